Context: an optimization exercise on an open-source flow, tuned for small area, a short achievable clock period and few clock cycles. The choices shown serve that exercise and are no tape-out recipe. Only simulation tests tie the RTL to the original design; equivalence was not proved. The runs stand in the order in which they began. Some may have run side by side, so a run need not build on the results above it, and the first need not be the original design. Not every run is shown, and edits may drop behaviour that the tests do not exercise. Power is estimated from default activity; no workload was simulated.

===== flow/design.v =====
package atm_pkg;
    localparam int DATA_W  = 32;
    localparam int DIV_NW  = 49;
    localparam int DIV_DW  = 16;
    localparam int DIV_CW  = $clog2(DIV_NW + 1);
    localparam int HC_W    = 5;
    localparam int CFG_IW  = 4;
    localparam int CFG_DW  = 16;
    localparam logic [9:0]        MS_PER_S     = 10'd1000;
    localparam logic [3:0]        DEPTH_RESET  = 4'd5;
    localparam logic [15:0]       WINDOW_RESET = 16'd1000;
    localparam logic [CFG_IW-1:0] CFG_DEPTH    = 4'd0;
    localparam logic [CFG_IW-1:0] CFG_WINDOW   = 4'd1;
    typedef enum logic [1:0] {
        K_BYTES   = 2'd0,
        K_TIME    = 2'd1,
        K_RESTART = 2'd2
    } t_kind;
    typedef enum logic [3:0] {
        S_IDLE,
        S_SPEED,
        S_CHECK,
        S_CMP_RD,
        S_CMP_CHK,
        S_CMP_END,
        S_RATE_MUL,
        S_RATE_GO,
        S_RATE_WAIT,
        S_STORE,
        S_MEAN_MUL,
        S_MEAN_GO,
        S_MEAN_WAIT,
        S_OUT
    } t_state;
    typedef struct packed {
        logic              start;
        logic [DIV_NW-1:0] dividend;
        logic [DIV_DW-1:0] divisor;
    } t_div_req;
    typedef struct packed {
        logic              done;
        logic [DIV_NW-1:0] quotient;
    } t_div_rsp;
endpackage
import atm_pkg::*;
module atm_div (
    input  logic              i_clk,
    input  logic              i_rst_n,
    input  atm_pkg::t_div_req i_req,
    output atm_pkg::t_div_rsp o_rsp
);
    logic              r_busy;
    logic              r_done;
    logic [DIV_CW-1:0] r_cnt;
    logic [DIV_DW-1:0] r_rem;
    logic [DIV_NW-1:0] r_quo;
    logic [DIV_DW-1:0] r_dvs;
    logic [DIV_DW:0]   w_rem_sh;
    logic [DIV_DW:0]   w_diff;
    logic              w_ge;
    logic [DIV_DW-1:0] n_rem;
    logic [DIV_NW-1:0] n_quo;
    always_comb begin
        w_rem_sh = {r_rem, r_quo[DIV_NW-1]};
        w_ge     = w_rem_sh >= {1'b0, r_dvs};
        w_diff   = w_rem_sh - {1'b0, r_dvs};
        n_rem    = w_ge ? w_diff[DIV_DW-1:0] : w_rem_sh[DIV_DW-1:0];
        n_quo    = {r_quo[DIV_NW-2:0], w_ge};
    end
    always_ff @(posedge i_clk) begin
        if (!i_rst_n) begin
            r_busy <= 1'b0;
            r_done <= 1'b0;
            r_cnt  <= '0;
        end else begin
            r_done <= 1'b0;
            if (i_req.start) begin
                r_busy <= 1'b1;
                r_cnt  <= DIV_CW'(DIV_NW);
            end else if (r_busy) begin
                r_cnt <= r_cnt - DIV_CW'(1);
                if (r_cnt == DIV_CW'(1)) begin
                    r_busy <= 1'b0;
                    r_done <= 1'b1;
                end
            end
        end
    end
    always_ff @(posedge i_clk) begin
        if (i_req.start) begin
            r_rem <= '0;
            r_quo <= i_req.dividend;
            r_dvs <= i_req.divisor;
        end else if (r_busy) begin
            r_rem <= n_rem;
            r_quo <= n_quo;
        end
    end
    assign o_rsp.done     = r_done;
    assign o_rsp.quotient = r_quo;
endmodule
import atm_pkg::*;
module atm_hist #(
    parameter int SLOTS = 10,
    parameter int AW    = 4
) (
    input  logic                       i_clk,
    input  logic                       i_wr_en,
    input  logic [AW-1:0]              i_wr_addr,
    input  logic [atm_pkg::DATA_W-1:0] i_wr_data,
    input  logic [AW-1:0]              i_rd_addr,
    output logic [atm_pkg::DATA_W-1:0] o_rd_data
);
    logic [DATA_W-1:0] r_mem [SLOTS];
    logic [DATA_W-1:0] r_rd_data;
    always_ff @(posedge i_clk) begin
        if (i_wr_en) begin
            r_mem[i_wr_addr] <= i_wr_data;
        end
        r_rd_data <= r_mem[i_rd_addr];
    end
    assign o_rd_data = r_rd_data;
endmodule
import atm_pkg::*;
module adaptive_throughput_meter #(
    parameter int HISTORY_SLOTS = 10
) (
    input  logic        i_clk,
    input  logic        i_rst_n,
    input  logic        i_in_valid,
    output logic        o_in_stall,
    input  logic [1:0]  i_kind,
    input  logic [15:0] i_byte_count,
    input  logic [9:0]  i_tick_ms,
    output logic        o_out_valid,
    input  logic        i_out_stall,
    output logic [31:0] o_speed,
    output logic        o_window_closed,
    output logic        o_averaged,
    input  logic        i_cfg_valid,
    output logic        o_cfg_ready,
    input  logic [atm_pkg::CFG_IW-1:0] i_cfg_index,
    input  logic [atm_pkg::CFG_DW-1:0] i_cfg_data
);
    localparam int            HIST_AW = (HISTORY_SLOTS > 1) ? $clog2(HISTORY_SLOTS) : 1;
    localparam logic [HC_W-1:0] SLOTS_V = HC_W'(HISTORY_SLOTS);
    atm_pkg::t_state r_state;
    atm_pkg::t_state n_state;
    logic [3:0]        r_depth;
    logic [15:0]       r_window;
    logic [HC_W-1:0]   r_hc;
    logic [DATA_W-1:0] r_mean;
    logic [15:0]       r_mcount;
    logic [DATA_W-1:0] r_bytes;
    logic [15:0]       r_elapsed;
    logic              r_closed;
    logic              r_avg;
    logic [DATA_W-1:0] r_speed;
    logic [DATA_W-1:0] r_sample;
    logic [DIV_NW-1:0] r_prod;
    logic [HC_W-1:0]   r_idx;
    logic              r_above;
    logic              r_below;
    logic              r_out_valid;
    logic [DATA_W-1:0] r_out_speed;
    logic              r_out_closed;
    logic              r_out_avg;
    atm_pkg::t_div_req w_div_req;
    atm_pkg::t_div_rsp w_div_rsp;
    logic              w_hist_we;
    logic [HIST_AW-1:0] w_hist_waddr;
    logic [HIST_AW-1:0] w_hist_raddr;
    logic [DATA_W-1:0] w_hist_rdata;
    logic              w_in_acc;
    logic              w_cfg_acc;
    logic              w_out_free;
    logic [16:0]       w_el_sum;
    logic [15:0]       w_el_new;
    logic [32:0]       w_by_sum;
    logic              w_closing;
    logic [HC_W-1:0]   w_lim;
    logic [HC_W-1:0]   w_idx_nxt;
    logic [41:0]       w_rate_prod;
    logic [47:0]       w_mean_prod;
    logic [15:0]       w_mc_m1;
    logic [DATA_W-1:0] w_q_sat;
    atm_div u_div (
        .i_clk   (i_clk),
        .i_rst_n (i_rst_n),
        .i_req   (w_div_req),
        .o_rsp   (w_div_rsp)
    );
    atm_hist #(
        .SLOTS (HISTORY_SLOTS),
        .AW    (HIST_AW)
    ) u_hist (
        .i_clk     (i_clk),
        .i_wr_en   (w_hist_we),
        .i_wr_addr (w_hist_waddr),
        .i_wr_data (r_sample),
        .i_rd_addr (w_hist_raddr),
        .o_rd_data (w_hist_rdata)
    );
    assign o_in_stall  = (r_state != S_IDLE) || i_cfg_valid;
    assign o_cfg_ready = (r_state == S_IDLE);
    assign w_in_acc    = i_in_valid && !o_in_stall;
    assign w_cfg_acc   = i_cfg_valid && o_cfg_ready;
    assign w_out_free  = !r_out_valid || !i_out_stall;
    always_comb begin
        w_el_sum    = {1'b0, r_elapsed} + 17'(i_tick_ms);
        w_el_new    = w_el_sum[16] ? 16'hFFFF : w_el_sum[15:0];
        w_by_sum    = {1'b0, r_bytes} + 33'(i_byte_count);
        w_closing   = (i_kind == K_TIME) && (w_el_new > r_window);
        w_lim       = ({1'b0, r_depth} < SLOTS_V) ? {1'b0, r_depth} : SLOTS_V;
        w_idx_nxt   = r_idx + HC_W'(1);
        w_rate_prod = 42'(r_bytes) * 42'(MS_PER_S);
        w_mc_m1     = r_mcount - 16'd1;
        w_mean_prod = 48'(r_mean) * 48'(w_mc_m1);
        w_q_sat     = (|w_div_rsp.quotient[DIV_NW-1:DATA_W]) ? '1
                    : w_div_rsp.quotient[DATA_W-1:0];
    end
    always_comb begin
        n_state = r_state;
        case (r_state)
            S_IDLE: begin
                if (w_in_acc) begin
                    n_state = w_closing ? S_CHECK : S_SPEED;
                end
            end
            S_SPEED: begin
                if (r_hc != '0 || r_elapsed == '0) begin
                    n_state = S_OUT;
                end else begin
                    n_state = S_RATE_MUL;
                end
            end
            S_CHECK: begin
                if (r_hc > {1'b0, r_depth}) begin
                    n_state = (w_lim == '0) ? S_CMP_END : S_CMP_RD;
                end else begin
                    n_state = S_RATE_MUL;
                end
            end
            S_CMP_RD:    n_state = S_CMP_CHK;
            S_CMP_CHK:   n_state = (w_idx_nxt < w_lim) ? S_CMP_RD : S_CMP_END;
            S_CMP_END:   n_state = S_RATE_MUL;
            S_RATE_MUL:  n_state = S_RATE_GO;
            S_RATE_GO:   n_state = S_RATE_WAIT;
            S_RATE_WAIT: begin
                if (w_div_rsp.done) begin
                    n_state = r_closed ? S_STORE : S_OUT;
                end
            end
            S_STORE:     n_state = S_MEAN_MUL;
            S_MEAN_MUL:  n_state = S_MEAN_GO;
            S_MEAN_GO:   n_state = S_MEAN_WAIT;
            S_MEAN_WAIT: begin
                if (w_div_rsp.done) begin
                    n_state = S_OUT;
                end
            end
            S_OUT: begin
                if (w_out_free) begin
                    n_state = S_IDLE;
                end
            end
            default:     n_state = S_IDLE;
        endcase
    end
    always_comb begin
        w_div_req.start    = (r_state == S_RATE_GO) || (r_state == S_MEAN_GO);
        w_div_req.dividend = (r_state == S_MEAN_GO) ? r_prod + DIV_NW'(r_sample) : r_prod;
        w_div_req.divisor  = (r_state == S_MEAN_GO) ? r_mcount : r_elapsed;
        w_hist_we          = (r_state == S_STORE) && (r_hc < SLOTS_V);
        w_hist_waddr       = r_hc[HIST_AW-1:0];
        w_hist_raddr       = r_idx[HIST_AW-1:0];
    end
    always_ff @(posedge i_clk) begin
        if (!i_rst_n) begin
            r_state <= S_IDLE;
        end else begin
            r_state <= n_state;
        end
    end
    always_ff @(posedge i_clk) begin
        if (!i_rst_n) begin
            r_depth   <= DEPTH_RESET;
            r_window  <= WINDOW_RESET;
            r_hc      <= '0;
            r_mean    <= '0;
            r_mcount  <= '0;
            r_bytes   <= '0;
            r_elapsed <= '0;
        end else begin
            if (w_cfg_acc) begin
                case (i_cfg_index)
                    CFG_DEPTH: begin
                        if ({1'b0, i_cfg_data[3:0]} < SLOTS_V) begin
                            r_depth <= i_cfg_data[3:0];
                            r_hc    <= '0;
                            r_mean  <= '0;
                        end
                    end
                    CFG_WINDOW: r_window <= i_cfg_data;
                    default: ;
                endcase
            end
            case (r_state)
                S_IDLE: begin
                    if (w_in_acc) begin
                        case (i_kind)
                            K_BYTES: r_bytes <= w_by_sum[32] ? '1 : w_by_sum[31:0];
                            K_TIME:  r_elapsed <= w_el_new;
                            K_RESTART: begin
                                r_bytes   <= '0;
                                r_elapsed <= '0;
                                r_hc      <= '0;
                                r_mean    <= '0;
                                r_mcount  <= '0;
                            end
                            default: ;
                        endcase
                    end
                end
                S_CMP_END: begin
                    if (r_above || r_below) begin
                        r_mcount <= '0;
                    end
                    r_hc <= '0;
                end
                S_STORE: begin
                    r_hc <= r_hc + HC_W'(1);
                    if (r_mcount == '0) begin
                        r_mean <= r_sample;
                    end
                    if (r_mcount != 16'hFFFF) begin
                        r_mcount <= r_mcount + 16'd1;
                    end
                end
                S_MEAN_WAIT: begin
                    if (w_div_rsp.done) begin
                        r_mean    <= w_div_rsp.quotient[DATA_W-1:0];
                        r_bytes   <= '0;
                        r_elapsed <= '0;
                    end
                end
                default: ;
            endcase
        end
    end
    always_ff @(posedge i_clk) begin
        case (r_state)
            S_IDLE: begin
                if (w_in_acc) begin
                    r_closed <= w_closing;
                end
            end
            S_SPEED: begin
                r_avg   <= (r_hc != '0);
                r_speed <= (r_hc != '0) ? r_mean : '0;
            end
            S_CHECK: begin
                r_idx   <= '0;
                r_above <= 1'b1;
                r_below <= 1'b1;
            end
            S_CMP_CHK: begin
                if (w_hist_rdata < r_mean) begin
                    r_above <= 1'b0;
                end
                if (w_hist_rdata > r_mean) begin
                    r_below <= 1'b0;
                end
                r_idx <= w_idx_nxt;
            end
            S_RATE_MUL: r_prod <= DIV_NW'(w_rate_prod);
            S_RATE_WAIT: begin
                if (w_div_rsp.done) begin
                    r_sample <= w_q_sat;
                    r_speed  <= w_q_sat;
                    r_avg    <= 1'b0;
                end
            end
            S_MEAN_MUL: r_prod <= DIV_NW'(w_mean_prod);
            S_MEAN_WAIT: begin
                if (w_div_rsp.done) begin
                    r_speed <= w_div_rsp.quotient[DATA_W-1:0];
                    r_avg   <= 1'b1;
                end
            end
            default: ;
        endcase
    end
    always_ff @(posedge i_clk) begin
        if (!i_rst_n) begin
            r_out_valid <= 1'b0;
        end else if (r_state == S_OUT && w_out_free) begin
            r_out_valid <= 1'b1;
        end else if (!i_out_stall) begin
            r_out_valid <= 1'b0;
        end
    end
    always_ff @(posedge i_clk) begin
        if (r_state == S_OUT && w_out_free) begin
            r_out_speed  <= r_speed;
            r_out_closed <= r_closed;
            r_out_avg    <= r_avg;
        end
    end
    assign o_out_valid     = r_out_valid;
    assign o_speed         = r_out_speed;
    assign o_window_closed = r_out_closed;
    assign o_averaged      = r_out_avg;
endmodule

===== flow/config.mk =====
export PLATFORM = sky130hd
export DESIGN_NAME = adaptive_throughput_meter
export DESIGN_NICKNAME = adaptive_throughput_meter
export VERILOG_FILES = /design/flow/design.v
export SDC_FILE = /design/flow/constraint.sdc
export NUM_CORES = 4
export LEC_CHECK = 0
export CAP_MARGIN = 20
export CORE_MARGIN = 2
export CORE_UTILIZATION = 40
export SLEW_MARGIN = 20

===== flow/constraint.sdc =====
create_clock -name core_clock -period 8.5 [get_ports {i_clk}]
set_input_delay 1.7000 -clock core_clock [delete_from_list [all_inputs] [get_ports {i_clk}]]
set_output_delay 1.7000 -clock core_clock [all_outputs]
set_load 0.01 [all_outputs]

===== flow/run.sh =====
#!/bin/bash
# synth_recipe.tcl (not shown) runs the flow's synth.tcl, then flattens the netlist and writes it again
# the make line also repeats each setting of config.mk as NAME=value (left out here)
make -C /OpenROAD-flow-scripts/flow DESIGN_CONFIG=/design/flow/config.mk WORK_HOME=/design/flow/orfs CLKGATE_MAP_FILE= SYNTH_SCRIPT=/design/flow/synth_recipe.tcl finish

==> results.py, run 1 <==
metrics = {
    "critical_path": {
        "worstSetupStartpointType": "flop",
        "cpPeakStageDelay_ns": 0.54,
        "crit_buf_inv": 3,
        "crit_type": "flop to flop",
        "cp_top_family": "adder cells",
        "r2r_cells": 27,
        "critical_path_required_ns": 8.91,
        "arrival_ns": 8.43,
        "cpMostUsedCell": "fa_1",
        "cp_max_fo": 18,
        "cp_num_cells": 27,
        "endpoint_kind": "flop",
        "cp_slowest_cell": "fa_1",
    },
    "cts": {
        "htree_levels": 3,
        "worst_skew_pair.late_latency_ns": 0.72,
        "cts_buffer_depth": 3,
        "cts_root_buffer": "clkbuf_16",
        "numCtsBuffers": 81,
        "clock_sinks": 722,
        "tritoncts": "built",
        "clk_pin_slew_ns": 0.07,
    },
    "route": {
        "wirelength_um": 161000,
        "detail_route.wl_per_cell_um": 23.0,
        "drt_iter0_drc": 3837,
        "drc": 0,
        "final_antenna_net_count": 0,
        "via_per_inst": 5.57,
        "firstDrtPassIters": 7,
        "vias": 39000,
    },
    "logic_synthesis": {
        "synth_commonest_cells": "inv_1, nand2_1, edfxtp_1, fa_1, ha_1",
        "synth_area_leaders": "edfxtp_1, fa_1, ha_1",
        "syn-mean-instance-area_um2": 10.6,
        "synth_edf_count": 540,
        "synthCells": 5130,
        "synth_top_area_share_pct": 29.8,
        "synth_seq_cells": 722,
        "async_reset_ff_share_pct": 0,
        "synth_area_um2": 54500,
        "synth_warnings": 3,
        "yosysTopAreaCell": "edfxtp_1",
        "synth.distinct_cells": 91,
        "syn-num-nets": 6067,
        "synthFlopType": "edfxtp_1",
        "ys_seq_area_share_pct": 36.4,
        "synth.most_common_cell": "inv_1",
    },
    "min_path": {
        "holdPathStages": 0,
        "hold_path.class": "flop to flop",
    },
    "place": {
        "dp_hpwl_um": 119000,
        "place_congestion": 0.980,
        "port-buffer-count": 89,
        "postPlaceCellArea_um2": 57600,
    },
    "die": {
        "pin_count": 90,
        "core-area_um2": 135000,
        "start_util_pct": 40.3,
        "die_w_um": 373,
        "rows": 135,
        "die_h_um": 373,
        "dieArea_um2": 139000,
    },
    "layout": {
        "nets": 6090,
        "fin_area_um2": 60400,
        "fin_util_pct": 44.7,
        "syn_to_final_growth_pct": 10.9,
        "fill_cells": 12700,
        "drive_above_1_share_pct": 6.84,
    },
    "timing": {
        "skew_ns": 0.0541,
        "worst_pin_slew_ns": 1.04,
        "relSlewSlack_pct": 29.8,
        "fin_crit_ns": 8.02,
        "setup_viol": 0,
        "slew_viol_final": 0,
        "final.setup.tns_ns": 0,
        "rsz0062_at_grt": "false",
        "finalHoldViolCount": 0,
        "period_share_pct": 94.4,
        "fmax_mhz": 125,
    },
    "pwr": {
        "leakage_nw": 24.2,
        "ir_drop_v": 0.000160,
        "p_per_area_nw_per_um2": 256,
    },
    "global_routing": {
        "antenna_found_initial": 4,
        "grt_pass1_wl_um": 246000,
        "grt_max_degree": 97,
        "gr-total-overflow": 0,
        "track_usage_pct": 23.3,
        "grt_pass1_vias": 39400,
    },
    "run": {
        "max_cap_viol_count": 0,
    },
    "status": {
        "status": "finished clean",
    },
}
## area by class of cell
type                            instances  area [µm²]  area share [%]
Clock inverter                         42         520           0.861
Inverter                              633        2380            3.93
Antenna cell                            1        2.50         0.00414
Tap cell                             1781        2230            3.69
Sequential cell                       722       19900            32.9
Timing Repair Buffer                  189        1690            2.80
Clock buffer                          110        2250            3.72
Multi-Input combinational cell       3526       31500            52.1
## worst paths after layout
kind               startpoint             end  slack, ns
setup reg to reg  r_mcount[4]      r_prod[47]       0.48
hold / removal     r_speed[5]  r_out_speed[5]       0.39
hold reg to reg    r_speed[5]  r_out_speed[5]       0.39
setup / recovery  r_mcount[4]      r_prod[47]       0.48
## layout by cell type, fill, tap and decap left out, types with 14 or more instances in the layout
cell	Yosys	routed
nand2_1	611	611
a211oi_1	53	53
dfxtp_1	182	182
o21ai_0	122	121
buf_4	0	96
o211ai_1	25	25
edfxtp_1	540	540
inv_1	630	628
and3_1	42	41
a21o_1	97	97
nor2_1	297	294
xnor2_1	104	99
xor2_1	63	57
nand3_1	66	66
o21ai_1	54	54
o21bai_1	15	15
o31ai_1	14	14
mux4_2	64	64
and2_1	96	89
ha_1	344	344
a222oi_1	32	32
fa_1	540	540
o21a_1	20	20
nand4_1	42	42
clkbuf_16	0	82
nor3_1	39	37
nor4_1	18	16
clkdlybuf4s50_1	0	89
a31oi_1	34	33
clkbuf_1	210	19
a21oi_1	294	293
a22o_1	14	14
nor2b_1	73	72
or3_1	18	18
a221o_1	45	45
mux2i_1	47	47
nand2b_1	84	84
## power by group
| part | switching [mW] | leakage, nW | internal, mW | total (mW) |
|---|---|---|---|---|
| logic | 4.82 | 17.7 | 2.61 | 7.44 |
| clock network | 1.53 | 1.34 | 2.10 | 3.63 |
| registers | 0.306 | 5.12 | 4.12 | 4.42 |
## flip-flops by register name, summed over array words and instances (netlist names), 5 cells and up
signal	flops
r_bytes	32
r_elapsed	16
r_hc	5
r_idx	5
r_mcount	16
r_mean	32
r_out_speed	32
r_prod	48
r_sample	32
r_speed	32
r_window	16
u_div.r_cnt	6
u_div.r_dvs	16
u_div.r_quo	49
u_div.r_rem	16
u_hist.r_mem	320
u_hist.r_rd_data	32
## stage by stage
stage / hold WS (ns) / setup WS, ns / total power, mW / instances
2_1_floorplan: 0.400 / 0.894 / 9.15 / 5130
3_3_place_gp: 0.405 / 0.657 / 11.8 / 6851
3_5_place_dp: 0.405 / 0.523 / 11.8 / 6851
4_1_cts: 0.385 / 0.504 / 15.5 / 7003
5_1_grt: 0.410 / 0.0266 / 16.5 / 7003
6_report: 0.393 / 0.476 / 15.5 / 7004
## kinds of logic after synthesis
kind of cell | synth area share [%]
muxes | 3.59
xor gates and xnor gates | 2.71
and+or+nand+nor | 12.2
DFF | 36.4
AOI/OAI and AO/OA | 11.2
adders and majority gates | 27.7
buffers and inverters | 6.12
## routing by layer
layer	up-vias	GRT usage, %	part of all wire [%]
li1	17600	-	-
met1	19600	32.3	43
met2	1564	36.0	45
met3	248	4.70	7.9
met4	4	8.44	4.1
met5	-	0	0.017
## worst reg2reg max path, delay by kind of cell (launching register included)
kind / cells / cell delay (ns)
xor gates and xnor gates: 2 / 0.32
buffers and inverters: 3 / 0.43
adders and majority gates: 7 / 3.32
DFF: 1 / 0.39
AOI/OAI and AO/OA: 6 / 1.35
and+or+nand+nor: 9 / 1.98
## repair_timing
item | in CTS | in global routing
hold buffers | 0 | 0
setup buffers | 0 | 0
endpoints found under the setup margin | 0 | 3
gates resized for setup | 0 | 3
Testbench counts, summed over its fixed seeds: cycles 169,414.
==> run 2: changes to the inputs <==
==> flow/design.v (replaced) <==
package atm_pkg;
    localparam int DATA_W  = 32;
    localparam int CFG_IW  = 4;
    localparam int CFG_DW  = 16;
    localparam logic [3:0]        DEPTH_RESET  = 4'd5;
    localparam logic [15:0]       WINDOW_RESET = 16'd1000;
    localparam logic [CFG_IW-1:0] CFG_DEPTH    = 4'd0;
    localparam logic [CFG_IW-1:0] CFG_WINDOW   = 4'd1;
endpackage
module atm_div #(
    parameter int K = 4
) (
    input  logic [15:0] i_rem,
    input  logic [31:0] i_quo,
    input  logic [15:0] i_dvs,
    output logic [15:0] o_rem,
    output logic [31:0] o_quo
);
    always_comb begin
        logic [16:0] sh;
        logic [16:0] diff;
        logic [15:0] rem;
        logic [31:0] quo;
        rem = i_rem;
        quo = i_quo;
        for (int i = 0; i < K; i++) begin
            sh   = {rem, quo[31]};
            diff = sh - {1'b0, i_dvs};
            quo  = {quo[30:0], ~diff[16]};
            rem  = diff[16] ? sh[15:0] : diff[15:0];
        end
        o_rem = rem;
        o_quo = quo;
    end
endmodule
import atm_pkg::*;
module adaptive_throughput_meter #(
    parameter int HISTORY_SLOTS = 10
) (
    input  logic        i_clk,
    input  logic        i_rst_n,
    input  logic        i_in_valid,
    output logic        o_in_stall,
    input  logic [1:0]  i_kind,
    input  logic [15:0] i_byte_count,
    input  logic [9:0]  i_tick_ms,
    output logic        o_out_valid,
    input  logic        i_out_stall,
    output logic [31:0] o_speed,
    output logic        o_window_closed,
    output logic        o_averaged,
    input  logic        i_cfg_valid,
    output logic        o_cfg_ready,
    input  logic [atm_pkg::CFG_IW-1:0] i_cfg_index,
    input  logic [atm_pkg::CFG_DW-1:0] i_cfg_data
);
    localparam int K     = 4;           
    localparam int NCYC  = 32 / K;      
    localparam int CW    = $clog2(NCYC);
    localparam logic [2:0] S_IDLE = 3'd0;
    localparam logic [2:0] S_LOAD = 3'd1;    
    localparam logic [2:0] S_DIV  = 3'd2;    
    localparam logic [2:0] S_STOR = 3'd3;    
    localparam logic [2:0] S_FIN  = 3'd4;    
    logic [2:0]        r_state;
    logic [3:0]        r_depth;
    logic [15:0]       r_window;
    logic [3:0]        r_hc;
    logic [31:0]       r_mean;
    logic [15:0]       r_mcount;
    logic [31:0]       r_bytes;
    logic [15:0]       r_elapsed;
    logic [31:0]       r_hmin;
    logic [31:0]       r_hmax;
    logic              r_closed;
    logic              r_mdiv;       
    logic              r_neg;        
    logic [CW-1:0]     r_cnt;
    logic [15:0]       r_rem;
    logic [31:0]       r_quo;
    logic              r_out_valid;
    logic              w_out_free;
    logic              w_acc;
    logic              w_cfg_acc;
    logic [16:0]       w_el_sum;
    logic [15:0]       w_el_new;
    logic [32:0]       w_by_sum;
    logic [31:0]       w_by_new;
    logic              w_closing;
    logic [41:0]       w_x;
    logic              w_sat;
    logic              w_trend;
    logic [32:0]       w_diff;
    logic [15:0]       w_dvs;
    logic [15:0]       w_rem_n;
    logic [31:0]       w_quo_n;
    assign w_out_free  = !r_out_valid || !i_out_stall;
    assign o_in_stall  = i_cfg_valid || (r_state != S_IDLE) || !w_out_free;
    assign o_cfg_ready = (r_state == S_IDLE) && !r_out_valid;
    assign w_acc       = i_in_valid && !o_in_stall;
    assign w_cfg_acc   = i_cfg_valid && o_cfg_ready;
    assign o_out_valid     = r_out_valid;
    assign o_averaged      = (r_hc != 4'd0);
    assign o_speed         = (r_hc != 4'd0) ? r_mean : r_quo;
    assign o_window_closed = r_closed;
    always_comb begin
        w_el_sum  = {1'b0, r_elapsed} + 17'(i_tick_ms);
        w_el_new  = w_el_sum[16] ? 16'hFFFF : w_el_sum[15:0];
        w_by_sum  = {1'b0, r_bytes} + 33'(i_byte_count);
        w_by_new  = w_by_sum[32] ? 32'hFFFF_FFFF : w_by_sum[31:0];
        w_closing = (i_kind == 2'd1) && (w_el_new > r_window);
        w_x       = {(42'(r_bytes) << 7) - (42'(r_bytes) << 1) - 42'(r_bytes)} << 3;
        w_sat     = (w_x[41:32] >= r_elapsed[9:0] && r_elapsed[15:10] == 6'd0);
        w_trend   = (r_depth == 4'd0) || (r_hmin >= r_mean) || (r_hmax <= r_mean);
        w_diff    = {1'b0, r_quo} - {1'b0, r_mean};
        w_dvs     = r_mdiv ? r_mcount : r_elapsed;
    end
    atm_div #(.K(K)) u_div (
        .i_rem (r_rem),
        .i_quo (r_quo),
        .i_dvs (w_dvs),
        .o_rem (w_rem_n),
        .o_quo (w_quo_n)
    );
    always_ff @(posedge i_clk) begin
        if (!i_rst_n) begin
            r_state     <= S_IDLE;
            r_depth     <= DEPTH_RESET;
            r_window    <= WINDOW_RESET;
            r_hc        <= '0;
            r_mean      <= '0;
            r_mcount    <= '0;
            r_bytes     <= '0;
            r_elapsed   <= '0;
            r_out_valid <= 1'b0;
        end else begin
            if (r_out_valid && !i_out_stall) begin
                r_out_valid <= 1'b0;
            end
            if (w_cfg_acc) begin
                case (i_cfg_index)
                    CFG_DEPTH: begin
                        if (i_cfg_data[3:0] < 4'(HISTORY_SLOTS)) begin
                            r_depth <= i_cfg_data[3:0];
                            r_hc    <= '0;
                            r_mean  <= '0;
                        end
                    end
                    CFG_WINDOW: r_window <= i_cfg_data;
                    default: ;
                endcase
            end
            case (r_state)
                S_IDLE: begin
                    if (w_acc) begin
                        case (i_kind)
                            2'd0: begin
                                r_bytes <= w_by_new;
                                if (r_hc == 4'd0 && r_elapsed != 16'd0) begin
                                    r_state <= S_LOAD;
                                end else begin
                                    r_out_valid <= 1'b1;
                                end
                            end
                            2'd1: begin
                                r_elapsed <= w_el_new;
                                if (w_closing || (r_hc == 4'd0 && w_el_new != 16'd0)) begin
                                    r_state <= S_LOAD;
                                end else begin
                                    r_out_valid <= 1'b1;
                                end
                            end
                            2'd2: begin
                                r_bytes     <= '0;
                                r_elapsed   <= '0;
                                r_hc        <= '0;
                                r_mean      <= '0;
                                r_mcount    <= '0;
                                r_out_valid <= 1'b1;
                            end
                            default: begin
                                if (r_hc == 4'd0 && r_elapsed != 16'd0) begin
                                    r_state <= S_LOAD;
                                end else begin
                                    r_out_valid <= 1'b1;
                                end
                            end
                        endcase
                    end
                end
                S_LOAD: begin
                    if (r_closed && r_hc > r_depth) begin
                        r_hc <= '0;
                        if (w_trend) begin
                            r_mcount <= '0;
                        end
                    end
                    if (w_sat) begin
                        if (r_closed) begin
                            r_state <= S_STOR;
                        end else begin
                            r_state     <= S_IDLE;
                            r_out_valid <= 1'b1;
                        end
                    end else begin
                        r_state <= S_DIV;
                    end
                end
                S_DIV: begin
                    if (r_cnt == CW'(NCYC - 1)) begin
                        if (r_mdiv) begin
                            r_state <= S_FIN;
                        end else if (r_closed) begin
                            r_state <= S_STOR;
                        end else begin
                            r_state     <= S_IDLE;
                            r_out_valid <= 1'b1;
                        end
                    end
                end
                S_STOR: begin
                    r_hc      <= r_hc + 4'd1;
                    r_bytes   <= '0;
                    r_elapsed <= '0;
                    if (r_mcount != 16'hFFFF) begin
                        r_mcount <= r_mcount + 16'd1;
                    end
                    if (r_mcount == 16'd0) begin
                        r_mean      <= r_quo;
                        r_state     <= S_IDLE;
                        r_out_valid <= 1'b1;
                    end else begin
                        r_state <= S_DIV;
                    end
                end
                S_FIN: begin
                    r_mean      <= r_mean + (r_quo ^ {32{r_neg}});
                    r_state     <= S_IDLE;
                    r_out_valid <= 1'b1;
                end
                default: r_state <= S_IDLE;
            endcase
        end
    end
    always_ff @(posedge i_clk) begin
        case (r_state)
            S_IDLE: begin
                if (w_acc) begin
                    r_closed <= w_closing;
                    r_mdiv   <= 1'b0;
                    r_quo    <= '0;
                end
            end
            S_LOAD: begin
                r_cnt <= '0;
                if (w_sat) begin
                    r_quo <= '1;
                end else begin
                    r_rem <= 16'(w_x[41:32]);
                    r_quo <= w_x[31:0];
                end
            end
            S_DIV: begin
                r_cnt <= r_cnt + CW'(1);
                r_rem <= w_rem_n;
                r_quo <= w_quo_n;
            end
            S_STOR: begin
                if (r_hc < r_depth) begin
                    if (r_hc == 4'd0 || r_quo < r_hmin) r_hmin <= r_quo;
                    if (r_hc == 4'd0 || r_quo > r_hmax) r_hmax <= r_quo;
                end
                r_cnt  <= '0;
                r_mdiv <= 1'b1;
                r_neg  <= w_diff[32];
                r_rem  <= '0;
                r_quo  <= w_diff[32] ? ~w_diff[31:0] : w_diff[31:0];
            end
            default: ;
        endcase
    end
endmodule
==> run 2 against run 1 <==
  * The layout now fails its checks (negative setup slack)
  * Worst setup slack got worse by 1.2 ns
  * Critical path type unchanged
  * Sequential power shrank 67%
  * Synthesized cell count fell by 42%
==> results.py, run 2 <==
metrics = {
    "pwr": {
        "pwr-share-comb_pct": 74.5,
        "p_per_area_nw_per_um2": 366,
        "clkPwrFrac_pct": 12.6,
        "ir_drop_v": 0.000380,
        "p_switching_mw": 4.82,
        "p_int_mw": 6.39,
        "leakage_nw": 13.3,
        "seq_power_share_pct": 12.9,
        "power.share.switching_pct": 43.0,
    },
    "global_routing": {
        "track_usage_pct": 24.6,
        "gr-total-overflow": 0,
        "antenna_found_initial": 0,
        "grt_max_degree": 70,
        "grt_pass1_wl_um": 126000,
        "grt_pass1_vias": 23300,
    },
    "logic_synthesis": {
        "synth.most_common_cell": "ha_1",
        "synth_edf_count": 118,
        "syn-mean-instance-area_um2": 8.44,
        "synth_commonest_cells": "ha_1, inv_1, o21ai_0, nand2_1, a21oi_1",
        "syn-num-nets": 3423,
        "synth_seq_cells": 242,
        "synth_area_leaders": "ha_1, edfxtp_1, dfxtp_1",
        "synth.distinct_cells": 83,
        "async_reset_ff_share_pct": 0,
        "synth_top_area_share_pct": 18.9,
        "synth_warnings": 2,
        "ys_seq_area_share_pct": 24.1,
        "yosysTopAreaCell": "ha_1",
        "synthFlopType": "dfxtp_1",
        "synth_area_um2": 25000,
        "synthCells": 2960,
    },
    "timing": {
        "rsz0062_at_grt": "true",
        "setup_ws_ns": -0.768,
        "fmax_mhz": 108,
        "setup_viol": 17,
        "fin_crit_ns": 9.27,
        "finalHoldViolCount": 0,
        "period_share_pct": 109,
        "slew_viol_final": 0,
        "worst_pin_slew_ns": 1.11,
        "relSlewSlack_pct": 25.4,
        "skew_ns": 0.0271,
        "final.setup.tns_ns": -12.18,
    },
    "status": {
        "status": "complete, but fails checks",
        "so_faults": "negative setup slack",
    },
    "layout": {
        "fin_area_um2": 30600,
        "syn_to_final_growth_pct": 22.6,
        "drive_above_1_share_pct": 14.9,
        "nets": 3758,
        "fill_cells": 5884,
        "final_cell_mix": "ha_1, buf_4, inv_1, nand2_1, o21ai_0",
        "final_common_cell": "ha_1",
        "diodes": 0,
        "instances_no_fill": 4158,
    },
    "die": {
        "core-area_um2": 61700,
        "dieArea_um2": 64500,
        "rows": 91,
        "die_h_um": 254,
        "start_util_pct": 40.5,
        "die_w_um": 254,
        "pin_count": 90,
    },
    "cts": {
        "clock_sinks": 242,
        "tritoncts": "built",
        "htree_levels": 2,
        "cts_buffer_depth": 3,
        "worst_skew_pair.late_latency_ns": 0.56,
        "clk_pin_slew_ns": 0.06,
        "numCtsBuffers": 34,
        "cts_root_buffer": "clkbuf_16",
    },
    "min_path": {
        "min_to": "r_window[10]",
        "hold_path.class": "flop to flop",
        "worstHoldStart": "r_window[10]",
        "holdPathStages": 2,
    },
    "critical_path": {
        "cp_top_family": "compound AO/OA/AOI/OAI gates",
        "critical_path_required_ns": 8.79,
        "r2r_cells": 46,
        "cp_slowest_cell": "edfxtp_1",
        "r2r_start": "r_mdiv",
        "cp_num_cells": 46,
        "cp_max_fo": 7,
        "crit_type": "flop to flop",
        "r2r_slack_ns": -0.77,
        "endpoint_kind": "flop",
        "crit_buf_inv": 4,
        "arrival_ns": 9.56,
        "worstSetupStartpointType": "flop",
        "r2r-end": "r_rem[2]",
        "cp-startpoint": "r_mdiv",
        "cpMostUsedCell": "o21ai_2",
        "cpPeakStageDelay_ns": 0.51,
    },
    "route": {
        "detail_route.wl_per_cell_um": 19.4,
        "final_antenna_net_count": 0,
        "drt_iter0_drc": 2102,
        "via_per_inst": 5.69,
        "wirelength_um": 80700,
        "drc": 0,
        "firstDrtPassIters": 6,
        "vias": 23700,
    },
    "place": {
        "dp_hpwl_um": 63000,
        "port-buffer-count": 89,
        "place_ws_ns": -1.31,
        "place_congestion": 0.967,
        "dp.cells": 4065,
        "postPlaceCellArea_um2": 28800,
    },
    "run": {
        "max_cap_viol_count": 0,
    },
}
run 2: layout make-up:
cell class                 instances  area, µm²  area share [%]
timing repair buffer             393       3250            10.6
tap                              837       1050            3.42
inverter                         265        995            3.25
clock inverter                    18        156           0.511
sequential                       242       6030            19.7
clock buffer                      44        908            2.97
multi-input combinational       2359      18200            59.6
run 2: worst reg2reg max path, delay by kind of cell, from the launching register on:
kind	cells	cell delay [ns]
AO/OA/AOI/OAI	25	4.20
adder cells (fa/ha/maj)	5	1.39
AND/OR/NAND/NOR	6	0.96
buffers and inverters	4	0.43
flip-flops	1	0.51
XOR/XNOR	2	0.41
multiplexers	4	1.11
run 2: worst max path at each step:
stage | to | slack [ns]
final | r_rem[2] | -0.77
after global routing | r_rem[2] | -1.21
after CTS | r_rem[2] | -0.91
after detailed placement | r_rem[2] | -1.31
after global placement | r_quo[0] | -0.98
after floorplan | r_rem[2] | -1.0
run 2: metrics by stage:
step                utilization (%)  hold slack (ns)  total power, mW
floorplan                         -            0.436             5.83
global placement               46.6            0.449             8.62
detailed placement             46.6            0.447             8.75
CTS                            49.0            0.455             10.7
global route                   49.6            0.471             12.0
finish                         49.6            0.459             11.2
run 2: repair_timing:
| action | CTS | global route |
|---|---|---|
| gates resized for setup | 52 | 71 |
| setup buffers | 22 | 10 |
| pin swaps | 27 | 36 |
| gates cloned | 1 | 1 |
| endpoints found under the setup margin | 17 | 17 |
| hold buffers | 0 | 0 |
run 2: kinds of logic (layout without fill, tap and decap cells):
logic type / after synthesis / count (layout) / synth area share (%)
adder cells (fa/ha/maj): 410 / 410 / 21.5
multiplexers: 50 / 50 / 2.15
buffers and inverters: 359 / 720 / 5.47
XOR/XNOR: 209 / 209 / 7.44
flip-flops: 242 / 242 / 24.1
AND/OR/NAND/NOR: 761 / 761 / 15.0
AO/OA/AOI/OAI: 929 / 929 / 24.3
run 2: per-layer routing:
metal,up-vias,part of all wire (%),global-route usage [%]
li1,11500,-,-
met5,-,0,0
met1,11300,46,33.7
met4,0,2.2,6.57
met3,120,6.0,3.02
met2,734,46,40.6
run 2: power groups by stage:
stage / Sequential [mW] / Combinational, mW / Clock [mW]
finish: 1.45 / 8.36 / 1.41
global route: 1.45 / 9.06 / 1.48
CTS: 1.44 / 7.80 / 1.44
detailed placement: 1.47 / 7.28 / 0
global placement: 1.46 / 7.16 / 0
floorplan: 1.41 / 4.42 / 0
Testbench counts for the RTL of run 2, summed over its fixed seeds: cycles 35,205.
==> run 3: changes to the inputs <==
--- a/flow/design.v
+++ b/flow/design.v
@@ -7,30 +7,36 @@
     localparam logic [CFG_IW-1:0] CFG_DEPTH    = 4'd0;
     localparam logic [CFG_IW-1:0] CFG_WINDOW   = 4'd1;
 endpackage
-module atm_div #(
-    parameter int K = 4
-) (
+module atm_div (
     input  logic [15:0] i_rem,
     input  logic [31:0] i_quo,
     input  logic [15:0] i_dvs,
+    input  logic [17:0] i_dvs3,      
     output logic [15:0] o_rem,
     output logic [31:0] o_quo
 );
+    logic [17:0] w_sh;
+    logic [18:0] w_t1;
+    logic [18:0] w_t2;
+    logic [18:0] w_t3;
     always_comb begin
-        logic [16:0] sh;
-        logic [16:0] diff;
-        logic [15:0] rem;
-        logic [31:0] quo;
-        rem = i_rem;
-        quo = i_quo;
-        for (int i = 0; i < K; i++) begin
-            sh   = {rem, quo[31]};
-            diff = sh - {1'b0, i_dvs};
-            quo  = {quo[30:0], ~diff[16]};
-            rem  = diff[16] ? sh[15:0] : diff[15:0];
+        w_sh = {i_rem, i_quo[31:30]};
+        w_t1 = {1'b0, w_sh} - {3'b0, i_dvs};
+        w_t2 = {1'b0, w_sh} - {2'b0, i_dvs, 1'b0};
+        w_t3 = {1'b0, w_sh} - {1'b0, i_dvs3};
+        if (!w_t3[18]) begin
+            o_rem = w_t3[15:0];
+            o_quo = {i_quo[29:0], 2'd3};
+        end else if (!w_t2[18]) begin
+            o_rem = w_t2[15:0];
+            o_quo = {i_quo[29:0], 2'd2};
+        end else if (!w_t1[18]) begin
+            o_rem = w_t1[15:0];
+            o_quo = {i_quo[29:0], 2'd1};
+        end else begin
+            o_rem = w_sh[15:0];
+            o_quo = {i_quo[29:0], 2'd0};
         end
-        o_rem = rem;
-        o_quo = quo;
     end
 endmodule
 import atm_pkg::*;
@@ -54,14 +60,12 @@
     input  logic [atm_pkg::CFG_IW-1:0] i_cfg_index,
     input  logic [atm_pkg::CFG_DW-1:0] i_cfg_data
 );
-    localparam int K     = 4;           
-    localparam int NCYC  = 32 / K;      
-    localparam int CW    = $clog2(NCYC);
     localparam logic [2:0] S_IDLE = 3'd0;
     localparam logic [2:0] S_LOAD = 3'd1;    
-    localparam logic [2:0] S_DIV  = 3'd2;    
-    localparam logic [2:0] S_STOR = 3'd3;    
-    localparam logic [2:0] S_FIN  = 3'd4;    
+    localparam logic [2:0] S_NORM = 3'd2;    
+    localparam logic [2:0] S_DIV  = 3'd3;    
+    localparam logic [2:0] S_STOR = 3'd4;    
+    localparam logic [2:0] S_FIN  = 3'd5;    
     logic [2:0]        r_state;
     logic [3:0]        r_depth;
     logic [15:0]       r_window;
@@ -74,8 +78,9 @@
     logic [31:0]       r_hmax;
     logic              r_closed;
     logic              r_mdiv;       
+    logic              r_first;      
     logic              r_neg;        
-    logic [CW-1:0]     r_cnt;
+    logic [3:0]        r_cnt;
     logic [15:0]       r_rem;
     logic [31:0]       r_quo;
     logic              r_out_valid;
@@ -86,14 +91,37 @@
     logic [15:0]       w_el_new;
     logic [32:0]       w_by_sum;
     logic [31:0]       w_by_new;
+    logic [16:0]       w_gap;
     logic              w_closing;
+    logic              w_el_nz;
     logic [41:0]       w_x;
-    logic              w_sat;
     logic              w_trend;
+    logic              w_reset_n;
     logic [32:0]       w_diff;
     logic [15:0]       w_dvs;
+    logic [17:0]       w_dvs3;
+    logic [5:0]        w_lx;
+    logic [4:0]        w_ld;
+    logic [6:0]        w_nq;
+    logic [2:0]        w_chunks;
+    logic              w_sat;
+    logic [47:0]       w_norm;
     logic [15:0]       w_rem_n;
     logic [31:0]       w_quo_n;
+    logic [2:0]        w_after;      
+    logic              w_after_out;  
+    function automatic logic [5:0] bitlen48(input logic [47:0] v);
+        bitlen48 = '0;
+        for (int i = 0; i < 48; i++) begin
+            if (v[i]) bitlen48 = 6'(i + 1);
+        end
+    endfunction
+    function automatic logic [4:0] bitlen16(input logic [15:0] v);
+        bitlen16 = '0;
+        for (int i = 0; i < 16; i++) begin
+            if (v[i]) bitlen16 = 5'(i + 1);
+        end
+    endfunction
     assign w_out_free  = !r_out_valid || !i_out_stall;
     assign o_in_stall  = i_cfg_valid || (r_state != S_IDLE) || !w_out_free;
     assign o_cfg_ready = (r_state == S_IDLE) && !r_out_valid;
@@ -108,19 +136,47 @@
         w_el_new  = w_el_sum[16] ? 16'hFFFF : w_el_sum[15:0];
         w_by_sum  = {1'b0, r_bytes} + 33'(i_byte_count);
         w_by_new  = w_by_sum[32] ? 32'hFFFF_FFFF : w_by_sum[31:0];
-        w_closing = (i_kind == 2'd1) && (w_el_new > r_window);
+        w_gap     = {1'b0, r_window} - {1'b0, r_elapsed};
+        w_closing = (i_kind == 2'd1) && (r_window != 16'hFFFF)
+                 && (w_gap[16] || (16'(i_tick_ms) > w_gap[15:0]));
+        w_el_nz   = (r_elapsed != 16'd0) || (i_tick_ms != 10'd0);
         w_x       = {(42'(r_bytes) << 7) - (42'(r_bytes) << 1) - 42'(r_bytes)} << 3;
-        w_sat     = (w_x[41:32] >= r_elapsed[9:0] && r_elapsed[15:10] == 6'd0);
         w_trend   = (r_depth == 4'd0) || (r_hmin >= r_mean) || (r_hmax <= r_mean);
+        w_reset_n = r_closed && (r_hc > r_depth) && w_trend;
         w_diff    = {1'b0, r_quo} - {1'b0, r_mean};
         w_dvs     = r_mdiv ? r_mcount : r_elapsed;
+        w_dvs3    = 18'(w_dvs) + {1'b0, w_dvs, 1'b0};
+        w_lx      = bitlen48({r_rem, r_quo});
+        w_ld      = bitlen16(w_dvs);
+        w_nq      = 7'(w_lx) - 7'(w_ld) + 7'd1;
+        if (w_nq[6] || w_nq == 7'd0)  w_chunks = 3'd0;
+        else if (w_nq <= 7'd8)        w_chunks = 3'd1;
+        else if (w_nq <= 7'd16)       w_chunks = 3'd2;
+        else if (w_nq <= 7'd24)       w_chunks = 3'd3;
+        else                          w_chunks = 3'd4;
+        case (w_chunks)
+            3'd1:    w_norm = {r_rem, r_quo} << 24;
+            3'd2:    w_norm = {r_rem, r_quo} << 16;
+            3'd3:    w_norm = {r_rem, r_quo} << 8;
+            default: w_norm = {r_rem, r_quo};
+        endcase
+        w_sat     = (r_rem >= w_dvs);
+        if (r_mdiv) begin
+            w_after = S_FIN;
+        end else if (r_closed) begin
+            w_after = S_STOR;
+        end else begin
+            w_after = S_IDLE;
+        end
+        w_after_out = !r_mdiv && !r_closed;
     end
-    atm_div #(.K(K)) u_div (
-        .i_rem (r_rem),
-        .i_quo (r_quo),
-        .i_dvs (w_dvs),
-        .o_rem (w_rem_n),
-        .o_quo (w_quo_n)
+    atm_div u_div (
+        .i_rem  (r_rem),
+        .i_quo  (r_quo),
+        .i_dvs  (w_dvs),
+        .i_dvs3 (w_dvs3),
+        .o_rem  (w_rem_n),
+        .o_quo  (w_quo_n)
     );
     always_ff @(posedge i_clk) begin
         if (!i_rst_n) begin
@@ -164,7 +220,7 @@
                             end
                             2'd1: begin
                                 r_elapsed <= w_el_new;
-                                if (w_closing || (r_hc == 4'd0 && w_el_new != 16'd0)) begin
+                                if (w_closing || (r_hc == 4'd0 && w_el_nz)) begin
                                     r_state <= S_LOAD;
                                 end else begin
                                     r_out_valid <= 1'b1;
@@ -189,17 +245,22 @@
                     end
                 end
                 S_LOAD: begin
-                    if (r_closed && r_hc > r_depth) begin
-                        r_hc <= '0;
-                        if (w_trend) begin
-                            r_mcount <= '0;
+                    if (r_closed) begin
+                        if (r_hc > r_depth) begin
+                            r_hc <= '0;
+                        end
+                        if (w_reset_n || r_mcount == 16'd0) begin
+                            r_mcount <= 16'd1;
+                        end else if (r_mcount != 16'hFFFF) begin
+                            r_mcount <= r_mcount + 16'd1;
                         end
                     end
-                    if (w_sat) begin
-                        if (r_closed) begin
-                            r_state <= S_STOR;
-                        end else begin
-                            r_state     <= S_IDLE;
+                    r_state <= S_NORM;
+                end
+                S_NORM: begin
+                    if (w_sat || w_chunks == 3'd0) begin
+                        r_state <= w_after;
+                        if (w_after_out) begin
                             r_out_valid <= 1'b1;
                         end
                     end else begin
@@ -207,13 +268,9 @@
                     end
                 end
                 S_DIV: begin
-                    if (r_cnt == CW'(NCYC - 1)) begin
-                        if (r_mdiv) begin
-                            r_state <= S_FIN;
-                        end else if (r_closed) begin
-                            r_state <= S_STOR;
-                        end else begin
-                            r_state     <= S_IDLE;
+                    if (r_cnt == 4'd0) begin
+                        r_state <= w_after;
+                        if (w_after_out) begin
                             r_out_valid <= 1'b1;
                         end
                     end
@@ -222,15 +279,12 @@
                     r_hc      <= r_hc + 4'd1;
                     r_bytes   <= '0;
                     r_elapsed <= '0;
-                    if (r_mcount != 16'hFFFF) begin
-                        r_mcount <= r_mcount + 16'd1;
-                    end
-                    if (r_mcount == 16'd0) begin
+                    if (r_first) begin
                         r_mean      <= r_quo;
                         r_state     <= S_IDLE;
                         r_out_valid <= 1'b1;
                     end else begin
-                        r_state <= S_DIV;
+                        r_state <= S_NORM;
                     end
                 end
                 S_FIN: begin
@@ -252,16 +306,22 @@
                 end
             end
             S_LOAD: begin
-                r_cnt <= '0;
+                r_first <= w_reset_n || r_mcount == 16'd0;
+                r_rem   <= 16'(w_x[41:32]);
+                r_quo   <= w_x[31:0];
+            end
+            S_NORM: begin
+                r_cnt <= {2'(w_chunks - 3'd1), 2'b11};
                 if (w_sat) begin
                     r_quo <= '1;
+                end else if (w_chunks == 3'd0) begin
+                    r_quo <= '0;
                 end else begin
-                    r_rem <= 16'(w_x[41:32]);
-                    r_quo <= w_x[31:0];
+                    {r_rem, r_quo} <= w_norm;
                 end
             end
             S_DIV: begin
-                r_cnt <= r_cnt + CW'(1);
+                r_cnt <= r_cnt - 4'd1;
                 r_rem <= w_rem_n;
                 r_quo <= w_quo_n;
             end
@@ -270,7 +330,6 @@
                     if (r_hc == 4'd0 || r_quo < r_hmin) r_hmin <= r_quo;
                     if (r_hc == 4'd0 || r_quo > r_hmax) r_hmax <= r_quo;
                 end
-                r_cnt  <= '0;
                 r_mdiv <= 1'b1;
                 r_neg  <= w_diff[32];
                 r_rem  <= '0;
==> run 3 against run 2 <==
  * The run now finishes clean
  * Final cell count shrank 0.38%
  * Design area fell by 3.3%
  * Die area increased by 6.9%
  * Wire length up 6.1%
  * First-iteration DRC count up 3.1%
  * Sequential share of layout area increased by 0.88 points
  * Worst setup slack gained 2.3 ns
  * Critical path depth down 19
  * Critical endpoint is now r_quo[8]
==> results.py, run 3 <==
metrics = {
    "status": {
        "status": "finished clean",
    },
    "run": {
        "max_cap_viol_count": 0,
    },
    "timing": {
        "fin_crit_ns": 6.98,
        "period_share_pct": 82.1,
        "slew_viol_final": 0,
        "final.setup.tns_ns": 0,
        "fmax_mhz": 143,
        "finalHoldViolCount": 0,
        "skew_ns": 0.0213,
        "rsz0062_at_grt": "false",
        "worst_pin_slew_ns": 0.949,
        "setup_ws_ns": 1.52,
        "relSlewSlack_pct": 34.9,
        "whs_ns": 0.475,
        "setup_viol": 0,
    },
    "die": {
        "rows": 94,
        "dieArea_um2": 69000,
        "pin_count": 90,
        "die_h_um": 263,
        "start_util_pct": 40.5,
        "core-area_um2": 66000,
        "die_w_um": 263,
    },
    "pwr": {
        "leakage_nw": 12.1,
        "ir_drop_v": 0.000198,
        "p_per_area_nw_per_um2": 362,
    },
    "logic_synthesis": {
        "syn-mean-instance-area_um2": 8.34,
        "synth.most_common_cell": "ha_1",
        "synth_commonest_cells": "ha_1, nand2_1, a21oi_1, inv_1, o21ai_0",
        "synth_seq_cells": 244,
        "synth_top_area_share_pct": 18.6,
        "ys_seq_area_share_pct": 22.8,
        "synthCells": 3208,
        "yosysTopAreaCell": "ha_1",
        "synth_edf_count": 120,
        "synth_area_leaders": "ha_1, edfxtp_1, dfxtp_1",
        "synth_area_um2": 26700,
        "synth.distinct_cells": 94,
        "syn-num-nets": 3706,
        "synth_warnings": 2,
        "synthFlopType": "dfxtp_1",
        "async_reset_ff_share_pct": 0,
    },
    "route": {
        "via_per_inst": 5.88,
        "wirelength_um": 85600,
        "firstDrtPassIters": 7,
        "final_antenna_net_count": 0,
        "detail_route.wl_per_cell_um": 20.7,
        "drc": 0,
        "drt_iter0_drc": 2167,
        "vias": 24400,
    },
    "place": {
        "place_ws_ns": 1.39,
        "dp_hpwl_um": 65100,
        "place_congestion": 0.884,
        "dp.cells": 4085,
        "port-buffer-count": 89,
    },
    "cts": {
        "clock_sinks": 244,
        "clk_pin_slew_ns": 0.06,
        "cts_buffer_depth": 3,
        "cts_resized": 0,
        "cts_root_buffer": "clkbuf_16",
        "worst_skew_pair.late_latency_ns": 0.60,
        "cts_setup_buffers": 0,
        "numCtsBuffers": 31,
        "tritoncts": "built",
        "htree_levels": 1,
        "ctsHoldBuffers": 0,
    },
    "global_routing": {
        "gr-total-overflow": 0,
        "antenna_found_initial": 1,
        "grt_pass1_wl_um": 134000,
        "grt_pass1_vias": 23400,
        "track_usage_pct": 24.1,
        "grt_max_degree": 67,
    },
    "critical_path": {
        "crit_buf_inv": 4,
        "cpPeakStageDelay_ns": 0.84,
        "endpoint_kind": "flop",
        "cp_slowest_cell": "o221a_2",
        "cp_top_family": "compound AO/OA/AOI/OAI gates",
        "worstSetupStartpointType": "flop",
        "crit_type": "flop to flop",
        "critical_path_required_ns": 8.71,
        "cp_max_fo": 32,
        "arrival_ns": 7.18,
    },
    "layout": {
        "nets": 3752,
        "syn_to_final_growth_pct": 10.7,
        "final_cell_mix": "ha_1, nand2_1, a21oi_1, inv_1, o21ai_0",
        "drive_above_1_share_pct": 4.48,
        "instances_no_fill": 4142,
        "final_common_cell": "ha_1",
        "fill_cells": 6531,
        "diodes": 0,
    },
    "min_path": {
        "hold_path.class": "flop to flop",
    },
}
==> run 3: cell types whose count changed in the layout (fill, tap and decap cells not counted), moves of 20 or more <==
cell and delta:
a21o_1 -60, a21oi_1 +57, a221oi_1 +21, buf_4 -246, ha_1 +29, nand2_1 +38, nor2_1 +24, nor3_1 +34
nor4_1 +23, o21ai_0 +44, xnor2_1 +20
==> run 3: tightest hold or removal path: cells and delay by family (launching register included) <==
family	cells	cell delay, ns
AO/OA/AOI/OAI	1	0.05
AND/OR/NAND/NOR	1	0.06
flip-flops	1	0.32
==> run 3: final timing paths <==
| kind | start | end | slack (ns) | depth (start not counted) |
|---|---|---|---|---|
| min reg2reg | r_mean[1] | r_mean[1] | 0.48 | 2 |
| min | r_mean[1] | r_mean[1] | 0.48 | 2 |
| max | r_quo[1] | r_quo[8] | 1.52 | 27 |
| max reg2reg | r_quo[1] | r_quo[8] | 1.52 | 27 |
==> run 3: layout make-up <==
cell class	instances	area, µm²	share of cell area [%]
timing repair buffer	133	1220	4.13
clock buffer	46	902	3.05
multi-input combinational	2590	19200	65.0
clock inverter	11	115	0.389
sequential	244	6090	20.6
tap	864	1080	3.65
inverter	254	955	3.22
==> run 3: where the power goes <==
group / internal (mW) / switching (mW)
sequential: 1.60 / 0.476
combinational: 2.95 / 4.35
clock: 0.790 / 0.559
==> run 3: cell families after synthesis <==
group | Yosys count | synth area share, %
compound gates | 1044 | 25.9
fa+ha+maj | 445 | 22.2
simple gates | 846 | 15.3
xor+xnor | 226 | 7.40
flops | 244 | 22.8
mux | 29 | 1.10
buf+inv | 374 | 5.40
==> run 3: stage by stage <==
step	power, mW	area (µm²)	utilization (%)
floorplan	7.15	26700	-
global placement	9.21	28600	43.3
detailed placement	9.21	28600	43.3
CTS	10.6	29600	44.8
global route	11.5	29600	44.9
finish	10.7	29600	44.9
==> run 3: per-layer routing <==
layer	global-route usage (%)	wire length [µm]
met1	33.6	39500
met2	38.1	37300
met3	4.24	6310
met4	6.54	2470
met5	0	13
Testbench counts for the RTL of run 3, summed over its fixed seeds: cycles 43,059.
==> run 4: changes to the inputs <==
==> flow/design.v (replaced) <==
package atm_pkg;
    localparam int DATA_W  = 32;
    localparam int CFG_IW  = 4;
    localparam int CFG_DW  = 16;
    localparam logic [3:0]        DEPTH_RESET  = 4'd5;
    localparam logic [15:0]       WINDOW_RESET = 16'd1000;
    localparam logic [CFG_IW-1:0] CFG_DEPTH    = 4'd0;
    localparam logic [CFG_IW-1:0] CFG_WINDOW   = 4'd1;
endpackage
module atm_div (
    input  logic [15:0] i_rem,
    input  logic [31:0] i_quo,
    input  logic [15:0] i_dvs,
    output logic [15:0] o_rem,
    output logic [31:0] o_quo
);
    logic [17:0] w_sh;
    logic [18:0] w_t1;
    logic [18:0] w_t2;
    logic [18:0] w_t3;
    logic [18:0] w_a;
    logic [18:0] w_b;
    logic [18:0] w_c;
    logic [18:0] w_s;
    logic [18:0] w_k;
    always_comb begin
        w_sh = {i_rem, i_quo[31:30]};
        w_t1 = {1'b0, w_sh} - {3'b0, i_dvs};
        w_t2 = {1'b0, w_sh} - {2'b0, i_dvs, 1'b0};
        w_a  = {1'b0, w_sh};
        w_b  = ~{3'b0, i_dvs};
        w_c  = ~{2'b0, i_dvs, 1'b0};
        w_s  = w_a ^ w_b ^ w_c;
        w_k  = {(w_a[17:0] & w_b[17:0]) | (w_a[17:0] & w_c[17:0]) | (w_b[17:0] & w_c[17:0]), 1'b1};
        w_t3 = w_s + w_k + 19'd1;
        if (!w_t3[18]) begin
            o_rem = w_t3[15:0];
            o_quo = {i_quo[29:0], 2'd3};
        end else if (!w_t2[18]) begin
            o_rem = w_t2[15:0];
            o_quo = {i_quo[29:0], 2'd2};
        end else if (!w_t1[18]) begin
            o_rem = w_t1[15:0];
            o_quo = {i_quo[29:0], 2'd1};
        end else begin
            o_rem = w_sh[15:0];
            o_quo = {i_quo[29:0], 2'd0};
        end
    end
endmodule
import atm_pkg::*;
module adaptive_throughput_meter #(
    parameter int HISTORY_SLOTS = 10
) (
    input  logic        i_clk,
    input  logic        i_rst_n,
    input  logic        i_in_valid,
    output logic        o_in_stall,
    input  logic [1:0]  i_kind,
    input  logic [15:0] i_byte_count,
    input  logic [9:0]  i_tick_ms,
    output logic        o_out_valid,
    input  logic        i_out_stall,
    output logic [31:0] o_speed,
    output logic        o_window_closed,
    output logic        o_averaged,
    input  logic        i_cfg_valid,
    output logic        o_cfg_ready,
    input  logic [atm_pkg::CFG_IW-1:0] i_cfg_index,
    input  logic [atm_pkg::CFG_DW-1:0] i_cfg_data
);
    logic              r_idle;
    logic              r_load;       
    logic              r_norm;       
    logic              r_div;        
    logic              r_stor;       
    logic              r_fin;        
    logic [3:0]        r_depth;
    logic [15:0]       r_window;
    logic [3:0]        r_hc;
    logic [31:0]       r_mean;
    logic [15:0]       r_mcount;
    logic [31:0]       r_bytes;
    logic [15:0]       r_elapsed;
    logic [31:0]       r_hmin;
    logic [31:0]       r_hmax;
    logic              r_closed;
    logic              r_mdiv;       
    logic              r_first;      
    logic              r_neg;        
    logic [3:0]        r_cnt;        
    logic [15:0]       r_rem;
    logic [31:0]       r_quo;
    logic              r_out_valid;
    logic              w_acc;
    logic              w_cfg_acc;
    logic              w_hc_z;
    logic [16:0]       w_el_sum;
    logic [15:0]       w_el_new;
    logic [32:0]       w_by_sum;
    logic [31:0]       w_by_new;
    logic [16:0]       w_gap;
    logic              w_closing;
    logic              w_need_div;
    logic [41:0]       w_x;
    logic              w_ge_min;
    logic              w_le_max;
    logic              w_trend;
    logic              w_reset_n;
    logic              w_a_inv;
    logic              w_b_inv;
    logic [32:0]       w_sum;
    logic [47:0]       w_rq;
    logic              w_x_nz;
    logic [5:0]        w_x_msb;
    logic [3:0]        w_d_msb;
    logic [6:0]        w_t;
    logic              w_q_zero;
    logic              w_big;
    logic [2:0]        w_cm1;        
    logic [47:0]       w_sh1;
    logic [47:0]       w_sh2;
    logic [47:0]       w_sh3;
    logic              w_sat;
    logic              w_done;
    logic [15:0]       w_rem_n;
    logic [31:0]       w_quo_n;
    function automatic logic [6:0] msb64(input logic [63:0] v);
        logic [15:0][5:0] p;
        logic [15:0]      z;
        for (int k = 0; k < 16; k++) begin
            z[k] = |v[4*k +: 4];
            p[k] = v[4*k+3] ? 6'd3 : v[4*k+2] ? 6'd2 : v[4*k+1] ? 6'd1 : 6'd0;
        end
        for (int w = 8; w >= 1; w = w / 2) begin
            for (int k = 0; k < w; k++) begin
                p[k] = z[2*k+1] ? (p[2*k+1] | 6'(32 / w)) : p[2*k];
                z[k] = z[2*k+1] | z[2*k];
            end
        end
        msb64 = {z[0], p[0]};
    endfunction
    assign o_in_stall  = i_cfg_valid || !r_idle || (r_out_valid && i_out_stall);
    assign o_cfg_ready = r_idle && !r_out_valid;
    assign w_acc       = i_in_valid && !o_in_stall;
    assign w_cfg_acc   = i_cfg_valid && o_cfg_ready;
    assign w_hc_z          = (r_hc == 4'd0);
    assign o_out_valid     = r_out_valid;
    assign o_averaged      = !w_hc_z;
    assign o_speed         = w_hc_z ? r_quo : r_mean;
    assign o_window_closed = r_closed;
    always_comb begin
        w_el_sum  = {1'b0, r_elapsed} + 17'(i_tick_ms);
        w_el_new  = w_el_sum[16] ? 16'hFFFF : w_el_sum[15:0];
        w_by_sum  = {1'b0, r_bytes} + 33'(i_byte_count);
        w_by_new  = w_by_sum[32] ? 32'hFFFF_FFFF : w_by_sum[31:0];
        w_gap     = {1'b0, r_window} - {1'b0, r_elapsed};
        w_closing = (i_kind == 2'd1) && (r_window != 16'hFFFF)
                 && (w_gap[16] || (16'(i_tick_ms) > w_gap[15:0]));
        case (i_kind)
            2'd1:    w_need_div = w_closing
                               || (w_hc_z && (r_elapsed != 16'd0 || i_tick_ms != 10'd0));
            2'd2:    w_need_div = 1'b0;
            default: w_need_div = w_hc_z && (r_elapsed != 16'd0);
        endcase
        w_x       = {(42'(r_bytes) << 7) - (42'(r_bytes) << 1) - 42'(r_bytes)} << 3;
        w_ge_min  = (r_hmin >= r_quo);
        w_le_max  = (r_hmax <= r_quo);
        w_trend   = (r_depth == 4'd0) || w_ge_min || w_le_max;
        w_reset_n = r_closed && (r_hc > r_depth) && w_trend;
        w_a_inv   = r_fin && r_neg;
        w_b_inv   = r_stor;
        w_sum     = {1'b0, r_quo ^ {32{w_a_inv}}} + {1'b0, r_mean ^ {32{w_b_inv}}}
                  + 33'(w_b_inv);
        w_rq      = {r_rem, r_quo};
        {w_x_nz, w_x_msb} = msb64({16'd0, w_rq});
        w_d_msb   = 4'(msb64({48'd0, r_elapsed}));
        w_t       = {1'b0, w_x_msb} - {3'b0, w_d_msb};
        w_q_zero  = !w_x_nz || w_t[6];
        w_big     = !w_t[6] && w_t[5];
        w_cm1     = w_big ? 3'd7 : w_t[4:2];
        w_sh1     = w_cm1[0] ? w_rq  : (w_rq  << 4);
        w_sh2     = w_cm1[1] ? w_sh1 : (w_sh1 << 8);
        w_sh3     = w_cm1[2] ? w_sh2 : (w_sh2 << 16);
        w_sat     = (r_rem >= r_elapsed);
        w_done    = (r_norm && (w_sat || w_q_zero)) || (r_div && r_cnt == 4'd0);
    end
    atm_div u_div (
        .i_rem  (r_rem),
        .i_quo  (r_quo),
        .i_dvs  (r_elapsed),
        .o_rem  (w_rem_n),
        .o_quo  (w_quo_n)
    );
    always_ff @(posedge i_clk) begin
        if (!i_rst_n) begin
            r_idle      <= 1'b1;
            r_load      <= 1'b0;
            r_norm      <= 1'b0;
            r_div       <= 1'b0;
            r_stor      <= 1'b0;
            r_fin       <= 1'b0;
            r_depth     <= DEPTH_RESET;
            r_window    <= WINDOW_RESET;
            r_hc        <= '0;
            r_mean      <= '0;
            r_mcount    <= '0;
            r_bytes     <= '0;
            r_elapsed   <= '0;
            r_out_valid <= 1'b0;
        end else begin
            if (r_out_valid && !i_out_stall) begin
                r_out_valid <= 1'b0;
            end
            if (w_cfg_acc) begin
                case (i_cfg_index)
                    CFG_DEPTH: begin
                        if (i_cfg_data[3:0] < 4'(HISTORY_SLOTS)) begin
                            r_depth <= i_cfg_data[3:0];
                            r_hc    <= '0;
                            r_mean  <= '0;
                        end
                    end
                    CFG_WINDOW: r_window <= i_cfg_data;
                    default: ;
                endcase
            end
            if (w_acc) begin
                case (i_kind)
                    2'd0: r_bytes <= w_by_new;
                    2'd1: r_elapsed <= w_el_new;
                    2'd2: begin
                        r_bytes   <= '0;
                        r_elapsed <= '0;
                        r_hc      <= '0;
                        r_mean    <= '0;
                        r_mcount  <= '0;
                    end
                    default: ;
                endcase
                if (w_need_div) begin
                    r_idle <= 1'b0;
                    r_load <= 1'b1;
                end else begin
                    r_out_valid <= 1'b1;
                end
            end
            if (r_load) begin
                if (r_closed) begin
                    if (r_hc > r_depth) begin
                        r_hc <= '0;
                    end
                    if (w_reset_n || r_mcount == 16'd0) begin
                        r_mcount <= 16'd1;
                    end else if (r_mcount != 16'hFFFF) begin
                        r_mcount <= r_mcount + 16'd1;
                    end
                end
                r_load <= 1'b0;
                r_norm <= 1'b1;
            end
            if (r_norm) begin
                r_norm <= 1'b0;
                if (!(w_sat || w_q_zero)) begin
                    r_div <= 1'b1;
                end
            end
            if (r_div && r_cnt == 4'd0) begin
                r_div <= 1'b0;
            end
            if (w_done) begin
                if (r_mdiv) begin
                    r_fin <= 1'b1;
                end else if (r_closed) begin
                    r_stor <= 1'b1;
                end else begin
                    r_idle      <= 1'b1;
                    r_out_valid <= 1'b1;
                end
            end
            if (r_stor) begin
                r_stor    <= 1'b0;
                r_hc      <= r_hc + 4'd1;
                r_bytes   <= '0;
                if (r_first) begin
                    r_mean      <= r_quo;
                    r_elapsed   <= '0;
                    r_idle      <= 1'b1;
                    r_out_valid <= 1'b1;
                end else begin
                    r_elapsed <= r_mcount;
                    r_norm    <= 1'b1;
                end
            end
            if (r_fin) begin
                r_fin       <= 1'b0;
                r_elapsed   <= '0;
                r_mean      <= w_sum[31:0];
                r_idle      <= 1'b1;
                r_out_valid <= 1'b1;
            end
        end
    end
    always_ff @(posedge i_clk) begin
        if (w_acc) begin
            r_closed <= w_closing;
            r_mdiv   <= 1'b0;
            r_quo    <= (w_hc_z || i_kind == 2'd2) ? 32'd0 : r_mean;
        end
        if (r_load) begin
            r_first <= w_reset_n || r_mcount == 16'd0;
            r_rem   <= 16'(w_x[41:32]);
            r_quo   <= w_x[31:0];
        end
        if (r_norm) begin
            r_cnt <= {w_cm1, 1'b1};
            if (w_sat) begin
                r_quo <= '1;
            end else if (w_q_zero) begin
                r_quo <= '0;
            end else begin
                {r_rem, r_quo} <= w_sh3;
            end
        end
        if (r_div) begin
            r_cnt <= r_cnt - 4'd1;
            r_rem <= w_rem_n;
            r_quo <= w_quo_n;
        end
        if (r_stor) begin
            if (r_hc < r_depth) begin
                if (w_hc_z || w_ge_min) r_hmin <= r_quo;
                if (w_hc_z || w_le_max) r_hmax <= r_quo;
            end
            r_mdiv <= 1'b1;
            r_neg  <= !w_sum[32];
            r_rem  <= '0;
            r_quo  <= w_sum[32] ? w_sum[31:0] : ~w_sum[31:0];
        end
    end
endmodule
--- a/flow/config.mk
+++ b/flow/config.mk
@@ -8,4 +8,5 @@
 export CAP_MARGIN = 20
 export CORE_MARGIN = 2
 export CORE_UTILIZATION = 40
+export SETUP_SLACK_MARGIN = 4.5
 export SLEW_MARGIN = 20
==> run 4 against run 3 <==
  * Hold slack improved by 0.0026 ns
  * Combinational power down 24%
  * Highest routed layer is now met4
  * Critical endpoint is now r_rem[15]
  * Sequential cell count increased by 3
  * Total power down 21%
  * Maximum frequency rose by 50%
  * Largest cell class unchanged
  * Sequential share of layout area shrank 2.1 points
  * Synthesized cell count shrank 5.3%
==> results.py, run 4 <==
metrics = {
    "pwr": {
        "leakage_nw": 13.2,
        "p_per_area_nw_per_um2": 259,
        "ir_drop_v": 0.000204,
        "total_power_mw": 8.45,
    },
    "layout": {
        "final_common_cell": "ha_1",
        "diodes": 0,
        "drive_above_1_share_pct": 20.7,
        "final_cell_mix": "ha_1, nand2_1, o21ai_0, a21oi_1, buf_4",
        "fill_cells": 5711,
        "fin_area_um2": 32700,
        "nets": 3694,
        "syn_to_final_growth_pct": 29.4,
    },
    "route": {
        "via_per_inst": 6.31,
        "drc": 0,
        "detail_route.wl_per_cell_um": 24.9,
        "final_antenna_net_count": 0,
        "vias": 26300,
        "wirelength_um": 104000,
        "drt_iter0_drc": 2852,
        "firstDrtPassIters": 7,
    },
    "timing": {
        "relSlewSlack_pct": 25.8,
        "finalHoldViolCount": 0,
        "worst_pin_slew_ns": 1.11,
        "period_share_pct": 54.6,
        "slew_viol_final": 0,
        "fmax_mhz": 216,
        "rsz0062_at_grt": "true",
        "fin_crit_ns": 4.64,
        "final.setup.tns_ns": 0,
        "skew_ns": 0.0386,
        "whs_ns": 0.478,
        "setup_viol": 0,
    },
    "cts": {
        "tritoncts": "built",
        "cts_root_buffer": "clkbuf_16",
        "cts_buffer_depth": 3,
        "clk_pin_slew_ns": 0.06,
        "numCtsBuffers": 30,
        "clock_sinks": 247,
        "ctsHoldBuffers": 0,
        "worst_skew_pair.late_latency_ns": 0.63,
        "htree_levels": 1,
    },
    "logic_synthesis": {
        "synth.distinct_cells": 93,
        "synth_area_leaders": "ha_1, edfxtp_1, dfxtp_1",
        "syn-mean-instance-area_um2": 8.31,
        "synth_area_um2": 25200,
        "yosysTopAreaCell": "ha_1",
        "synth.most_common_cell": "ha_1",
        "synth_commonest_cells": "ha_1, o21ai_0, a21oi_1, nand2_1, nor2_1",
        "synthFlopType": "dfxtp_1",
        "syn-num-nets": 3426,
        "async_reset_ff_share_pct": 0,
        "synth_top_area_share_pct": 14.3,
        "synth_warnings": 2,
        "synthCells": 3038,
        "synth_edf_count": 103,
        "ys_seq_area_share_pct": 23.7,
        "synth_seq_cells": 247,
    },
    "die": {
        "dieArea_um2": 65100,
        "die_w_um": 255,
        "die_h_um": 255,
        "start_util_pct": 40.2,
        "rows": 92,
        "core-area_um2": 62700,
        "pin_count": 90,
    },
    "global_routing": {
        "grt_max_degree": 52,
        "antenna_found_initial": 2,
        "gr-total-overflow": 0,
        "grt_pass1_wl_um": 154000,
        "track_usage_pct": 30.7,
        "grt_pass1_vias": 24900,
    },
    "min_path": {
        "hold_path.class": "flop to flop",
    },
    "critical_path": {
        "crit_type": "flop to flop",
        "cp_max_fo": 10,
        "arrival_ns": 5.13,
        "critical_path_required_ns": 8.99,
        "worstSetupStartpointType": "flop",
        "endpoint_kind": "flop",
    },
    "place": {
        "place_congestion": 1.00,
        "postPlaceCellArea_um2": 27100,
        "port-buffer-count": 89,
        "dp_hpwl_um": 69600,
    },
    "run": {
        "max_cap_viol_count": 0,
    },
    "status": {
        "status": "finished clean",
    },
}
-- run 4: final cells by class --
class | instances | area [µm²] | area share, %
multi-input combinational | 2480 | 20000 | 61.2
sequential | 247 | 6020 | 18.4
timing repair buffer | 389 | 3920 | 12.0
tap | 846 | 1060 | 3.24
clock buffer | 32 | 768 | 2.35
inverter | 158 | 641 | 1.96
clock inverter | 24 | 277 | 0.847
-- run 4: worst paths after layout --
path | startpoint | endpoint | slack [ns] | depth (start not counted)
worst max-delay path | r_rem[11] | r_rem[15] | 3.86 | 18
worst min-delay path | r_window[0] | r_window[0] | 0.48 | 2
worst max register to register | r_rem[11] | r_rem[15] | 3.86 | 18
worst min register to register | r_window[0] | r_window[0] | 0.48 | 2
-- run 4: report_power, final --
part | switching [mW] | internal (mW)
logic | 2.96 | 2.56
clock network | 0.600 | 0.808
registers | 0.195 | 1.33
-- run 4: per-stage QoR --
stage	worst slack, ns	utilization (%)	cells
floorplan	4.38	-	3038
finish	3.86	52.0	4176
global placement	3.13	43.2	3852
global route	3.78	52.0	4176
detailed placement	2.98	43.2	3853
CTS	3.93	49.9	4084
-- run 4: worst max-delay path, cell delays in order, from the launching register on --
cell and delay (ns):
dfxtp_1 0.48, or4_4 0.55, nand4bb_4 0.30, nor2_4 0.14
o2111ai_2 0.16, o41ai_4 0.11, a31oi_1 0.09, ha_1 0.37
a41oi_2 0.31, o31ai_4 0.16, buf_6 0.17, buf_6 0.11
buf_4 0.12, mux2i_1 0.31, a21oi_2 0.17, and2_1 0.22
a2111oi_2 0.37, a311oi_1 0.10, a32o_1 0.28
-- run 4: cells by family after synthesis --
group	count (synthesis)	synth area share, %
AOI/OAI and AO/OA	1009	26.2
and+or+nand+nor	825	15.9
adders and majority gates	335	18.0
buffers and inverters	315	4.99
DFF	247	23.7
xor gates and xnor gates	222	7.71
muxes	85	3.48
-- run 4: layer usage --
layer / global-route usage [%] / vias to the layer above / share of wire, % / routed length, µm
met3: 6.91 / 338 / 9.9 / 10300
met2: 48.2 / 1445 / 44 / 45500
met1: 40.7 / 12700 / 41 / 42800
met5: 0 / - / 0 / 0
met4: 12.6 / 0 / 5.1 / 5280
li1: - / 11900 / - / -
-- run 4: what timing repair did --
action	in CTS	in global routing
endpoints found under the setup margin	207	172
gates resized for setup	399	168
pin swaps	96	90
cloned	17	3
setup buffers	158	89
Testbench counts for the RTL of run 4, summed over its fixed seeds: cycles 39,635.
==> run 5: changes to the inputs <==
--- a/flow/design.v
+++ b/flow/design.v
@@ -69,8 +69,13 @@
     input  logic [atm_pkg::CFG_IW-1:0] i_cfg_index,
     input  logic [atm_pkg::CFG_DW-1:0] i_cfg_data
 );
+    logic              r_iv;
+    logic [1:0]        r_kind;
+    logic [15:0]       r_byte_count;
+    logic [9:0]        r_tick_ms;
     logic              r_idle;
     logic              r_load;       
+    logic              r_msb;        
     logic              r_norm;       
     logic              r_div;        
     logic              r_stor;       
@@ -88,18 +93,21 @@
     logic              r_mdiv;       
     logic              r_first;      
     logic              r_neg;        
+    logic              r_qz;         
+    logic [2:0]        r_cm1;        
     logic [3:0]        r_cnt;        
     logic [15:0]       r_rem;
     logic [31:0]       r_quo;
     logic              r_out_valid;
-    logic              w_acc;
+    logic              w_can_go;
+    logic              w_go;
+    logic              w_take;
     logic              w_cfg_acc;
     logic              w_hc_z;
     logic [16:0]       w_el_sum;
     logic [15:0]       w_el_new;
     logic [32:0]       w_by_sum;
     logic [31:0]       w_by_new;
-    logic [16:0]       w_gap;
     logic              w_closing;
     logic              w_need_div;
     logic [41:0]       w_x;
@@ -110,14 +118,14 @@
     logic              w_a_inv;
     logic              w_b_inv;
     logic [32:0]       w_sum;
-    logic [47:0]       w_rq;
-    logic              w_x_nz;
-    logic [5:0]        w_x_msb;
+    logic [31:0]       w_lz_in;
+    logic              w_n_nz;
+    logic [5:0]        w_n_msb;
     logic [3:0]        w_d_msb;
     logic [6:0]        w_t;
-    logic              w_q_zero;
-    logic              w_big;
-    logic [2:0]        w_cm1;        
+    logic              w_qz;
+    logic [2:0]        w_cm1;
+    logic [47:0]       w_rq;
     logic [47:0]       w_sh1;
     logic [47:0]       w_sh2;
     logic [47:0]       w_sh3;
@@ -140,9 +148,11 @@
         end
         msb64 = {z[0], p[0]};
     endfunction
-    assign o_in_stall  = i_cfg_valid || !r_idle || (r_out_valid && i_out_stall);
-    assign o_cfg_ready = r_idle && !r_out_valid;
-    assign w_acc       = i_in_valid && !o_in_stall;
+    assign w_can_go    = r_idle && (!r_out_valid || !i_out_stall);
+    assign w_go        = r_iv && w_can_go;
+    assign o_in_stall  = i_cfg_valid || (r_iv && !w_can_go);
+    assign w_take      = i_in_valid && !o_in_stall;
+    assign o_cfg_ready = r_idle && !r_iv && !r_out_valid;
     assign w_cfg_acc   = i_cfg_valid && o_cfg_ready;
     assign w_hc_z          = (r_hc == 4'd0);
     assign o_out_valid     = r_out_valid;
@@ -150,16 +160,14 @@
     assign o_speed         = w_hc_z ? r_quo : r_mean;
     assign o_window_closed = r_closed;
     always_comb begin
-        w_el_sum  = {1'b0, r_elapsed} + 17'(i_tick_ms);
+        w_el_sum  = {1'b0, r_elapsed} + 17'(r_tick_ms);
         w_el_new  = w_el_sum[16] ? 16'hFFFF : w_el_sum[15:0];
-        w_by_sum  = {1'b0, r_bytes} + 33'(i_byte_count);
+        w_by_sum  = {1'b0, r_bytes} + 33'(r_byte_count);
         w_by_new  = w_by_sum[32] ? 32'hFFFF_FFFF : w_by_sum[31:0];
-        w_gap     = {1'b0, r_window} - {1'b0, r_elapsed};
-        w_closing = (i_kind == 2'd1) && (r_window != 16'hFFFF)
-                 && (w_gap[16] || (16'(i_tick_ms) > w_gap[15:0]));
-        case (i_kind)
+        w_closing = (r_kind == 2'd1) && (w_el_new > r_window);
+        case (r_kind)
             2'd1:    w_need_div = w_closing
-                               || (w_hc_z && (r_elapsed != 16'd0 || i_tick_ms != 10'd0));
+                               || (w_hc_z && (r_elapsed != 16'd0 || r_tick_ms != 10'd0));
             2'd2:    w_need_div = 1'b0;
             default: w_need_div = w_hc_z && (r_elapsed != 16'd0);
         endcase
@@ -172,18 +180,18 @@
         w_b_inv   = r_stor;
         w_sum     = {1'b0, r_quo ^ {32{w_a_inv}}} + {1'b0, r_mean ^ {32{w_b_inv}}}
                   + 33'(w_b_inv);
-        w_rq      = {r_rem, r_quo};
-        {w_x_nz, w_x_msb} = msb64({16'd0, w_rq});
+        w_lz_in   = r_load ? r_bytes : r_quo;
+        {w_n_nz, w_n_msb} = msb64({32'd0, w_lz_in});
         w_d_msb   = 4'(msb64({48'd0, r_elapsed}));
-        w_t       = {1'b0, w_x_msb} - {3'b0, w_d_msb};
-        w_q_zero  = !w_x_nz || w_t[6];
-        w_big     = !w_t[6] && w_t[5];
-        w_cm1     = w_big ? 3'd7 : w_t[4:2];
-        w_sh1     = w_cm1[0] ? w_rq  : (w_rq  << 4);
-        w_sh2     = w_cm1[1] ? w_sh1 : (w_sh1 << 8);
-        w_sh3     = w_cm1[2] ? w_sh2 : (w_sh2 << 16);
+        w_t       = {1'b0, w_n_msb} + (r_load ? 7'd10 : 7'd0) - {3'b0, w_d_msb};
+        w_qz      = !w_n_nz || w_t[6];
+        w_cm1     = (!w_t[6] && w_t[5]) ? 3'd7 : w_t[4:2];
+        w_rq      = {r_rem, r_quo};
+        w_sh1     = r_cm1[0] ? w_rq  : (w_rq  << 4);
+        w_sh2     = r_cm1[1] ? w_sh1 : (w_sh1 << 8);
+        w_sh3     = r_cm1[2] ? w_sh2 : (w_sh2 << 16);
         w_sat     = (r_rem >= r_elapsed);
-        w_done    = (r_norm && (w_sat || w_q_zero)) || (r_div && r_cnt == 4'd0);
+        w_done    = (r_norm && (w_sat || r_qz)) || (r_div && r_cnt == 4'd0);
     end
     atm_div u_div (
         .i_rem  (r_rem),
@@ -194,8 +202,10 @@
     );
     always_ff @(posedge i_clk) begin
         if (!i_rst_n) begin
+            r_iv        <= 1'b0;
             r_idle      <= 1'b1;
             r_load      <= 1'b0;
+            r_msb       <= 1'b0;
             r_norm      <= 1'b0;
             r_div       <= 1'b0;
             r_stor      <= 1'b0;
@@ -209,6 +219,11 @@
             r_elapsed   <= '0;
             r_out_valid <= 1'b0;
         end else begin
+            if (w_take) begin
+                r_iv <= 1'b1;
+            end else if (w_go) begin
+                r_iv <= 1'b0;
+            end
             if (r_out_valid && !i_out_stall) begin
                 r_out_valid <= 1'b0;
             end
@@ -225,8 +240,8 @@
                     default: ;
                 endcase
             end
-            if (w_acc) begin
-                case (i_kind)
+            if (w_go) begin
+                case (r_kind)
                     2'd0: r_bytes <= w_by_new;
                     2'd1: r_elapsed <= w_el_new;
                     2'd2: begin
@@ -259,9 +274,13 @@
                 r_load <= 1'b0;
                 r_norm <= 1'b1;
             end
+            if (r_msb) begin
+                r_msb  <= 1'b0;
+                r_norm <= 1'b1;
+            end
             if (r_norm) begin
                 r_norm <= 1'b0;
-                if (!(w_sat || w_q_zero)) begin
+                if (!(w_sat || r_qz)) begin
                     r_div <= 1'b1;
                 end
             end
@@ -289,7 +308,7 @@
                     r_out_valid <= 1'b1;
                 end else begin
                     r_elapsed <= r_mcount;
-                    r_norm    <= 1'b1;
+                    r_msb     <= 1'b1;
                 end
             end
             if (r_fin) begin
@@ -302,10 +321,19 @@
         end
     end
     always_ff @(posedge i_clk) begin
-        if (w_acc) begin
+        if (w_take) begin
+            r_kind       <= i_kind;
+            r_byte_count <= i_byte_count;
+            r_tick_ms    <= i_tick_ms;
+        end
+        if (w_go) begin
             r_closed <= w_closing;
             r_mdiv   <= 1'b0;
-            r_quo    <= (w_hc_z || i_kind == 2'd2) ? 32'd0 : r_mean;
+            r_quo    <= (w_hc_z || r_kind == 2'd2) ? 32'd0 : r_mean;
+        end
+        if (r_load || r_msb) begin
+            r_qz  <= w_qz;
+            r_cm1 <= w_cm1;
         end
         if (r_load) begin
             r_first <= w_reset_n || r_mcount == 16'd0;
@@ -313,10 +341,10 @@
             r_quo   <= w_x[31:0];
         end
         if (r_norm) begin
-            r_cnt <= {w_cm1, 1'b1};
+            r_cnt <= {r_cm1, 1'b1};
             if (w_sat) begin
                 r_quo <= '1;
-            end else if (w_q_zero) begin
+            end else if (r_qz) begin
                 r_quo <= '0;
             end else begin
                 {r_rem, r_quo} <= w_sh3;
==> run 5 against run 4 <==
  * Design area down 5.8%
  * First-iteration DRC count down 8.3%
  * Non-clock buffer count down 139
  * Register-to-register slack better by 0.47 ns
  * Highest routed layer unchanged
  * Synthesized cell count down 1.2%
  * Count of clock-buffer cells in the layout up 19
==> results.py, run 5 <==
metrics = {
    "logic_synthesis": {
        "async_reset_ff_share_pct": 0,
        "synth_commonest_cells": "ha_1, a21oi_1, nand2_1, o21ai_0, inv_1",
        "synth_top_area_share_pct": 15.7,
        "syn-mean-instance-area_um2": 8.61,
        "synth.distinct_cells": 88,
        "yosys.area_share.adder_pct": 17.3,
        "yosys-mux-area-fraction_pct": 3.67,
        "synth_warnings": 2,
        "ys_seq_area_share_pct": 27.0,
        "yosysTopAreaCell": "edfxtp_1",
        "synth-simple-area-share_pct": 14.2,
        "synthXorXnorAreaFrac_pct": 7.22,
        "synth_seq_cells": 281,
        "synth_area_um2": 25800,
        "synth_edf_count": 135,
        "synth_area_leaders": "edfxtp_1, ha_1, dfxtp_1",
        "synthCells": 3002,
        "synth.most_common_cell": "ha_1",
        "synth_comb_area_leader": "compound AO/OA/AOI/OAI gates",
        "synth-compound-area-share_pct": 25.7,
        "synthFlopType": "dfxtp_1",
        "syn-num-nets": 3383,
    },
    "cts": {
        "cts_root_buffer": "clkbuf_16",
        "tritoncts": "built",
        "worst_skew_pair.late_latency_ns": 0.58,
        "clk_pin_slew_ns": 0.06,
        "htree_levels": 2,
        "cts_buffer_depth": 3,
        "clock_sinks": 281,
        "numCtsBuffers": 37,
        "ctsHoldBuffers": 0,
    },
    "die": {
        "die_w_um": 258,
        "pin_count": 90,
        "rows": 93,
        "dieArea_um2": 66600,
        "die_h_um": 258,
        "start_util_pct": 40.3,
        "core-area_um2": 64100,
    },
    "place": {
        "place_congestion": 0.960,
        "dp_hpwl_um": 67600,
        "port-buffer-count": 89,
    },
    "global_routing": {
        "track_usage_pct": 27.3,
        "gr-total-overflow": 0,
        "grt_max_degree": 60,
        "antenna_found_initial": 1,
        "grt_pass1_vias": 23800,
        "grt_pass1_wl_um": 143000,
    },
    "status": {
        "status": "finished clean",
    },
    "critical_path": {
        "arrival_ns": 4.58,
        "crit_type": "flop to flop",
        "r2r_slack_ns": 4.33,
        "endpoint_kind": "flop",
        "r2r_start": "r_tick_ms[0]",
        "cp_max_fo": 8,
        "r2r-end": "r_out_valid",
        "critical_path_required_ns": 8.91,
        "r2r_cells": 20,
        "cp-startpoint": "r_tick_ms[0]",
        "worstSetupStartpointType": "flop",
    },
    "pwr": {
        "p_int_mw": 3.71,
        "leakage_nw": 12.7,
        "p_per_area_nw_per_um2": 196,
        "clkPwrFrac_pct": 30.2,
        "ir_drop_v": 0.000120,
        "p_switching_mw": 2.33,
        "power.share.switching_pct": 38.6,
        "pwr-share-comb_pct": 42.7,
        "seq_power_share_pct": 27.1,
    },
    "route": {
        "drc": 0,
        "vias": 24900,
        "detail_route.wl_per_cell_um": 23.7,
        "final_antenna_net_count": 0,
        "drt_iter0_drc": 2615,
        "top_layer": "met4",
        "wl_met2_um": 42200,
        "via_per_inst": 6.19,
        "wirelength_um": 95100,
        "firstDrtPassIters": 9,
        "wl_met1_um": 41900,
        "met3WireLength_um": 7790,
    },
    "min_path": {
        "hold_path.class": "flop to flop",
        "min_to": "r_window[8]",
        "worstHoldStart": "r_window[8]",
        "holdPathStages": 2,
    },
    "layout": {
        "multi_input_area_um2": 18300,
        "final_cell_mix": "ha_1, a21oi_1, nand2_1, o21ai_0, nor2_1",
        "diodes": 0,
        "seq_area_um2": 7010,
        "syn_to_final_growth_pct": 19.1,
        "nets": 3517,
        "drive_above_1_share_pct": 13.4,
        "fill_cells": 6053,
        "final_common_cell": "ha_1",
    },
    "timing": {
        "relSlewSlack_pct": 23.5,
        "final.setup.tns_ns": 0,
        "skew_ns": 0.0175,
        "fin_crit_ns": 4.17,
        "slew_viol_final": 0,
        "rsz0062_at_grt": "true",
        "whs_ns": 0.481,
        "worst_pin_slew_ns": 1.12,
        "fmax_mhz": 240,
        "finalHoldViolCount": 0,
        "period_share_pct": 49.1,
        "setup_viol": 0,
    },
    "run": {
        "max_cap_viol_count": 0,
    },
}
==> run 5: changes by cell type after synthesis, sizes merged, moves of 15 or more <==
cell	delta
nor2	-44
o21ai	-36
edfxtp	+32
a211oi	+29
a221oi	-21
a21o	+20
xor2	-20
o31ai	-15
==> run 5: power by group through the flow <==
stage | clock, mW | sequential [mW] | combinational (mW)
floorplan | 0 | 1.58 | 1.78
global placement | 0 | 1.67 | 2.34
detailed placement | 0 | 1.67 | 2.39
CTS | 1.84 | 1.63 | 2.45
global route | 1.89 | 1.64 | 2.81
finish | 1.82 | 1.64 | 2.58
==> run 5: routing by layer <==
layer,track usage [%],up-vias
met1,38.0,12000
met3,4.50,211
met2,42.9,1149
li1,-,11500
met4,8.93,0
met5,0,-
==> run 5: kinds of logic (layout without fill, tap and decap cells) <==
group / count (synthesis) / in the layout
multiplexers: 93 / 93
adder cells (fa/ha/maj): 328 / 328
buffers and inverters: 326 / 486
XOR/XNOR: 213 / 213
AO/OA/AOI/OAI: 1001 / 1002
AND/OR/NAND/NOR: 760 / 762
flip-flops: 281 / 281
==> run 5: worst max-delay path by stage <==
| stage | to | depth (start not counted) |
|---|---|---|
| after floorplan | r_quo[17] | 16 |
| after global placement | r_quo[25] | 13 |
| after detailed placement | r_quo[25] | 13 |
| after CTS | o_speed[15] | 8 |
| after global routing | r_out_valid | 22 |
| final | r_out_valid | 20 |
==> run 5: final cells by class <==
| cell class | instances | area share (%) |
|---|---|---|
| multi-input combinational | 2398 | 59.3 |
| timing repair inverter | 2 | 0.0529 |
| inverter | 166 | 2.15 |
| tap | 855 | 3.48 |
| timing repair buffer | 250 | 7.63 |
| clock buffer | 51 | 3.62 |
| clock inverter | 17 | 0.943 |
| sequential | 281 | 22.8 |
==> run 5: critical path, cell delays in order, from the launching register on <==
cell	delay, ns
edfxtp_1	0.41
ha_2	0.22
fa_2	0.34
a21o_1	0.17
a21oi_2	0.15
nor2b_2	0.07
o21a_1	0.23
o211ai_1	0.30
nand2_2	0.17
nand3_4	0.15
buf_12	0.14
nand2_1	0.12
ha_1	0.33
nand4_1	0.12
nor2_2	0.13
nand3_2	0.12
o21bai_1	0.17
o211ai_1	0.16
o21ai_2	0.12
a211oi_2	0.29
a21oi_1	0.10
==> run 5: what timing repair did <==
item | in CTS | in global routing
setup buffers | 38 | 87
endpoints found under the hold margin | 0 | 0
pin swaps | 23 | 26
cloned | 6 | 5
endpoints found under the setup margin | 139 | 105
gates resized for setup | 157 | 113
==> run 5: metrics by stage <==
step	instance area [µm²]	utilization (%)	total power, mW	setup slack, ns	cells
finish	30800	48.0	6.04	4.33	4020
global route	30800	48.0	6.35	4.20	4020
CTS	29600	46.2	5.92	4.34	3928
detailed placement	27400	42.8	4.05	3.24	3816
global placement	27400	42.8	4.00	3.38	3816
floorplan	25800	-	3.36	4.50	3002
Testbench counts for the RTL of run 5, summed over its fixed seeds: cycles 40,459.
==> run 6: changes to the inputs <==
--- a/flow/design.v
+++ b/flow/design.v
@@ -94,7 +94,7 @@
     logic              r_first;      
     logic              r_neg;        
     logic              r_qz;         
-    logic [2:0]        r_cm1;        
+    logic [3:0]        r_cp;         
     logic [3:0]        r_cnt;        
     logic [15:0]       r_rem;
     logic [31:0]       r_quo;
@@ -124,7 +124,8 @@
     logic [3:0]        w_d_msb;
     logic [6:0]        w_t;
     logic              w_qz;
-    logic [2:0]        w_cm1;
+    logic [3:0]        w_cp;
+    logic [47:0]       w_sh0;
     logic [47:0]       w_rq;
     logic [47:0]       w_sh1;
     logic [47:0]       w_sh2;
@@ -185,11 +186,12 @@
         w_d_msb   = 4'(msb64({48'd0, r_elapsed}));
         w_t       = {1'b0, w_n_msb} + (r_load ? 7'd10 : 7'd0) - {3'b0, w_d_msb};
         w_qz      = !w_n_nz || w_t[6];
-        w_cm1     = (!w_t[6] && w_t[5]) ? 3'd7 : w_t[4:2];
+        w_cp      = (!w_t[6] && w_t[5]) ? 4'd15 : w_t[4:1];
         w_rq      = {r_rem, r_quo};
-        w_sh1     = r_cm1[0] ? w_rq  : (w_rq  << 4);
-        w_sh2     = r_cm1[1] ? w_sh1 : (w_sh1 << 8);
-        w_sh3     = r_cm1[2] ? w_sh2 : (w_sh2 << 16);
+        w_sh0     = r_cp[0] ? w_rq  : (w_rq  << 2);
+        w_sh1     = r_cp[1] ? w_sh0 : (w_sh0 << 4);
+        w_sh2     = r_cp[2] ? w_sh1 : (w_sh1 << 8);
+        w_sh3     = r_cp[3] ? w_sh2 : (w_sh2 << 16);
         w_sat     = (r_rem >= r_elapsed);
         w_done    = (r_norm && (w_sat || r_qz)) || (r_div && r_cnt == 4'd0);
     end
@@ -333,7 +335,7 @@
         end
         if (r_load || r_msb) begin
             r_qz  <= w_qz;
-            r_cm1 <= w_cm1;
+            r_cp  <= w_cp;
         end
         if (r_load) begin
             r_first <= w_reset_n || r_mcount == 16'd0;
@@ -341,7 +343,7 @@
             r_quo   <= w_x[31:0];
         end
         if (r_norm) begin
-            r_cnt <= {r_cm1, 1'b1};
+            r_cnt <= r_cp;
             if (w_sat) begin
                 r_quo <= '1;
             end else if (r_qz) begin
==> run 6 against run 5 <==
  * Still clean
  * Via count rose by 5.7%
  * Count of clock-buffer cells in the layout rose by 2
  * Wire length rose by 6.2%
  * Clock skew rose by 0.0051 ns
  * Combinational power rose by about 40%
  * First-iteration DRC count rose by 12%
  * Sequential cell count rose by 1
  * Core utilization rose by 0.28 points
  * Sequential power barely moved
  * Sequential share of layout area fell by 0.99 points
  * Maximum frequency rose by 0.20%
  * Synthesized area rose by 4.5%
  * Largest cell class unchanged
  * Highest routed layer is now met5
==> results.py, run 6 <==
metrics = {
    "logic_synthesis": {
        "yosysTopAreaCell": "edfxtp_1",
        "synthCells": 3217,
        "async_reset_ff_share_pct": 0,
        "synth.distinct_cells": 97,
        "syn-num-nets": 3599,
        "ys_seq_area_share_pct": 26.0,
        "synth_seq_cells": 282,
        "synth_top_area_share_pct": 15.1,
        "synth_commonest_cells": "a21oi_1, ha_1, nand2_1, nor2_1, inv_1",
        "synthFlopType": "dfxtp_1",
        "synth_edf_count": 136,
        "synth_area_um2": 27000,
        "synth_warnings": 2,
        "synth_area_leaders": "edfxtp_1, ha_1, dfxtp_1",
        "syn-mean-instance-area_um2": 8.39,
    },
    "critical_path": {
        "endpoint_kind": "flop",
        "cp_max_fo": 2,
        "worstSetupStartpointType": "flop",
        "crit_type": "flop to flop",
        "critical_path_required_ns": 9.02,
        "arrival_ns": 4.68,
    },
    "timing": {
        "slew_viol_final": 0,
        "period_share_pct": 49.0,
        "skew_ns": 0.0226,
        "fmax_mhz": 240,
        "setup_viol": 0,
        "final.setup.tns_ns": 0,
        "worst_pin_slew_ns": 1.09,
        "relSlewSlack_pct": 26.6,
        "fin_crit_ns": 4.16,
        "finalHoldViolCount": 0,
        "whs_ns": 0.455,
        "rsz0062_at_grt": "true",
    },
    "global_routing": {
        "grt_max_degree": 67,
        "grt_pass1_wl_um": 151000,
        "track_usage_pct": 27.7,
        "gr-total-overflow": 0,
        "grt_pass1_vias": 24600,
        "antenna_found_initial": 2,
    },
    "layout": {
        "fill_cells": 6479,
        "syn_to_final_growth_pct": 19.9,
        "diodes": 0,
        "nets": 3757,
        "final_cell_mix": "ha_1, a21oi_1, nand2_1, nor2_1, buf_4",
        "drive_above_1_share_pct": 15.9,
        "final_common_cell": "ha_1",
    },
    "min_path": {
        "hold_path.class": "flop to flop",
    },
    "die": {
        "pin_count": 90,
        "die_w_um": 264,
        "start_util_pct": 40.3,
        "core-area_um2": 67000,
        "rows": 95,
        "die_h_um": 264,
        "dieArea_um2": 69600,
    },
    "cts": {
        "tritoncts": "built",
        "numCtsBuffers": 38,
        "ctsHoldBuffers": 0,
        "cts_root_buffer": "clkbuf_16",
        "clk_pin_slew_ns": 0.06,
        "worst_skew_pair.late_latency_ns": 0.58,
        "clock_sinks": 282,
        "cts_buffer_depth": 3,
        "htree_levels": 2,
    },
    "place": {
        "dp_hpwl_um": 70400,
        "place_congestion": 0.994,
        "port-buffer-count": 89,
    },
    "route": {
        "drc": 0,
        "vias": 26300,
        "via_per_inst": 6.15,
        "firstDrtPassIters": 8,
        "final_antenna_net_count": 0,
        "wirelength_um": 101000,
        "detail_route.wl_per_cell_um": 23.6,
        "drt_iter0_drc": 2917,
    },
    "pwr": {
        "total_power_mw": 6.89,
        "leakage_nw": 13.8,
        "p_per_area_nw_per_um2": 213,
        "ir_drop_v": 0.000271,
    },
    "status": {
        "status": "finished clean",
    },
    "run": {
        "max_cap_viol_count": 0,
    },
}
==> run 6: changes by cell type after synthesis, moves of 20 or more <==
| cell | change |
|---|---|
| o21ai_1 | +90 |
| o21ai_0 | -86 |
| nor2_1 | +56 |
| a21oi_1 | +34 |
| nand2_1 | +32 |
| mux2_2 | +24 |
| a31oi_1 | +23 |
| clkbuf_1 | +20 |
==> run 6: path summary, 6_finish.rpt <==
kind                 from          end  slack (ns)  depth (start not counted)
max reg2reg  r_tick_ms[0]  r_out_valid        4.34                         23
max          r_tick_ms[0]  r_out_valid        4.34                         23
min reg2reg       r_first        r_msb        0.46                          1
min               r_first        r_msb        0.46                          1
==> run 6: cell type report <==
type	instances	area, µm²	share of cell area (%)
Timing Repair Buffer	309	2980	9.22
Clock inverter	17	163	0.503
Multi-Input combinational cell	2567	19300	59.6
Inverter	177	683	2.11
Tap cell	873	1090	3.38
Sequential cell	282	7060	21.8
Clock buffer	53	1110	3.43
==> run 6: critical path, cell delays in order (launching register included) <==
cell and delay, ns:
edfxtp_1 0.44, ha_4 0.20, fa_2 0.34, a21o_1 0.17
a21oi_2 0.19, o21bai_2 0.10, buf_4 0.14, buf_4 0.12
buf_4 0.12, buf_4 0.12, buf_4 0.12, buf_4 0.12
a21oi_2 0.14, xnor2_1 0.09, or2_4 0.25, ha_4 0.22
a21o_1 0.15, a21oi_1 0.15, o21ai_1 0.09, a31oi_2 0.26
a31oi_2 0.14, nor2_1 0.17, nor3_2 0.08, a21oi_1 0.15
==> run 6: power breakdown <==
group	total [mW]	switching [mW]	leakage [nW]	internal, mW
Clock	1.63	0.677	0.633	0.952
Sequential	1.65	0.155	2.45	1.50
Combinational	3.61	2.13	10.7	1.48
==> run 6: timing repair <==
item	4_1_cts	5_1_grt
setup endpoints to repair	164	145
pin swaps	30	38
resized for setup	210	152
cloned	8	4
setup buffers	91	69
==> run 6: cell families after synthesis <==
group / synth area share, %
AO/OA/AOI/OAI: 25.5
adder cells (fa/ha/maj): 16.6
AND/OR/NAND/NOR: 15.0
XOR/XNOR: 7.04
buffers and inverters: 5.32
multiplexers: 4.59
flip-flops: 26.0
==> run 6: per-layer routing <==
layer	vias up	part of all wire [%]	track usage [%]	wire, µm
li1	12200	-	-	-
met1	12600	43	38.4	43700
met2	1205	44	43.6	44700
met3	235	8.8	5.02	8900
met4	4	3.6	8.78	3630
met5	-	0.027	0	27
==> run 6: through the flow <==
stage / worst slack (ns) / instance area (µm²) / util [%] / instances
after global placement: 3.80 / 28700 / 42.7 / 4035
after global routing: 4.12 / 32400 / 48.3 / 4278
final: 4.34 / 32400 / 48.3 / 4278
after floorplan: 4.53 / 27000 / - / 3217
after detailed placement: 3.78 / 28700 / 42.7 / 4035
after CTS: 4.26 / 31200 / 46.5 / 4204
Testbench counts for the RTL of run 6, summed over its fixed seeds: cycles 39,172.
==> run 7: changes to the inputs <==
--- a/flow/design.v
+++ b/flow/design.v
@@ -94,7 +94,7 @@
     logic              r_first;      
     logic              r_neg;        
     logic              r_qz;         
-    logic [3:0]        r_cp;         
+    logic [2:0]        r_cm1;        
     logic [3:0]        r_cnt;        
     logic [15:0]       r_rem;
     logic [31:0]       r_quo;
@@ -124,8 +124,7 @@
     logic [3:0]        w_d_msb;
     logic [6:0]        w_t;
     logic              w_qz;
-    logic [3:0]        w_cp;
-    logic [47:0]       w_sh0;
+    logic [2:0]        w_cm1;
     logic [47:0]       w_rq;
     logic [47:0]       w_sh1;
     logic [47:0]       w_sh2;
@@ -186,12 +185,11 @@
         w_d_msb   = 4'(msb64({48'd0, r_elapsed}));
         w_t       = {1'b0, w_n_msb} + (r_load ? 7'd10 : 7'd0) - {3'b0, w_d_msb};
         w_qz      = !w_n_nz || w_t[6];
-        w_cp      = (!w_t[6] && w_t[5]) ? 4'd15 : w_t[4:1];
+        w_cm1     = (!w_t[6] && w_t[5]) ? 3'd7 : w_t[4:2];
         w_rq      = {r_rem, r_quo};
-        w_sh0     = r_cp[0] ? w_rq  : (w_rq  << 2);
-        w_sh1     = r_cp[1] ? w_sh0 : (w_sh0 << 4);
-        w_sh2     = r_cp[2] ? w_sh1 : (w_sh1 << 8);
-        w_sh3     = r_cp[3] ? w_sh2 : (w_sh2 << 16);
+        w_sh1     = r_cm1[0] ? w_rq  : (w_rq  << 4);
+        w_sh2     = r_cm1[1] ? w_sh1 : (w_sh1 << 8);
+        w_sh3     = r_cm1[2] ? w_sh2 : (w_sh2 << 16);
         w_sat     = (r_rem >= r_elapsed);
         w_done    = (r_norm && (w_sat || r_qz)) || (r_div && r_cnt == 4'd0);
     end
@@ -335,7 +333,7 @@
         end
         if (r_load || r_msb) begin
             r_qz  <= w_qz;
-            r_cp  <= w_cp;
+            r_cm1 <= w_cm1;
         end
         if (r_load) begin
             r_first <= w_reset_n || r_mcount == 16'd0;
@@ -343,7 +341,7 @@
             r_quo   <= w_x[31:0];
         end
         if (r_norm) begin
-            r_cnt <= r_cp;
+            r_cnt <= {r_cm1, 1'b1};
             if (w_sat) begin
                 r_quo <= '1;
             end else if (r_qz) begin
--- a/flow/config.mk
+++ b/flow/config.mk
@@ -10,3 +10,4 @@
 export CORE_UTILIZATION = 40
 export SETUP_SLACK_MARGIN = 4.5
 export SLEW_MARGIN = 20
+export TNS_END_PERCENT = 5
==> run 7 against run 6 <==
  * Still clean
  * Die area fell by 4.2%
  * Hold slack improved by 0.024 ns
  * Design area down 6.7%
  * Via count is 6.4% lower
  * Final cell count fell by 7.1%
  * Worst setup slack got worse by 0.13 ns
  * Synthesized cell count is 6.7% lower
  * Clock power rose by 6%
  * First-iteration DRC count decreased by 8.1%
  * Critical path type unchanged
  * Critical endpoint is now r_mcount[11]
  * Largest cell class unchanged
  * Largest power group unchanged
  * Highest routed layer unchanged
==> results.py, run 7 <==
metrics = {
    "place": {
        "port-buffer-count": 89,
        "place_congestion": 0.944,
        "dp_hpwl_um": 67600,
        "dp.cells": 3816,
    },
    "pwr": {
        "power.share.switching_pct": 39.5,
        "seq_power_share_pct": 27.6,
        "p_int_mw": 3.59,
        "p_per_area_nw_per_um2": 197,
        "p_switching_mw": 2.35,
        "clkPwrFrac_pct": 29.0,
        "leakage_nw": 12.3,
        "pwr-share-comb_pct": 43.4,
        "ir_drop_v": 0.000150,
    },
    "logic_synthesis": {
        "synth_top_area_share_pct": 15.7,
        "synthCells": 3002,
        "synth_area_um2": 25800,
        "syn-mean-instance-area_um2": 8.61,
        "synth_edf_count": 135,
        "synth_warnings": 2,
        "ys_seq_area_share_pct": 27.0,
        "synth.distinct_cells": 88,
        "async_reset_ff_share_pct": 0,
        "synthFlopType": "dfxtp_1",
        "synth_area_leaders": "edfxtp_1, ha_1, dfxtp_1",
        "synth_seq_cells": 281,
        "synth.most_common_cell": "ha_1",
        "syn-num-nets": 3383,
        "yosysTopAreaCell": "edfxtp_1",
        "synth_commonest_cells": "ha_1, a21oi_1, nand2_1, o21ai_0, inv_1",
    },
    "global_routing": {
        "grt_max_degree": 60,
        "grt_pass1_wl_um": 142000,
        "track_usage_pct": 27.1,
        "antenna_found_initial": 3,
        "grt_pass1_vias": 23700,
        "gr-total-overflow": 0,
    },
    "run": {
        "max_cap_viol_count": 0,
    },
    "timing": {
        "fmax_mhz": 233,
        "period_share_pct": 50.5,
        "fin_crit_ns": 4.30,
        "worst_pin_slew_ns": 1.12,
        "final.setup.tns_ns": 0,
        "skew_ns": 0.0444,
        "rsz0062_at_grt": "true",
        "slew_viol_final": 0,
        "relSlewSlack_pct": 25.0,
        "finalHoldViolCount": 0,
        "setup_viol": 0,
    },
    "cts": {
        "numCtsBuffers": 38,
        "cts_buffer_depth": 3,
        "htree_levels": 2,
        "cts_root_buffer": "clkbuf_16",
        "tritoncts": "built",
        "clk_pin_slew_ns": 0.06,
        "worst_skew_pair.late_latency_ns": 0.60,
        "clock_sinks": 281,
    },
    "die": {
        "die_w_um": 258,
        "rows": 93,
        "die_h_um": 258,
        "core-area_um2": 64100,
        "dieArea_um2": 66600,
        "pin_count": 90,
        "start_util_pct": 40.3,
    },
    "critical_path": {
        "worstSetupStartpointType": "flop",
        "critical_path_required_ns": 9.00,
        "crit_buf_inv": 1,
        "cp_slowest_cell": "edfxtp_1",
        "cpMostUsedCell": "or3_1",
        "cpPeakStageDelay_ns": 0.63,
        "cp_max_fo": 9,
        "crit_type": "flop to flop",
        "arrival_ns": 4.80,
        "cp_top_family": "compound AO/OA/AOI/OAI gates",
        "endpoint_kind": "flop",
        "crit_chain": "inv_1, ha_1, and3_1, a2111o_1, a221oi_2, o221ai_2, a21oi_4, a32oi_4, or3_1, or3_1, o21ai_1",
    },
    "layout": {
        "final_cell_mix": "ha_1, a21oi_1, nand2_1, o21ai_0, inv_1",
        "instances_no_fill": 3975,
        "syn_to_final_growth_pct": 16.8,
        "fill_cells": 6107,
        "diodes": 0,
        "nets": 3471,
        "drive_above_1_share_pct": 10.4,
        "final_common_cell": "ha_1",
    },
    "route": {
        "vias": 24600,
        "via_per_inst": 6.20,
        "detail_route.wl_per_cell_um": 23.5,
        "wirelength_um": 93600,
        "drt_iter0_drc": 2681,
        "firstDrtPassIters": 6,
        "final_antenna_net_count": 0,
        "drc": 0,
    },
    "status": {
        "status": "finished clean",
    },
    "min_path": {
        "hold_path.class": "flop to flop",
    },
}
## run 7: cell count changes in the layout (fill, tap and decap cells not counted), moves of 15 or more
cell,delta
inv_2,-15
o21ai_0,+73
nor2_1,-54
buf_4,-80
dfxtp_1,+19
a31oi_1,-19
nand2_1,-31
buf_6,-25
a222oi_1,+15
o21ai_1,-82
a21oi_1,-27
dfxtp_2,-18
clkdlybuf4s50_1,+18
## run 7: layout make-up
type                            count  area, µm²  share of cell area (%)
Clock buffer                       48       1060                    3.51
Sequential cell                   281       7000                    23.2
Timing Repair inverter              1       8.76                  0.0290
Tap cell                          855       1070                    3.54
Inverter                          166        654                    2.17
Timing Repair Buffer              203       1990                    6.60
Multi-Input combinational cell   2399      18100                    60.1
Clock inverter                     22        256                   0.850
## run 7: worst reg2reg max path: cells and delay by family (launching register included)
kind	cells	cell delay, ns
adder cells (fa/ha/maj)	1	0.35
flip-flops	1	0.63
buffers and inverters	1	0.28
AO/OA/AOI/OAI	6	1.78
AND/OR/NAND/NOR	3	1.15
## run 7: kinds of logic (layout without fill, tap and decap cells)
kind of cell	after synthesis	in the layout	share of synthesized area (%)
adder cells (fa/ha/maj)	328	328	17.3
buffers and inverters	326	440	4.83
multiplexers	93	93	3.67
flip-flops	281	281	27.0
XOR/XNOR	213	213	7.22
AO/OA/AOI/OAI	1001	1003	25.7
AND/OR/NAND/NOR	760	762	14.2
## run 7: repair_timing
action / 4_1_cts / 5_1_grt
pin swaps: 7 / 26
gates cloned: 5 / 6
hold buffers: 0 / 0
gates resized for setup: 87 / 88
setup buffers: 17 / 61
endpoints found under the setup margin: 151 / 194
## run 7: through the flow
stage	setup WS [ns]	util (%)	hold WS, ns	cell area, µm²	power [mW]
2_1_floorplan	4.49	-	0.438	25800	3.36
3_3_place_gp	3.40	42.8	0.462	27400	4.02
3_5_place_dp	3.30	42.8	0.467	27500	4.06
4_1_cts	4.24	45.6	0.487	29200	5.80
5_1_grt	4.13	47.1	0.510	30200	6.25
6_report	4.20	47.1	0.479	30200	5.94
## run 7: path summary, 6_finish.rpt
kind                                   from            to  slack (ns)  depth (start not counted)
worst min register to register  r_window[9]   r_window[9]        0.48                          2
worst max register to register    r_quo[13]  r_mcount[11]        4.20                         11
worst max-delay path              r_quo[13]  r_mcount[11]        4.20                         11
worst min-delay path            r_window[9]   r_window[9]        0.48                          2
## run 7: routing by layer
layer	track usage, %	vias up	wire (µm)
met5	0	-	37
met4	8.53	2	2890
met3	4.76	189	7900
met2	42.1	1085	41600
met1	38.0	12000	41200
li1	-	11400	-
## run 7: power by group through the flow
stage / registers [mW] / logic (mW) / clock network, mW
floorplan: 1.58 / 1.78 / 0
global placement: 1.67 / 2.36 / 0
detailed placement: 1.67 / 2.39 / 0
CTS: 1.64 / 2.42 / 1.75
global route: 1.65 / 2.81 / 1.79
finish: 1.64 / 2.58 / 1.72
Testbench counts for the RTL of run 7, summed over its fixed seeds: cycles 40,459.
==> run 8: changes to the inputs <==
--- a/flow/design.v
+++ b/flow/design.v
@@ -73,6 +73,10 @@
     logic [1:0]        r_kind;
     logic [15:0]       r_byte_count;
     logic [9:0]        r_tick_ms;
+    logic              r_iv2;
+    logic [1:0]        r_kind2;
+    logic [15:0]       r_byte_count2;
+    logic [9:0]        r_tick_ms2;
     logic              r_idle;
     logic              r_load;       
     logic              r_msb;        
@@ -80,6 +84,11 @@
     logic              r_div;        
     logic              r_stor;       
     logic              r_fin;        
+    logic              r_cls;        
+    logic              r_dv;         
+    logic              r_c0;         
+    logic [5:0]        r_n0;         
+    logic [5:0]        r_n1;         
     logic [3:0]        r_depth;
     logic [15:0]       r_window;
     logic [3:0]        r_hc;
@@ -89,18 +98,31 @@
     logic [15:0]       r_elapsed;
     logic [31:0]       r_hmin;
     logic [31:0]       r_hmax;
-    logic              r_closed;
     logic              r_mdiv;       
     logic              r_first;      
     logic              r_neg;        
     logic              r_qz;         
-    logic [2:0]        r_cm1;        
+    logic [3:0]        r_cp;         
     logic [3:0]        r_cnt;        
+    logic [15:0]       r_dvs;        
     logic [15:0]       r_rem;
     logic [31:0]       r_quo;
-    logic              r_out_valid;
-    logic              w_can_go;
+    logic              w_pop;
+    logic              w_pop_n0;
+    logic              w_drained;
+    logic              w_cip;
+    logic              w_cls_fast;
+    logic              w_cls_restart;
+    logic              w_go_idle;
+    logic              w_go_cip;
+    logic [17:0]       w_ga;
+    logic [17:0]       w_gb;
+    logic [17:0]       w_gc;
+    logic [17:0]       w_gs;
+    logic [17:0]       w_gk;
+    logic [17:0]       w_gap;
     logic              w_go;
+    logic              w_fin;
     logic              w_take;
     logic              w_cfg_acc;
     logic              w_hc_z;
@@ -109,7 +131,7 @@
     logic [32:0]       w_by_sum;
     logic [31:0]       w_by_new;
     logic              w_closing;
-    logic              w_need_div;
+    logic              w_rate;       
     logic [41:0]       w_x;
     logic              w_ge_min;
     logic              w_le_max;
@@ -124,8 +146,9 @@
     logic [3:0]        w_d_msb;
     logic [6:0]        w_t;
     logic              w_qz;
-    logic [2:0]        w_cm1;
+    logic [3:0]        w_cp;
     logic [47:0]       w_rq;
+    logic [47:0]       w_sh0;
     logic [47:0]       w_sh1;
     logic [47:0]       w_sh2;
     logic [47:0]       w_sh3;
@@ -148,84 +171,110 @@
         end
         msb64 = {z[0], p[0]};
     endfunction
-    assign w_can_go    = r_idle && (!r_out_valid || !i_out_stall);
-    assign w_go        = r_iv && w_can_go;
-    assign o_in_stall  = i_cfg_valid || (r_iv && !w_can_go);
-    assign w_take      = i_in_valid && !o_in_stall;
-    assign o_cfg_ready = r_idle && !r_iv && !r_out_valid;
-    assign w_cfg_acc   = i_cfg_valid && o_cfg_ready;
-    assign w_hc_z          = (r_hc == 4'd0);
-    assign o_out_valid     = r_out_valid;
-    assign o_averaged      = !w_hc_z;
-    assign o_speed         = w_hc_z ? r_quo : r_mean;
-    assign o_window_closed = r_closed;
+    assign w_hc_z = (r_hc == 4'd0);
+    assign o_out_valid     = r_dv || r_c0 || (r_n0 != 6'd0);
+    assign o_window_closed = !r_dv && r_c0;
+    assign o_averaged      = !r_dv;
+    assign o_speed         = r_dv ? r_quo : r_mean;
+    assign w_pop           = o_out_valid && !i_out_stall;
+    assign w_pop_n0        = w_pop && !r_dv && !r_c0;
+    assign w_drained       = !r_dv && !r_c0 && (r_n0 == 6'd0);
+    assign w_cip = r_cls && !r_idle;
     always_comb begin
         w_el_sum  = {1'b0, r_elapsed} + 17'(r_tick_ms);
         w_el_new  = w_el_sum[16] ? 16'hFFFF : w_el_sum[15:0];
         w_by_sum  = {1'b0, r_bytes} + 33'(r_byte_count);
         w_by_new  = w_by_sum[32] ? 32'hFFFF_FFFF : w_by_sum[31:0];
-        w_closing = (r_kind == 2'd1) && (w_el_new > r_window);
-        case (r_kind)
-            2'd1:    w_need_div = w_closing
-                               || (w_hc_z && (r_elapsed != 16'd0 || r_tick_ms != 10'd0));
-            2'd2:    w_need_div = 1'b0;
-            default: w_need_div = w_hc_z && (r_elapsed != 16'd0);
-        endcase
+        w_ga      = {2'b0, r_window};
+        w_gb      = ~{2'b0, r_elapsed};
+        w_gc      = ~{8'b0, r_tick_ms};
+        w_gs      = w_ga ^ w_gb ^ w_gc;
+        w_gk      = {(w_ga[16:0] & w_gb[16:0]) | (w_ga[16:0] & w_gc[16:0])
+                     | (w_gb[16:0] & w_gc[16:0]), 1'b1};
+        w_gap     = w_gs + w_gk + 18'd1;
+        w_closing = (r_kind == 2'd1) && (r_window != 16'hFFFF) && w_gap[17];
+        w_rate    = (r_kind == 2'd1) ? (r_elapsed != 16'd0 || r_tick_ms != 10'd0)
+                                     : (r_elapsed != 16'd0);
+        w_cls_restart = (r_kind == 2'd2);
+        w_cls_fast    = !w_closing && !w_cls_restart && (w_cip || !w_hc_z);
+        w_go_idle     = r_idle && (w_hc_z ? (!r_c0 && (r_n0 == 6'd0) && (!r_dv || !i_out_stall))
+                                          : (w_cls_restart ? w_drained : (r_n0 != 6'd63)));
+        w_go_cip      = w_cip && !r_load && (r_n1 != 6'd63) && !w_closing && !w_cls_restart;
+        w_go          = r_iv && (w_go_idle || w_go_cip);
+        w_fin         = r_fin && w_drained;
         w_x       = {(42'(r_bytes) << 7) - (42'(r_bytes) << 1) - 42'(r_bytes)} << 3;
         w_ge_min  = (r_hmin >= r_quo);
         w_le_max  = (r_hmax <= r_quo);
         w_trend   = (r_depth == 4'd0) || w_ge_min || w_le_max;
-        w_reset_n = r_closed && (r_hc > r_depth) && w_trend;
+        w_reset_n = (r_hc > r_depth) && w_trend;
         w_a_inv   = r_fin && r_neg;
         w_b_inv   = r_stor;
         w_sum     = {1'b0, r_quo ^ {32{w_a_inv}}} + {1'b0, r_mean ^ {32{w_b_inv}}}
                   + 33'(w_b_inv);
         w_lz_in   = r_load ? r_bytes : r_quo;
         {w_n_nz, w_n_msb} = msb64({32'd0, w_lz_in});
-        w_d_msb   = 4'(msb64({48'd0, r_elapsed}));
+        w_d_msb   = 4'(msb64({48'd0, r_dvs}));
         w_t       = {1'b0, w_n_msb} + (r_load ? 7'd10 : 7'd0) - {3'b0, w_d_msb};
         w_qz      = !w_n_nz || w_t[6];
-        w_cm1     = (!w_t[6] && w_t[5]) ? 3'd7 : w_t[4:2];
+        w_cp      = (!w_t[6] && w_t[5]) ? 4'd15 : w_t[4:1];
         w_rq      = {r_rem, r_quo};
-        w_sh1     = r_cm1[0] ? w_rq  : (w_rq  << 4);
-        w_sh2     = r_cm1[1] ? w_sh1 : (w_sh1 << 8);
-        w_sh3     = r_cm1[2] ? w_sh2 : (w_sh2 << 16);
-        w_sat     = (r_rem >= r_elapsed);
+        w_sh0     = r_cp[0] ? w_rq  : (w_rq  << 2);
+        w_sh1     = r_cp[1] ? w_sh0 : (w_sh0 << 4);
+        w_sh2     = r_cp[2] ? w_sh1 : (w_sh1 << 8);
+        w_sh3     = r_cp[3] ? w_sh2 : (w_sh2 << 16);
+        w_sat     = (r_rem >= r_dvs);
         w_done    = (r_norm && (w_sat || r_qz)) || (r_div && r_cnt == 4'd0);
     end
+    assign o_in_stall  = i_cfg_valid || r_iv2;
+    assign w_take      = i_in_valid && !o_in_stall;
+    assign o_cfg_ready = r_idle && !r_iv && w_drained;
+    assign w_cfg_acc   = i_cfg_valid && o_cfg_ready;
     atm_div u_div (
         .i_rem  (r_rem),
         .i_quo  (r_quo),
-        .i_dvs  (r_elapsed),
+        .i_dvs  (r_dvs),
         .o_rem  (w_rem_n),
         .o_quo  (w_quo_n)
     );
     always_ff @(posedge i_clk) begin
         if (!i_rst_n) begin
-            r_iv        <= 1'b0;
-            r_idle      <= 1'b1;
-            r_load      <= 1'b0;
-            r_msb       <= 1'b0;
-            r_norm      <= 1'b0;
-            r_div       <= 1'b0;
-            r_stor      <= 1'b0;
-            r_fin       <= 1'b0;
-            r_depth     <= DEPTH_RESET;
-            r_window    <= WINDOW_RESET;
-            r_hc        <= '0;
-            r_mean      <= '0;
-            r_mcount    <= '0;
-            r_bytes     <= '0;
-            r_elapsed   <= '0;
-            r_out_valid <= 1'b0;
+            r_iv      <= 1'b0;
+            r_iv2     <= 1'b0;
+            r_idle    <= 1'b1;
+            r_load    <= 1'b0;
+            r_msb     <= 1'b0;
+            r_norm    <= 1'b0;
+            r_div     <= 1'b0;
+            r_stor    <= 1'b0;
+            r_fin     <= 1'b0;
+            r_dv      <= 1'b0;
+            r_c0      <= 1'b0;
+            r_n0      <= '0;
+            r_n1      <= '0;
+            r_depth   <= DEPTH_RESET;
+            r_window  <= WINDOW_RESET;
+            r_hc      <= '0;
+            r_mean    <= '0;
+            r_mcount  <= '0;
+            r_bytes   <= '0;
+            r_elapsed <= '0;
         end else begin
-            if (w_take) begin
-                r_iv <= 1'b1;
-            end else if (w_go) begin
-                r_iv <= 1'b0;
+            r_iv  <= w_go ? (r_iv2 || w_take) : (r_iv || w_take);
+            r_iv2 <= w_go ? 1'b0 : (r_iv2 || (w_take && r_iv));
+            if (w_pop) begin
+                if (r_dv) begin
+                    r_dv <= 1'b0;
+                end else if (r_c0) begin
+                    r_c0 <= 1'b0;
+                end
             end
-            if (r_out_valid && !i_out_stall) begin
-                r_out_valid <= 1'b0;
+            if (w_fin) begin
+                r_c0 <= 1'b1;
+                r_n0 <= r_n1 + 6'(w_go);
+                r_n1 <= '0;
+            end else begin
+                r_n0 <= r_n0 + 6'(w_go && r_idle && w_cls_fast) - 6'(w_pop_n0);
+                r_n1 <= r_n1 + 6'(w_go && !r_idle);
             end
             if (w_cfg_acc) begin
                 case (i_cfg_index)
@@ -253,15 +302,15 @@
                     end
                     default: ;
                 endcase
-                if (w_need_div) begin
+                if (r_idle && (w_closing || (w_hc_z && !w_cls_restart && w_rate))) begin
                     r_idle <= 1'b0;
                     r_load <= 1'b1;
-                end else begin
-                    r_out_valid <= 1'b1;
+                end else if (r_idle && (w_cls_restart || w_hc_z)) begin
+                    r_dv <= 1'b1;
                 end
             end
             if (r_load) begin
-                if (r_closed) begin
+                if (r_cls) begin
                     if (r_hc > r_depth) begin
                         r_hc <= '0;
                     end
@@ -270,6 +319,8 @@
                     end else if (r_mcount != 16'hFFFF) begin
                         r_mcount <= r_mcount + 16'd1;
                     end
+                    r_bytes   <= '0;
+                    r_elapsed <= '0;
                 end
                 r_load <= 1'b0;
                 r_norm <= 1'b1;
@@ -290,50 +341,49 @@
             if (w_done) begin
                 if (r_mdiv) begin
                     r_fin <= 1'b1;
-                end else if (r_closed) begin
+                end else if (r_cls) begin
                     r_stor <= 1'b1;
                 end else begin
-                    r_idle      <= 1'b1;
-                    r_out_valid <= 1'b1;
+                    r_idle <= 1'b1;
+                    r_dv   <= 1'b1;
                 end
             end
             if (r_stor) begin
-                r_stor    <= 1'b0;
-                r_hc      <= r_hc + 4'd1;
-                r_bytes   <= '0;
+                r_stor <= 1'b0;
+                r_hc   <= r_hc + 4'd1;
                 if (r_first) begin
-                    r_mean      <= r_quo;
-                    r_elapsed   <= '0;
-                    r_idle      <= 1'b1;
-                    r_out_valid <= 1'b1;
+                    r_fin <= 1'b1;
                 end else begin
-                    r_elapsed <= r_mcount;
-                    r_msb     <= 1'b1;
+                    r_msb <= 1'b1;
                 end
             end
-            if (r_fin) begin
-                r_fin       <= 1'b0;
-                r_elapsed   <= '0;
-                r_mean      <= w_sum[31:0];
-                r_idle      <= 1'b1;
-                r_out_valid <= 1'b1;
+            if (w_fin) begin
+                r_fin  <= 1'b0;
+                r_mean <= r_first ? r_quo : w_sum[31:0];
+                r_idle <= 1'b1;
             end
         end
     end
     always_ff @(posedge i_clk) begin
-        if (w_take) begin
-            r_kind       <= i_kind;
-            r_byte_count <= i_byte_count;
-            r_tick_ms    <= i_tick_ms;
-        end
-        if (w_go) begin
-            r_closed <= w_closing;
-            r_mdiv   <= 1'b0;
-            r_quo    <= (w_hc_z || r_kind == 2'd2) ? 32'd0 : r_mean;
+        if ((w_go && (r_iv2 || w_take)) || (!r_iv && w_take)) begin
+            r_kind       <= r_iv2 ? r_kind2 : i_kind;
+            r_byte_count <= r_iv2 ? r_byte_count2 : i_byte_count;
+            r_tick_ms    <= r_iv2 ? r_tick_ms2 : i_tick_ms;
+        end
+        if (w_take && r_iv) begin
+            r_kind2       <= i_kind;
+            r_byte_count2 <= i_byte_count;
+            r_tick_ms2    <= i_tick_ms;
+        end
+        if (w_go && r_idle) begin
+            r_cls  <= w_closing;
+            r_mdiv <= 1'b0;
+            r_dvs  <= (r_kind == 2'd1) ? w_el_new : r_elapsed;
+            r_quo  <= (w_hc_z || w_cls_restart) ? 32'd0 : r_mean;
         end
         if (r_load || r_msb) begin
-            r_qz  <= w_qz;
-            r_cm1 <= w_cm1;
+            r_qz <= w_qz;
+            r_cp <= w_cp;
         end
         if (r_load) begin
             r_first <= w_reset_n || r_mcount == 16'd0;
@@ -341,7 +391,7 @@
             r_quo   <= w_x[31:0];
         end
         if (r_norm) begin
-            r_cnt <= {r_cm1, 1'b1};
+            r_cnt <= r_cp;
             if (w_sat) begin
                 r_quo <= '1;
             end else if (r_qz) begin
@@ -360,10 +410,13 @@
                 if (w_hc_z || w_ge_min) r_hmin <= r_quo;
                 if (w_hc_z || w_le_max) r_hmax <= r_quo;
             end
-            r_mdiv <= 1'b1;
-            r_neg  <= !w_sum[32];
-            r_rem  <= '0;
-            r_quo  <= w_sum[32] ? w_sum[31:0] : ~w_sum[31:0];
+            if (!r_first) begin
+                r_mdiv <= 1'b1;
+                r_neg  <= !w_sum[32];
+                r_dvs  <= r_mcount;
+                r_rem  <= '0;
+                r_quo  <= w_sum[32] ? w_sum[31:0] : ~w_sum[31:0];
+            end
         end
     end
 endmodule
--- a/flow/config.mk
+++ b/flow/config.mk
@@ -10,4 +10,3 @@
 export CORE_UTILIZATION = 40
 export SETUP_SLACK_MARGIN = 4.5
 export SLEW_MARGIN = 20
-export TNS_END_PERCENT = 5
==> run 8 against run 7 <==
  * Synthesized cell count up 20%
  * Sequential share of layout area is 0.15 points higher
  * First-iteration DRC count up 1.3%
  * Worst setup slack gained 0.35 ns
  * Critical path depth down 7
  * Sequential cell count rose by 59
  * Hold slack better by 0.013 ns
  * Synthesized area increased by 17%
  * Non-clock buffer count up 33
  * Core utilization grew 0.28 points
  * Critical path type is now primary input to primary output
  * Clock skew shrank 0.018 ns
  * Total power is 75% higher
==> results.py, run 8 <==
metrics = {
    "layout": {
        "diodes": 0,
        "syn_to_final_growth_pct": 17.2,
        "fin_area_um2": 35300,
        "final_cell_mix": "a21oi_1, nand2_1, ha_1, nor2_1, o21ai_0",
        "final_common_cell": "a21oi_1",
        "nets": 4084,
        "drive_above_1_share_pct": 14.2,
    },
    "place": {
        "place_congestion": 0.971,
        "dp_hpwl_um": 74800,
        "postPlaceCellArea_um2": 31900,
        "port-buffer-count": 89,
    },
    "cts": {
        "tritoncts": "built",
        "clk_pin_slew_ns": 0.05,
        "worst_skew_pair.late_latency_ns": 0.59,
        "numCtsBuffers": 42,
        "htree_levels": 2,
        "cts_buffer_depth": 3,
        "cts_root_buffer": "clkbuf_16",
        "clock_sinks": 340,
    },
    "logic_synthesis": {
        "synthFlopType": "dfxtp_1",
        "synth_commonest_cells": "a21oi_1, ha_1, nand2_1, nor2_1, inv_1",
        "syn-mean-instance-area_um2": 8.40,
        "syn-num-nets": 4009,
        "synth.distinct_cells": 85,
        "yosysTopAreaCell": "dfxtp_1",
        "synth_top_area_share_pct": 13.8,
        "synth_area_leaders": "dfxtp_1, edfxtp_1, ha_1",
        "async_reset_ff_share_pct": 0,
        "synthCells": 3589,
        "synth_edf_count": 132,
        "synth.most_common_cell": "a21oi_1",
        "synth_warnings": 2,
        "synth_area_um2": 30100,
        "ys_seq_area_share_pct": 27.0,
        "synth_seq_cells": 340,
    },
    "timing": {
        "skew_ns": 0.0265,
        "rsz0062_at_grt": "true",
        "fmax_mhz": 254,
        "relSlewSlack_pct": 20.1,
        "worst_pin_slew_ns": 1.18,
        "final.setup.tns_ns": 0,
        "period_share_pct": 46.4,
        "setup_viol": 0,
        "finalHoldViolCount": 0,
        "slew_viol_final": 0,
        "fin_crit_ns": 3.94,
    },
    "pwr": {
        "p_per_area_nw_per_um2": 294,
        "leakage_nw": 14.6,
        "total_power_mw": 10.4,
        "ir_drop_v": 0.000191,
    },
    "route": {
        "firstDrtPassIters": 6,
        "vias": 28000,
        "via_per_inst": 6.01,
        "final_antenna_net_count": 0,
        "drt_iter0_drc": 2715,
        "wirelength_um": 105000,
        "detail_route.wl_per_cell_um": 22.4,
        "drc": 0,
    },
    "critical_path": {
        "crit_type": "primary input to primary output",
        "cp-startpoint": "i_cfg_valid",
        "arrival_ns": 2.24,
        "worstSetupStartpointType": "primary input",
        "endpoint_kind": "primary output",
        "r2r_start": "r_neg",
        "cp_max_fo": 2,
        "critical_path_required_ns": 6.80,
    },
    "die": {
        "die_h_um": 279,
        "pin_count": 90,
        "die_w_um": 279,
        "start_util_pct": 40.4,
        "rows": 100,
        "core-area_um2": 74600,
        "dieArea_um2": 77600,
    },
    "global_routing": {
        "antenna_found_initial": 1,
        "gr-total-overflow": 0,
        "grt_max_degree": 70,
        "grt_pass1_wl_um": 156000,
        "grt_pass1_vias": 26200,
        "track_usage_pct": 25.8,
    },
    "run": {
        "max_cap_viol_count": 0,
    },
    "min_path": {
        "worstHoldStart": "r_window[6]",
        "hold_path.class": "flop to flop",
    },
    "status": {
        "status": "finished clean",
    },
}
[run 8: changes by cell type after synthesis, sizes merged, moves of 41 or more]
cell    delta
dfxtp     +62
a221oi    -41
a21oi    +104
nor2      +78
nand2     +69
inv       +70
mux2      +50
clkbuf    +41
[run 8: layout make-up]
type / count / area [µm²]
tap: 969 / 1210
fill: 7254 / 39300
sequential: 340 / 8240
multi-input combinational: 2807 / 21200
timing repair buffer: 236 / 2260
clock buffer: 57 / 1240
clock inverter: 20 / 211
inverter: 237 / 922
[run 8: worst max-delay path, cell delays in order]
cell and delay (ns):
dlygate4sd2_1 0.24, nor2_1 0.12, inv_1 0.05, buf_2 0.13
[run 8: metrics by stage]
stage	util [%]	worst slack, ns	std cells	hold slack (ns)
final	47.4	4.56	4666	0.492
after global routing	47.4	4.42	4666	0.530
after CTS	45.8	4.50	4598	0.498
after detailed placement	42.8	3.41	4491	0.487
after global placement	42.8	3.52	4491	0.485
after floorplan	-	4.53	3589	0.420
[run 8: report_power, final]
part           switching, mW  internal [mW]
sequential             0.390           1.93
combinational           3.59           2.57
clock                  0.773           1.15
total                   4.75           5.65
[run 8: per-layer routing]
metal | wire [µm] | global-route usage (%) | vias up
met4 | 3940 | 9.36 | 2
met1 | 45900 | 35.6 | 13500
li1 | - | - | 13200
met2 | 46800 | 40.5 | 1137
met5 | 12 | 0 | -
met3 | 8030 | 4.22 | 211
[run 8: kinds of logic (layout without fill, tap and decap cells)]
family / count (synthesis) / count (layout) / share of synthesized area [%]
buffers and inverters: 444 / 550 / 5.61
flip-flops: 340 / 340 / 27.0
XOR/XNOR: 224 / 224 / 6.51
adder cells (fa/ha/maj): 367 / 367 / 16.7
AO/OA/AOI/OAI: 1109 / 1110 / 23.6
AND/OR/NAND/NOR: 939 / 940 / 14.5
multiplexers: 166 / 166 / 6.07
[run 8: final timing paths]
| kind | end | slack, ns | cells past startpoint |
|---|---|---|---|
| min | r_window[6] | 0.49 | 2 |
| max reg2reg | r_quo[5] | 4.56 | 17 |
| max | o_in_stall | 4.56 | 4 |
| min reg2reg | r_window[6] | 0.49 | 2 |
[run 8: repair_timing]
item                       4_1_cts  5_1_grt
hold endpoints to repair         0        0
hold buffers                     0        0
resized for setup              153      140
gates cloned                     3        6
pin swaps                       23       79
setup endpoints to repair      221      145
setup buffers                   27       62
Testbench counts for the RTL of run 8, summed over its fixed seeds: cycles 30,114.
==> run 9: changes to the inputs <==
--- a/flow/design.v
+++ b/flow/design.v
@@ -71,12 +71,13 @@
 );
     logic              r_iv;
     logic [1:0]        r_kind;
-    logic [15:0]       r_byte_count;
-    logic [9:0]        r_tick_ms;
+    logic [15:0]       r_val;
     logic              r_iv2;
     logic [1:0]        r_kind2;
-    logic [15:0]       r_byte_count2;
-    logic [9:0]        r_tick_ms2;
+    logic [15:0]       r_val2;
+    logic [15:0]       w_in_val;
+    logic [15:0]       r_byte_count;
+    logic [9:0]        r_tick_ms;
     logic              r_idle;
     logic              r_load;       
     logic              r_msb;        
@@ -87,8 +88,8 @@
     logic              r_cls;        
     logic              r_dv;         
     logic              r_c0;         
-    logic [5:0]        r_n0;         
-    logic [5:0]        r_n1;         
+    logic [4:0]        r_n0;         
+    logic [4:0]        r_n1;         
     logic [3:0]        r_depth;
     logic [15:0]       r_window;
     logic [3:0]        r_hc;
@@ -172,13 +173,16 @@
         msb64 = {z[0], p[0]};
     endfunction
     assign w_hc_z = (r_hc == 4'd0);
-    assign o_out_valid     = r_dv || r_c0 || (r_n0 != 6'd0);
+    assign w_in_val     = (i_kind == 2'd1) ? 16'(i_tick_ms) : i_byte_count;
+    assign r_byte_count = r_val;
+    assign r_tick_ms    = r_val[9:0];
+    assign o_out_valid     = r_dv || r_c0 || (r_n0 != 5'd0);
     assign o_window_closed = !r_dv && r_c0;
     assign o_averaged      = !r_dv;
     assign o_speed         = r_dv ? r_quo : r_mean;
     assign w_pop           = o_out_valid && !i_out_stall;
     assign w_pop_n0        = w_pop && !r_dv && !r_c0;
-    assign w_drained       = !r_dv && !r_c0 && (r_n0 == 6'd0);
+    assign w_drained       = !r_dv && !r_c0 && (r_n0 == 5'd0);
     assign w_cip = r_cls && !r_idle;
     always_comb begin
         w_el_sum  = {1'b0, r_elapsed} + 17'(r_tick_ms);
@@ -193,13 +197,13 @@
                      | (w_gb[16:0] & w_gc[16:0]), 1'b1};
         w_gap     = w_gs + w_gk + 18'd1;
         w_closing = (r_kind == 2'd1) && (r_window != 16'hFFFF) && w_gap[17];
-        w_rate    = (r_kind == 2'd1) ? (r_elapsed != 16'd0 || r_tick_ms != 10'd0)
-                                     : (r_elapsed != 16'd0);
+        w_rate    = (r_kind == 2'd1) ? (r_elapsed != 15'd0 || r_tick_ms != 10'd0)
+                                     : (r_elapsed != 15'd0);
         w_cls_restart = (r_kind == 2'd2);
         w_cls_fast    = !w_closing && !w_cls_restart && (w_cip || !w_hc_z);
-        w_go_idle     = r_idle && (w_hc_z ? (!r_c0 && (r_n0 == 6'd0) && (!r_dv || !i_out_stall))
-                                          : (w_cls_restart ? w_drained : (r_n0 != 6'd63)));
-        w_go_cip      = w_cip && !r_load && (r_n1 != 6'd63) && !w_closing && !w_cls_restart;
+        w_go_idle     = r_idle && (w_hc_z ? (!r_c0 && (r_n0 == 5'd0) && (!r_dv || !i_out_stall))
+                                          : (w_cls_restart ? w_drained : (r_n0 != 5'd31)));
+        w_go_cip      = w_cip && !r_load && (r_n1 != 5'd31) && !w_closing && !w_cls_restart;
         w_go          = r_iv && (w_go_idle || w_go_cip);
         w_fin         = r_fin && w_drained;
         w_x       = {(42'(r_bytes) << 7) - (42'(r_bytes) << 1) - 42'(r_bytes)} << 3;
@@ -270,11 +274,11 @@
             end
             if (w_fin) begin
                 r_c0 <= 1'b1;
-                r_n0 <= r_n1 + 6'(w_go);
+                r_n0 <= r_n1 + 5'(w_go);
                 r_n1 <= '0;
             end else begin
-                r_n0 <= r_n0 + 6'(w_go && r_idle && w_cls_fast) - 6'(w_pop_n0);
-                r_n1 <= r_n1 + 6'(w_go && !r_idle);
+                r_n0 <= r_n0 + 5'(w_go && r_idle && w_cls_fast) - 5'(w_pop_n0);
+                r_n1 <= r_n1 + 5'(w_go && !r_idle);
             end
             if (w_cfg_acc) begin
                 case (i_cfg_index)
@@ -314,7 +318,7 @@
                     if (r_hc > r_depth) begin
                         r_hc <= '0;
                     end
-                    if (w_reset_n || r_mcount == 16'd0) begin
+                    if (w_reset_n || r_mcount == 15'd0) begin
                         r_mcount <= 16'd1;
                     end else if (r_mcount != 16'hFFFF) begin
                         r_mcount <= r_mcount + 16'd1;
@@ -366,14 +370,12 @@
     end
     always_ff @(posedge i_clk) begin
         if ((w_go && (r_iv2 || w_take)) || (!r_iv && w_take)) begin
-            r_kind       <= r_iv2 ? r_kind2 : i_kind;
-            r_byte_count <= r_iv2 ? r_byte_count2 : i_byte_count;
-            r_tick_ms    <= r_iv2 ? r_tick_ms2 : i_tick_ms;
+            r_kind <= r_iv2 ? r_kind2 : i_kind;
+            r_val  <= r_iv2 ? r_val2 : w_in_val;
         end
         if (w_take && r_iv) begin
-            r_kind2       <= i_kind;
-            r_byte_count2 <= i_byte_count;
-            r_tick_ms2    <= i_tick_ms;
+            r_kind2 <= i_kind;
+            r_val2  <= w_in_val;
         end
         if (w_go && r_idle) begin
             r_cls  <= w_closing;
@@ -386,7 +388,7 @@
             r_cp <= w_cp;
         end
         if (r_load) begin
-            r_first <= w_reset_n || r_mcount == 16'd0;
+            r_first <= w_reset_n || r_mcount == 15'd0;
             r_rem   <= 16'(w_x[41:32]);
             r_quo   <= w_x[31:0];
         end
--- a/flow/config.mk
+++ b/flow/config.mk
@@ -8,5 +8,5 @@
 export CAP_MARGIN = 20
 export CORE_MARGIN = 2
 export CORE_UTILIZATION = 40
-export SETUP_SLACK_MARGIN = 4.5
+export SETUP_SLACK_MARGIN = 4.7
 export SLEW_MARGIN = 20
==> run 9 against run 8 <==
  * Via count is 1.4% lower
  * Critical path type is now flop to flop
  * Still clean on timing, DRC and antenna
  * Clock power is 7% lower
  * Total power is 8.2% higher
  * Critical endpoint is now r_hmin[19]
==> results.py, run 9 <==
metrics = {
    "status": {
        "status": "finished clean",
    },
    "route": {
        "vias": 27600,
        "wirelength_um": 103000,
        "detail_route.wl_per_cell_um": 22.3,
        "drt_iter0_drc": 2904,
        "final_antenna_net_count": 0,
        "via_per_inst": 6.02,
        "drc": 0,
        "firstDrtPassIters": 7,
    },
    "global_routing": {
        "grt_max_degree": 71,
        "track_usage_pct": 26.1,
        "grt_pass1_vias": 25900,
        "gr-total-overflow": 0,
        "grt_pass1_wl_um": 155000,
        "antenna_found_initial": 2,
    },
    "logic_synthesis": {
        "synth_area_leaders": "dfxtp_1, ha_1, edfxtp_1",
        "synth_area_um2": 29600,
        "synthCells": 3550,
        "synth.distinct_cells": 93,
        "synth_warnings": 2,
        "synth_seq_cells": 318,
        "synth_edf_count": 112,
        "async_reset_ff_share_pct": 0,
        "ys_seq_area_share_pct": 25.3,
        "syn-num-nets": 3967,
        "yosysTopAreaCell": "dfxtp_1",
        "synthFlopType": "dfxtp_1",
        "synth.most_common_cell": "a21oi_1",
        "syn-mean-instance-area_um2": 8.33,
        "synth_commonest_cells": "a21oi_1, nand2_1, ha_1, nor2_1, o21ai_0",
        "synth_top_area_share_pct": 13.9,
    },
    "cts": {
        "ctsHoldBuffers": 0,
        "worst_skew_pair.late_latency_ns": 0.59,
        "htree_levels": 2,
        "cts_root_buffer": "clkbuf_16",
        "tritoncts": "built",
        "clock_sinks": 318,
        "cts_buffer_depth": 3,
        "clk_pin_slew_ns": 0.06,
        "numCtsBuffers": 40,
    },
    "place": {
        "port-buffer-count": 89,
        "place_congestion": 0.962,
        "postPlaceCellArea_um2": 31300,
        "dp.cells": 4451,
        "dp_hpwl_um": 74000,
        "place_ws_ns": 3.25,
    },
    "pwr": {
        "ir_drop_v": 0.000255,
        "leakage_nw": 14.1,
        "p_per_area_nw_per_um2": 329,
    },
    "critical_path": {
        "cp_slowest_cell": "dfxtp_2",
        "cp-startpoint": "r_quo[2]",
        "cpPeakStageDelay_ns": 0.54,
        "r2r_start": "r_quo[2]",
        "endpoint_kind": "flop",
        "crit_chain": "inv_1, ha_1, a21o_1, a21oi_1, o21ai_0, nand4_1, a31oi_4, nand2b_1, o21a_1, buf_6",
        "worstSetupStartpointType": "flop",
        "crit_type": "flop to flop",
        "arrival_ns": 4.09,
        "critical_path_required_ns": 8.73,
        "cp_max_fo": 30,
    },
    "timing": {
        "relSlewSlack_pct": 24.9,
        "setup_ws_ns": 4.65,
        "finalHoldViolCount": 0,
        "worst_pin_slew_ns": 1.11,
        "final.setup.tns_ns": 0,
        "rsz0062_at_grt": "true",
        "slew_viol_final": 0,
        "fmax_mhz": 260,
        "period_share_pct": 45.3,
        "fin_crit_ns": 3.85,
        "setup_viol": 0,
        "skew_ns": 0.0252,
    },
    "die": {
        "die_h_um": 276,
        "start_util_pct": 40.5,
        "rows": 99,
        "pin_count": 90,
        "core-area_um2": 73100,
        "dieArea_um2": 76100,
        "die_w_um": 276,
    },
    "layout": {
        "syn_to_final_growth_pct": 15.7,
        "drive_above_1_share_pct": 13.0,
        "instances_no_fill": 4594,
        "final_common_cell": "a21oi_1",
        "final_cell_mix": "a21oi_1, nand2_1, ha_1, nor2_1, o21ai_0",
        "nets": 4019,
        "fin_area_um2": 34200,
        "fill_cells": 7121,
    },
    "min_path": {
        "hold_path.class": "flop to flop",
        "worstHoldStart": "r_mdiv",
    },
    "run": {
        "max_cap_viol_count": 0,
    },
}
==> run 9: cell count changes in the layout (fill, tap and decap cells not counted), sizes merged, moves of 17 or more <==
| cell | before | now |
|---|---|---|
| a31oi | 26 | 43 |
| o2bb2ai | 18 | 1 |
| edfxtp | 132 | 112 |
| inv | 234 | 215 |
| nand2 | 298 | 320 |
| a21oi | 352 | 333 |
| buf | 142 | 117 |
==> run 9: per-layer routing <==
metal | up-vias | track usage (%) | routed length [µm]
met1 | 13200 | 36.0 | 44500
met3 | 211 | 5.32 | 9380
met5 | - | 0 | 0
li1 | 13000 | - | -
met2 | 1177 | 40.6 | 45100
met4 | 0 | 8.86 | 3660
==> run 9: final cells by class <==
cell class / instances / area, µm² / share of cell area [%]
Clock inverter: 19 / 211 / 0.618
Sequential cell: 318 / 7580 / 22.2
Clock buffer: 55 / 1140 / 3.33
Timing Repair Buffer: 209 / 2050 / 5.99
Antenna cell: 1 / 2.50 / 0.00731
Inverter: 219 / 841 / 2.46
Tap cell: 959 / 1200 / 3.51
Multi-Input combinational cell: 2814 / 21200 / 61.9
==> run 9: worst max-delay path, delay by kind of cell, from the launching register on <==
kind,cells,cell delay [ns]
AO/OA/AOI/OAI,5,1.32
AND/OR/NAND/NOR,2,0.66
buffers and inverters,2,0.59
flip-flops,1,0.54
adder cells (fa/ha/maj),1,0.33
==> run 9: kinds of logic (layout without fill, tap and decap cells) <==
| kind of cell | Yosys count | in the layout | synth area share, % |
|---|---|---|---|
| AOI/OAI and AO/OA | 1054 | 1054 | 23.0 |
| and+or+nand+nor | 1010 | 1011 | 16.3 |
| buffers and inverters | 419 | 502 | 5.44 |
| adders and majority gates | 364 | 364 | 16.9 |
| DFF | 318 | 318 | 25.3 |
| xor gates and xnor gates | 219 | 219 | 6.56 |
| muxes | 166 | 166 | 6.53 |
| other | 0 | 1 | 0 |
==> run 9: repair_timing <==
item | in CTS | in global routing
setup buffers | 29 | 31
endpoints found under the setup margin | 228 | 168
pin swaps | 11 | 29
resized for setup | 132 | 128
gates cloned | 5 | 3
==> run 9: power breakdown <==
group / switching (mW) / leakage, nW / internal [mW] / total [mW]
logic: 4.23 / 10.7 / 3.02 / 7.24
registers: 0.399 / 2.73 / 1.82 / 2.22
clock network: 0.743 / 0.660 / 1.04 / 1.78
==> run 9: final timing paths <==
check | slack (ns) | cells past startpoint | end
min reg2reg | 0.47 | 2 | r_mdiv
max | 4.65 | 10 | r_hmin[19]
max reg2reg | 4.65 | 10 | r_hmin[19]
min | 0.47 | 2 | r_mdiv
==> run 9: per-stage QoR <==
step | util [%] | total power [mW] | hold WS (ns)
2_1_floorplan | - | 6.86 | 0.424
3_3_place_gp | 42.8 | 8.64 | 0.460
3_5_place_dp | 42.8 | 8.67 | 0.460
4_1_cts | 45.7 | 10.7 | 0.467
5_1_grt | 46.8 | 12.0 | 0.519
6_report | 46.8 | 11.2 | 0.471
Testbench counts for the RTL of run 9, summed over its fixed seeds: cycles 30,114.
==> run 10: changes to the inputs <==
--- a/flow/design.v
+++ b/flow/design.v
@@ -9,42 +9,45 @@
 endpackage
 module atm_div (
     input  logic [15:0] i_rem,
-    input  logic [31:0] i_quo,
+    input  logic [32:0] i_quo,
     input  logic [15:0] i_dvs,
     output logic [15:0] o_rem,
-    output logic [31:0] o_quo
+    output logic [32:0] o_quo
 );
-    logic [17:0] w_sh;
-    logic [18:0] w_t1;
-    logic [18:0] w_t2;
-    logic [18:0] w_t3;
-    logic [18:0] w_a;
-    logic [18:0] w_b;
-    logic [18:0] w_c;
-    logic [18:0] w_s;
-    logic [18:0] w_k;
+    logic [19:0] w_w;
+    logic [19:0] w_d1;
+    logic [19:0] w_d2;
+    logic [19:0] w_d4;
+    logic [19:0] w_d8;
+    logic [19:0] w_t [1:7];
+    function automatic logic [19:0] add3(input logic [19:0] a, input logic [19:0] b,
+                                         input logic [19:0] c, input logic two);
+        logic [19:0] s;
+        logic [19:0] m;
+        s = a ^ b ^ c;
+        m = {(a[18:0] & b[18:0]) | (a[18:0] & c[18:0]) | (b[18:0] & c[18:0]), two};
+        add3 = s + m + 20'd1;
+    endfunction
     always_comb begin
-        w_sh = {i_rem, i_quo[31:30]};
-        w_t1 = {1'b0, w_sh} - {3'b0, i_dvs};
-        w_t2 = {1'b0, w_sh} - {2'b0, i_dvs, 1'b0};
-        w_a  = {1'b0, w_sh};
-        w_b  = ~{3'b0, i_dvs};
-        w_c  = ~{2'b0, i_dvs, 1'b0};
-        w_s  = w_a ^ w_b ^ w_c;
-        w_k  = {(w_a[17:0] & w_b[17:0]) | (w_a[17:0] & w_c[17:0]) | (w_b[17:0] & w_c[17:0]), 1'b1};
-        w_t3 = w_s + w_k + 19'd1;
-        if (!w_t3[18]) begin
-            o_rem = w_t3[15:0];
-            o_quo = {i_quo[29:0], 2'd3};
-        end else if (!w_t2[18]) begin
-            o_rem = w_t2[15:0];
-            o_quo = {i_quo[29:0], 2'd2};
-        end else if (!w_t1[18]) begin
-            o_rem = w_t1[15:0];
-            o_quo = {i_quo[29:0], 2'd1};
-        end else begin
-            o_rem = w_sh[15:0];
-            o_quo = {i_quo[29:0], 2'd0};
+        w_w    = {1'b0, i_rem, i_quo[32:30]};
+        w_d1   = {4'b0, i_dvs};
+        w_d2   = {3'b0, i_dvs, 1'b0};
+        w_d4   = {2'b0, i_dvs, 2'b0};
+        w_d8   = {1'b0, i_dvs, 3'b0};
+        w_t[1] = w_w - w_d1;
+        w_t[2] = w_w - w_d2;
+        w_t[4] = w_w - w_d4;
+        w_t[3] = add3(w_w, ~w_d1, ~w_d2, 1'b1);
+        w_t[5] = add3(w_w, ~w_d1, ~w_d4, 1'b1);
+        w_t[6] = add3(w_w, ~w_d2, ~w_d4, 1'b1);
+        w_t[7] = add3(w_w, w_d1, ~w_d8, 1'b0);
+        o_rem  = w_w[15:0];
+        o_quo  = {i_quo[29:0], 3'd0};
+        for (int j = 1; j <= 7; j++) begin
+            if (!w_t[j][19]) begin
+                o_rem = w_t[j][15:0];
+                o_quo = {i_quo[29:0], 3'(j)};
+            end
         end
     end
 endmodule
@@ -107,7 +110,7 @@
     logic [3:0]        r_cnt;        
     logic [15:0]       r_dvs;        
     logic [15:0]       r_rem;
-    logic [31:0]       r_quo;
+    logic [32:0]       r_quo;        
     logic              w_pop;
     logic              w_pop_n0;
     logic              w_drained;
@@ -148,15 +151,16 @@
     logic [6:0]        w_t;
     logic              w_qz;
     logic [3:0]        w_cp;
-    logic [47:0]       w_rq;
-    logic [47:0]       w_sh0;
-    logic [47:0]       w_sh1;
-    logic [47:0]       w_sh2;
-    logic [47:0]       w_sh3;
+    logic [3:0]        w_u;
+    logic [48:0]       w_rq;
+    logic [48:0]       w_sh0;
+    logic [48:0]       w_sh1;
+    logic [48:0]       w_sh2;
+    logic [48:0]       w_sh3;
     logic              w_sat;
     logic              w_done;
     logic [15:0]       w_rem_n;
-    logic [31:0]       w_quo_n;
+    logic [32:0]       w_quo_n;
     function automatic logic [6:0] msb64(input logic [63:0] v);
         logic [15:0][5:0] p;
         logic [15:0]      z;
@@ -179,7 +183,7 @@
     assign o_out_valid     = r_dv || r_c0 || (r_n0 != 5'd0);
     assign o_window_closed = !r_dv && r_c0;
     assign o_averaged      = !r_dv;
-    assign o_speed         = r_dv ? r_quo : r_mean;
+    assign o_speed         = r_dv ? r_quo[31:0] : r_mean;
     assign w_pop           = o_out_valid && !i_out_stall;
     assign w_pop_n0        = w_pop && !r_dv && !r_c0;
     assign w_drained       = !r_dv && !r_c0 && (r_n0 == 5'd0);
@@ -207,26 +211,40 @@
         w_go          = r_iv && (w_go_idle || w_go_cip);
         w_fin         = r_fin && w_drained;
         w_x       = {(42'(r_bytes) << 7) - (42'(r_bytes) << 1) - 42'(r_bytes)} << 3;
-        w_ge_min  = (r_hmin >= r_quo);
-        w_le_max  = (r_hmax <= r_quo);
+        w_ge_min  = (r_hmin >= r_quo[31:0]);
+        w_le_max  = (r_hmax <= r_quo[31:0]);
         w_trend   = (r_depth == 4'd0) || w_ge_min || w_le_max;
         w_reset_n = (r_hc > r_depth) && w_trend;
         w_a_inv   = r_fin && r_neg;
         w_b_inv   = r_stor;
-        w_sum     = {1'b0, r_quo ^ {32{w_a_inv}}} + {1'b0, r_mean ^ {32{w_b_inv}}}
+        w_sum     = {1'b0, r_quo[31:0] ^ {32{w_a_inv}}} + {1'b0, r_mean ^ {32{w_b_inv}}}
                   + 33'(w_b_inv);
-        w_lz_in   = r_load ? r_bytes : r_quo;
+        w_lz_in   = r_load ? r_bytes : r_quo[31:0];
         {w_n_nz, w_n_msb} = msb64({32'd0, w_lz_in});
         w_d_msb   = 4'(msb64({48'd0, r_dvs}));
         w_t       = {1'b0, w_n_msb} + (r_load ? 7'd10 : 7'd0) - {3'b0, w_d_msb};
         w_qz      = !w_n_nz || w_t[6];
-        w_cp      = (!w_t[6] && w_t[5]) ? 4'd15 : w_t[4:1];
+        case (w_t[4:0])
+            5'd0, 5'd1, 5'd2:    w_cp = 4'd0;
+            5'd3, 5'd4, 5'd5:    w_cp = 4'd1;
+            5'd6, 5'd7, 5'd8:    w_cp = 4'd2;
+            5'd9, 5'd10, 5'd11:  w_cp = 4'd3;
+            5'd12, 5'd13, 5'd14: w_cp = 4'd4;
+            5'd15, 5'd16, 5'd17: w_cp = 4'd5;
+            5'd18, 5'd19, 5'd20: w_cp = 4'd6;
+            5'd21, 5'd22, 5'd23: w_cp = 4'd7;
+            5'd24, 5'd25, 5'd26: w_cp = 4'd8;
+            5'd27, 5'd28, 5'd29: w_cp = 4'd9;
+            default:             w_cp = 4'd10;
+        endcase
+        if (w_t[6] || w_t[5]) w_cp = 4'd10;
+        w_u       = 4'd10 - r_cp;
         w_rq      = {r_rem, r_quo};
-        w_sh0     = r_cp[0] ? w_rq  : (w_rq  << 2);
-        w_sh1     = r_cp[1] ? w_sh0 : (w_sh0 << 4);
-        w_sh2     = r_cp[2] ? w_sh1 : (w_sh1 << 8);
-        w_sh3     = r_cp[3] ? w_sh2 : (w_sh2 << 16);
-        w_sat     = (r_rem >= r_dvs);
+        w_sh0     = w_u[0] ? (w_rq  << 3)  : w_rq;
+        w_sh1     = w_u[1] ? (w_sh0 << 6)  : w_sh0;
+        w_sh2     = w_u[2] ? (w_sh1 << 12) : w_sh1;
+        w_sh3     = w_u[3] ? (w_sh2 << 24) : w_sh2;
+        w_sat     = ({r_rem, r_quo[32]} >= {1'b0, r_dvs});
         w_done    = (r_norm && (w_sat || r_qz)) || (r_div && r_cnt == 4'd0);
     end
     assign o_in_stall  = i_cfg_valid || r_iv2;
@@ -363,7 +381,7 @@
             end
             if (w_fin) begin
                 r_fin  <= 1'b0;
-                r_mean <= r_first ? r_quo : w_sum[31:0];
+                r_mean <= r_first ? r_quo[31:0] : w_sum[31:0];
                 r_idle <= 1'b1;
             end
         end
@@ -381,7 +399,7 @@
             r_cls  <= w_closing;
             r_mdiv <= 1'b0;
             r_dvs  <= (r_kind == 2'd1) ? w_el_new : r_elapsed;
-            r_quo  <= (w_hc_z || w_cls_restart) ? 32'd0 : r_mean;
+            r_quo  <= (w_hc_z || w_cls_restart) ? 33'd0 : {1'b0, r_mean};
         end
         if (r_load || r_msb) begin
             r_qz <= w_qz;
@@ -389,13 +407,13 @@
         end
         if (r_load) begin
             r_first <= w_reset_n || r_mcount == 15'd0;
-            r_rem   <= 16'(w_x[41:32]);
-            r_quo   <= w_x[31:0];
+            r_rem   <= 16'(w_x[41:33]);
+            r_quo   <= w_x[32:0];
         end
         if (r_norm) begin
             r_cnt <= r_cp;
             if (w_sat) begin
-                r_quo <= '1;
+                r_quo <= {1'b0, 32'hFFFF_FFFF};
             end else if (r_qz) begin
                 r_quo <= '0;
             end else begin
@@ -409,15 +427,15 @@
         end
         if (r_stor) begin
             if (r_hc < r_depth) begin
-                if (w_hc_z || w_ge_min) r_hmin <= r_quo;
-                if (w_hc_z || w_le_max) r_hmax <= r_quo;
+                if (w_hc_z || w_ge_min) r_hmin <= r_quo[31:0];
+                if (w_hc_z || w_le_max) r_hmax <= r_quo[31:0];
             end
             if (!r_first) begin
                 r_mdiv <= 1'b1;
                 r_neg  <= !w_sum[32];
                 r_dvs  <= r_mcount;
                 r_rem  <= '0;
-                r_quo  <= w_sum[32] ? w_sum[31:0] : ~w_sum[31:0];
+                r_quo  <= {1'b0, w_sum[32] ? w_sum[31:0] : ~w_sum[31:0]};
             end
         end
     end
==> run 10 against run 9 <==
  * Via count increased by 23%
  * Synthesized cell count increased by 17%
  * Count of clock-buffer cells in the layout increased by 2
  * Critical path type unchanged
  * Highest routed layer is now met5
==> results.py, run 10 <==
metrics = {
    "status": {
        "status": "finished clean",
    },
    "min_path": {
        "holdPathStages": 2,
        "hold_path.class": "flop to flop",
        "worstHoldStart": "r_mdiv",
    },
    "critical_path": {
        "worstSetupStartpointType": "flop",
        "crit_chain": "buf_12, buf_16, nor3_1, a31o_2, o21ai_2, or3_1, mux2i_2, a21oi_1, ha_1, ha_1, a21o_1, a21oi_4, xnor2_4, nand2_2, a21oi_2, o221ai_1, o21ai_1, a21oi_1",
        "crit_type": "flop to flop",
        "cpPeakStageDelay_ns": 0.47,
        "critical_path_required_ns": 8.81,
        "cp_top_family": "compound AO/OA/AOI/OAI gates",
        "cp_slowest_cell": "or3_1",
        "endpoint_kind": "flop",
        "r2r_cells": 18,
        "cp_num_cells": 18,
        "arrival_ns": 4.44,
        "crit_buf_inv": 2,
        "r2r_start": "r_load",
        "cp_max_fo": 17,
        "cp-startpoint": "r_load",
    },
    "logic_synthesis": {
        "syn-mean-instance-area_um2": 8.18,
        "syn-num-nets": 4680,
        "synthCells": 4153,
        "synth_area_um2": 34000,
        "synth_area_leaders": "ha_1, dfxtp_1, edfxtp_1",
        "synth.distinct_cells": 96,
        "synthFlopType": "dfxtp_1",
        "ys_seq_area_share_pct": 22.1,
        "synth_edf_count": 112,
        "synth_commonest_cells": "nand2_1, ha_1, a21oi_1, inv_1, o21ai_0",
        "synth_warnings": 3,
        "synth.most_common_cell": "nand2_1",
        "async_reset_ff_share_pct": 0,
        "synth_top_area_share_pct": 13.6,
        "yosysTopAreaCell": "ha_1",
        "synth_seq_cells": 319,
    },
    "cts": {
        "numCtsBuffers": 42,
        "clk_pin_slew_ns": 0.06,
        "cts_buffer_depth": 3,
        "clock_sinks": 319,
        "htree_levels": 2,
        "tritoncts": "built",
        "cts_root_buffer": "clkbuf_16",
        "worst_skew_pair.late_latency_ns": 0.58,
    },
    "route": {
        "detail_route.wl_per_cell_um": 23.8,
        "final_antenna_net_count": 0,
        "via_per_inst": 6.12,
        "drt_iter0_drc": 3629,
        "wirelength_um": 132000,
        "firstDrtPassIters": 8,
        "vias": 33900,
        "drc": 0,
    },
    "run": {
        "max_cap_viol_count": 0,
    },
    "timing": {
        "worst_pin_slew_ns": 0.967,
        "fmax_mhz": 243,
        "final.setup.tns_ns": 0,
        "finalHoldViolCount": 0,
        "slew_viol_final": 0,
        "period_share_pct": 48.5,
        "skew_ns": 0.0250,
        "fin_crit_ns": 4.12,
        "setup_viol": 0,
        "relSlewSlack_pct": 34.7,
        "rsz0062_at_grt": "true",
    },
    "die": {
        "die_w_um": 295,
        "core-area_um2": 83800,
        "start_util_pct": 40.5,
        "die_h_um": 295,
        "pin_count": 90,
        "dieArea_um2": 87200,
        "rows": 106,
    },
    "layout": {
        "final_common_cell": "nand2_1",
        "nets": 4902,
        "syn_to_final_growth_pct": 26.5,
        "regMostFlops": "r_quo",
        "seq_area_um2": 7690,
        "fill_cells": 7858,
        "largest_reg_flops": 33,
        "drive_above_1_share_pct": 21.3,
        "final_cell_mix": "nand2_1, ha_1, a21oi_1, inv_1, o21ai_0",
        "multi_input_area_um2": 27300,
    },
    "global_routing": {
        "antenna_found_initial": 4,
        "grt_pass1_vias": 31700,
        "gr-total-overflow": 0,
        "track_usage_pct": 28.9,
        "grt_max_degree": 78,
        "grt_pass1_wl_um": 194000,
    },
    "place": {
        "port-buffer-count": 89,
        "dp_hpwl_um": 91000,
        "place_congestion": 1.00,
    },
}
run 10: cell types whose count changed in the layout (fill, tap and decap cells not counted), sizes merged, moves of 20 or more:
| cell | previous run | this run |
|---|---|---|
| buf | 117 | 306 |
| nand2 | 320 | 392 |
| ha | 305 | 369 |
| inv | 215 | 267 |
| xnor2 | 123 | 170 |
| fa | 59 | 105 |
| o21ai | 227 | 267 |
| a211oi | 69 | 100 |
| nor2b | 35 | 65 |
| a21oi | 333 | 361 |
| clkinvlp | 4 | 27 |
| and3 | 38 | 60 |
| a31oi | 43 | 63 |
run 10: path summary, 6_finish.rpt:
| path | slack (ns) | to |
|---|---|---|
| worst max-delay path | 4.38 | r_cp[0] |
| worst min-delay path | 0.46 | r_mdiv |
| worst max register to register | 4.38 | r_cp[0] |
| worst min register to register | 0.46 | r_mdiv |
run 10: area by class of cell:
type | count | area share (%)
antenna | 2 | 0.0117
sequential | 319 | 17.9
clock buffer | 57 | 2.82
inverter | 289 | 2.78
multi-input combinational | 3325 | 63.5
timing repair buffer | 397 | 9.25
tap | 1134 | 3.30
clock inverter | 21 | 0.408
timing repair inverter | 1 | 0.0699
run 10: worst register-to-register path, delay by kind of cell, from the launching register on:
family	cells	cell delay, ns
adders and majority gates	2	0.67
buffers and inverters	2	0.30
xor gates and xnor gates	1	0.19
DFF	1	0.37
and+or+nand+nor	3	0.81
AOI/OAI and AO/OA	9	1.29
muxes	1	0.26
run 10: repair_timing:
action                                  CTS  global route
hold endpoints to repair                  0             0
resized for setup                       422           330
endpoints found under the setup margin  255           183
setup buffers                           151            75
hold buffers                              0             0
gates cloned                             14             4
pin swaps                               121           193
run 10: per-layer routing:
layer / vias up / track usage (%) / routed length, µm
met5: - / 0 / 147
met4: 8 / 10.4 / 5940
met3: 351 / 5.41 / 12100
met2: 1583 / 45.8 / 58700
met1: 16400 / 39.1 / 55200
li1: 15600 / - / -
run 10: kinds of logic (layout without fill, tap and decap cells):
group | Yosys count | after routing | synth area share, %
AO/OA/AOI/OAI | 1282 | 1284 | 24.6
AND/OR/NAND/NOR | 1161 | 1162 | 16.4
buffers and inverters | 512 | 765 | 5.78
adder cells (fa/ha/maj) | 474 | 474 | 19.8
flip-flops | 319 | 319 | 22.1
XOR/XNOR | 275 | 275 | 7.09
multiplexers | 130 | 130 | 4.21
other | 0 | 2 | 0
run 10: stage by stage:
stage	hold slack [ns]	instance area (µm²)	instances	worst slack [ns]	util [%]
finish	0.465	43000	5545	4.38	51.2
global route	0.499	42900	5543	4.24	51.2
CTS	0.463	40700	5462	4.49	48.5
detailed placement	0.454	36000	5219	2.88	42.9
global placement	0.453	36000	5219	2.94	42.9
floorplan	0.424	34100	4153	4.59	-
Testbench counts for the RTL of run 10, summed over its fixed seeds: cycles 25,062.
Power of run 10 is not shown: the default activity estimate is doubtful for this run.
==> run 11: changes to the inputs <==
==> flow/design.v: back to that of run 9 <==
--- a/flow/config.mk
+++ b/flow/config.mk
@@ -8,5 +8,6 @@
 export CAP_MARGIN = 20
 export CORE_MARGIN = 2
 export CORE_UTILIZATION = 40
+export CTS_BUF_LIST = sky130_fd_sc_hd__clkbuf_4 sky130_fd_sc_hd__clkbuf_8
 export SETUP_SLACK_MARGIN = 4.7
 export SLEW_MARGIN = 20
==> run 11 against run 10 <==
  * Sequential cell count fell by 1
  * Wire length fell by 22%
  * Highest routed layer unchanged
  * Synthesized area is 13% lower
  * First-iteration DRC count down 14%
  * Critical endpoint is now o_speed[3]
  * Synthesized cell count fell by 15%
  * Still clean
  * Hold slack better by 0.0023 ns
  * Critical path depth decreased by 13
==> results.py, run 11 <==
metrics = {
    "status": {
        "status": "finished clean",
    },
    "route": {
        "final_antenna_net_count": 0,
        "vias": 27900,
        "wirelength_um": 103000,
        "firstDrtPassIters": 6,
        "drc": 0,
        "drt_iter0_drc": 3113,
        "detail_route.wl_per_cell_um": 22.2,
        "via_per_inst": 6.00,
    },
    "die": {
        "die_w_um": 276,
        "die_h_um": 276,
        "dieArea_um2": 76100,
        "core-area_um2": 73100,
        "pin_count": 90,
        "start_util_pct": 40.5,
        "rows": 99,
    },
    "pwr": {
        "power.share.switching_pct": 48.5,
        "p_switching_mw": 5.36,
        "clkPwrFrac_pct": 14.4,
        "leakage_nw": 14.4,
        "total_power_mw": 11.0,
        "seq_power_share_pct": 20.2,
        "pwr-share-comb_pct": 65.4,
        "p_int_mw": 5.68,
        "p_per_area_nw_per_um2": 322,
        "ir_drop_v": 0.000244,
    },
    "layout": {
        "final_common_cell": "a21oi_1",
        "syn_to_final_growth_pct": 16.0,
        "drive_above_1_share_pct": 14.7,
        "final_cell_mix": "a21oi_1, nand2_1, ha_1, nor2_1, o21ai_0",
        "fin_area_um2": 34300,
        "nets": 4052,
    },
    "critical_path": {
        "cp_max_fo": 19,
        "endpoint_kind": "primary output",
        "cp_slowest_cell": "dfxtp_4",
        "critical_path_required_ns": 6.80,
        "crit_buf_inv": 4,
        "r2r_start": "r_bytes[11]",
        "cpPeakStageDelay_ns": 0.42,
        "r2r-end": "r_rem[6]",
        "arrival_ns": 2.17,
        "r2r_cells": 12,
        "crit_type": "flop to primary output",
        "cp_top_family": "buffers and inverters",
        "crit_chain": "buf_4, buf_12, buf_16, mux2_2, dlygate4sd2_1",
        "r2r_slack_ns": 4.70,
        "worstSetupStartpointType": "flop",
    },
    "cts": {
        "clk_pin_slew_ns": 0.06,
        "cts_root_buffer": "clkbuf_8",
        "worst_skew_pair.late_latency_ns": 0.72,
        "tritoncts": "built",
        "htree_levels": 2,
        "ctsHoldBuffers": 0,
        "clock_sinks": 318,
        "numCtsBuffers": 60,
        "cts_buffer_depth": 3,
    },
    "global_routing": {
        "gr-total-overflow": 0,
        "track_usage_pct": 26.3,
        "grt_max_degree": 71,
        "grt_pass1_wl_um": 156000,
        "antenna_found_initial": 4,
        "grt_pass1_vias": 26100,
    },
    "logic_synthesis": {
        "synth_area_um2": 29600,
        "synth_seq_cells": 318,
        "synth_warnings": 2,
        "syn-num-nets": 3967,
        "yosysTopAreaCell": "dfxtp_1",
        "synth.distinct_cells": 93,
        "synth_edf_count": 112,
        "ys_seq_area_share_pct": 25.3,
        "synthFlopType": "dfxtp_1",
        "synth_commonest_cells": "a21oi_1, nand2_1, ha_1, nor2_1, o21ai_0",
        "synth_area_leaders": "dfxtp_1, ha_1, edfxtp_1",
        "synthCells": 3550,
        "syn-mean-instance-area_um2": 8.33,
        "synth.most_common_cell": "a21oi_1",
        "async_reset_ff_share_pct": 0,
        "synth_top_area_share_pct": 13.9,
    },
    "timing": {
        "fin_crit_ns": 3.87,
        "slew_viol_final": 0,
        "finalHoldViolCount": 0,
        "worst_pin_slew_ns": 1.07,
        "rsz0062_at_grt": "true",
        "setup_viol": 0,
        "fmax_mhz": 259,
        "period_share_pct": 45.5,
        "skew_ns": 0.0633,
        "final.setup.tns_ns": 0,
        "relSlewSlack_pct": 28.7,
    },
    "place": {
        "dp_hpwl_um": 74000,
        "place_congestion": 0.962,
        "postPlaceCellArea_um2": 31300,
        "port-buffer-count": 89,
    },
    "min_path": {
        "holdPathStages": 2,
        "hold_path.class": "flop to flop",
        "worstHoldStart": "r_mdiv",
        "min_to": "r_mdiv",
    },
    "run": {
        "max_cap_viol_count": 0,
    },
}
[run 11: cell types whose count changed in the layout (fill, tap and decap cells not counted), moves of 40 or more]
cell | before | now
inv_1 | 254 | 201
buf_4 | 213 | 110
nand2_1 | 383 | 315
buf_6 | 52 | 7
clkbuf_16 | 46 | 1
fa_1 | 96 | 56
clkbuf_8 | 4 | 66
[run 11: worst reg2reg max path: cells and delay by family (launching register included)]
family                     cells  cell delay (ns)
adders and majority gates      2             0.84
AOI/OAI and AO/OA              8             2.07
DFF                            1             0.41
buffers and inverters          1             0.11
and+or+nand+nor                1             0.25
[run 11: per-layer routing]
| layer | vias to the layer above | global-route usage (%) | wire length (µm) |
|---|---|---|---|
| met1 | 13300 | 36.3 | 44800 |
| met2 | 1193 | 40.8 | 45500 |
| met4 | 2 | 9.34 | 3710 |
| met3 | 232 | 5.00 | 9010 |
| met5 | - | 0 | 12 |
| li1 | 13100 | - | - |
[run 11: final cells by class]
class                           count  area [µm²]
Fill cell                        7160       38800
Multi-Input combinational cell   2814       21300
Sequential cell                   318        7590
Timing Repair Buffer              222        2140
Tap cell                          959        1200
Clock buffer                       81        1020
Inverter                          219         843
Clock inverter                     31         216
Antenna cell                        2        5.00
[run 11: power by group through the flow]
stage / Combinational, mW / Sequential (mW) / Clock (mW)
2_1_floorplan: 4.88 / 1.99 / 0
3_3_place_gp: 6.43 / 2.21 / 0
3_5_place_dp: 6.46 / 2.21 / 0
4_1_cts: 6.76 / 2.19 / 1.61
5_1_grt: 7.88 / 2.24 / 1.68
6_report: 7.22 / 2.23 / 1.59
[run 11: worst max-delay path by stage]
stage / start / end / depth (start not counted)
3_3_place_gp: i_out_stall / r_quo[0] / 12
6_report: r_dv / o_speed[3] / 5
3_5_place_dp: i_out_stall / r_quo[0] / 12
2_1_floorplan: r_load / r_cp[0] / 22
4_1_cts: r_c0 / o_cfg_ready / 5
5_1_grt: r_bytes[2] / r_rem[9] / 14
[run 11: logic make-up after synthesis]
logic type	share of synthesized area [%]
mux	6.53
fa+ha+maj	16.9
compound gates	23.0
buf+inv	5.44
simple gates	16.3
flops	25.3
xor+xnor	6.56
[run 11: stage by stage]
step	setup slack, ns	std cells	util [%]	hold slack (ns)
3_3_place_gp	3.20	4451	42.8	0.460
3_5_place_dp	3.25	4451	42.8	0.460
6_report	4.63	4646	46.9	0.467
5_1_grt	4.54	4646	46.9	0.523
4_1_cts	4.51	4604	45.7	0.467
2_1_floorplan	4.71	3550	-	0.424
[run 11: timing repair]
item,4_1_cts,5_1_grt
cloned,7,1
setup buffers,34,39
gates resized for setup,167,145
setup endpoints to repair,231,190
pin swaps,15,35
Testbench counts for the RTL of run 11, summed over its fixed seeds: cycles 30,114.
==> run 12: changes to the inputs <==
--- a/flow/design.v
+++ b/flow/design.v
@@ -100,7 +100,6 @@
     logic [31:0]       r_hmin;
     logic [31:0]       r_hmax;
     logic              r_mdiv;       
-    logic              r_first;      
     logic              r_neg;        
     logic              r_qz;         
     logic [3:0]        r_cp;         
@@ -138,6 +137,11 @@
     logic              w_le_max;
     logic              w_trend;
     logic              w_reset_n;
+    logic              r_hc_gt;      
+    logic              r_h_first;    
+    logic              r_h_upd;      
+    logic              w_first;
+    logic [31:0]       w_cmp_y;
     logic              w_a_inv;
     logic              w_b_inv;
     logic [32:0]       w_sum;
@@ -184,6 +188,7 @@
     assign w_pop_n0        = w_pop && !r_dv && !r_c0;
     assign w_drained       = !r_dv && !r_c0 && (r_n0 == 5'd0);
     assign w_cip = r_cls && !r_idle;
+    assign w_fin = r_fin && w_drained;
     always_comb begin
         w_el_sum  = {1'b0, r_elapsed} + 17'(r_tick_ms);
         w_el_new  = w_el_sum[16] ? 16'hFFFF : w_el_sum[15:0];
@@ -197,20 +202,21 @@
                      | (w_gb[16:0] & w_gc[16:0]), 1'b1};
         w_gap     = w_gs + w_gk + 18'd1;
         w_closing = (r_kind == 2'd1) && (r_window != 16'hFFFF) && w_gap[17];
-        w_rate    = (r_kind == 2'd1) ? (r_elapsed != 15'd0 || r_tick_ms != 10'd0)
-                                     : (r_elapsed != 15'd0);
+        w_rate    = (r_kind == 2'd1) ? (r_elapsed != 16'd0 || r_tick_ms != 10'd0)
+                                     : (r_elapsed != 16'd0);
         w_cls_restart = (r_kind == 2'd2);
         w_cls_fast    = !w_closing && !w_cls_restart && (w_cip || !w_hc_z);
         w_go_idle     = r_idle && (w_hc_z ? (!r_c0 && (r_n0 == 5'd0) && (!r_dv || !i_out_stall))
                                           : (w_cls_restart ? w_drained : (r_n0 != 5'd31)));
         w_go_cip      = w_cip && !r_load && (r_n1 != 5'd31) && !w_closing && !w_cls_restart;
-        w_go          = r_iv && (w_go_idle || w_go_cip);
-        w_fin         = r_fin && w_drained;
+        w_go          = r_iv && (w_go_idle || w_go_cip || (w_fin && w_closing));
         w_x       = {(42'(r_bytes) << 7) - (42'(r_bytes) << 1) - 42'(r_bytes)} << 3;
-        w_ge_min  = (r_hmin >= r_quo);
-        w_le_max  = (r_hmax <= r_quo);
+        w_cmp_y   = r_hc_gt ? r_mean : r_quo;
+        w_ge_min  = (r_hmin >= w_cmp_y);
+        w_le_max  = (r_hmax <= w_cmp_y);
         w_trend   = (r_depth == 4'd0) || w_ge_min || w_le_max;
-        w_reset_n = (r_hc > r_depth) && w_trend;
+        w_reset_n = r_hc_gt && w_trend;
+        w_first   = w_reset_n || (r_mcount == 16'd0);
         w_a_inv   = r_fin && r_neg;
         w_b_inv   = r_stor;
         w_sum     = {1'b0, r_quo ^ {32{w_a_inv}}} + {1'b0, r_mean ^ {32{w_b_inv}}}
@@ -274,7 +280,7 @@
             end
             if (w_fin) begin
                 r_c0 <= 1'b1;
-                r_n0 <= r_n1 + 5'(w_go);
+                r_n0 <= r_n1 + 5'(w_go && !w_closing);
                 r_n1 <= '0;
             end else begin
                 r_n0 <= r_n0 + 5'(w_go && r_idle && w_cls_fast) - 5'(w_pop_n0);
@@ -306,7 +312,7 @@
                     end
                     default: ;
                 endcase
-                if (r_idle && (w_closing || (w_hc_z && !w_cls_restart && w_rate))) begin
+                if (w_closing || (r_idle && w_hc_z && !w_cls_restart && w_rate)) begin
                     r_idle <= 1'b0;
                     r_load <= 1'b1;
                 end else if (r_idle && (w_cls_restart || w_hc_z)) begin
@@ -315,14 +321,6 @@
             end
             if (r_load) begin
                 if (r_cls) begin
-                    if (r_hc > r_depth) begin
-                        r_hc <= '0;
-                    end
-                    if (w_reset_n || r_mcount == 15'd0) begin
-                        r_mcount <= 16'd1;
-                    end else if (r_mcount != 16'hFFFF) begin
-                        r_mcount <= r_mcount + 16'd1;
-                    end
                     r_bytes   <= '0;
                     r_elapsed <= '0;
                 end
@@ -354,8 +352,13 @@
             end
             if (r_stor) begin
                 r_stor <= 1'b0;
-                r_hc   <= r_hc + 4'd1;
-                if (r_first) begin
+                r_hc   <= r_hc_gt ? 4'd1 : r_hc + 4'd1;
+                if (w_first) begin
+                    r_mcount <= 16'd1;
+                end else if (r_mcount != 16'hFFFF) begin
+                    r_mcount <= r_mcount + 16'd1;
+                end
+                if (w_first) begin
                     r_fin <= 1'b1;
                 end else begin
                     r_msb <= 1'b1;
@@ -363,8 +366,8 @@
             end
             if (w_fin) begin
                 r_fin  <= 1'b0;
-                r_mean <= r_first ? r_quo : w_sum[31:0];
-                r_idle <= 1'b1;
+                r_mean <= w_sum[31:0];
+                r_idle <= !(w_go && w_closing);
             end
         end
     end
@@ -377,18 +380,20 @@
             r_kind2 <= i_kind;
             r_val2  <= w_in_val;
         end
-        if (w_go && r_idle) begin
+        if (w_go && (r_idle || w_closing)) begin
             r_cls  <= w_closing;
             r_mdiv <= 1'b0;
             r_dvs  <= (r_kind == 2'd1) ? w_el_new : r_elapsed;
-            r_quo  <= (w_hc_z || w_cls_restart) ? 32'd0 : r_mean;
+            r_quo  <= '0;
         end
         if (r_load || r_msb) begin
             r_qz <= w_qz;
             r_cp <= w_cp;
         end
         if (r_load) begin
-            r_first <= w_reset_n || r_mcount == 15'd0;
+            r_hc_gt   <= (r_hc > r_depth);
+            r_h_first <= (r_hc > r_depth) || (r_hc == 4'd0);
+            r_h_upd   <= (r_hc > r_depth) ? (r_depth != 4'd0) : (r_hc < r_depth);
             r_rem   <= 16'(w_x[41:32]);
             r_quo   <= w_x[31:0];
         end
@@ -408,17 +413,15 @@
             r_quo <= w_quo_n;
         end
         if (r_stor) begin
-            if (r_hc < r_depth) begin
-                if (w_hc_z || w_ge_min) r_hmin <= r_quo;
-                if (w_hc_z || w_le_max) r_hmax <= r_quo;
-            end
-            if (!r_first) begin
-                r_mdiv <= 1'b1;
-                r_neg  <= !w_sum[32];
-                r_dvs  <= r_mcount;
-                r_rem  <= '0;
-                r_quo  <= w_sum[32] ? w_sum[31:0] : ~w_sum[31:0];
-            end
+            if (r_h_upd) begin
+                if (r_h_first || w_ge_min) r_hmin <= r_quo;
+                if (r_h_first || w_le_max) r_hmax <= r_quo;
+            end
+            r_mdiv <= 1'b1;
+            r_neg  <= !w_sum[32];
+            r_dvs  <= r_mcount + 16'(r_mcount != 16'hFFFF);
+            r_rem  <= '0;
+            r_quo  <= w_sum[32] ? w_sum[31:0] : ~w_sum[31:0];
         end
     end
 endmodule
--- a/flow/config.mk
+++ b/flow/config.mk
@@ -8,6 +8,5 @@
 export CAP_MARGIN = 20
 export CORE_MARGIN = 2
 export CORE_UTILIZATION = 40
-export CTS_BUF_LIST = sky130_fd_sc_hd__clkbuf_4 sky130_fd_sc_hd__clkbuf_8
 export SETUP_SLACK_MARGIN = 4.7
 export SLEW_MARGIN = 20
==> run 12 against run 11 <==
  * Count of clock-buffer cells in the layout shrank 30
  * Clock power grew 11%
  * Design area grew 2.7%
  * First-iteration DRC count shrank 18%
  * Register-to-register slack lost 0.28 ns
  * Highest routed layer is now met4
  * Synthesized cell count shrank 3.2%
  * Largest cell class unchanged
  * Hold slack gained 0.023 ns
==> results.py, run 12 <==
metrics = {
    "cts": {
        "cts_root_buffer": "clkbuf_16",
        "ctsHoldBuffers": 0,
        "tritoncts": "built",
        "cts_buffer_depth": 3,
        "worst_skew_pair.late_latency_ns": 0.58,
        "clock_sinks": 320,
        "clk_pin_slew_ns": 0.06,
        "numCtsBuffers": 39,
        "htree_levels": 2,
    },
    "place": {
        "dp.cells": 4357,
        "port-buffer-count": 89,
        "place_congestion": 0.952,
        "dp_hpwl_um": 72500,
    },
    "layout": {
        "diodes": 0,
        "fin_util_pct": 47.5,
        "final_common_cell": "nand2_1",
        "nets": 4000,
        "final_cell_mix": "nand2_1, ha_1, a21oi_1, o21ai_0, nor2_1",
        "syn_to_final_growth_pct": 17.8,
        "fill_cells": 7103,
        "instances_no_fill": 4579,
        "drive_above_1_share_pct": 15.2,
    },
    "critical_path": {
        "critical_path_required_ns": 8.94,
        "endpoint_kind": "flop",
        "r2r-end": "r_n0[2]",
        "r2r_slack_ns": 4.42,
        "crit_type": "flop to flop",
        "r2r_start": "r_val[9]",
        "arrival_ns": 4.52,
        "worstSetupStartpointType": "flop",
        "cp_max_fo": 3,
        "r2r_cells": 20,
    },
    "global_routing": {
        "use_met1_pct": 33.2,
        "gr-total-overflow": 0,
        "antenna_found_initial": 0,
        "gr-usage-met2_pct": 41.8,
        "grt_max_degree": 71,
        "track_usage_pct": 25.4,
        "grt_pass1_wl_um": 155000,
        "top_usage_layer": "met2",
        "grt_pass1_vias": 25900,
        "grt_util_met3_pct": 3.94,
    },
    "logic_synthesis": {
        "synthFlopType": "edfxtp_1",
        "synth_warnings": 2,
        "syn-mean-instance-area_um2": 8.71,
        "synth_commonest_cells": "ha_1, nand2_1, a21oi_1, inv_1, o21ai_0",
        "synth_edf_count": 162,
        "yosysTopAreaCell": "edfxtp_1",
        "synthCells": 3437,
        "syn-num-nets": 3858,
        "synth_top_area_share_pct": 16.3,
        "ys_seq_area_share_pct": 26.8,
        "synth_area_leaders": "edfxtp_1, ha_1, dfxtp_1",
        "synth_seq_cells": 320,
        "synth_area_um2": 29900,
        "async_reset_ff_share_pct": 0,
        "synth.distinct_cells": 98,
        "synth.most_common_cell": "ha_1",
    },
    "route": {
        "vias": 27400,
        "final_antenna_net_count": 0,
        "wirelength_um": 102000,
        "drt_iter0_drc": 2540,
        "detail_route.wl_per_cell_um": 22.3,
        "drc": 0,
        "via_per_inst": 5.98,
        "firstDrtPassIters": 8,
    },
    "timing": {
        "skew_ns": 0.0371,
        "period_share_pct": 48.0,
        "fmax_mhz": 245,
        "slew_viol_final": 0,
        "rsz0062_at_grt": "true",
        "fin_crit_ns": 4.08,
        "finalHoldViolCount": 0,
        "final.setup.tns_ns": 0,
        "worst_pin_slew_ns": 1.07,
        "relSlewSlack_pct": 28.4,
        "setup_viol": 0,
    },
    "pwr": {
        "pwr-share-comb_pct": 48.8,
        "p_int_mw": 4.28,
        "seq_power_share_pct": 26.6,
        "p_switching_mw": 2.91,
        "leakage_nw": 15.0,
        "clkPwrFrac_pct": 24.5,
        "power.share.switching_pct": 40.5,
        "ir_drop_v": 0.000145,
        "p_per_area_nw_per_um2": 204,
    },
    "die": {
        "die_h_um": 278,
        "rows": 100,
        "pin_count": 90,
        "core-area_um2": 74200,
        "die_w_um": 278,
        "start_util_pct": 40.3,
        "dieArea_um2": 77000,
    },
    "run": {
        "max_cap_viol_count": 0,
    },
    "status": {
        "status": "finished clean",
    },
    "min_path": {
        "worstHoldStart": "r_window[6]",
        "hold_path.class": "flop to flop",
        "holdPathStages": 2,
        "min_to": "r_window[6]",
    },
}
==> run 12: worst max path at each step <==
stage,startpoint,cells after the start,endpoint
5_1_grt,r_val[9],22,r_n0[4]
3_5_place_dp,i_rst_n,7,r_bytes[29]
2_1_floorplan,r_val[8],23,r_n0[4]
4_1_cts,r_val[8],22,r_n0[4]
3_3_place_gp,i_rst_n,7,r_bytes[29]
6_report,r_val[9],20,r_n0[2]
==> run 12: cells by family after synthesis <==
| kind of cell | synth area share, % |
|---|---|
| compound gates | 21.6 |
| simple gates | 14.9 |
| buf+inv | 5.25 |
| fa+ha+maj | 16.9 |
| flops | 26.8 |
| xor+xnor | 6.82 |
| mux | 7.75 |
==> run 12: power by group through the flow <==
stage	sequential [mW]	clock, mW	combinational (mW)
6_report	1.91	1.77	3.51
5_1_grt	1.92	1.86	3.79
3_5_place_dp	1.99	0	3.02
3_3_place_gp	1.99	0	3.00
2_1_floorplan	1.85	0	2.27
4_1_cts	1.91	1.79	3.29
==> run 12: stage by stage <==
stage	area (µm²)	setup WS [ns]	power, mW	hold slack, ns
finish	35200	4.42	7.19	0.490
global route	35200	4.25	7.57	0.523
CTS	34300	4.35	6.99	0.493
detailed placement	31700	3.49	5.01	0.483
global placement	31700	3.56	4.99	0.473
floorplan	30000	4.55	4.13	0.432
==> run 12: what timing repair did <==
item / CTS / global route
resized for setup: 148 / 142
setup endpoints to repair: 275 / 281
cloned: 9 / 2
pin swaps: 35 / 34
setup buffers: 87 / 52
==> run 12: metal layers <==
metal | part of all wire (%) | wire (µm) | up-vias
li1 | - | - | 13000
met1 | 43 | 44300 | 13300
met3 | 6.1 | 6230 | 224
met2 | 46 | 47100 | 952
met4 | 4.4 | 4540 | 0
met5 | 0 | 0 | -
==> run 12: area by class of cell <==
cell class / count / area, µm² / area share [%]
Clock buffer: 51 / 1060 / 3.01
Tap cell: 969 / 1210 / 3.44
Inverter: 212 / 828 / 2.35
Multi-Input combinational cell: 2727 / 21100 / 59.9
Clock inverter: 21 / 277 / 0.785
Timing Repair Buffer: 279 / 2620 / 7.44
Sequential cell: 320 / 8120 / 23.0
==> run 12: critical path: stages (launching register included) <==
cell and delay [ns]:
edfxtp_1 0.49, fa_1 0.44, inv_1 0.06, ha_1 0.25, a21o_1 0.20, a21oi_2 0.15, o211ai_1 0.11, o211ai_1 0.30
a31oi_4 0.15, mux2_4 0.30, nand2_8 0.08, nor2_4 0.09, and3_4 0.19, ha_4 0.13, inv_2 0.04, fa_2 0.37
buf_4 0.15, buf_4 0.12, xnor2_1 0.12, a21oi_1 0.13, nor2_1 0.06
Testbench counts for the RTL of run 12, summed over its fixed seeds: cycles 29,492.
==> run 13: changes to the inputs <==
--- a/flow/design.v
+++ b/flow/design.v
@@ -108,6 +108,9 @@
     logic [15:0]       r_rem;
     logic [31:0]       r_quo;
     logic              w_pop;
+    logic [4:0]        w_n0_p1;
+    logic [4:0]        w_n0_m1;
+    logic [4:0]        w_n1_p1;
     logic              w_pop_n0;
     logic              w_drained;
     logic              w_cip;
@@ -185,6 +188,9 @@
     assign o_averaged      = !r_dv;
     assign o_speed         = r_dv ? r_quo : r_mean;
     assign w_pop           = o_out_valid && !i_out_stall;
+    assign w_n0_p1         = r_n0 + 5'd1;
+    assign w_n0_m1         = r_n0 - 5'd1;
+    assign w_n1_p1         = r_n1 + 5'd1;
     assign w_pop_n0        = w_pop && !r_dv && !r_c0;
     assign w_drained       = !r_dv && !r_c0 && (r_n0 == 5'd0);
     assign w_cip = r_cls && !r_idle;
@@ -280,11 +286,17 @@
             end
             if (w_fin) begin
                 r_c0 <= 1'b1;
-                r_n0 <= r_n1 + 5'(w_go && !w_closing);
+                r_n0 <= (w_go && !w_closing) ? w_n1_p1 : r_n1;
                 r_n1 <= '0;
             end else begin
-                r_n0 <= r_n0 + 5'(w_go && r_idle && w_cls_fast) - 5'(w_pop_n0);
-                r_n1 <= r_n1 + 5'(w_go && !r_idle);
+                if (w_go && r_idle && w_cls_fast && !w_pop_n0) begin
+                    r_n0 <= w_n0_p1;
+                end else if (w_pop_n0 && !(w_go && r_idle && w_cls_fast)) begin
+                    r_n0 <= w_n0_m1;
+                end
+                if (w_go && !r_idle) begin
+                    r_n1 <= w_n1_p1;
+                end
             end
             if (w_cfg_acc) begin
                 case (i_cfg_index)
==> run 13 against run 12 <==
  * Maximum frequency rose by 1.1%
  * Total power rose by 9.3%
  * Wire length rose by 0.20%
  * Synthesized cell count rose by 1.8%
  * Still clean on timing, DRC and antenna
  * Design area rose by 3.2%
  * Largest power group unchanged
  * Clock skew fell by 0.012 ns
  * First-iteration DRC count rose by 4.3%
==> results.py, run 13 <==
metrics = {
    "layout": {
        "final_cell_mix": "nand2_1, a21oi_1, ha_1, buf_4, nor2_1",
        "syn_to_final_growth_pct": 22.2,
        "drive_above_1_share_pct": 18.4,
        "seq_area_um2": 8120,
        "fin_util_pct": 49.1,
        "nets": 4109,
        "multi_input_area_um2": 21700,
        "fin_area_um2": 36400,
        "fill_cells": 7097,
        "final_common_cell": "nand2_1",
        "diodes": 0,
    },
    "die": {
        "start_util_pct": 40.2,
        "die_w_um": 277,
        "dieArea_um2": 76700,
        "die_h_um": 277,
        "pin_count": 90,
        "core-area_um2": 74100,
        "rows": 100,
    },
    "logic_synthesis": {
        "synth.distinct_cells": 100,
        "async_reset_ff_share_pct": 0,
        "syn-num-nets": 3913,
        "ys_seq_area_share_pct": 27.0,
        "synthXorXnorAreaFrac_pct": 6.79,
        "synth_top_area_share_pct": 16.3,
        "yosysTopAreaCell": "edfxtp_1",
        "synth_comb_area_leader": "compound AO/OA/AOI/OAI gates",
        "synth_seq_cells": 320,
        "synthCells": 3498,
        "synth-compound-area-share_pct": 22.4,
        "yosys-mux-area-fraction_pct": 6.52,
        "syn-mean-instance-area_um2": 8.51,
        "synth_warnings": 2,
        "synth_area_leaders": "edfxtp_1, ha_1, dfxtp_1",
        "yosys.area_share.adder_pct": 16.7,
        "synth_commonest_cells": "nand2_1, a21oi_1, ha_1, o21ai_0, nor2_1",
        "synth.most_common_cell": "nand2_1",
        "synth_area_um2": 29800,
        "synth_edf_count": 162,
        "synthFlopType": "edfxtp_1",
        "synth-simple-area-share_pct": 15.3,
    },
    "route": {
        "final_antenna_net_count": 0,
        "firstDrtPassIters": 6,
        "drc": 0,
        "via_per_inst": 5.88,
        "detail_route.wl_per_cell_um": 21.8,
        "drt_iter0_drc": 2648,
        "wirelength_um": 102000,
        "vias": 27600,
    },
    "cts": {
        "clk_pin_slew_ns": 0.06,
        "numCtsBuffers": 39,
        "cts_root_buffer": "clkbuf_16",
        "tritoncts": "built",
        "clock_sinks": 320,
        "worst_skew_pair.late_latency_ns": 0.58,
        "ctsHoldBuffers": 0,
        "cts_buffer_depth": 3,
        "htree_levels": 2,
    },
    "timing": {
        "final.setup.tns_ns": 0,
        "fin_crit_ns": 4.03,
        "relSlewSlack_pct": 26.6,
        "worst_pin_slew_ns": 1.10,
        "setup_viol": 0,
        "rsz0062_at_grt": "true",
        "fmax_mhz": 248,
        "period_share_pct": 47.4,
        "finalHoldViolCount": 0,
        "skew_ns": 0.0250,
        "setup_ws_ns": 4.47,
        "slew_viol_final": 0,
    },
    "status": {
        "status": "finished clean",
    },
    "critical_path": {
        "crit_type": "flop to flop",
        "cpMostUsedCell": "buf_12",
        "crit_buf_inv": 4,
        "cp_slowest_cell": "o41a_1",
        "crit_chain": "buf_6, buf_12, buf_16, buf_12, mux2i_1, ha_1, o21a_1, o211ai_1, a31oi_2, o2111ai_2, and3_4, o41a_1, or3_4, or4_4, o211ai_2",
        "worstSetupStartpointType": "flop",
        "endpoint_kind": "flop",
        "cp_top_family": "compound AO/OA/AOI/OAI gates",
        "arrival_ns": 4.53,
        "critical_path_required_ns": 9.00,
        "cpPeakStageDelay_ns": 0.51,
        "cp_max_fo": 8,
    },
    "place": {
        "port-buffer-count": 89,
        "dp_hpwl_um": 69700,
        "postPlaceCellArea_um2": 31500,
        "place_congestion": 0.941,
        "place_ws_ns": 3.42,
    },
    "pwr": {
        "ir_drop_v": 0.000167,
        "leakage_nw": 15.3,
        "total_power_mw": 7.87,
        "p_per_area_nw_per_um2": 216,
    },
    "global_routing": {
        "grt_max_degree": 74,
        "grt_pass1_wl_um": 153000,
        "gr-total-overflow": 0,
        "grt_pass1_vias": 26000,
        "track_usage_pct": 25.1,
        "antenna_found_initial": 1,
    },
    "run": {
        "max_cap_viol_count": 0,
    },
    "min_path": {
        "hold_path.class": "flop to flop",
    },
}
==> run 13: cell types whose count changed in the layout (fill, tap and decap cells not counted), moves of 16 or more <==
cell	delta
a31oi_1	-28
nand2_1	+37
a211oi_1	-19
o21ai_1	+16
buf_4	+40
a21oi_1	+22
mux2i_1	-19
nand3_1	-26
==> run 13: timing repair <==
action                     in CTS  in global routing
pin swaps                      52                122
resized for setup             171                232
setup endpoints to repair     310                244
setup buffers                 107                 87
gates cloned                   12                 17
==> run 13: power breakdown <==
| group | internal (mW) | total, mW | switching, mW |
|---|---|---|---|
| registers | 1.75 | 1.94 | 0.187 |
| clock network | 0.964 | 1.67 | 0.711 |
| logic | 1.82 | 4.26 | 2.44 |
==> run 13: layout make-up <==
class,count,share of cell area [%]
clock buffer,51,2.97
clock inverter,21,0.495
inverter,207,2.20
multi-input combinational,2785,59.6
sequential,320,22.3
tap,969,3.33
timing repair buffer,341,9.09
==> run 13: final timing paths <==
| kind | startpoint | endpoint | slack [ns] | cells after the start |
|---|---|---|---|---|
| worst min register to register | r_mdiv | r_mdiv | 0.48 | 2 |
| worst min-delay path | r_mdiv | r_mdiv | 0.48 | 2 |
| worst max-delay path | r_hc_gt | r_mcount[9] | 4.47 | 15 |
| worst max register to register | r_hc_gt | r_mcount[9] | 4.47 | 15 |
==> run 13: worst reg2reg max path, stage by stage, from the launching register on <==
cell and delay, ns:
edfxtp_1 0.38, buf_6 0.17, buf_12 0.14, buf_16 0.15, buf_12 0.14, mux2i_1 0.15, ha_1 0.33, o21a_1 0.12
o211ai_1 0.10, a31oi_2 0.27, o2111ai_2 0.20, and3_4 0.22, o41a_1 0.51, or3_4 0.48, or4_4 0.50, o211ai_2 0.08
==> run 13: kinds of logic after synthesis <==
kind of cell | count (synthesis)
XOR/XNOR | 231
adder cells (fa/ha/maj) | 362
buffers and inverters | 405
flip-flops | 320
multiplexers | 183
AND/OR/NAND/NOR | 960
AO/OA/AOI/OAI | 1037
==> run 13: routing by layer <==
| layer | track usage [%] | wire length (µm) |
|---|---|---|
| met5 | 0 | 0 |
| met4 | 10.3 | 4690 |
| met3 | 3.31 | 6360 |
| met2 | 40.5 | 46600 |
| met1 | 33.8 | 44700 |
==> run 13: metrics by stage <==
stage / hold WS (ns) / std cells
finish: 0.479 / 4694
global placement: 0.465 / 4399
CTS: 0.474 / 4590
floorplan: 0.431 / 3498
global route: 0.504 / 4694
detailed placement: 0.466 / 4399
Testbench counts for the RTL of run 13, summed over its fixed seeds: cycles 29,492.
==> run 14: changes to the inputs <==
--- a/flow/design.v
+++ b/flow/design.v
@@ -100,6 +100,7 @@
     logic [31:0]       r_hmin;
     logic [31:0]       r_hmax;
     logic              r_mdiv;       
+    logic              r_first;      
     logic              r_neg;        
     logic              r_qz;         
     logic [3:0]        r_cp;         
@@ -108,9 +109,6 @@
     logic [15:0]       r_rem;
     logic [31:0]       r_quo;
     logic              w_pop;
-    logic [4:0]        w_n0_p1;
-    logic [4:0]        w_n0_m1;
-    logic [4:0]        w_n1_p1;
     logic              w_pop_n0;
     logic              w_drained;
     logic              w_cip;
@@ -118,6 +116,13 @@
     logic              w_cls_restart;
     logic              w_go_idle;
     logic              w_go_cip;
+    logic              w_go_pop;
+    logic [4:0]        w_n0_p1;
+    logic [4:0]        w_n0_m1;
+    logic [4:0]        w_n1_p1;
+    logic              r_cfg_d;      
+    logic              r_cfg_w;      
+    logic [15:0]       r_cfg_data;
     logic [17:0]       w_ga;
     logic [17:0]       w_gb;
     logic [17:0]       w_gc;
@@ -140,11 +145,6 @@
     logic              w_le_max;
     logic              w_trend;
     logic              w_reset_n;
-    logic              r_hc_gt;      
-    logic              r_h_first;    
-    logic              r_h_upd;      
-    logic              w_first;
-    logic [31:0]       w_cmp_y;
     logic              w_a_inv;
     logic              w_b_inv;
     logic [32:0]       w_sum;
@@ -164,6 +164,14 @@
     logic              w_done;
     logic [15:0]       w_rem_n;
     logic [31:0]       w_quo_n;
+    function automatic logic [4:0] step5(input logic [4:0] v, input logic up);
+        logic c;
+        c = 1'b1;
+        for (int i = 0; i < 5; i++) begin
+            step5[i] = v[i] ^ c;
+            c        = c && (v[i] == up);
+        end
+    endfunction
     function automatic logic [6:0] msb64(input logic [63:0] v);
         logic [15:0][5:0] p;
         logic [15:0]      z;
@@ -188,13 +196,12 @@
     assign o_averaged      = !r_dv;
     assign o_speed         = r_dv ? r_quo : r_mean;
     assign w_pop           = o_out_valid && !i_out_stall;
-    assign w_n0_p1         = r_n0 + 5'd1;
-    assign w_n0_m1         = r_n0 - 5'd1;
-    assign w_n1_p1         = r_n1 + 5'd1;
+    assign w_n0_p1         = step5(r_n0, 1'b1);
+    assign w_n0_m1         = step5(r_n0, 1'b0);
+    assign w_n1_p1         = step5(r_n1, 1'b1);
     assign w_pop_n0        = w_pop && !r_dv && !r_c0;
     assign w_drained       = !r_dv && !r_c0 && (r_n0 == 5'd0);
     assign w_cip = r_cls && !r_idle;
-    assign w_fin = r_fin && w_drained;
     always_comb begin
         w_el_sum  = {1'b0, r_elapsed} + 17'(r_tick_ms);
         w_el_new  = w_el_sum[16] ? 16'hFFFF : w_el_sum[15:0];
@@ -212,17 +219,17 @@
                                      : (r_elapsed != 16'd0);
         w_cls_restart = (r_kind == 2'd2);
         w_cls_fast    = !w_closing && !w_cls_restart && (w_cip || !w_hc_z);
-        w_go_idle     = r_idle && (w_hc_z ? (!r_c0 && (r_n0 == 5'd0) && (!r_dv || !i_out_stall))
+        w_go_idle     = r_idle && (w_hc_z ? (!r_c0 && (r_n0 == 5'd0) && !r_dv)
                                           : (w_cls_restart ? w_drained : (r_n0 != 5'd31)));
         w_go_cip      = w_cip && !r_load && (r_n1 != 5'd31) && !w_closing && !w_cls_restart;
-        w_go          = r_iv && (w_go_idle || w_go_cip || (w_fin && w_closing));
+        w_go_pop      = r_iv && r_idle && w_hc_z && !r_c0 && (r_n0 == 5'd0) && r_dv;
+        w_go          = (r_iv && (w_go_idle || w_go_cip)) || (w_go_pop && !i_out_stall);
+        w_fin         = r_fin && w_drained;
         w_x       = {(42'(r_bytes) << 7) - (42'(r_bytes) << 1) - 42'(r_bytes)} << 3;
-        w_cmp_y   = r_hc_gt ? r_mean : r_quo;
-        w_ge_min  = (r_hmin >= w_cmp_y);
-        w_le_max  = (r_hmax <= w_cmp_y);
+        w_ge_min  = (r_hmin >= r_quo);
+        w_le_max  = (r_hmax <= r_quo);
         w_trend   = (r_depth == 4'd0) || w_ge_min || w_le_max;
-        w_reset_n = r_hc_gt && w_trend;
-        w_first   = w_reset_n || (r_mcount == 16'd0);
+        w_reset_n = (r_hc > r_depth) && w_trend;
         w_a_inv   = r_fin && r_neg;
         w_b_inv   = r_stor;
         w_sum     = {1'b0, r_quo ^ {32{w_a_inv}}} + {1'b0, r_mean ^ {32{w_b_inv}}}
@@ -256,6 +263,8 @@
         if (!i_rst_n) begin
             r_iv      <= 1'b0;
             r_iv2     <= 1'b0;
+            r_cfg_d   <= 1'b0;
+            r_cfg_w   <= 1'b0;
             r_idle    <= 1'b1;
             r_load    <= 1'b0;
             r_msb     <= 1'b0;
@@ -286,7 +295,7 @@
             end
             if (w_fin) begin
                 r_c0 <= 1'b1;
-                r_n0 <= (w_go && !w_closing) ? w_n1_p1 : r_n1;
+                r_n0 <= w_go ? w_n1_p1 : r_n1;
                 r_n1 <= '0;
             end else begin
                 if (w_go && r_idle && w_cls_fast && !w_pop_n0) begin
@@ -298,18 +307,16 @@
                     r_n1 <= w_n1_p1;
                 end
             end
-            if (w_cfg_acc) begin
-                case (i_cfg_index)
-                    CFG_DEPTH: begin
-                        if (i_cfg_data[3:0] < 4'(HISTORY_SLOTS)) begin
-                            r_depth <= i_cfg_data[3:0];
-                            r_hc    <= '0;
-                            r_mean  <= '0;
-                        end
-                    end
-                    CFG_WINDOW: r_window <= i_cfg_data;
-                    default: ;
-                endcase
+            r_cfg_d <= w_cfg_acc && (i_cfg_index == CFG_DEPTH)
+                    && (i_cfg_data[3:0] < 4'(HISTORY_SLOTS));
+            r_cfg_w <= w_cfg_acc && (i_cfg_index == CFG_WINDOW);
+            if (r_cfg_d) begin
+                r_depth <= r_cfg_data[3:0];
+                r_hc    <= '0;
+                r_mean  <= '0;
+            end
+            if (r_cfg_w) begin
+                r_window <= r_cfg_data;
             end
             if (w_go) begin
                 case (r_kind)
@@ -324,7 +331,7 @@
                     end
                     default: ;
                 endcase
-                if (w_closing || (r_idle && w_hc_z && !w_cls_restart && w_rate)) begin
+                if (r_idle && (w_closing || (w_hc_z && !w_cls_restart && w_rate))) begin
                     r_idle <= 1'b0;
                     r_load <= 1'b1;
                 end else if (r_idle && (w_cls_restart || w_hc_z)) begin
@@ -333,6 +340,14 @@
             end
             if (r_load) begin
                 if (r_cls) begin
+                    if (r_hc > r_depth) begin
+                        r_hc <= '0;
+                    end
+                    if (w_reset_n || r_mcount == 16'd0) begin
+                        r_mcount <= 16'd1;
+                    end else if (r_mcount != 16'hFFFF) begin
+                        r_mcount <= r_mcount + 16'd1;
+                    end
                     r_bytes   <= '0;
                     r_elapsed <= '0;
                 end
@@ -364,13 +379,8 @@
             end
             if (r_stor) begin
                 r_stor <= 1'b0;
-                r_hc   <= r_hc_gt ? 4'd1 : r_hc + 4'd1;
-                if (w_first) begin
-                    r_mcount <= 16'd1;
-                end else if (r_mcount != 16'hFFFF) begin
-                    r_mcount <= r_mcount + 16'd1;
-                end
-                if (w_first) begin
+                r_hc   <= r_hc + 4'd1;
+                if (r_first) begin
                     r_fin <= 1'b1;
                 end else begin
                     r_msb <= 1'b1;
@@ -378,8 +388,8 @@
             end
             if (w_fin) begin
                 r_fin  <= 1'b0;
-                r_mean <= w_sum[31:0];
-                r_idle <= !(w_go && w_closing);
+                r_mean <= r_first ? r_quo : w_sum[31:0];
+                r_idle <= 1'b1;
             end
         end
     end
@@ -392,20 +402,19 @@
             r_kind2 <= i_kind;
             r_val2  <= w_in_val;
         end
-        if (w_go && (r_idle || w_closing)) begin
+        r_cfg_data <= i_cfg_data;
+        if (w_go && r_idle) begin
             r_cls  <= w_closing;
             r_mdiv <= 1'b0;
             r_dvs  <= (r_kind == 2'd1) ? w_el_new : r_elapsed;
-            r_quo  <= '0;
+            r_quo  <= (w_hc_z || w_cls_restart) ? 32'd0 : r_mean;
         end
         if (r_load || r_msb) begin
             r_qz <= w_qz;
             r_cp <= w_cp;
         end
         if (r_load) begin
-            r_hc_gt   <= (r_hc > r_depth);
-            r_h_first <= (r_hc > r_depth) || (r_hc == 4'd0);
-            r_h_upd   <= (r_hc > r_depth) ? (r_depth != 4'd0) : (r_hc < r_depth);
+            r_first <= w_reset_n || r_mcount == 16'd0;
             r_rem   <= 16'(w_x[41:32]);
             r_quo   <= w_x[31:0];
         end
@@ -425,15 +434,17 @@
             r_quo <= w_quo_n;
         end
         if (r_stor) begin
-            if (r_h_upd) begin
-                if (r_h_first || w_ge_min) r_hmin <= r_quo;
-                if (r_h_first || w_le_max) r_hmax <= r_quo;
-            end
-            r_mdiv <= 1'b1;
-            r_neg  <= !w_sum[32];
-            r_dvs  <= r_mcount + 16'(r_mcount != 16'hFFFF);
-            r_rem  <= '0;
-            r_quo  <= w_sum[32] ? w_sum[31:0] : ~w_sum[31:0];
+            if (r_hc < r_depth) begin
+                if (w_hc_z || w_ge_min) r_hmin <= r_quo;
+                if (w_hc_z || w_le_max) r_hmax <= r_quo;
+            end
+            if (!r_first) begin
+                r_mdiv <= 1'b1;
+                r_neg  <= !w_sum[32];
+                r_dvs  <= r_mcount;
+                r_rem  <= '0;
+                r_quo  <= w_sum[32] ? w_sum[31:0] : ~w_sum[31:0];
+            end
         end
     end
 endmodule
==> run 14 against run 13 <==
  * Register-to-register slack gained 0.15 ns
  * Non-clock buffer count shrank 97
  * Critical endpoint is now o_cfg_ready
  * Highest routed layer unchanged
  * Largest cell class unchanged
  * Worst setup slack gained 0.15 ns
  * Via count grew 2.7%
  * Wire length grew 6.4%
  * Synthesized cell count grew 2.9%
==> results.py, run 14 <==
metrics = {
    "route": {
        "via_per_inst": 6.04,
        "vias": 28400,
        "final_antenna_net_count": 0,
        "drt_iter0_drc": 3030,
        "drc": 0,
        "wirelength_um": 109000,
        "detail_route.wl_per_cell_um": 23.2,
        "firstDrtPassIters": 7,
    },
    "global_routing": {
        "top_usage_layer": "met2",
        "grt_max_degree": 71,
        "antenna_found_initial": 0,
        "grt_util_met3_pct": 4.77,
        "grt_pass1_wl_um": 164000,
        "track_usage_pct": 27.2,
        "use_met1_pct": 36.5,
        "gr-usage-met2_pct": 43.9,
        "grt_pass1_vias": 26600,
        "gr-total-overflow": 0,
    },
    "timing": {
        "worst_pin_slew_ns": 1.17,
        "final.setup.tns_ns": 0,
        "period_share_pct": 45.7,
        "whs_ns": 0.450,
        "fmax_mhz": 257,
        "fin_crit_ns": 3.88,
        "slew_viol_final": 0,
        "relSlewSlack_pct": 21.9,
        "finalHoldViolCount": 0,
        "skew_ns": 0.0729,
        "setup_viol": 0,
        "rsz0062_at_grt": "true",
    },
    "logic_synthesis": {
        "synth_warnings": 2,
        "yosys.area_share.adder_pct": 16.3,
        "syn-mean-instance-area_um2": 8.38,
        "synth-compound-area-share_pct": 24.3,
        "synth-simple-area-share_pct": 15.2,
        "synth_comb_area_leader": "compound AO/OA/AOI/OAI gates",
        "synth_top_area_share_pct": 14.9,
        "ys_seq_area_share_pct": 26.0,
        "synth.most_common_cell": "nand2_1",
        "syn-num-nets": 4010,
        "synth_edf_count": 112,
        "synth_commonest_cells": "nand2_1, a21oi_1, ha_1, o21ai_0, inv_1",
        "synth.distinct_cells": 107,
        "synthCells": 3600,
        "async_reset_ff_share_pct": 0,
        "synth_area_leaders": "dfxtp_1, ha_1, edfxtp_1",
        "synthFlopType": "dfxtp_1",
        "synthXorXnorAreaFrac_pct": 6.36,
        "synth_area_um2": 30200,
        "yosys-mux-area-fraction_pct": 5.98,
        "synth_seq_cells": 336,
        "yosysTopAreaCell": "dfxtp_1",
    },
    "run": {
        "max_cap_viol_count": 0,
    },
    "layout": {
        "syn_to_final_growth_pct": 16.8,
        "instances_no_fill": 4695,
        "drive_above_1_share_pct": 14.4,
        "fin_area_um2": 35200,
        "nets": 4101,
        "final_common_cell": "nand2_1",
        "fill_cells": 7183,
        "final_cell_mix": "nand2_1, a21oi_1, ha_1, o21ai_0, inv_1",
    },
    "critical_path": {
        "critical_path_required_ns": 6.80,
        "cp_max_fo": 3,
        "r2r_slack_ns": 4.62,
        "arrival_ns": 2.18,
        "r2r-end": "r_cp[3]",
        "r2r_cells": 22,
        "crit_type": "flop to primary output",
        "endpoint_kind": "primary output",
        "r2r_start": "r_load",
        "worstSetupStartpointType": "flop",
    },
    "die": {
        "die_w_um": 279,
        "die_h_um": 279,
        "pin_count": 90,
        "dieArea_um2": 77600,
        "core-area_um2": 74600,
        "rows": 100,
        "start_util_pct": 40.4,
    },
    "cts": {
        "numCtsBuffers": 42,
        "cts_buffer_depth": 3,
        "worst_skew_pair.late_latency_ns": 0.62,
        "tritoncts": "built",
        "htree_levels": 2,
        "clock_sinks": 336,
        "ctsHoldBuffers": 0,
        "clk_pin_slew_ns": 0.06,
        "cts_root_buffer": "clkbuf_16",
    },
    "pwr": {
        "ir_drop_v": 0.000260,
        "leakage_nw": 14.1,
        "p_per_area_nw_per_um2": 330,
        "total_power_mw": 11.6,
    },
    "min_path": {
        "worstHoldStart": "r_cfg_data[8]",
        "holdPathStages": 2,
        "hold_path.class": "flop to flop",
        "min_to": "r_window[8]",
    },
    "place": {
        "dp_hpwl_um": 79900,
        "port-buffer-count": 89,
        "place_congestion": 1.02,
        "dp.cells": 4509,
        "postPlaceCellArea_um2": 31900,
    },
    "status": {
        "status": "finished clean",
    },
}
==> run 14: worst max-delay path by stage <==
stage,from,endpoint,depth (start not counted),slack [ns]
2_1_floorplan,r_load,r_cp[0],23,4.71
3_3_place_gp,i_out_stall,r_mean[28],9,3.37
3_5_place_dp,i_out_stall,r_mean[23],9,3.34
4_1_cts,r_n0[3],o_cfg_ready,5,4.43
5_1_grt,r_load,r_cp[3],22,4.48
6_report,r_n0[3],o_cfg_ready,5,4.62
==> run 14: through the flow <==
step | setup WS (ns) | utilization [%]
floorplan | 4.71 | -
global placement | 3.37 | 42.7
detailed placement | 3.34 | 42.7
CTS | 4.43 | 46.1
global route | 4.48 | 47.2
finish | 4.62 | 47.2
==> run 14: cell type report <==
class	instances	area [µm²]	share of cell area, %
Multi-Input combinational cell	2829	21300	60.4
Sequential cell	336	7950	22.6
Timing Repair Buffer	244	2380	6.75
Tap cell	969	1210	3.44
Clock buffer	53	1140	3.25
Inverter	238	943	2.68
Clock inverter	25	327	0.927
Antenna cell	1	2.50	0.00710
==> run 14: kinds of logic after synthesis <==
family,after synthesis
AND/OR/NAND/NOR,984
AO/OA/AOI/OAI,1113
multiplexers,154
XOR/XNOR,219
adder cells (fa/ha/maj),357
flip-flops,336
buffers and inverters,437
==> run 14: critical path: stages, from the launching register on <==
cell	delay [ns]
dfxtp_2	0.32
or4_4	0.56
nor4_4	0.21
inv_2	0.11
nor3b_4	0.21
buf_2	0.17
==> run 14: routing by layer <==
layer	wire length [µm]	vias to the layer above
li1	-	13300
met2	49300	1186
met3	8990	213
met4	4210	0
met1	46400	13700
met5	0	-
==> run 14: report_power, final <==
part | switching [mW] | internal [mW] | leakage, nW | total, mW
logic | 4.29 | 3.05 | 10.5 | 7.33
clock network | 0.805 | 1.13 | 0.724 | 1.93
registers | 0.429 | 1.91 | 2.88 | 2.34
total | 5.52 | 6.09 | 14.1 | 11.6
==> run 14: repair_timing <==
action | CTS | global route
setup buffers | 52 | 48
resized for setup | 142 | 117
gates cloned | 5 | 2
setup endpoints to repair | 246 | 207
pin swaps | 26 | 45
Testbench counts for the RTL of run 14, summed over its fixed seeds: cycles 30,114.
==> run 15: changes to the inputs <==
==> flow/design.v: back to that of run 9 <==
--- a/flow/config.mk
+++ b/flow/config.mk
@@ -8,5 +8,8 @@
 export CAP_MARGIN = 20
 export CORE_MARGIN = 2
 export CORE_UTILIZATION = 40
+export CTS_BUF_LIST = sky130_fd_sc_hd__clkbuf_8 sky130_fd_sc_hd__clkbuf_16
+export CTS_CLUSTER_DIAMETER = 100
+export CTS_CLUSTER_SIZE = 30
 export SETUP_SLACK_MARGIN = 4.7
 export SLEW_MARGIN = 20
==> run 15 against run 14 <==
  * Sequential power down 5%
  * Combinational power is essentially flat
  * Critical path depth shrank 2
  * Via count is 2.8% lower
  * Sequential cell count down 18
  * Clock skew fell by 0.032 ns
  * Core utilization is 0.79 points lower
  * Register-to-register slack better by 0.15 ns
  * Sequential share of layout area is 0.21 points lower
  * Largest cell class unchanged
==> results.py, run 15 <==
metrics = {
    "critical_path": {
        "cp_max_fo": 10,
        "endpoint_kind": "primary output",
        "crit_type": "flop to primary output",
        "r2r-end": "r_rem[9]",
        "critical_path_required_ns": 6.80,
        "worstSetupStartpointType": "flop",
        "endpoint": "o_speed[23]",
        "cp-startpoint": "r_dv",
        "r2r_slack_ns": 4.77,
        "r2r_start": "r_bytes[7]",
        "arrival_ns": 2.09,
        "r2r_cells": 15,
    },
    "cts": {
        "numCtsBuffers": 20,
        "worst_skew_pair.late_latency_ns": 0.59,
        "cts_buffer_depth": 3,
        "ctsHoldBuffers": 0,
        "clk_pin_slew_ns": 0.11,
        "cts_root_buffer": "clkbuf_16",
        "htree_levels": 1,
        "tritoncts": "built",
        "clock_sinks": 318,
    },
    "timing": {
        "period_share_pct": 44.5,
        "finalHoldViolCount": 0,
        "slew_viol_final": 0,
        "whs_ns": 0.479,
        "worst_pin_slew_ns": 1.08,
        "skew_ns": 0.0411,
        "final.setup.tns_ns": 0,
        "fmax_mhz": 264,
        "relSlewSlack_pct": 28.1,
        "setup_viol": 0,
        "fin_crit_ns": 3.79,
        "rsz0062_at_grt": "true",
    },
    "min_path": {
        "hold_path.class": "flop to flop",
    },
    "pwr": {
        "total_power_mw": 10.8,
        "leakage_nw": 14.0,
        "p_per_area_nw_per_um2": 317,
        "ir_drop_v": 0.000251,
    },
    "route": {
        "firstDrtPassIters": 7,
        "via_per_inst": 6.04,
        "final_antenna_net_count": 0,
        "drc": 0,
        "detail_route.wl_per_cell_um": 22.4,
        "wirelength_um": 102000,
        "drt_iter0_drc": 2816,
        "vias": 27600,
    },
    "place": {
        "port-buffer-count": 89,
        "place_congestion": 0.962,
        "dp_hpwl_um": 74000,
        "postPlaceCellArea_um2": 31300,
    },
    "layout": {
        "final_common_cell": "a21oi_1",
        "fin_util_pct": 46.5,
        "nets": 4011,
        "final_cell_mix": "a21oi_1, nand2_1, ha_1, nor2_1, o21ai_0",
        "drive_above_1_share_pct": 13.2,
        "fill_cells": 7156,
        "syn_to_final_growth_pct": 14.8,
        "fin_area_um2": 34000,
    },
    "logic_synthesis": {
        "synth_area_um2": 29600,
        "syn-mean-instance-area_um2": 8.33,
        "synth_top_area_share_pct": 13.9,
        "synth_edf_count": 112,
        "yosysTopAreaCell": "dfxtp_1",
        "synth.most_common_cell": "a21oi_1",
        "synth_seq_cells": 318,
        "synth_area_leaders": "dfxtp_1, ha_1, edfxtp_1",
        "async_reset_ff_share_pct": 0,
        "syn-num-nets": 3967,
        "synth.distinct_cells": 93,
        "synth_warnings": 2,
        "synthFlopType": "dfxtp_1",
        "ys_seq_area_share_pct": 25.3,
        "synthCells": 3550,
        "synth_commonest_cells": "a21oi_1, nand2_1, ha_1, nor2_1, o21ai_0",
    },
    "die": {
        "rows": 99,
        "die_w_um": 276,
        "die_h_um": 276,
        "dieArea_um2": 76100,
        "pin_count": 90,
        "start_util_pct": 40.5,
        "core-area_um2": 73100,
    },
    "global_routing": {
        "grt_pass1_vias": 25600,
        "antenna_found_initial": 3,
        "gr-total-overflow": 0,
        "grt_pass1_wl_um": 155000,
        "grt_max_degree": 71,
        "track_usage_pct": 26.0,
    },
    "status": {
        "status": "finished clean",
    },
    "run": {
        "max_cap_viol_count": 0,
    },
}
run 15: timing repair:
item / CTS / global route
setup buffers: 30 / 41
setup endpoints to repair: 230 / 215
cloned: 7 / 2
gates resized for setup: 138 / 155
pin swaps: 15 / 37
run 15: worst min-delay path by stage:
stage | start | end | slack [ns] | cells past startpoint
final | r_mdiv | r_mdiv | 0.48 | 2
after global placement | r_mdiv | r_mdiv | 0.46 | 2
after detailed placement | r_mdiv | r_mdiv | 0.46 | 2
after global routing | r_elapsed[3] | r_elapsed[3] | 0.53 | 2
after floorplan | r_quo[10] | r_hmax[10] | 0.42 | 0
after CTS | r_mdiv | r_mdiv | 0.47 | 2
run 15: logic make-up (layout without fill, tap and decap cells):
family | Yosys count | in the layout | synth area share, %
compound gates | 1054 | 1054 | 23.0
simple gates | 1010 | 1011 | 16.3
buf+inv | 419 | 476 | 5.44
fa+ha+maj | 364 | 364 | 16.9
flops | 318 | 318 | 25.3
xor+xnor | 219 | 219 | 6.56
mux | 166 | 166 | 6.53
other cells | 0 | 2 | 0
run 15: power breakdown:
group          leakage (nW)  switching (mW)  total, mW  internal (mW)
Sequential             2.73           0.399       2.22           1.82
Clock                 0.362           0.653       1.20          0.546
Combinational          11.0            4.26       7.33           3.08
run 15: area by class of cell:
cell class	count	area, µm²	area share [%]
diodes	2	5.00	0.0147
clock buffers	21	526	1.55
clock inverters	15	216	0.638
inverters	219	838	2.47
multi-input cells	2814	21400	62.9
flip-flops and latches	318	7590	22.3
well taps	959	1200	3.53
repair buffers	221	2210	6.52
run 15: metal layers:
layer	vias to the layer above	global-route usage (%)	routed length, µm
met4	2	8.08	3770
met3	216	4.82	9220
met1	13200	36.2	44300
li1	13000	-	-
met2	1172	40.8	45000
met5	-	0	19
run 15: critical path: stages, from the launching register on:
cell and delay [ns]:
dfxtp_4 0.47, buf_12 0.17, mux2_2 0.35, clkdlybuf4s50_1 0.50
run 15: per-stage QoR:
step	std cells	setup WS, ns
final	4569	4.71
after floorplan	3550	4.71
after detailed placement	4451	3.25
after global routing	4567	4.58
after CTS	4524	4.55
after global placement	4451	3.20
Testbench counts for the RTL of run 15, summed over its fixed seeds: cycles 30,114.
==> run 16: changes to the inputs <==
--- a/flow/config.mk
+++ b/flow/config.mk
@@ -11,5 +11,5 @@
 export CTS_BUF_LIST = sky130_fd_sc_hd__clkbuf_8 sky130_fd_sc_hd__clkbuf_16
 export CTS_CLUSTER_DIAMETER = 100
 export CTS_CLUSTER_SIZE = 30
-export SETUP_SLACK_MARGIN = 4.7
+export SETUP_SLACK_MARGIN = 4.6
 export SLEW_MARGIN = 20
==> run 16 against run 15 <==
  * Register-to-register slack worse by 0.12 ns
  * Wire length fell by 1.1%
  * Maximum frequency fell by 2.2%
  * Sequential cell count is the same
  * Combinational power is 4.1% lower
  * Largest power group unchanged
  * Sequential power barely moved
  * Critical endpoint is now o_in_stall
  * Design area down 2.8%
  * Critical path depth grew 1
  * Highest routed layer is now met4
  * Non-clock buffer count shrank 42
  * Die area is the same
  * Clock power shrank 11%
==> results.py, run 16 <==
metrics = {
    "logic_synthesis": {
        "synth.distinct_cells": 93,
        "synth_top_area_share_pct": 13.9,
        "synth.most_common_cell": "a21oi_1",
        "synth_area_leaders": "dfxtp_1, ha_1, edfxtp_1",
        "syn-num-nets": 3967,
        "ys_seq_area_share_pct": 25.3,
        "synth_area_um2": 29600,
        "yosys-mux-area-fraction_pct": 6.53,
        "synth-simple-area-share_pct": 16.3,
        "synth_comb_area_leader": "compound AO/OA/AOI/OAI gates",
        "async_reset_ff_share_pct": 0,
        "synth-compound-area-share_pct": 23.0,
        "yosys.area_share.adder_pct": 16.9,
        "synthFlopType": "dfxtp_1",
        "synth_commonest_cells": "a21oi_1, nand2_1, ha_1, nor2_1, o21ai_0",
        "synth_warnings": 2,
        "synthCells": 3550,
        "synth_edf_count": 112,
        "syn-mean-instance-area_um2": 8.33,
        "synthXorXnorAreaFrac_pct": 6.56,
        "synth_seq_cells": 318,
        "yosysTopAreaCell": "dfxtp_1",
    },
    "timing": {
        "slew_viol_final": 0,
        "setup_viol": 0,
        "rsz0062_at_grt": "true",
        "setup_ws_ns": 4.63,
        "skew_ns": 0.0266,
        "finalHoldViolCount": 0,
        "period_share_pct": 45.5,
        "fin_crit_ns": 3.87,
        "relSlewSlack_pct": 28.0,
        "worst_pin_slew_ns": 1.08,
        "fmax_mhz": 258,
        "final.setup.tns_ns": 0,
    },
    "global_routing": {
        "track_usage_pct": 25.7,
        "grt_pass1_wl_um": 152000,
        "antenna_found_initial": 2,
        "gr-total-overflow": 0,
        "grt_max_degree": 71,
        "grt_pass1_vias": 25100,
    },
    "pwr": {
        "pwr-share-comb_pct": 68.0,
        "p_int_mw": 5.17,
        "seq_power_share_pct": 21.7,
        "clkPwrFrac_pct": 10.4,
        "leakage_nw": 13.5,
        "power.share.switching_pct": 50.0,
        "p_per_area_nw_per_um2": 313,
        "p_switching_mw": 5.17,
        "ir_drop_v": 0.000290,
        "total_power_mw": 10.3,
    },
    "place": {
        "postPlaceCellArea_um2": 31300,
        "place_congestion": 0.931,
        "place_ws_ns": 3.59,
        "port-buffer-count": 89,
        "dp.cells": 4451,
        "dp_hpwl_um": 74900,
    },
    "critical_path": {
        "cpPeakStageDelay_ns": 0.19,
        "crit_type": "primary input to primary output",
        "cp_slowest_cell": "clkdlybuf4s15_1",
        "arrival_ns": 2.17,
        "crit_chain": "clkdlybuf4s15_1, nor2_2, inv_1, buf_2",
        "worstSetupStartpointType": "primary input",
        "critical_path_required_ns": 6.80,
        "cp_max_fo": 2,
        "endpoint_kind": "primary output",
    },
    "route": {
        "drc": 0,
        "wirelength_um": 101000,
        "via_per_inst": 6.02,
        "final_antenna_net_count": 0,
        "detail_route.wl_per_cell_um": 22.4,
        "vias": 27200,
        "firstDrtPassIters": 8,
        "drt_iter0_drc": 2632,
    },
    "cts": {
        "cts_buffer_depth": 3,
        "clk_pin_slew_ns": 0.11,
        "ctsHoldBuffers": 0,
        "tritoncts": "built",
        "worst_skew_pair.late_latency_ns": 0.58,
        "clock_sinks": 318,
        "htree_levels": 1,
        "numCtsBuffers": 17,
        "cts_root_buffer": "clkbuf_16",
    },
    "status": {
        "status": "finished clean",
    },
    "min_path": {
        "hold_path.class": "flop to flop",
    },
    "die": {
        "rows": 99,
        "core-area_um2": 73100,
        "start_util_pct": 40.5,
        "pin_count": 90,
        "die_w_um": 276,
        "die_h_um": 276,
        "dieArea_um2": 76100,
    },
    "layout": {
        "final_cell_mix": "a21oi_1, nand2_1, ha_1, nor2_1, o21ai_0",
        "final_common_cell": "a21oi_1",
        "drive_above_1_share_pct": 10.6,
        "instances_no_fill": 4518,
        "diodes": 0,
        "nets": 3965,
        "syn_to_final_growth_pct": 11.6,
        "fin_area_um2": 33000,
    },
    "run": {
        "max_cap_viol_count": 0,
    },
}
## run 16: per-layer routing
layer  wire [µm]  GRT usage [%]  vias up  share of wire, %
met4        3170           7.29        0               3.1
li1            -              -    12900                 -
met1       45100           36.5    13000                45
met5           0              0        -                 0
met3        7950           3.25      178               7.9
met2       45000           40.9     1124                44
## run 16: power by group through the flow
stage               clock network (mW)  logic [mW]  registers (mW)
floorplan                            0        4.87            1.99
global placement                     0        6.45            2.24
detailed placement                   0        6.48            2.24
CTS                               1.08        6.68            2.21
global route                      1.13        7.71            2.25
finish                            1.07        7.03            2.24
## run 16: area by class of cell
class                   instances  area (µm²)
inverters                     219         838
clock buffers                  19         453
repair buffers                179        1780
flip-flops and latches        318        7580
clock inverters                11         155
multi-input cells            2813       21000
fillers                      7212       40100
well taps                     959        1200
## run 16: worst paths after layout
kind	from	end	cells after the start	slack, ns
setup / recovery	i_cfg_valid	o_in_stall	4	4.63
hold / removal	r_mdiv	r_mdiv	2	0.50
setup reg to reg	r_quo[20]	r_hmin[16]	9	4.65
hold reg to reg	r_mdiv	r_mdiv	2	0.50
## run 16: timing repair
item | 4_1_cts | 5_1_grt
setup buffers | 15 | 17
gates resized for setup | 98 | 103
pin swaps | 6 | 22
setup endpoints to repair | 224 | 161
gates cloned | 2 | 3
## run 16: cell families after synthesis
logic type / count (synthesis)
adders and majority gates: 364
buffers and inverters: 419
DFF: 318
muxes: 166
xor gates and xnor gates: 219
AOI/OAI and AO/OA: 1054
and+or+nand+nor: 1010
## run 16: critical path: cells and delay by family
kind	cells	cell delay, ns
buf+inv	3	0.37
simple gates	1	0.10
## run 16: metrics by stage
stage               util (%)  hold slack (ns)
floorplan                  -            0.424
global placement        42.8            0.451
detailed placement      42.8            0.472
CTS                     44.3            0.487
global route            45.2            0.490
finish                  45.2            0.495
==> run 17: changes to the inputs <==
--- a/flow/design.v
+++ b/flow/design.v
@@ -142,6 +142,11 @@
     logic              w_b_inv;
     logic [32:0]       w_sum;
     logic [31:0]       w_lz_in;
+    logic [3:0]        w_d_msb_e;
+    logic [3:0]        w_d_msb_t;
+    logic [31:0]       w_cmp_y;
+    logic              w_start;      
+    logic              w_start_t;    
     logic              w_n_nz;
     logic [5:0]        w_n_msb;
     logic [3:0]        w_d_msb;
@@ -197,28 +202,33 @@
                      | (w_gb[16:0] & w_gc[16:0]), 1'b1};
         w_gap     = w_gs + w_gk + 18'd1;
         w_closing = (r_kind == 2'd1) && (r_window != 16'hFFFF) && w_gap[17];
-        w_rate    = (r_kind == 2'd1) ? (r_elapsed != 15'd0 || r_tick_ms != 10'd0)
-                                     : (r_elapsed != 15'd0);
+        w_rate    = (r_kind == 2'd1) ? (r_elapsed != 16'd0 || r_tick_ms != 10'd0)
+                                     : (r_elapsed != 16'd0);
         w_cls_restart = (r_kind == 2'd2);
         w_cls_fast    = !w_closing && !w_cls_restart && (w_cip || !w_hc_z);
         w_go_idle     = r_idle && (w_hc_z ? (!r_c0 && (r_n0 == 5'd0) && (!r_dv || !i_out_stall))
                                           : (w_cls_restart ? w_drained : (r_n0 != 5'd31)));
         w_go_cip      = w_cip && !r_load && (r_n1 != 5'd31) && !w_closing && !w_cls_restart;
         w_go          = r_iv && (w_go_idle || w_go_cip);
+        w_start       = r_idle && (w_closing || (w_hc_z && !w_cls_restart && w_rate));
+        w_start_t     = w_start && (r_kind == 2'd1);
         w_fin         = r_fin && w_drained;
         w_x       = {(42'(r_bytes) << 7) - (42'(r_bytes) << 1) - 42'(r_bytes)} << 3;
-        w_ge_min  = (r_hmin >= r_quo);
-        w_le_max  = (r_hmax <= r_quo);
+        w_cmp_y   = r_quo;
+        w_ge_min  = (r_hmin >= w_cmp_y);
+        w_le_max  = (r_hmax <= w_cmp_y);
         w_trend   = (r_depth == 4'd0) || w_ge_min || w_le_max;
         w_reset_n = (r_hc > r_depth) && w_trend;
         w_a_inv   = r_fin && r_neg;
         w_b_inv   = r_stor;
         w_sum     = {1'b0, r_quo ^ {32{w_a_inv}}} + {1'b0, r_mean ^ {32{w_b_inv}}}
                   + 33'(w_b_inv);
-        w_lz_in   = r_load ? r_bytes : r_quo;
+        w_lz_in   = r_msb ? r_quo : r_bytes;
+        w_d_msb_e = r_idle ? 4'(msb64({48'd0, r_elapsed})) : 4'(msb64({48'd0, r_dvs}));
+        w_d_msb_t = 4'(msb64({54'd0, r_tick_ms}));
         {w_n_nz, w_n_msb} = msb64({32'd0, w_lz_in});
-        w_d_msb   = 4'(msb64({48'd0, r_dvs}));
-        w_t       = {1'b0, w_n_msb} + (r_load ? 7'd10 : 7'd0) - {3'b0, w_d_msb};
+        w_d_msb   = (r_idle && w_d_msb_t > w_d_msb_e) ? w_d_msb_t : w_d_msb_e;
+        w_t       = {1'b0, w_n_msb} + (r_msb ? 7'd0 : 7'd10) - {3'b0, w_d_msb};
         w_qz      = !w_n_nz || w_t[6];
         w_cp      = (!w_t[6] && w_t[5]) ? 4'd15 : w_t[4:1];
         w_rq      = {r_rem, r_quo};
@@ -306,19 +316,11 @@
                     end
                     default: ;
                 endcase
-                if (r_idle && (w_closing || (w_hc_z && !w_cls_restart && w_rate))) begin
-                    r_idle <= 1'b0;
-                    r_load <= 1'b1;
-                end else if (r_idle && (w_cls_restart || w_hc_z)) begin
-                    r_dv <= 1'b1;
-                end
-            end
-            if (r_load) begin
-                if (r_cls) begin
+                if (w_closing) begin
                     if (r_hc > r_depth) begin
                         r_hc <= '0;
                     end
-                    if (w_reset_n || r_mcount == 15'd0) begin
+                    if (w_reset_n || r_mcount == 16'd0) begin
                         r_mcount <= 16'd1;
                     end else if (r_mcount != 16'hFFFF) begin
                         r_mcount <= r_mcount + 16'd1;
@@ -326,6 +328,18 @@
                     r_bytes   <= '0;
                     r_elapsed <= '0;
                 end
+                if (w_start) begin
+                    r_idle <= 1'b0;
+                    if (w_start_t) begin
+                        r_norm <= 1'b1;
+                    end else begin
+                        r_load <= 1'b1;
+                    end
+                end else if (r_idle && (w_cls_restart || w_hc_z)) begin
+                    r_dv <= 1'b1;
+                end
+            end
+            if (r_load) begin
                 r_load <= 1'b0;
                 r_norm <= 1'b1;
             end
@@ -378,17 +392,22 @@
             r_val2  <= w_in_val;
         end
         if (w_go && r_idle) begin
-            r_cls  <= w_closing;
-            r_mdiv <= 1'b0;
-            r_dvs  <= (r_kind == 2'd1) ? w_el_new : r_elapsed;
-            r_quo  <= (w_hc_z || w_cls_restart) ? 32'd0 : r_mean;
+            r_cls   <= w_closing;
+            r_mdiv  <= 1'b0;
+            r_dvs   <= (r_kind == 2'd1) ? w_el_new : r_elapsed;
+            r_first <= w_reset_n || r_mcount == 16'd0;
+        end
+        if (w_go && r_idle && !w_cls_fast && !w_start) begin
+            r_quo   <= '0;
+        end
+        if (w_fin && !r_first) begin
+            r_quo   <= w_sum[31:0];
         end
-        if (r_load || r_msb) begin
+        if ((w_go && w_start_t) || r_load || r_msb) begin
             r_qz <= w_qz;
             r_cp <= w_cp;
         end
-        if (r_load) begin
-            r_first <= w_reset_n || r_mcount == 15'd0;
+        if ((w_go && w_start_t) || r_load) begin
             r_rem   <= 16'(w_x[41:32]);
             r_quo   <= w_x[31:0];
         end
--- a/flow/config.mk
+++ b/flow/config.mk
@@ -11,5 +11,5 @@
 export CTS_BUF_LIST = sky130_fd_sc_hd__clkbuf_8 sky130_fd_sc_hd__clkbuf_16
 export CTS_CLUSTER_DIAMETER = 100
 export CTS_CLUSTER_SIZE = 30
-export SETUP_SLACK_MARGIN = 4.6
+export SETUP_SLACK_MARGIN = 4.7
 export SLEW_MARGIN = 20
==> run 17 against run 16 <==
  * Clock power decreased by 6%
  * Count of clock-buffer cells in the layout is the same
  * Critical endpoint is now r_cp[3]
  * Sequential power is 5% lower
  * Highest routed layer is now met5
  * Critical path type is now flop to flop
  * Still clean on timing, DRC and antenna
  * Hold slack got worse by 0.059 ns
==> results.py, run 17 <==
metrics = {
    "logic_synthesis": {
        "syn-num-nets": 4018,
        "synthFlopType": "dfxtp_1",
        "yosysTopAreaCell": "dfxtp_1",
        "synth_area_leaders": "dfxtp_1, ha_1, edfxtp_1",
        "synth.most_common_cell": "ha_1",
        "synth_top_area_share_pct": 13.6,
        "ys_seq_area_share_pct": 24.7,
        "synth_commonest_cells": "ha_1, nand2_1, a21oi_1, nor2_1, inv_1",
        "synth.distinct_cells": 102,
        "syn-mean-instance-area_um2": 8.42,
        "async_reset_ff_share_pct": 0,
        "synth_seq_cells": 318,
        "synth_warnings": 2,
        "synth_edf_count": 112,
        "synthCells": 3598,
        "synth_area_um2": 30300,
    },
    "cts": {
        "clock_sinks": 318,
        "cts_root_buffer": "clkbuf_16",
        "worst_skew_pair.late_latency_ns": 0.57,
        "cts_buffer_depth": 3,
        "htree_levels": 1,
        "numCtsBuffers": 16,
        "tritoncts": "built",
        "clk_pin_slew_ns": 0.12,
    },
    "timing": {
        "finalHoldViolCount": 0,
        "relSlewSlack_pct": 27.9,
        "fin_crit_ns": 4.37,
        "period_share_pct": 51.4,
        "slew_viol_final": 0,
        "final.setup.tns_ns": 0,
        "fmax_mhz": 229,
        "setup_viol": 0,
        "skew_ns": 0.0337,
        "rsz0062_at_grt": "true",
        "worst_pin_slew_ns": 1.08,
    },
    "route": {
        "detail_route.wl_per_cell_um": 23.9,
        "final_antenna_net_count": 0,
        "drc": 0,
        "firstDrtPassIters": 6,
        "wirelength_um": 113000,
        "drt_iter0_drc": 3047,
        "vias": 29200,
        "via_per_inst": 6.19,
    },
    "critical_path": {
        "endpoint": "r_cp[3]",
        "crit_type": "flop to flop",
        "critical_path_required_ns": 8.81,
        "endpoint_kind": "flop",
        "arrival_ns": 4.68,
        "r2r-end": "r_cp[3]",
        "cp_max_fo": 6,
        "r2r_start": "r_val[5]",
        "r2r_cells": 18,
        "worstSetupStartpointType": "flop",
        "cp-startpoint": "r_val[5]",
        "r2r_slack_ns": 4.13,
    },
    "layout": {
        "multi_input_area_um2": 23000,
        "instances_no_fill": 4719,
        "diodes": 0,
        "syn_to_final_growth_pct": 20.5,
        "drive_above_1_share_pct": 19.9,
        "final_cell_mix": "ha_1, nand2_1, a21oi_1, nor2_1, inv_1",
        "seq_area_um2": 7610,
        "nets": 4160,
        "fin_area_um2": 36500,
        "final_common_cell": "ha_1",
        "fin_util_pct": 48.8,
        "fill_cells": 7024,
    },
    "place": {
        "dp.cells": 4509,
        "dp_hpwl_um": 81500,
        "place_congestion": 0.980,
        "postPlaceCellArea_um2": 32100,
        "port-buffer-count": 89,
    },
    "die": {
        "die_h_um": 279,
        "start_util_pct": 40.5,
        "rows": 100,
        "die_w_um": 279,
        "pin_count": 90,
        "core-area_um2": 74700,
        "dieArea_um2": 77900,
    },
    "pwr": {
        "p_switching_mw": 4.96,
        "power.share.switching_pct": 49.1,
        "pwr-share-comb_pct": 69.0,
        "p_per_area_nw_per_um2": 277,
        "clkPwrFrac_pct": 10.0,
        "ir_drop_v": 0.000168,
        "total_power_mw": 10.1,
        "leakage_nw": 14.9,
        "p_int_mw": 5.15,
        "seq_power_share_pct": 21.0,
    },
    "global_routing": {
        "antenna_found_initial": 2,
        "grt_pass1_wl_um": 164000,
        "track_usage_pct": 27.0,
        "gr-total-overflow": 0,
        "grt_max_degree": 66,
        "grt_pass1_vias": 26600,
    },
    "status": {
        "status": "finished clean",
    },
    "run": {
        "max_cap_viol_count": 0,
    },
    "min_path": {
        "hold_path.class": "flop to flop",
    },
}
## run 17: cell count changes in the layout (fill, tap and decap cells not counted), sizes merged, moves of 17 or more
| cell | before | now |
|---|---|---|
| o21a | 25 | 51 |
| buf | 85 | 232 |
| nand3 | 91 | 74 |
| nor3 | 85 | 65 |
| a22oi | 21 | 46 |
| nor2 | 241 | 263 |
| a211oi | 69 | 49 |
| a21oi | 333 | 291 |
## run 17: worst min path at each step
| stage | from | to | slack (ns) | depth (start not counted) |
|---|---|---|---|---|
| 6_report | r_mdiv | r_stor | 0.44 | 1 |
| 3_3_place_gp | r_mdiv | r_stor | 0.41 | 1 |
| 3_5_place_dp | r_mdiv | r_stor | 0.42 | 1 |
| 5_1_grt | r_mdiv | r_stor | 0.46 | 1 |
| 2_1_floorplan | r_mdiv | r_stor | 0.41 | 1 |
| 4_1_cts | r_mdiv | r_stor | 0.44 | 1 |
## run 17: stage by stage
| step | setup slack, ns | hold slack [ns] |
|---|---|---|
| 2_1_floorplan | 4.62 | 0.412 |
| 3_3_place_gp | 3.59 | 0.414 |
| 3_5_place_dp | 3.53 | 0.422 |
| 4_1_cts | 4.15 | 0.439 |
| 5_1_grt | 3.96 | 0.458 |
| 6_report | 4.13 | 0.436 |
## run 17: timing repair
| action | in CTS | in global routing |
|---|---|---|
| resized for setup | 190 | 383 |
| pin swaps | 41 | 168 |
| cloned | 1 | 13 |
| endpoints found under the setup margin | 248 | 151 |
| hold buffers | 0 | 0 |
| setup buffers | 74 | 94 |
## run 17: critical path, stage by stage, from the launching register on
cell,delay [ns]
edfxtp_1,0.53
nor4_2,0.48
a22oi_1,0.13
a21oi_1,0.32
ha_2,0.33
nand4_1,0.09
nand2_1,0.09
a21oi_4,0.25
buf_4,0.17
buf_12,0.10
nor2_1,0.04
a21oi_2,0.24
ha_1,0.33
fa_2,0.41
a21o_1,0.17
a21oi_2,0.12
xor2_1,0.07
nand2_1,0.14
nand2_1,0.07
## run 17: layout make-up
type / instances / area share, %
clock buffers: 19 / 1.27
clock inverters: 9 / 0.219
inverters: 233 / 2.52
multi-input cells: 2849 / 62.9
flip-flops and latches: 318 / 20.9
well taps: 969 / 3.32
repair buffers: 322 / 8.88
## run 17: logic make-up after synthesis
| kind of cell | after synthesis | synth area share, % |
|---|---|---|
| fa+ha+maj | 367 | 16.6 |
| simple gates | 970 | 15.2 |
| compound gates | 1121 | 24.8 |
| flops | 318 | 24.7 |
| mux | 181 | 7.13 |
| xor+xnor | 203 | 5.90 |
| buf+inv | 438 | 5.63 |
## run 17: power by group through the flow
| stage | Clock, mW | Sequential (mW) | Combinational, mW |
|---|---|---|---|
| finish | 1.01 | 2.12 | 6.97 |
| global route | 1.07 | 2.14 | 7.49 |
| CTS | 1.03 | 2.10 | 5.94 |
| detailed placement | 0 | 2.14 | 5.73 |
| global placement | 0 | 2.14 | 5.71 |
| floorplan | 0 | 1.98 | 4.15 |
## run 17: layer usage
metal	GRT usage (%)	up-vias	share of wire, %
li1	-	13500	-
met1	37.4	14200	43
met2	42.4	1288	45
met3	3.56	197	7.7
met4	10.5	2	4.3
met5	0	-	0.0089
Testbench counts for the RTL of run 17, summed over its fixed seeds: cycles 29,397.
==> run 18: changes to the inputs <==
==> flow/design.v: back to that of run 9 <==
--- a/flow/config.mk
+++ b/flow/config.mk
@@ -9,7 +9,7 @@
 export CORE_MARGIN = 2
 export CORE_UTILIZATION = 40
 export CTS_BUF_LIST = sky130_fd_sc_hd__clkbuf_8 sky130_fd_sc_hd__clkbuf_16
-export CTS_CLUSTER_DIAMETER = 100
-export CTS_CLUSTER_SIZE = 30
+export CTS_CLUSTER_DIAMETER = 80
+export CTS_CLUSTER_SIZE = 20
 export SETUP_SLACK_MARGIN = 4.7
 export SLEW_MARGIN = 20
==> run 18 against run 17 <==
  * Wire length is 9.5% lower
  * Final cell count is 3.3% lower
  * First-iteration DRC count is 4.7% lower
  * Sequential cell count stayed put
  * Clock skew is 0.0047 ns lower
  * Design area is 7.0% lower
  * Sequential share of layout area is 1.5 points higher
  * Combinational power is 3.9% higher
  * Hold slack better by 0.037 ns
  * Critical endpoint is now o_speed[17]
  * Largest cell class unchanged
==> results.py, run 18 <==
metrics = {
    "status": {
        "status": "finished clean",
    },
    "timing": {
        "worst_pin_slew_ns": 1.09,
        "slew_viol_final": 0,
        "skew_ns": 0.0290,
        "fin_crit_ns": 3.80,
        "finalHoldViolCount": 0,
        "rsz0062_at_grt": "true",
        "final.setup.tns_ns": 0,
        "setup_viol": 0,
        "relSlewSlack_pct": 27.0,
        "whs_ns": 0.473,
        "fmax_mhz": 263,
        "period_share_pct": 44.7,
        "setup_ws_ns": 4.70,
    },
    "global_routing": {
        "gr-total-overflow": 0,
        "track_usage_pct": 25.8,
        "grt_pass1_vias": 25600,
        "grt_max_degree": 71,
        "grt_pass1_wl_um": 154000,
        "antenna_found_initial": 2,
    },
    "pwr": {
        "pwr-share-comb_pct": 66.2,
        "clkPwrFrac_pct": 13.4,
        "p_int_mw": 5.57,
        "p_switching_mw": 5.36,
        "power.share.switching_pct": 49.0,
        "leakage_nw": 14.0,
        "seq_power_share_pct": 20.3,
        "total_power_mw": 10.9,
        "ir_drop_v": 0.000248,
        "p_per_area_nw_per_um2": 322,
    },
    "critical_path": {
        "arrival_ns": 2.10,
        "critical_path_required_ns": 6.80,
        "endpoint_kind": "primary output",
        "crit_type": "flop to primary output",
        "cp_slowest_cell": "clkdlybuf4s50_1",
        "worstSetupStartpointType": "flop",
        "cpPeakStageDelay_ns": 0.53,
        "cp_top_family": "buffers and inverters",
        "cp_max_fo": 13,
        "crit_chain": "buf_4, mux2_2, clkdlybuf4s50_1",
        "crit_buf_inv": 2,
    },
    "logic_synthesis": {
        "syn-mean-instance-area_um2": 8.33,
        "ys_seq_area_share_pct": 25.3,
        "synth_area_um2": 29600,
        "synthXorXnorAreaFrac_pct": 6.56,
        "synth_comb_area_leader": "compound AO/OA/AOI/OAI gates",
        "synth.distinct_cells": 93,
        "syn-num-nets": 3967,
        "async_reset_ff_share_pct": 0,
        "yosys.area_share.adder_pct": 16.9,
        "synth_edf_count": 112,
        "synth-compound-area-share_pct": 23.0,
        "yosys-mux-area-fraction_pct": 6.53,
        "synth_commonest_cells": "a21oi_1, nand2_1, ha_1, nor2_1, o21ai_0",
        "yosysTopAreaCell": "dfxtp_1",
        "synth.most_common_cell": "a21oi_1",
        "synth_top_area_share_pct": 13.9,
        "synth_area_leaders": "dfxtp_1, ha_1, edfxtp_1",
        "synthCells": 3550,
        "synth-simple-area-share_pct": 16.3,
        "synthFlopType": "dfxtp_1",
        "synth_seq_cells": 318,
        "synth_warnings": 2,
    },
    "route": {
        "drt_iter0_drc": 2903,
        "detail_route.wl_per_cell_um": 22.3,
        "final_antenna_net_count": 0,
        "wirelength_um": 102000,
        "firstDrtPassIters": 6,
        "vias": 27500,
        "via_per_inst": 6.03,
        "drc": 0,
    },
    "die": {
        "start_util_pct": 40.5,
        "core-area_um2": 73100,
        "dieArea_um2": 76100,
        "pin_count": 90,
        "rows": 99,
        "die_h_um": 276,
        "die_w_um": 276,
    },
    "layout": {
        "fill_cells": 7169,
        "syn_to_final_growth_pct": 14.7,
        "fin_util_pct": 46.4,
        "drive_above_1_share_pct": 12.8,
        "nets": 3998,
        "final_common_cell": "a21oi_1",
        "final_cell_mix": "a21oi_1, nand2_1, ha_1, nor2_1, o21ai_0",
    },
    "min_path": {
        "hold_path.class": "flop to flop",
    },
    "cts": {
        "clk_pin_slew_ns": 0.09,
        "cts_root_buffer": "clkbuf_16",
        "worst_skew_pair.late_latency_ns": 0.62,
        "numCtsBuffers": 28,
        "htree_levels": 1,
        "cts_buffer_depth": 3,
        "tritoncts": "built",
        "clock_sinks": 318,
    },
    "place": {
        "port-buffer-count": 89,
        "dp_hpwl_um": 74000,
        "place_congestion": 0.962,
        "place_ws_ns": 3.25,
    },
    "run": {
        "max_cap_viol_count": 0,
    },
}
## run 18: cell count changes after synthesis, sizes merged, moves of 14 or more
cell / before / now
a21oi: 291 / 333
buf: 61 / 34
o21a: 51 / 25
a22oi: 46 / 21
clkbuf: 144 / 166
nor2: 262 / 241
a211oi: 49 / 69
nor3: 65 / 85
nand3: 74 / 91
nand2: 303 / 319
nand2b: 29 / 45
a221oi: 35 / 20
inv: 231 / 217
## run 18: what timing repair did
item | 4_1_cts | 5_1_grt
setup buffers | 27 | 25
hold buffers | 0 | 0
gates cloned | 4 | 3
pin swaps | 10 | 32
endpoints found under the setup margin | 230 | 220
resized for setup | 135 | 137
## run 18: cell families after synthesis
logic type	count (synthesis)
XOR/XNOR	219
flip-flops	318
multiplexers	166
AO/OA/AOI/OAI	1054
adder cells (fa/ha/maj)	364
buffers and inverters	419
AND/OR/NAND/NOR	1010
## run 18: stage by stage
step / area, µm² / instances
5_1_grt: 33900 / 4563
3_3_place_gp: 31300 / 4451
3_5_place_dp: 31300 / 4451
2_1_floorplan: 29600 / 3550
6_report: 33900 / 4565
4_1_cts: 33100 / 4534
## run 18: worst paths after layout
kind	from	to	slack, ns	depth (start not counted)
max	r_quo[17]	o_speed[17]	4.70	3
min	r_mdiv	r_mdiv	0.47	2
max reg2reg	r_bytes[9]	r_rem[9]	4.74	14
min reg2reg	r_mdiv	r_mdiv	0.47	2
## run 18: layout make-up
| type | count | area, µm² | share of cell area (%) |
|---|---|---|---|
| Clock buffer | 28 | 701 | 2.07 |
| Tap cell | 959 | 1200 | 3.54 |
| Sequential cell | 318 | 7570 | 22.3 |
| Clock inverter | 24 | 328 | 0.967 |
| Timing Repair Buffer | 200 | 1970 | 5.80 |
| Antenna cell | 3 | 7.51 | 0.0221 |
| Inverter | 219 | 835 | 2.46 |
| Multi-Input combinational cell | 2814 | 21300 | 62.8 |
## run 18: power by group through the flow
stage          sequential [mW]  combinational, mW  clock [mW]
2_1_floorplan             1.99               4.88           0
3_3_place_gp              2.21               6.43           0
3_5_place_dp              2.21               6.46           0
4_1_cts                   2.19               6.70        1.49
5_1_grt                   2.23               7.90        1.54
6_report                  2.22               7.24        1.47
## run 18: metal layers
layer  wire length [µm]  vias to the layer above  global-route usage, %
met5                  0                        -                      0
met4               3240                        0                   7.68
met3               9400                      201                   5.09
met2              45100                     1180                   40.4
met1              44100                    13100                   35.8
li1                   -                    13000                      -
## run 18: worst min-delay path: stages (launching register included)
cell and delay (ns):
dfxtp_1 0.33, nand2_1 0.06, nand2_1 0.04
Testbench counts for the RTL of run 18, summed over its fixed seeds: cycles 30,114.
==> run 19: changes to the inputs <==
--- a/flow/config.mk
+++ b/flow/config.mk
@@ -11,5 +11,6 @@
 export CTS_BUF_LIST = sky130_fd_sc_hd__clkbuf_8 sky130_fd_sc_hd__clkbuf_16
 export CTS_CLUSTER_DIAMETER = 80
 export CTS_CLUSTER_SIZE = 20
+export GPL_ROUTABILITY_DRIVEN = 0
 export SETUP_SLACK_MARGIN = 4.7
 export SLEW_MARGIN = 20
==> run 19 against run 18 <==
  * Still clean
  * Wire length is 0.62% higher
  * Via count is 0.59% higher
  * Design area is 0.14% lower
==> results.py, run 19 <==
metrics = {
    "status": {
        "status": "finished clean",
    },
    "layout": {
        "fill_cells": 7223,
        "final_common_cell": "a21oi_1",
        "fin_util_pct": 46.3,
        "drive_above_1_share_pct": 12.7,
        "seq_area_um2": 7610,
        "syn_to_final_growth_pct": 14.5,
        "final_cell_mix": "a21oi_1, nand2_1, ha_1, nor2_1, inv_1",
        "multi_input_area_um2": 21200,
        "instances_no_fill": 4564,
        "nets": 4001,
    },
    "pwr": {
        "p_int_mw": 5.40,
        "ir_drop_v": 0.000215,
        "leakage_nw": 14.2,
        "clkPwrFrac_pct": 11.9,
        "p_per_area_nw_per_um2": 316,
        "seq_power_share_pct": 21.3,
        "total_power_mw": 10.7,
        "power.share.switching_pct": 49.6,
        "pwr-share-comb_pct": 66.8,
        "p_switching_mw": 5.31,
    },
    "logic_synthesis": {
        "syn-num-nets": 3967,
        "synth-compound-area-share_pct": 23.0,
        "async_reset_ff_share_pct": 0,
        "yosys.area_share.adder_pct": 16.9,
        "synth_edf_count": 112,
        "yosysTopAreaCell": "dfxtp_1",
        "synth_commonest_cells": "a21oi_1, nand2_1, ha_1, nor2_1, o21ai_0",
        "synth_top_area_share_pct": 13.9,
        "synth.most_common_cell": "a21oi_1",
        "synth_warnings": 2,
        "yosys-mux-area-fraction_pct": 6.53,
        "synth-simple-area-share_pct": 16.3,
        "synth_seq_cells": 318,
        "synth_area_um2": 29600,
        "synth_area_leaders": "dfxtp_1, ha_1, edfxtp_1",
        "synthFlopType": "dfxtp_1",
        "synthCells": 3550,
        "synth_comb_area_leader": "compound AO/OA/AOI/OAI gates",
        "synthXorXnorAreaFrac_pct": 6.56,
        "synth.distinct_cells": 93,
        "syn-mean-instance-area_um2": 8.33,
        "ys_seq_area_share_pct": 25.3,
    },
    "route": {
        "detail_route.wl_per_cell_um": 22.4,
        "drc": 0,
        "wl_met2_um": 45600,
        "vias": 27700,
        "top_layer": "met5",
        "via_per_inst": 6.06,
        "drt_iter0_drc": 2614,
        "firstDrtPassIters": 7,
        "wl_met1_um": 45100,
        "final_antenna_net_count": 0,
        "wirelength_um": 102000,
        "met3WireLength_um": 8280,
    },
    "timing": {
        "setup_viol": 0,
        "rsz0062_at_grt": "true",
        "skew_ns": 0.0327,
        "worst_pin_slew_ns": 1.08,
        "fin_crit_ns": 3.76,
        "final.setup.tns_ns": 0,
        "finalHoldViolCount": 0,
        "period_share_pct": 44.2,
        "slew_viol_final": 0,
        "fmax_mhz": 266,
        "relSlewSlack_pct": 28.1,
    },
    "place": {
        "port-buffer-count": 89,
        "dp.cells": 4444,
        "dp_hpwl_um": 74100,
    },
    "critical_path": {
        "cp_slowest_cell": "buf_2",
        "crit_chain": "buf_6, nor2_2, inv_1, buf_2",
        "arrival_ns": 2.06,
        "worstSetupStartpointType": "primary input",
        "endpoint_kind": "primary output",
        "cp_max_fo": 2,
        "critical_path_required_ns": 6.80,
        "cp_top_family": "buffers and inverters",
        "crit_type": "primary input to primary output",
        "cpPeakStageDelay_ns": 0.13,
        "crit_buf_inv": 3,
    },
    "cts": {
        "worst_skew_pair.late_latency_ns": 0.60,
        "ctsHoldBuffers": 0,
        "numCtsBuffers": 25,
        "cts_root_buffer": "clkbuf_16",
        "htree_levels": 1,
        "cts_buffer_depth": 3,
        "clock_sinks": 318,
        "tritoncts": "built",
        "clk_pin_slew_ns": 0.09,
    },
    "global_routing": {
        "track_usage_pct": 25.9,
        "gr-total-overflow": 0,
        "grt_max_degree": 71,
        "antenna_found_initial": 1,
        "grt_pass1_vias": 25600,
        "grt_pass1_wl_um": 154000,
    },
    "run": {
        "max_cap_viol_count": 0,
    },
    "die": {
        "die_h_um": 276,
        "rows": 99,
        "pin_count": 90,
        "dieArea_um2": 76100,
        "start_util_pct": 40.5,
        "die_w_um": 276,
        "core-area_um2": 73100,
    },
    "min_path": {
        "hold_path.class": "flop to flop",
    },
}
==> run 19: cell types whose count changed in the layout (fill, tap and decap cells not counted), moves of 5 or more <==
cell / before / now
a21oi_1: 318 / 323
a21oi_2: 14 / 9
buf_12: 5 / 10
clkdlybuf4s50_1: 76 / 70
dfxtp_1: 160 / 150
dfxtp_4: 12 / 20
dlymetal6s2s_1: 7 / 15
inv_2: 11 / 6
==> run 19: area by class of cell <==
| class | instances | share of cell area, % |
|---|---|---|
| clock inverter | 20 | 0.617 |
| multi-input combinational | 2813 | 62.7 |
| sequential | 318 | 22.5 |
| clock buffer | 26 | 1.89 |
| inverter | 219 | 2.48 |
| tap | 959 | 3.54 |
| timing repair buffer | 207 | 6.27 |
| antenna | 2 | 0.0148 |
==> run 19: worst min-delay path, stage by stage, from the launching register on <==
cell     delay, ns
dfxtp_1       0.34
nand2_1       0.06
nand2_1       0.04
==> run 19: stage by stage <==
stage	worst slack (ns)	cell area, µm²	hold WS, ns
floorplan	4.71	29600	0.424
global placement	3.58	31300	0.447
detailed placement	3.60	31300	0.451
CTS	4.65	32800	0.465
global route	4.66	33900	0.484
finish	4.74	33900	0.474
==> run 19: final timing paths <==
path	from	to	slack [ns]	depth (start not counted)
max reg2reg	r_quo[20]	r_hmin[16]	4.76	9
min reg2reg	r_mdiv	r_mdiv	0.47	2
max	i_cfg_valid	o_in_stall	4.74	4
min	r_mdiv	r_mdiv	0.47	2
==> run 19: power by group through the flow <==
stage | combinational, mW | clock [mW] | sequential, mW
finish | 7.16 | 1.28 | 2.28
global route | 7.81 | 1.34 | 2.28
CTS | 6.68 | 1.29 | 2.24
detailed placement | 6.44 | 0 | 2.27
global placement | 6.40 | 0 | 2.26
floorplan | 4.88 | 0 | 1.99
==> run 19: kinds of logic (layout without fill, tap and decap cells) <==
family                   after synthesis  after routing
AO/OA/AOI/OAI                       1054           1054
XOR/XNOR                             219            219
adder cells (fa/ha/maj)              364            364
buffers and inverters                419            472
flip-flops                           318            318
multiplexers                         166            166
other                                  0              2
AND/OR/NAND/NOR                     1010           1010
==> run 19: what timing repair did <==
action,4_1_cts,5_1_grt
gates cloned,3,4
endpoints found under the setup margin,206,192
setup buffers,26,39
hold endpoints to repair,0,0
pin swaps,11,35
gates resized for setup,141,157
==> run 19: layer usage <==
layer,global-route usage (%),vias up
met3,3.68,207
li1,-,13000
met2,40.9,1203
met5,0,-
met4,7.30,2
met1,36.8,13300
==> run 20: changes to the inputs <==
--- a/flow/config.mk
+++ b/flow/config.mk
@@ -7,10 +7,9 @@
 export LEC_CHECK = 0
 export CAP_MARGIN = 20
 export CORE_MARGIN = 2
-export CORE_UTILIZATION = 40
+export CORE_UTILIZATION = 50
 export CTS_BUF_LIST = sky130_fd_sc_hd__clkbuf_8 sky130_fd_sc_hd__clkbuf_16
 export CTS_CLUSTER_DIAMETER = 80
 export CTS_CLUSTER_SIZE = 20
-export GPL_ROUTABILITY_DRIVEN = 0
 export SETUP_SLACK_MARGIN = 4.7
 export SLEW_MARGIN = 20
==> run 20 against run 19 <==
  * Still clean on timing, DRC and antenna
  * Register-to-register slack worse by 0.07 ns
  * Clock power up 5%
  * Hold slack got worse by 0.00072 ns
  * Count of clock-buffer cells in the layout up 3
  * Critical path depth increased by 5
  * Non-clock buffer count increased by 2
  * Maximum frequency decreased by 1.4%
  * Sequential power about the same
  * Worst setup slack got worse by 0.053 ns
  * Final cell count shrank 4.0%
  * Combinational power increased by 7.1%
  * Largest cell class unchanged
  * Largest power group unchanged
==> results.py, run 20 <==
metrics = {
    "pwr": {
        "p_per_area_nw_per_um2": 336,
        "total_power_mw": 11.3,
        "leakage_nw": 13.9,
        "ir_drop_v": 0.000482,
    },
    "layout": {
        "syn_to_final_growth_pct": 13.6,
        "drive_above_1_share_pct": 12.7,
        "fill_cells": 5413,
        "diodes": 0,
        "fin_util_pct": 57.2,
        "final_cell_mix": "a21oi_1, nand2_1, ha_1, nor2_1, o21ai_0",
        "nets": 4006,
        "final_common_cell": "a21oi_1",
    },
    "global_routing": {
        "grt_pass1_wl_um": 158000,
        "track_usage_pct": 33.5,
        "grt_max_degree": 72,
        "grt_pass1_vias": 26700,
        "antenna_found_initial": 2,
        "gr-total-overflow": 0,
    },
    "cts": {
        "numCtsBuffers": 27,
        "cts_root_buffer": "clkbuf_16",
        "cts_buffer_depth": 3,
        "clk_pin_slew_ns": 0.09,
        "htree_levels": 1,
        "clock_sinks": 318,
        "tritoncts": "built",
        "worst_skew_pair.late_latency_ns": 0.61,
        "ctsHoldBuffers": 0,
    },
    "critical_path": {
        "crit_buf_inv": 2,
        "cp_top_family": "simple AND/OR/NAND/NOR gates",
        "cp_slowest_cell": "dfxtp_2",
        "crit_chain": "inv_1, ha_1, nand4_1, nor4_4, nand4_1, a31oi_4, nand2b_1, o21a_1, clkbuf_8",
        "critical_path_required_ns": 8.75,
        "endpoint_kind": "flop",
        "cp_max_fo": 32,
        "worstSetupStartpointType": "flop",
        "crit_type": "flop to flop",
        "cpPeakStageDelay_ns": 0.55,
        "arrival_ns": 4.06,
        "cpMostUsedCell": "nand4_1",
    },
    "route": {
        "final_antenna_net_count": 0,
        "wirelength_um": 105000,
        "detail_route.wl_per_cell_um": 24.1,
        "drt_iter0_drc": 2903,
        "drc": 0,
        "vias": 28000,
        "firstDrtPassIters": 6,
        "via_per_inst": 6.40,
    },
    "run": {
        "max_cap_viol_count": 0,
    },
    "min_path": {
        "hold_path.class": "flop to flop",
    },
    "die": {
        "start_util_pct": 50.3,
        "core-area_um2": 58800,
        "die_h_um": 247,
        "rows": 89,
        "pin_count": 90,
        "dieArea_um2": 61100,
        "die_w_um": 247,
    },
    "logic_synthesis": {
        "synth.most_common_cell": "a21oi_1",
        "syn-num-nets": 3967,
        "synth_seq_cells": 318,
        "ys_seq_area_share_pct": 25.3,
        "synth_warnings": 2,
        "syn-mean-instance-area_um2": 8.33,
        "synth.distinct_cells": 93,
        "yosys.area_share.adder_pct": 16.9,
        "synth_area_um2": 29600,
        "synth_area_leaders": "dfxtp_1, ha_1, edfxtp_1",
        "synth-simple-area-share_pct": 16.3,
        "yosysTopAreaCell": "dfxtp_1",
        "synth_top_area_share_pct": 13.9,
        "synthXorXnorAreaFrac_pct": 6.56,
        "async_reset_ff_share_pct": 0,
        "synth_commonest_cells": "a21oi_1, nand2_1, ha_1, nor2_1, o21ai_0",
        "synth_edf_count": 112,
        "yosys-mux-area-fraction_pct": 6.53,
        "synthFlopType": "dfxtp_1",
        "synth_comb_area_leader": "compound AO/OA/AOI/OAI gates",
        "synth-compound-area-share_pct": 23.0,
        "synthCells": 3550,
    },
    "timing": {
        "period_share_pct": 44.9,
        "fmax_mhz": 262,
        "fin_crit_ns": 3.81,
        "relSlewSlack_pct": 33.2,
        "rsz0062_at_grt": "true",
        "worst_pin_slew_ns": 1.00,
        "slew_viol_final": 0,
        "skew_ns": 0.0468,
        "finalHoldViolCount": 0,
        "whs_ns": 0.473,
        "final.setup.tns_ns": 0,
        "setup_viol": 0,
    },
    "place": {
        "place_congestion": 0.990,
        "port-buffer-count": 89,
        "dp_hpwl_um": 78000,
    },
    "status": {
        "status": "finished clean",
    },
}
[run 20: cell counts after synthesis]
No cell type changed its count.
[run 20: kinds of logic after synthesis]
logic type / Yosys count
buffers and inverters: 419
flip-flops: 318
AND/OR/NAND/NOR: 1010
adder cells (fa/ha/maj): 364
XOR/XNOR: 219
AO/OA/AOI/OAI: 1054
multiplexers: 166
[run 20: metal layers]
layer	vias up	wire length [µm]	track usage, %
met2	1122	48700	54.6
met3	171	7540	4.22
li1	13000	-	-
met1	13700	46200	46.0
met5	-	8	0
met4	2	3040	10.5
[run 20: layout make-up]
| type | count | area, µm² | share of cell area [%] |
|---|---|---|---|
| well taps | 773 | 967 | 2.88 |
| inverters | 219 | 847 | 2.52 |
| clock inverters | 20 | 210 | 0.626 |
| flip-flops and latches | 318 | 7620 | 22.7 |
| repair buffers | 209 | 2000 | 5.95 |
| clock buffers | 29 | 726 | 2.16 |
| multi-input cells | 2814 | 21200 | 63.2 |
[run 20: final timing paths]
| check | endpoint | slack [ns] | cells after the start | startpoint |
|---|---|---|---|---|
| worst max-delay path | r_hmin[29] | 4.69 | 9 | r_quo[22] |
| worst min-delay path | r_mdiv | 0.47 | 2 | r_mdiv |
| worst max register to register | r_hmin[29] | 4.69 | 9 | r_quo[22] |
| worst min register to register | r_mdiv | 0.47 | 2 | r_mdiv |
[run 20: timing repair]
action                                  4_1_cts  5_1_grt
setup buffers                                34       34
gates cloned                                  2        3
pin swaps                                    12       33
endpoints found under the setup margin      220      164
resized for setup                           128      134
[run 20: per-stage QoR]
stage / instance area [µm²] / cells / worst slack [ns]
after floorplan: 29600 / 3550 / 4.71
after global placement: 31000 / 4259 / 3.49
after detailed placement: 31000 / 4259 / 3.44
after CTS: 32700 / 4344 / 4.53
after global routing: 33600 / 4382 / 4.55
final: 33600 / 4382 / 4.69
[run 20: power by group]
group          internal, mW  total (mW)  switching, mW
Sequential             1.83        2.28          0.446
Combinational          3.20        7.67           4.47
Clock                 0.657        1.35          0.695
[run 20: worst min-delay path, stage by stage, from the launching register on]
cell	delay [ns]
dfxtp_1	0.33
nand2_1	0.06
nand2_1	0.05

## afterwards: timing with drivers on the ports
In the flow no input, the clock included, has a driving cell. The finished layouts below were timed again as built, in two steps. Step 1: set_driving_cell puts a clkbuf_16 on i_clk and a buf_2 on each other input, an assumption about the parent block. Step 2 moves the port delays by t, midway between the first and last clock arrival at a register: inputs arrive t later, outputs are due t later. That takes back most of the time a late clock gives input paths. Slacks: ideal ports / drivers / drivers and shift; pairs: ideal ports / drivers.
run | t, ns | slack for setup (ns) | worst setup path at the end | latest minus earliest clock arrival (ns) | cell pins on the clock port's net
run 1 | 0.767 | 0.476 / 0.476 / 0.476 | register to register | 0.057 / 0.056 | 1
run 2 | 0.604 | -0.768 / -0.768 / -0.768 | register to register | 0.028 / 0.028 | 1
run 3 | 0.649 | 1.525 / 1.525 / 1.525 | register to register | 0.021 / 0.021 | 1
run 4 | 0.676 | 3.860 / 3.860 / 3.713 | input to register | 0.039 / 0.039 | 1
run 5 | 0.633 | 4.327 / 4.327 / 4.116 | input to register | 0.017 / 0.018 | 1
run 6 | 0.635 | 4.336 / 4.328 / 3.917 | input to register | 0.023 / 0.023 | 1
run 7 | 0.641 | 4.203 / 4.203 / 3.678 | input to register | 0.045 / 0.045 | 1
run 8 | 0.641 | 4.558 / 4.496 / 4.010 | input to register | 0.026 / 0.027 | 1
run 9 | 0.639 | 4.646 / 4.646 / 4.377 | input to register | 0.025 / 0.025 | 1
run 10 | 0.635 | 4.376 / 4.376 / 4.176 | input to register | 0.025 / 0.025 | 1
run 11 | 0.750 | 4.634 / 4.574 / 4.340 | input to register | 0.063 / 0.063 | 1
run 12 | 0.627 | 4.424 / 4.424 / 3.874 | input to register | 0.037 / 0.037 | 1
run 13 | 0.630 | 4.469 / 4.469 / 4.250 | input to register | 0.026 / 0.026 | 1
run 14 | 0.645 | 4.616 / 4.551 / 4.193 | input to register | 0.073 / 0.073 | 1
run 15 | 0.631 | 4.714 / 4.652 / 4.413 | input to register | 0.041 / 0.041 | 1
run 16 | 0.624 | 4.629 / 4.591 / 4.205 | input to register | 0.027 / 0.026 | 1
run 17 | 0.625 | 4.129 / 4.129 / 3.925 | input to register | 0.034 / 0.033 | 1
run 18 | 0.669 | 4.697 / 4.635 / 4.397 | input to register | 0.029 / 0.029 | 1
run 19 | 0.639 | 4.739 / 4.685 / 4.333 | input to register | 0.034 / 0.033 | 1
run 20 | 0.647 | 4.687 / 4.667 / 4.140 | input to register | 0.046 / 0.047 | 1
For run 12, which loses most, drivers alone change the setup slack by 0.000 ns; drivers and shift together by -0.550 ns.
